What follows belongs to an exercise in optimizing a design on an open flow for small area, a short achievable clock period and few clock cycles; a production flow would make more cautious choices. Where RTL was checked, it was by simulation tests only, not by an equivalence proof against the original. Runs are listed by start time; runs that overlapped did not see each other's results, and the first one shown may already differ from the original design. Some runs may be left out. An edit can pass the tests and still lose a function that they never use. Only the layout flow was run in runs 3 and 6; the RTL was not checked for function there. No activity file was given, so power comes from the tool's default toggle rates.

===== flow/config.mk =====
export PLATFORM = sky130hd
export DESIGN_NAME = execute_stage_md
export DESIGN_NICKNAME = execute_stage_md
export VERILOG_FILES = /design/flow/design.v
export SDC_FILE = /design/flow/constraint.sdc
export NUM_CORES = 4
export LEC_CHECK = 0
export CAP_MARGIN = 20
export CORE_MARGIN = 2
export CORE_UTILIZATION = 40
export SLEW_MARGIN = 20

===== flow/constraint.sdc =====
create_clock -name core_clock -period 8.0 [get_ports {clk}]
set_input_delay 1.6000 -clock core_clock [delete_from_list [all_inputs] [get_ports {clk}]]
set_output_delay 1.6000 -clock core_clock [all_outputs]
set_load 0.01 [all_outputs]

===== flow/run.sh =====
#!/bin/bash
# synth_recipe.tcl (not shown) runs the flow's synth.tcl, then flattens the netlist and writes it again
# the make line also repeats each setting of config.mk as NAME=value (left out here)
make -C /OpenROAD-flow-scripts/flow DESIGN_CONFIG=/design/flow/config.mk WORK_HOME=/design/flow/orfs CLKGATE_MAP_FILE= SYNTH_SCRIPT=/design/flow/synth_recipe.tcl finish

===== flow/design.v =====
package exe_pkg;
  localparam logic [4:0] ALU_ADD   = 5'd0;
  localparam logic [4:0] ALU_SUB   = 5'd1;
  localparam logic [4:0] ALU_AND   = 5'd2;
  localparam logic [4:0] ALU_OR    = 5'd3;
  localparam logic [4:0] ALU_XOR   = 5'd4;
  localparam logic [4:0] ALU_NOR   = 5'd5;
  localparam logic [4:0] ALU_SLT   = 5'd6;
  localparam logic [4:0] ALU_SLTU  = 5'd7;
  localparam logic [4:0] ALU_SLL   = 5'd8;
  localparam logic [4:0] ALU_SRL   = 5'd9;
  localparam logic [4:0] ALU_SRA   = 5'd10;
  localparam logic [4:0] ALU_SLLV  = 5'd11;
  localparam logic [4:0] ALU_SRLV  = 5'd12;
  localparam logic [4:0] ALU_SRAV  = 5'd13;
  localparam logic [4:0] ALU_LUI   = 5'd14;
  localparam logic [4:0] ALU_MULT  = 5'd16;
  localparam logic [4:0] ALU_MULTU = 5'd17;
  localparam logic [4:0] ALU_DIV   = 5'd18;
  localparam logic [4:0] ALU_DIVU  = 5'd19;
  localparam logic [4:0] ALU_MFHI  = 5'd20;
  localparam logic [4:0] ALU_MFLO  = 5'd21;
  localparam logic [4:0] ALU_MTHI  = 5'd22;
  localparam logic [4:0] ALU_MTLO  = 5'd23;
  localparam logic [1:0] SRC_RD2  = 2'b00;
  localparam logic [1:0] SRC_SIMM = 2'b01;
  localparam logic [1:0] SRC_ZIMM = 2'b10;
  localparam logic [1:0] FWD_RD  = 2'b00;
  localparam logic [1:0] FWD_WB  = 2'b01;
  localparam logic [1:0] FWD_MEM = 2'b10;
  localparam logic [1:0] MDOP_MULT  = 2'd0;
  localparam logic [1:0] MDOP_MULTU = 2'd1;
  localparam logic [1:0] MDOP_DIV   = 2'd2;
  localparam logic [1:0] MDOP_DIVU  = 2'd3;
  typedef enum logic [1:0] {S_IDLE, S_MUL, S_DIV} md_state_t;
  function automatic logic [1:0] md_sel(input logic [4:0] op);
    case (op)
      ALU_MULTU: md_sel = MDOP_MULTU;
      ALU_DIV:   md_sel = MDOP_DIV;
      ALU_DIVU:  md_sel = MDOP_DIVU;
      default:   md_sel = MDOP_MULT;
    endcase
  endfunction
endpackage
module md_iter_unit
#(
  parameter int WIDTH = 32
) (
  input  logic             clk,
  input  logic             rst_n,
  input  logic             start,
  input  logic [1:0]       op,
  input  logic [WIDTH-1:0] a,
  input  logic [WIDTH-1:0] b,
  input  logic             wr_hi,
  input  logic             wr_lo,
  output logic             busy,
  output logic [WIDTH-1:0] hi,
  output logic [WIDTH-1:0] lo
);
  localparam int CW = $clog2(WIDTH + 1);
  exe_pkg::md_state_t state, state_nx;
  logic [CW-1:0] cnt;
  logic [WIDTH-1:0] acc, mq, dvs, hi_r, lo_r;
  logic neg_lo, neg_hi;
  logic is_signed, a_neg, b_neg, last, div_ge;
  logic [WIDTH-1:0] mag_a, mag_b, acc_nx, mq_nx, rem_sub, fin_hi, fin_lo;
  logic [WIDTH:0] mul_sum, shifted;
  logic [2*WIDTH-1:0] prod_fix;
  always_comb begin
    is_signed = (op == exe_pkg::MDOP_MULT) || (op == exe_pkg::MDOP_DIV);
    a_neg     = is_signed & a[WIDTH-1];
    b_neg     = is_signed & b[WIDTH-1];
    mag_a     = a_neg ? -a : a;
    mag_b     = b_neg ? -b : b;
    mul_sum = {1'b0, acc} + (mq[0] ? {1'b0, dvs} : '0);
    shifted = {acc, mq[WIDTH-1]};
    div_ge  = shifted >= {1'b0, dvs};
    rem_sub = shifted[WIDTH-1:0] - dvs;
    acc_nx = acc;
    mq_nx  = mq;
    if (state == exe_pkg::S_MUL) begin
      acc_nx = mul_sum[WIDTH:1];
      mq_nx  = {mul_sum[0], mq[WIDTH-1:1]};
    end else if (state == exe_pkg::S_DIV) begin
      acc_nx = div_ge ? rem_sub : shifted[WIDTH-1:0];
      mq_nx  = {mq[WIDTH-2:0], div_ge};
    end
    prod_fix = neg_lo ? -{acc_nx, mq_nx} : {acc_nx, mq_nx};
    fin_lo   = neg_lo ? -mq_nx : mq_nx;
    fin_hi   = neg_hi ? -acc_nx : acc_nx;
    if (state == exe_pkg::S_MUL) {fin_hi, fin_lo} = prod_fix;
    last     = (cnt == CW'(1));
    state_nx = state;
    case (state)
      exe_pkg::S_IDLE:  if (start) state_nx = op[1] ? exe_pkg::S_DIV : exe_pkg::S_MUL;
      default: if (last) state_nx = exe_pkg::S_IDLE;
    endcase
  end
  always_ff @(posedge clk or negedge rst_n) begin
    if (!rst_n) begin
      state  <= exe_pkg::S_IDLE;
      cnt    <= '0;
      acc    <= '0;
      mq     <= '0;
      dvs    <= '0;
      neg_lo <= 1'b0;
      neg_hi <= 1'b0;
      hi_r   <= '0;
      lo_r   <= '0;
    end else begin
      state <= state_nx;
      if (state == exe_pkg::S_IDLE) begin
        if (start) begin
          cnt    <= CW'(WIDTH);
          acc    <= '0;
          mq     <= op[1] ? mag_a : mag_b;
          dvs    <= op[1] ? mag_b : mag_a;
          neg_lo <= (a_neg ^ b_neg) & (!op[1] || (b != '0));
          neg_hi <= a_neg & op[1];
        end else begin
          if (wr_hi) hi_r <= a;
          if (wr_lo) lo_r <= a;
        end
      end else begin
        cnt <= cnt - CW'(1);
        acc <= acc_nx;
        mq  <= mq_nx;
        if (last) begin
          hi_r <= fin_hi;
          lo_r <= fin_lo;
        end
      end
    end
  end
  assign busy = (state != exe_pkg::S_IDLE);
  assign hi   = hi_r;
  assign lo   = lo_r;
endmodule
module execute_stage_md
#(
  parameter int WIDTH  = 32,
  parameter int RA_W   = 5,
  parameter int CTRL_W = 5
) (
  input  logic              clk,
  input  logic              rst_n,
  input  logic              ValidE,
  input  logic              RegDstE,
  input  logic [1:0]        ALUSrcE,
  input  logic [CTRL_W-1:0] ALUControlE,
  input  logic [4:0]        shamtE,
  input  logic [WIDTH-1:0]  Rd1E,
  input  logic [WIDTH-1:0]  Rd2E,
  input  logic [RA_W-1:0]   RsE,
  input  logic [RA_W-1:0]   RtE,
  input  logic [RA_W-1:0]   RdE,
  input  logic [15:0]       immE,
  input  logic [WIDTH-1:0]  signImmE,
  input  logic [WIDTH-1:0]  ALUOutMIn,
  input  logic [WIDTH-1:0]  ResultW,
  input  logic [1:0]        ForwardAE,
  input  logic [1:0]        ForwardBE,
  output logic [RA_W-1:0]   RsEtoHU,
  output logic [RA_W-1:0]   RtEtoHU,
  output logic              MdStallE,
  output logic              ValidM,
  output logic [WIDTH-1:0]  ALUOutM,
  output logic [WIDTH-1:0]  WriteDataM,
  output logic [RA_W-1:0]   WriteRegM,
  output logic              MdBusy
);
  logic [WIDTH-1:0] src_a, fwd_b, src_b, alu_res, hi, lo;
  logic md_group, md_arith, md_start, wr_hi, wr_lo;
  assign RsEtoHU = RsE;
  assign RtEtoHU = RtE;
  always_comb begin
    case (ForwardAE)
      exe_pkg::FWD_WB:  src_a = ResultW;
      exe_pkg::FWD_MEM: src_a = ALUOutMIn;
      default: src_a = Rd1E;
    endcase
    case (ForwardBE)
      exe_pkg::FWD_WB:  fwd_b = ResultW;
      exe_pkg::FWD_MEM: fwd_b = ALUOutMIn;
      default: fwd_b = Rd2E;
    endcase
    case (ALUSrcE)
      exe_pkg::SRC_SIMM: src_b = signImmE;
      exe_pkg::SRC_ZIMM: src_b = WIDTH'(immE);
      default:  src_b = fwd_b;
    endcase
  end
  always_comb begin
    alu_res = '0;
    case (ALUControlE)
      exe_pkg::ALU_ADD:  alu_res = src_a + src_b;
      exe_pkg::ALU_SUB:  alu_res = src_a - src_b;
      exe_pkg::ALU_AND:  alu_res = src_a & src_b;
      exe_pkg::ALU_OR:   alu_res = src_a | src_b;
      exe_pkg::ALU_XOR:  alu_res = src_a ^ src_b;
      exe_pkg::ALU_NOR:  alu_res = ~(src_a | src_b);
      exe_pkg::ALU_SLT:  alu_res = {{(WIDTH-1){1'b0}}, $signed(src_a) < $signed(src_b)};
      exe_pkg::ALU_SLTU: alu_res = {{(WIDTH-1){1'b0}}, src_a < src_b};
      exe_pkg::ALU_SLL:  alu_res = src_b << shamtE;
      exe_pkg::ALU_SRL:  alu_res = src_b >> shamtE;
      exe_pkg::ALU_SRA:  alu_res = $signed(src_b) >>> shamtE;
      exe_pkg::ALU_SLLV: alu_res = src_b << src_a[4:0];
      exe_pkg::ALU_SRLV: alu_res = src_b >> src_a[4:0];
      exe_pkg::ALU_SRAV: alu_res = $signed(src_b) >>> src_a[4:0];
      exe_pkg::ALU_LUI:  alu_res = WIDTH'({immE, {WIDTH{1'b0}}} >> 16);
      exe_pkg::ALU_MFHI: alu_res = hi;
      exe_pkg::ALU_MFLO: alu_res = lo;
      default:  alu_res = '0;
    endcase
  end
  assign md_group = (ALUControlE == exe_pkg::ALU_MULT)  || (ALUControlE == exe_pkg::ALU_MULTU) ||
                    (ALUControlE == exe_pkg::ALU_DIV)   || (ALUControlE == exe_pkg::ALU_DIVU)  ||
                    (ALUControlE == exe_pkg::ALU_MFHI)  || (ALUControlE == exe_pkg::ALU_MFLO)  ||
                    (ALUControlE == exe_pkg::ALU_MTHI)  || (ALUControlE == exe_pkg::ALU_MTLO);
  assign md_arith = (ALUControlE == exe_pkg::ALU_MULT)  || (ALUControlE == exe_pkg::ALU_MULTU) ||
                    (ALUControlE == exe_pkg::ALU_DIV)   || (ALUControlE == exe_pkg::ALU_DIVU);
  assign MdStallE = ValidE & MdBusy & md_group;
  assign md_start = ValidE & ~MdBusy & md_arith;
  assign wr_hi    = ValidE & ~MdStallE & (ALUControlE == exe_pkg::ALU_MTHI);
  assign wr_lo    = ValidE & ~MdStallE & (ALUControlE == exe_pkg::ALU_MTLO);
  md_iter_unit #(.WIDTH(WIDTH)) u_md (
    .clk   (clk),
    .rst_n (rst_n),
    .start (md_start),
    .op    (exe_pkg::md_sel(ALUControlE)),
    .a     (src_a),
    .b     (fwd_b),
    .wr_hi (wr_hi),
    .wr_lo (wr_lo),
    .busy  (MdBusy),
    .hi    (hi),
    .lo    (lo)
  );
  always_ff @(posedge clk or negedge rst_n) begin
    if (!rst_n) begin
      ValidM     <= 1'b0;
      ALUOutM    <= '0;
      WriteDataM <= '0;
      WriteRegM  <= '0;
    end else begin
      ValidM     <= ValidE & ~MdStallE;
      ALUOutM    <= alu_res;
      WriteDataM <= fwd_b;
      WriteRegM  <= RegDstE ? RdE : RtE;
    end
  end
endmodule

==> results of run 1 <==
[routing by layer]
layer	global-route usage	share of wire
met5	0	0.00061
met4	0.222	0.059
met3	0.187	0.15
met2	0.618	0.38
met1	0.647	0.41
[metrics by stage]
step / worst slack (ns) / util
6_report: 0.664 / 0.484
2_1_floorplan: 1.71 / -
4_1_cts: 1.15 / 0.483
3_5_place_dp: 0.679 / 0.467
5_1_grt: 0.600 / 0.483
3_3_place_gp: 0.740 / 0.467
[synth_stat cells (12+ instances only)]
| library cell | count |
|---|---|
| nand2_1 | 491 |
| nand4_1 | 43 |
| mux2_2 | 63 |
| o211ai_1 | 72 |
| a22oi_1 | 91 |
| a31oi_1 | 64 |
| nand3_1 | 80 |
| a211oi_1 | 75 |
| o21ai_1 | 44 |
| and2_1 | 27 |
| mux2i_1 | 168 |
| nand2b_1 | 29 |
| o21ai_0 | 371 |
| clkbuf_1 | 258 |
| a21oi_1 | 437 |
| a221oi_1 | 40 |
| nor3_1 | 85 |
| nor4_1 | 25 |
| o221ai_1 | 36 |
| inv_1 | 169 |
| xnor2_1 | 101 |
| o22ai_1 | 42 |
| or3_1 | 25 |
| a22o_1 | 20 |
| a221o_1 | 36 |
| nor2_1 | 424 |
| a21o_1 | 53 |
| a41oi_1 | 12 |
| ha_1 | 172 |
| o31ai_1 | 31 |
| buf_1 | 33 |
| o21bai_1 | 29 |
| o21a_1 | 20 |
| xor2_1 | 47 |
| or2_2 | 13 |
| and3_1 | 34 |
| dfrtp_1 | 240 |
| nor2b_1 | 29 |
[state kept, by name, indices dropped and copies added, names as in the netlist]
signal and cells:
ALUOutM 32, WriteDataM 32, u_md.acc 32, u_md.dvs 32, u_md.hi_r 32, u_md.lo_r 32, u_md.mq 32, u_md.cnt 6
WriteRegM 5, u_md.state 2, ValidM 1, u_md.neg_hi 1, u_md.neg_lo 1
[cell type report]
type,count,area [um^2],share of cell area
multi-input combinational,3502,22400,0.623
tap,969,1210,0.0337
clock inverter,17,238,0.00660
timing repair buffer,499,4500,0.125
antenna,3,7.51,0.000209
inverter,172,648,0.0180
sequential,240,6010,0.167
clock buffer,45,962,0.0267
[worst max path at each step]
stage,end,start
global route,u_md.hi_r[0]$_DFFE_PN0P_,u_md.dvs[1]$_DFFE_PN0P_
global placement,ALUOutM[0]$_DFF_PN0_,ForwardBE[0]
detailed placement,ALUOutM[0]$_DFF_PN0_,ForwardBE[0]
finish,u_md.hi_r[0]$_DFFE_PN0P_,u_md.dvs[1]$_DFFE_PN0P_
floorplan,ALUOutM[30]$_DFF_PN0_,ForwardBE[0]
CTS,u_md.hi_r[0]$_DFFE_PN0P_,u_md.dvs[1]$_DFFE_PN0P_
[critical path, stage by stage (launching register included)]
cell,delay (ns)
dfrtp_1,0.55
inv_1,0.14
ha_1,0.36
nor2b_1,0.16
o31a_1,0.28
o211ai_1,0.47
a2111oi_4,0.19
o41ai_1,0.82
nor2b_1,0.50
ha_1,0.28
inv_1,0.09
or3_1,0.45
or2_2,0.42
nand2b_1,0.23
or2_2,0.34
o21ai_0,0.74
xnor2_1,0.19
a21oi_1,0.09
a211oi_1,0.64
o21ai_0,0.21
[power groups by stage]
stage | logic (mW) | clock network (mW) | registers, mW
after floorplan | 6.39 | 0 | 2.04
after global placement | 9.60 | 0 | 2.22
after detailed placement | 9.63 | 0 | 2.23
after CTS | 9.68 | 1.68 | 2.22
after global routing | 10.8 | 1.73 | 2.29
final | 10.1 | 1.69 | 2.25
[cells by family (layout without fill, tap and decap cells)]
| kind of cell | Yosys count | after routing | share of synthesized area |
|---|---|---|---|
| AOI/OAI and AO/OA | 1603 | 1603 | 0.341 |
| xor gates and xnor gates | 148 | 148 | 0.0430 |
| adders and majority gates | 176 | 176 | 0.0741 |
| buffers and inverters | 485 | 733 | 0.0625 |
| DFF | 240 | 240 | 0.199 |
| muxes | 232 | 232 | 0.0801 |
| other | 0 | 3 | 0 |
| and+or+nand+nor | 1343 | 1343 | 0.200 |
==> run summary, run 1 <==
first-pass GRT wire length 259 mm; Synth Area per Inst just over 7 um^2; worst min path class flip-flop to flip-flop; async set-reset flop share out of synthesis 1.00; f_max roughly 140 MHz; VDD IR max roughly 0.34 mV; Placed Area ~35,000 um^2; CTS resizes 0; final setup fails 0; area leader, netlist dfrtp_1; Hold Crit Depth 1; GRT Util Overall 0.466; vias per std cell approximately 7; synth warn 2; Hold WS approximately 0.48 ns; TritonCTS clock tree done; vias in the first global route roughly 33,000; MaxCap Viol Count 0; Post-CTS Repair Setup Buffers 0; R2R Path End u_md.hi_r[0]$_DFFE_PN0P_; final wirelength around 190 mm; Synth-to-Final Area Change 19.5%; pwr dens around 390 nW/um^2; Clk Latency, worst-skew pair 0.61 ns; crit end category flip-flop; H-Tree Depth 2; GRT overflow 0; pin count of the biggest net entering global routing 103; Clk Tree Root Cell clkbuf_16; startpoint class of the critical path flip-flop; port buffer count approximately 280; commonest cells after routing, fill and taps aside 489 x nand2_1, 435 x a21oi_1, 422 x nor2_1; initial antenna violation count 12; FP Rows 100; Hold Vio Cnt, Final 0; CP max FO 6; post-DR wirelength/cell 34.4 um; synthesized cell area approximately 30,000 um^2; Worst R2R Setup Slack 0.66 ns; dpl cells ~5,400; Cell variety after synth 92; Max Root-Sink Buffers 3; overall power about 14 mW; number of CTS-inserted buffers 34; core area approximately 74,000 um^2; DP HPWL between 150 and 200 mm; Leakage approximately 15 nW; critical path arrival 7.79 ns; routability congestion estimate 1.11; Design Area, Final 36,000 um^2; commonest non-fill, non-tap cell in the layout nand2_1; Max Transition Viols Final 0; DRC Markers 0; Seq/Total Area, Yosys 0.199; sequential share of power 0.160; setup TNS 0 ns; Pint slightly above 6 mW; hold endpoint u_md.lo_r[11]$_DFFE_PN0P_; Post-synth EDFFs 0; worst hold start u_md.lo_r[11]$_DFFE_PN0P_; Yosys reg bits 240; Initial Util 0.405; ys flop type dfrtp_1; final period utilization 0.917; Post-Synthesis Cells 4,227; # fillers around 7,500; share of cells above drive strength 1 0.0961; reg2reg path depth 19; clock-pin slew on the worst setup and hold paths ~0.060 ns; Setup Skew 0.0555 ns; die span in x ~280 um; ANT nets after route 0; Sw Ratio 0.561; Worst-Margin Slew between 1 and 1.5 ns; kind of critical path flip-flop to flip-flop; Req. time, crit path 8.45 ns; Synth top area share 0.199; Final Non-Filler Cells between 5,000 and 6,000; # clock sinks between 200 and 250; Post-CTS Hold Buffers 0; outcome timing/DRC/antenna clean; Slew HR 0.145; die footprint 77,500 um^2; Initial DRC Count around 6,400; TritonRoute pass-1 iters 11; I/O Pins a little under 300; Net Count, Synth roughly 4,600; final worst path period need approximately 7.3 ns; Clock Power Share 0.120; top cells by area, synth dfrtp_1 20%, a21oi_1 7.3%, ha_1 7.1%; die height 278 um; NetSw roughly 7.9 mW; Crit Reg-Reg Startpoint u_md.dvs[1]$_DFFE_PN0P_; unrepaired setup endpoints after global routing false; Comb power frac 0.720; # nets final just under 5,000; routed vias between 30,000 and 40,000
Testbench counts, summed over its fixed seeds: cycles 9,834.
==> run 2, diff against run 1 <==
==> flow/design.v (replaced) <==
package exe_pkg;
  localparam logic [4:0] ALU_ADD   = 5'd0;
  localparam logic [4:0] ALU_SUB   = 5'd1;
  localparam logic [4:0] ALU_AND   = 5'd2;
  localparam logic [4:0] ALU_OR    = 5'd3;
  localparam logic [4:0] ALU_XOR   = 5'd4;
  localparam logic [4:0] ALU_NOR   = 5'd5;
  localparam logic [4:0] ALU_SLT   = 5'd6;
  localparam logic [4:0] ALU_SLTU  = 5'd7;
  localparam logic [4:0] ALU_SLL   = 5'd8;
  localparam logic [4:0] ALU_SRL   = 5'd9;
  localparam logic [4:0] ALU_SRA   = 5'd10;
  localparam logic [4:0] ALU_SLLV  = 5'd11;
  localparam logic [4:0] ALU_SRLV  = 5'd12;
  localparam logic [4:0] ALU_SRAV  = 5'd13;
  localparam logic [4:0] ALU_LUI   = 5'd14;
  localparam logic [4:0] ALU_MULT  = 5'd16;
  localparam logic [4:0] ALU_MULTU = 5'd17;
  localparam logic [4:0] ALU_DIV   = 5'd18;
  localparam logic [4:0] ALU_DIVU  = 5'd19;
  localparam logic [4:0] ALU_MFHI  = 5'd20;
  localparam logic [4:0] ALU_MFLO  = 5'd21;
  localparam logic [4:0] ALU_MTHI  = 5'd22;
  localparam logic [4:0] ALU_MTLO  = 5'd23;
  localparam logic [1:0] SRC_RD2  = 2'b00;
  localparam logic [1:0] SRC_SIMM = 2'b01;
  localparam logic [1:0] SRC_ZIMM = 2'b10;
  localparam logic [1:0] FWD_RD  = 2'b00;
  localparam logic [1:0] FWD_WB  = 2'b01;
  localparam logic [1:0] FWD_MEM = 2'b10;
  localparam logic [1:0] MDOP_MULT  = 2'd0;
  localparam logic [1:0] MDOP_MULTU = 2'd1;
  localparam logic [1:0] MDOP_DIV   = 2'd2;
  localparam logic [1:0] MDOP_DIVU  = 2'd3;
  typedef enum logic [1:0] {S_IDLE, S_MUL, S_DIV} md_state_t;
  function automatic logic [1:0] md_sel(input logic [4:0] op);
    case (op)
      ALU_MULTU: md_sel = MDOP_MULTU;
      ALU_DIV:   md_sel = MDOP_DIV;
      ALU_DIVU:  md_sel = MDOP_DIVU;
      default:   md_sel = MDOP_MULT;
    endcase
  endfunction
  function automatic logic [35:0] add36(input logic [35:0] x, input logic [35:0] y,
                                       input logic cin);
    logic [35:0] g, p, G, P;
    logic [36:0] c;
    g = x & y;
    p = x ^ y;
    G = g;
    P = p;
    G[0] = g[0] | (p[0] & cin);
    for (int k = 0; k < 6; k++)
      for (int i = 35; i >= 0; i--)
        if ((i % (2 << k)) == (2 << k) - 1) begin
          G[i] = G[i] | (P[i] & G[i - (1 << k)]);
          P[i] = P[i] & P[i - (1 << k)];
        end
    for (int k = 4; k >= 0; k--)
      for (int i = 35; i >= 0; i--)
        if (i >= (3 << k) - 1 && (i % (2 << k)) == (1 << k) - 1) begin
          G[i] = G[i] | (P[i] & G[i - (1 << k)]);
          P[i] = P[i] & P[i - (1 << k)];
        end
    c = {G, cin};
    add36 = p ^ c[35:0];
  endfunction
  function automatic logic [31:0] cneg32(input logic [31:0] v, input logic neg);
    logic [31:0] o;
    o = v;
    for (int k = 0; k < 5; k++)
      for (int i = 31; i >= 0; i--)
        if ((i % (2 << k)) == (2 << k) - 1)
          o[i] = o[i] | o[i - (1 << k)];
    for (int k = 3; k >= 0; k--)
      for (int i = 31; i >= 0; i--)
        if (i >= (3 << k) - 1 && (i % (2 << k)) == (1 << k) - 1)
          o[i] = o[i] | o[i - (1 << k)];
    cneg32 = v ^ ({o[30:0], 1'b0} & {32{neg}});
  endfunction
  function automatic logic [4:0] clz32(input logic [31:0] v);
    logic [15:0] v16; logic [7:0] v8; logic [3:0] v4; logic [1:0] v2;
    logic z16, z8, z4, z2, z1;
    z16 = (v[31:16] == 16'd0); v16 = z16 ? v[15:0]  : v[31:16];
    z8  = (v16[15:8] == 8'd0); v8  = z8  ? v16[7:0] : v16[15:8];
    z4  = (v8[7:4] == 4'd0);   v4  = z4  ? v8[3:0]  : v8[7:4];
    z2  = (v4[3:2] == 2'd0);   v2  = z2  ? v4[1:0]  : v4[3:2];
    z1  = ~v2[1];
    clz32 = {z16, z8, z4, z2, z1};
  endfunction
endpackage
module md_iter_unit
#(
  parameter int WIDTH = 32
) (
  input  logic             clk,
  input  logic             rst_n,
  input  logic             start,
  input  logic [1:0]       op,
  input  logic [WIDTH-1:0] a,
  input  logic [WIDTH-1:0] b,
  input  logic             wr_hi,
  input  logic             wr_lo,
  output logic             busy,
  output logic [WIDTH-1:0] hi,
  output logic [WIDTH-1:0] lo
);
  localparam logic [1:0] PH_STEP = 2'd0, PH_SETUP = 2'd1, PH_FIX = 2'd2;
  logic [31:0] hi_r, lo_r, d;
  logic        busy_r, is_div, msgn, x, sa, nq;
  logic [1:0]  ph;
  logic [4:0]  cnt;
  function automatic logic [2:0] booth(input logic b2, input logic b1, input logic b0);
    booth = {b2, (b2 & ~b1 & ~b0) | (~b2 & b1 & b0), b1 ^ b0};
  endfunction
  logic        last, ge, st_signed, fix_needed;
  logic [2:0]  bd0, bd1;
  logic [35:0] mA, pp0, pp1, acc_x, cs_s, cs_c, msum;
  logic [31:0] r_nx, q_nx, nega_in, negb_in, nega, negb, d_al;
  logic        nega_c, negb_c;
  logic [4:0]  za, zb;
  logic [5:0]  n;
  always_comb begin
    last = (cnt == 5'd0);
    if (is_div) begin
      bd0 = 3'b101;
      bd1 = 3'b000;
    end else if (ph == PH_FIX) begin
      bd0 = 3'b001;
      bd1 = 3'b000;
    end else begin
      bd0 = booth(lo_r[1], lo_r[0], x);
      bd1 = booth(lo_r[3], lo_r[2], lo_r[1]);
    end
    mA    = {{4{msgn & d[31]}}, d};
    acc_x = {{4{~is_div & hi_r[31]}}, hi_r};
    pp0 = (({36{bd0[0]}} & mA) | ({36{bd0[1]}} & {mA[34:0], 1'b0})) ^ {36{bd0[2]}};
    pp1 = (({36{bd1[0]}} & mA) | ({36{bd1[1]}} & {mA[34:0], 1'b0})) ^ {36{bd1[2]}};
    pp1 = {pp1[33:0], bd1[2], bd1[2]};
    cs_s = acc_x ^ pp0 ^ pp1;
    cs_c = {((acc_x[34:0] & pp0[34:0]) | (acc_x[34:0] & pp1[34:0]) | (pp0[34:0] & pp1[34:0])), bd1[2]};
    msum = exe_pkg::add36(cs_s, cs_c, bd0[2]);
    ge   = ~msum[35];
    r_nx = ge ? msum[31:0] : hi_r;
    q_nx = {lo_r[30:0], ge};
    st_signed = op[1] & ~op[0];
    nega_in = start ? a : hi_r;
    negb_in = start ? b : lo_r;
    nega_c  = start ? (st_signed & a[31]) : sa;
    negb_c  = start ? (st_signed & b[31]) : nq;
    nega = exe_pkg::cneg32(nega_in, nega_c);
    negb = exe_pkg::cneg32(negb_in, negb_c);
    za = exe_pkg::clz32(hi_r);
    zb = exe_pkg::clz32(d);
    n  = {1'b0, zb} - {1'b0, za};
    d_al = d << n[4:0];
  end
  always_ff @(posedge clk or negedge rst_n) begin
    if (!rst_n) begin
      busy_r <= 1'b0;
      hi_r   <= '0;
      lo_r   <= '0;
    end else if (start) begin
      busy_r <= 1'b1;
      hi_r   <= op[1] ? nega : 32'd0;
      lo_r   <= b;
    end else if (busy_r) begin
      if (!is_div) begin
        if (ph == PH_FIX) begin
          hi_r   <= msum[31:0];
          busy_r <= 1'b0;
        end else begin
          hi_r <= msum[35:4];
          lo_r <= {msum[3:0], lo_r[31:4]};
          if (last && !(~msgn && lo_r[3])) busy_r <= 1'b0;
        end
      end else if (ph == PH_SETUP) begin
        if (d == 32'd0) begin
          lo_r <= 32'hFFFF_FFFF;
          if (!sa) busy_r <= 1'b0;
        end else begin
          lo_r <= 32'd0;
          if (n[5] && !sa) busy_r <= 1'b0;
        end
      end else if (ph == PH_FIX) begin
        hi_r   <= nega;
        lo_r   <= negb;
        busy_r <= 1'b0;
      end else begin
        hi_r <= r_nx;
        lo_r <= q_nx;
        if (last && !fix_needed) busy_r <= 1'b0;
      end
    end else begin
      if (wr_hi) hi_r <= a;
      if (wr_lo) lo_r <= a;
    end
  end
  assign fix_needed = sa | nq;
  always_ff @(posedge clk) begin
    if (start) begin
      is_div <= op[1];
      msgn   <= ~op[1] & ~op[0];
      ph     <= op[1] ? PH_SETUP : PH_STEP;
      x      <= 1'b0;
      cnt    <= 5'd7;
      d      <= op[1] ? negb : a;
      sa     <= st_signed & a[31];
      nq     <= st_signed & (a[31] ^ b[31]);
    end else if (busy_r) begin
      if (!is_div) begin
        x   <= lo_r[3];
        cnt <= cnt - 5'd1;
        if (last) ph <= PH_FIX;
      end else if (ph == PH_SETUP) begin
        cnt <= n[4:0];
        d   <= d_al;
        if (d == 32'd0) nq <= 1'b0;
        ph  <= (d == 32'd0 || n[5]) ? PH_FIX : PH_STEP;
      end else begin
        cnt <= cnt - 5'd1;
        d   <= {1'b0, d[31:1]};
        if (last) ph <= PH_FIX;
      end
    end
  end
  assign busy = busy_r;
  assign hi   = hi_r;
  assign lo   = lo_r;
endmodule
module execute_stage_md
#(
  parameter int WIDTH  = 32,
  parameter int RA_W   = 5,
  parameter int CTRL_W = 5
) (
  input  logic              clk,
  input  logic              rst_n,
  input  logic              ValidE,
  input  logic              RegDstE,
  input  logic [1:0]        ALUSrcE,
  input  logic [CTRL_W-1:0] ALUControlE,
  input  logic [4:0]        shamtE,
  input  logic [WIDTH-1:0]  Rd1E,
  input  logic [WIDTH-1:0]  Rd2E,
  input  logic [RA_W-1:0]   RsE,
  input  logic [RA_W-1:0]   RtE,
  input  logic [RA_W-1:0]   RdE,
  input  logic [15:0]       immE,
  input  logic [WIDTH-1:0]  signImmE,
  input  logic [WIDTH-1:0]  ALUOutMIn,
  input  logic [WIDTH-1:0]  ResultW,
  input  logic [1:0]        ForwardAE,
  input  logic [1:0]        ForwardBE,
  output logic [RA_W-1:0]   RsEtoHU,
  output logic [RA_W-1:0]   RtEtoHU,
  output logic              MdStallE,
  output logic              ValidM,
  output logic [WIDTH-1:0]  ALUOutM,
  output logic [WIDTH-1:0]  WriteDataM,
  output logic [RA_W-1:0]   WriteRegM,
  output logic              MdBusy
);
  logic [WIDTH-1:0] src_a, fwd_b, src_b, alu_res, hi, lo;
  logic md_group, md_arith, md_start, wr_hi, wr_lo, unit_busy;
  assign RsEtoHU = RsE;
  assign RtEtoHU = RtE;
  always_comb begin
    case (ForwardAE)
      exe_pkg::FWD_WB:  src_a = ResultW;
      exe_pkg::FWD_MEM: src_a = ALUOutMIn;
      default: src_a = Rd1E;
    endcase
    case (ForwardBE)
      exe_pkg::FWD_WB:  fwd_b = ResultW;
      exe_pkg::FWD_MEM: fwd_b = ALUOutMIn;
      default: fwd_b = Rd2E;
    endcase
    case (ALUSrcE)
      exe_pkg::SRC_SIMM: src_b = signImmE;
      exe_pkg::SRC_ZIMM: src_b = WIDTH'(immE);
      default:  src_b = fwd_b;
    endcase
  end
  logic        sub, shl, sra;
  logic [4:0]  shamt;
  logic [32:0] addr;
  logic [31:0] sh_in, sh_out, sh_rev;
  logic        lt_s, lt_u;
  always_comb begin
    sub  = (ALUControlE != exe_pkg::ALU_ADD);
    addr = {1'b0, src_a} + {1'b0, src_b ^ {32{sub}}} + {32'd0, sub};
    lt_u = ~addr[32];
    lt_s = (src_a[31] ^ src_b[31]) ? src_a[31] : addr[31];
    shl   = (ALUControlE == exe_pkg::ALU_SLL) || (ALUControlE == exe_pkg::ALU_SLLV);
    sra   = (ALUControlE == exe_pkg::ALU_SRA) || (ALUControlE == exe_pkg::ALU_SRAV);
    shamt = ((ALUControlE == exe_pkg::ALU_SLLV) || (ALUControlE == exe_pkg::ALU_SRLV) ||
             (ALUControlE == exe_pkg::ALU_SRAV)) ? src_a[4:0] : shamtE;
    for (int i = 0; i < 32; i++) sh_in[i] = shl ? src_b[31-i] : src_b[i];
    sh_out = 32'($signed({sra & src_b[31], sh_in}) >>> shamt);
    for (int i = 0; i < 32; i++) sh_rev[i] = sh_out[31-i];
  end
  always_comb begin
    alu_res = '0;
    case (ALUControlE)
      exe_pkg::ALU_ADD:  alu_res = addr[31:0];
      exe_pkg::ALU_SUB:  alu_res = addr[31:0];
      exe_pkg::ALU_AND:  alu_res = src_a & src_b;
      exe_pkg::ALU_OR:   alu_res = src_a | src_b;
      exe_pkg::ALU_XOR:  alu_res = src_a ^ src_b;
      exe_pkg::ALU_NOR:  alu_res = ~(src_a | src_b);
      exe_pkg::ALU_SLT:  alu_res = {31'd0, lt_s};
      exe_pkg::ALU_SLTU: alu_res = {31'd0, lt_u};
      exe_pkg::ALU_SLL:  alu_res = sh_rev;
      exe_pkg::ALU_SRL:  alu_res = sh_out;
      exe_pkg::ALU_SRA:  alu_res = sh_out;
      exe_pkg::ALU_SLLV: alu_res = sh_rev;
      exe_pkg::ALU_SRLV: alu_res = sh_out;
      exe_pkg::ALU_SRAV: alu_res = sh_out;
      exe_pkg::ALU_LUI:  alu_res = {immE, 16'd0};
      exe_pkg::ALU_MFHI: alu_res = hi;
      exe_pkg::ALU_MFLO: alu_res = lo;
      default:  alu_res = '0;
    endcase
  end
  assign md_group = (ALUControlE[4:3] == 2'b10);
  assign md_arith = (ALUControlE[4:2] == 3'b100);
  assign MdBusy   = unit_busy & ~md_arith;
  assign MdStallE = ValidE & MdBusy & md_group;
  assign md_start = ValidE & md_arith;
  assign wr_hi    = ValidE & ~unit_busy & (ALUControlE == exe_pkg::ALU_MTHI);
  assign wr_lo    = ValidE & ~unit_busy & (ALUControlE == exe_pkg::ALU_MTLO);
  md_iter_unit #(.WIDTH(WIDTH)) u_md (
    .clk   (clk),
    .rst_n (rst_n),
    .start (md_start),
    .op    (ALUControlE[1:0]),
    .a     (src_a),
    .b     (fwd_b),
    .wr_hi (wr_hi),
    .wr_lo (wr_lo),
    .busy  (unit_busy),
    .hi    (hi),
    .lo    (lo)
  );
  always_ff @(posedge clk or negedge rst_n) begin
    if (!rst_n) ValidM <= 1'b0;
    else        ValidM <= ValidE & ~MdStallE;
  end
  always_ff @(posedge clk) begin
    ALUOutM    <= alu_res;
    WriteDataM <= fwd_b;
    WriteRegM  <= RegDstE ? RdE : RtE;
  end
endmodule
==> run summary, run 2 <==
outcome timing/DRC/antenna clean; Clk Tree Root Cell clkbuf_16; crit end category flip-flop; die height 259 um (-6.9%); FP Rows 93 (-7.0%); Leakage 12.5 nW (-17%); GRT overflow 0 (unchanged); Multi-input gate area 20,000 um^2 (-11%); DP HPWL 112 mm (-26%); commonest non-fill, non-tap cell in the layout nand2_1; die footprint 67,200 um^2 (-13%); FF+latch area 4290 um^2 (-29%); Synth top area share 0.0682 (-0.131); critical path arrival 7.87 ns (+0.08 ns); post-DR wirelength/cell 31.8 um (-7.5%); Comb power frac 0.774 (+0.054); Clock Power Share 0.074 (-0.046); Pint 5.43 mW (-12%); Seq/Total Area, Yosys 0.164 (-0.0350); most instantiated library cell after synthesis nand2_1; final wirelength 143 mm (-24%); final worst path period need 7.51 ns (+0.172 ns); CP dominant cell by count a21o_1; VDD IR max 0.319 mV (-6.8%); worst min path class flip-flop to flip-flop; setup TNS 0 ns (unchanged); top cells by area, synth ha_1 6.8%, mux2i_1 6.8%, dfrtp_1 6.3%; synthesized cell area 26,100 um^2 (-13%); ys flop type dfxtp_1; pin count of the biggest net entering global routing 142 (+38%); # nets final 4,019 (-17%); Initial Util 0.404 (about the same); Req. time, crit path 8.36 ns (-0.09 ns); initial antenna violation count 11 (-1); startpoint class of the critical path flip-flop; f_max 133 MHz (-2.3%); Post-synth EDFFs 37 (+37); # fillers 6,583 (-13%); CP max FO 29 (+23); routability congestion estimate 1.07 (-4.2%); overall power 12.7 mW (-9.8%); NetSw 7.25 mW (-8.1%); Hold Vio Cnt, Final 0 (unchanged); die span in x 259 um (-6.9%); final setup fails 0 (unchanged); Synth-to-Final Area Change 17.3%; pre-CTS setup slack 0.391 ns (-0.288 ns); ANT nets after route 0 (unchanged); commonest cells after routing, fill and taps aside 343 x nand2_1, 317 x a21oi_1, 280 x clkdlybuf4s50_1; core area 64,500 um^2 (-13%); Max Transition Viols Final 0 (unchanged); area leader, netlist ha_1; Sw Ratio 0.572 (+0.0108); Slew HR 0.155 (+0.00992); synth warn 2 (unchanged); TritonRoute pass-1 iters 7 (-4); unrepaired setup endpoints after global routing false; Crit path largest cell delay 0.56 ns (-0.26 ns); MaxCap Viol Count 0 (unchanged); share of cells above drive strength 1 0.0900 (-0.00613); pwr dens 415 nW/um^2 (+6.1%); I/O Pins 293 (unchanged); Hold WS 0.518 ns (+0.0412 ns); H-Tree Depth 4 (+2); Max Root-Sink Buffers 2 (-1); vias in the first global route 27,700 (-17%); Initial DRC Count 4,934 (-23%); vias per std cell 6.75 (-1.4%); clock-pin slew on the worst setup and hold paths 0.09 ns (+0.03 ns); GRT Util Overall 0.413 (-0.0535); Synth Area per Inst 7.56 um^2 (+6.0%); synth cell count leaders 343 x nand2_1, 318 x a21oi_1, 282 x nor2_1; Post-CTS Repair Setup Buffers 0 (unchanged); Yosys reg bits 179 (-25%); # clock sinks 179 (-25%); Setup Skew 0.0228 ns (-0.0327 ns); setup ws final 0.492 ns (-0.172 ns); async set-reset flop share out of synthesis 0.369 (-0.631); kind of critical path flip-flop to flip-flop; Net Count, Synth 3,858 (-16%); Placed Area 30,000 um^2 (-14%); TritonCTS clock tree done; DRC Markers 0 (unchanged); Clk Latency, worst-skew pair 0.54 ns (-0.07 ns); port buffer count 282 (unchanged); Post-Synthesis Cells 3,450 (-18%); Cell variety after synth 101 (+9.8%); number of CTS-inserted buffers 17 (-50%); Worst-Margin Slew 1.25 ns (-0.0196 ns); final period utilization 0.938 (+0.0215); Worst path slowest cell edfxtp_1; first-pass GRT wire length 201 mm (-23%); sequential share of power 0.152 (-0.008); routed vias 30,240 (-19%); Design Area, Final 30,600 um^2 (-15%)
[run 2: cell types whose count changed after synthesis, moves of 46 or more]
cell / previous run / this run
dfrtp_1: 240 / 66
nand2_1: 491 / 343
nor2_1: 424 / 282
o21ai_0: 371 / 245
a21oi_1: 437 / 318
dfxtp_1: 0 / 76
a22oi_1: 91 / 160
clkbuf_1: 258 / 205
fa_1: 4 / 55
xnor2_1: 101 / 147
[run 2: logic make-up (layout without fill, tap and decap cells)]
| logic type | count (synthesis) | in the layout | synth area share |
|---|---|---|---|
| XOR/XNOR | 223 | 223 | 0.0749 |
| AND/OR/NAND/NOR | 914 | 914 | 0.159 |
| flip-flops | 179 | 179 | 0.164 |
| multiplexers | 230 | 230 | 0.0983 |
| AO/OA/AOI/OAI | 1252 | 1252 | 0.320 |
| buffers and inverters | 454 | 628 | 0.0727 |
| adder cells (fa/ha/maj) | 198 | 198 | 0.111 |
| other | 0 | 3 | 0 |
[run 2: through the flow]
stage	utilization	cells
floorplan	-	3450
global placement	0.465	4446
detailed placement	0.465	4446
CTS	0.474	4478
global route	0.474	4479
finish	0.474	4482
[run 2: critical path, delay by kind of cell, from the launching register on]
kind	cells	cell delay, ns
xor gates and xnor gates	5	1.00
DFF	1	0.56
adders and majority gates	4	1.49
and+or+nand+nor	3	0.75
AOI/OAI and AO/OA	15	3.17
buffers and inverters	1	0.34
[run 2: area by class of cell]
cell class / count / share of cell area
clock buffer: 18 / 0.0140
clock inverter: 14 / 0.00552
sequential: 179 / 0.140
inverter: 157 / 0.0194
multi-input combinational: 2817 / 0.655
tap: 855 / 0.0350
timing repair buffer: 439 / 0.131
antenna: 3 / 0.000245
[run 2: per-layer routing]
| layer | vias up | track usage | wire, um |
|---|---|---|---|
| met3 | 529 | 0.107 | 17400 |
| met5 | - | 0 | 233 |
| li1 | 13042 | - | - |
| met4 | 20 | 0.251 | 10300 |
| met1 | 14469 | 0.540 | 55300 |
| met2 | 2180 | 0.608 | 59300 |
[run 2: worst paths after layout]
| kind | startpoint | endpoint | slack [ns] | cells after the start |
|---|---|---|---|---|
| min | u_md.x$_SDFFE_PP0P_ | u_md.x$_SDFFE_PP0P_ | 0.52 | 2 |
| max | u_md.ph[0]$_DFFE_PN_ | u_md.hi_r[21]$_DFFE_PN0P_ | 0.49 | 28 |
| max reg2reg | u_md.ph[0]$_DFFE_PN_ | u_md.hi_r[21]$_DFFE_PN0P_ | 0.49 | 28 |
| min reg2reg | u_md.x$_SDFFE_PP0P_ | u_md.x$_SDFFE_PP0P_ | 0.52 | 2 |
| min in group asynchronous | rst_n | u_md.lo_r[7]$_DFFE_PN0P_ | 0.88 | 1 |
| max in group asynchronous | rst_n | u_md.busy_r$_DFF_PN0_ | 5.93 | 2 |
[run 2: power groups by stage]
stage | clock network (mW) | registers, mW | logic, mW
after floorplan | 0 | 1.47 | 6.55
after global placement | 0 | 1.88 | 9.52
after detailed placement | 0 | 1.88 | 9.51
after CTS | 0.944 | 1.86 | 9.56
after global routing | 0.973 | 1.91 | 10.5
final | 0.934 | 1.93 | 9.82
[run 2: what timing repair did]
action / CTS / global route
endpoints found under the setup margin: 0 / 5
resized for setup: 0 / 1
hold endpoints to repair: 0 / 0
hold buffers: 0 / 0
Testbench counts for the RTL of run 2, summed over its fixed seeds: cycles 3,734.
==> run 3, diff against run 2 <==
--- a/flow/design.v
+++ b/flow/design.v
@@ -107,5 +107,7 @@
 );
-  localparam logic [1:0] PH_STEP = 2'd0, PH_SETUP = 2'd1, PH_FIX = 2'd2;
+  localparam logic [1:0] PH_STEP = 2'd0, PH_SETUP = 2'd1, PH_CORR = 2'd2, PH_FIX = 2'd3;
+  localparam logic [2:0] BD_ZERO = 3'b000, BD_PLUS = 3'b001, BD_MINUS = 3'b101;
   logic [31:0] hi_r, lo_r, d;
-  logic        busy_r, is_div, msgn, x, sa, nq;
+  logic        busy_r, is_div, msgn, sa, nq, hs;
+  logic [2:0]  bd0, bd1;
   logic [1:0]  ph;
@@ -115,7 +117,6 @@
   endfunction
-  logic        last, ge, st_signed, fix_needed;
-  logic [2:0]  bd0, bd1;
+  logic        last, rneg, st_signed;
   logic [35:0] mA, pp0, pp1, acc_x, cs_s, cs_c, msum;
-  logic [31:0] r_nx, q_nx, nega_in, negb_in, nega, negb, d_al;
-  logic        nega_c, negb_c;
+  logic [31:0] nega_in, negb_in, nega, negb, d_al;
+  logic        nega_c, negb_c, d_zero;
   logic [4:0]  za, zb;
@@ -123,15 +124,5 @@
   always_comb begin
-    last = (cnt == 5'd0);
-    if (is_div) begin
-      bd0 = 3'b101;
-      bd1 = 3'b000;
-    end else if (ph == PH_FIX) begin
-      bd0 = 3'b001;
-      bd1 = 3'b000;
-    end else begin
-      bd0 = booth(lo_r[1], lo_r[0], x);
-      bd1 = booth(lo_r[3], lo_r[2], lo_r[1]);
-    end
+    last  = (cnt == 5'd0);
     mA    = {{4{msgn & d[31]}}, d};
-    acc_x = {{4{~is_div & hi_r[31]}}, hi_r};
+    acc_x = {{4{is_div ? hs : hi_r[31]}}, hi_r};
     pp0 = (({36{bd0[0]}} & mA) | ({36{bd0[1]}} & {mA[34:0], 1'b0})) ^ {36{bd0[2]}};
@@ -142,5 +133,3 @@
     msum = exe_pkg::add36(cs_s, cs_c, bd0[2]);
-    ge   = ~msum[35];
-    r_nx = ge ? msum[31:0] : hi_r;
-    q_nx = {lo_r[30:0], ge};
+    rneg = msum[35];
     st_signed = op[1] & ~op[0];
@@ -152,2 +141,3 @@
     negb = exe_pkg::cneg32(negb_in, negb_c);
+    d_zero = (d == 32'd0);
     za = exe_pkg::clz32(hi_r);
@@ -176,18 +166,23 @@
         end
-      end else if (ph == PH_SETUP) begin
-        if (d == 32'd0) begin
-          lo_r <= 32'hFFFF_FFFF;
-          if (!sa) busy_r <= 1'b0;
-        end else begin
-          lo_r <= 32'd0;
-          if (n[5] && !sa) busy_r <= 1'b0;
-        end
-      end else if (ph == PH_FIX) begin
-        hi_r   <= nega;
-        lo_r   <= negb;
-        busy_r <= 1'b0;
       end else begin
-        hi_r <= r_nx;
-        lo_r <= q_nx;
-        if (last && !fix_needed) busy_r <= 1'b0;
+        case (ph)
+          PH_SETUP: begin
+            lo_r <= d_zero ? 32'hFFFF_FFFF : 32'd0;
+            if ((d_zero || n[5]) && !sa) busy_r <= 1'b0;
+          end
+          PH_STEP: begin
+            hi_r <= msum[31:0];
+            lo_r <= {lo_r[30:0], ~rneg};
+            if (last && !rneg && !(sa || nq)) busy_r <= 1'b0;
+          end
+          PH_CORR: begin
+            hi_r <= msum[31:0];
+            if (!(sa || nq)) busy_r <= 1'b0;
+          end
+          default: begin
+            hi_r   <= nega;
+            lo_r   <= negb;
+            busy_r <= 1'b0;
+          end
+        endcase
       end
@@ -198,3 +193,2 @@
   end
-  assign fix_needed = sa | nq;
   always_ff @(posedge clk) begin
@@ -204,21 +198,41 @@
       ph     <= op[1] ? PH_SETUP : PH_STEP;
-      x      <= 1'b0;
       cnt    <= 5'd7;
       d      <= op[1] ? negb : a;
+      hs     <= 1'b0;
       sa     <= st_signed & a[31];
       nq     <= st_signed & (a[31] ^ b[31]);
+      bd0    <= op[1] ? BD_MINUS : booth(b[1], b[0], 1'b0);
+      bd1    <= op[1] ? BD_ZERO  : booth(b[3], b[2], b[1]);
     end else if (busy_r) begin
       if (!is_div) begin
-        x   <= lo_r[3];
         cnt <= cnt - 5'd1;
-        if (last) ph <= PH_FIX;
-      end else if (ph == PH_SETUP) begin
-        cnt <= n[4:0];
-        d   <= d_al;
-        if (d == 32'd0) nq <= 1'b0;
-        ph  <= (d == 32'd0 || n[5]) ? PH_FIX : PH_STEP;
+        if (last) begin
+          ph  <= PH_FIX;
+          bd0 <= BD_PLUS;
+          bd1 <= BD_ZERO;
+        end else begin
+          bd0 <= booth(lo_r[5], lo_r[4], lo_r[3]);
+          bd1 <= booth(lo_r[7], lo_r[6], lo_r[5]);
+        end
       end else begin
-        cnt <= cnt - 5'd1;
-        d   <= {1'b0, d[31:1]};
-        if (last) ph <= PH_FIX;
+        case (ph)
+          PH_SETUP: begin
+            cnt <= n[4:0];
+            d   <= d_al;
+            if (d_zero) nq <= 1'b0;
+            ph  <= (d_zero || n[5]) ? PH_FIX : PH_STEP;
+          end
+          PH_STEP: begin
+            hs  <= rneg;
+            bd0 <= rneg ? BD_PLUS : BD_MINUS;
+            cnt <= cnt - 5'd1;
+            if (!last) d <= {1'b0, d[31:1]};
+            else       ph <= rneg ? PH_CORR : PH_FIX;
+          end
+          PH_CORR: begin
+            hs <= 1'b0;
+            ph <= PH_FIX;
+          end
+          default: ;
+        endcase
       end
--- a/flow/config.mk
+++ b/flow/config.mk
@@ -10,2 +10,3 @@
 export CORE_UTILIZATION = 40
+export SETUP_SLACK_MARGIN = 1.5
 export SLEW_MARGIN = 20
==> run summary, run 3 <==
outcome timing/DRC/antenna clean; commonest non-fill, non-tap cell in the layout nor2_1; Adder-Cell Fraction of Synth Area 0.108 (-0.00243); I/O Pins 293 (unchanged); f_max 154 MHz (+16%); ANT nets after route 0 (unchanged); pin count of the biggest net entering global routing 67 (-53%); Clk Latency, worst-skew pair 0.53 ns (about the same); unrepaired setup endpoints after global routing true; initial antenna violation count 10 (-1); XOR/XNOR Fraction of Synth Area 0.0758 (+0.000917); critical path arrival 6.78 ns (-1.09 ns); routability congestion estimate 1.07 (+0.19%); startpoint class of the critical path flip-flop; Clk Tree Root Cell clkbuf_16; Hold Crit Depth 2 (unchanged); kind of critical path flip-flop to flip-flop; synthesized cell area 26,900 um^2 (+3.2%); Multi-input gate area 20,800 um^2 (+3.7%); Cell variety after synth 101 (unchanged); overall power 10.7 mW (-15%); share of cells above drive strength 1 0.0907 (+0.000758); TritonCTS clock tree done; worst-path cell chain or4_1 -> nor2_1 -> and4_4 -> nand2_1 -> nand2_1 -> o21ai_0 -> nor4_2 -> a21oi_1 -> a21boi_1 -> ha_2 -> inv_1 -> fa_1 -> buf_4 -> o21ai_0 -> mux2i_1 -> mux2i_1 -> nor2_1 -> o311a_1 -> a221oi_1; most instantiated library cell after synthesis nor2_1; # nets final 4,124 (+2.6%); Synth Area per Inst 7.50 um^2 (-0.78%); TritonRoute pass-1 iters 7 (unchanged); CP max FO 32 (+10%); FP Rows 95 (+2.2%); VDD IR max 0.710 mV (+120%); GRT Util Overall 0.416 (+0.00364); final setup fails 0 (unchanged); clock-pin slew on the worst setup and hold paths 0.08 ns (about the same); core area 66,900 um^2 (+3.8%); Post-Synthesis Cells 3,589 (+4.0%); number of CTS-inserted buffers 17 (unchanged); die height 263 um (+1.6%); ys flop type dfxtp_1; worst min path class flip-flop to flip-flop; pwr dens 341 nW/um^2 (-18%); Setup Skew 0.0146 ns (-0.00817 ns); MaxCap Viol Count 0 (unchanged); final period utilization 0.812 (-0.127); Worst-Margin Slew 1.28 ns (+0.0236 ns); Max Transition Viols Final 0 (unchanged); die span in x 263 um (+1.6%); DP HPWL 117 mm (+4.3%); crit end category flip-flop; DRC Markers 0 (unchanged); complex-gate fraction of the synthesized area 0.320 (about the same); simple-gate share of the synthesized area 0.163 (+0.00468); top cells by area, synth ha_1 6.7%, a21oi_1 6.2%, dfrtp_1 6.1%; first-pass GRT wire length 210 mm (+4.7%); main combinational cell family by area after synthesis compound AO/OA/AOI/OAI gates; Yosys reg bits 185 (+3.4%); final wirelength 149 mm (+4.6%); Initial Util 0.402 (-0.00230); setup TNS 0 ns (unchanged); Crit path largest cell delay 0.57 ns (about the same); post-DR wirelength/cell 32.4 um (+1.9%); Initial DRC Count 4,821 (-2.3%); vias per std cell 6.75 (about the same); FF+latch area 4460 um^2 (+4.2%); area leader, netlist ha_1; Leakage 12.4 nW (-0.62%); # fillers 6,791 (+3.2%); Design Area, Final 31,500 um^2 (+2.9%); synth cell count leaders 346 x nor2_1, 333 x a21oi_1, 326 x nand2_1; Slew HR 0.139 (-0.0159); Synth top area share 0.0674 (-0.000732); vias in the first global route 28,673 (+3.5%); async set-reset flop share out of synthesis 0.357 (-0.0120); # clock sinks 185 (+3.4%); Req. time, crit path 8.29 ns (-0.07 ns); final worst path period need 6.49 ns (-1.01 ns); Net Count, Synth 4,000 (+3.7%); commonest cells after routing, fill and taps aside 337 x nor2_1, 325 x nand2_1, 321 x a21oi_1; Synth-to-Final Area Change 16.9%; Max Root-Sink Buffers 2 (unchanged); H-Tree Depth 4 (unchanged); Hold Vio Cnt, Final 0 (unchanged); post-synthesis mux area share 0.0909 (-0.00744); synth warn 2 (unchanged); reg2reg path depth 19 (-32%); die footprint 69,400 um^2 (+3.2%); Post-synth EDFFs 43 (+16%); Worst path slowest cell o21ai_0; Placed Area 30,600 um^2 (+2.0%); Seq/Total Area, Yosys 0.166 (+0.00157); routed vias 31,039 (+2.6%); GRT overflow 0 (unchanged); port buffer count 282 (unchanged)
run 3: cell types whose count changed after synthesis, sizes merged, moves of 12 or more:
cell,delta
a221oi,+45
inv,+20
xnor2,+14
mux2,-12
nor2,+64
o211ai,+22
mux2i,-19
a222oi,-24
a22oi,-62
buf,+19
nand2,-19
or2,+13
nor2b,+12
run 3: cell families (layout without fill, tap and decap cells):
kind of cell / Yosys count / after routing
other: 0 / 1
DFF: 185 / 185
muxes: 209 / 209
AOI/OAI and AO/OA: 1292 / 1292
adders and majority gates: 200 / 200
buffers and inverters: 488 / 625
and+or+nand+nor: 982 / 982
xor gates and xnor gates: 233 / 233
run 3: area by class of cell:
| cell class | count | share of cell area |
|---|---|---|
| timing repair buffer | 414 | 0.123 |
| sequential | 185 | 0.142 |
| tap | 873 | 0.0347 |
| clock buffer | 19 | 0.0148 |
| multi-input combinational | 2916 | 0.660 |
| clock inverter | 13 | 0.00378 |
| inverter | 179 | 0.0215 |
| antenna | 1 | 0.0000795 |
run 3: power breakdown:
group          switching [mW]  internal (mW)
clock network           0.504          0.439
logic                    4.99           3.09
registers               0.476           1.24
total                    5.97           4.77
run 3: worst max-delay path: cells and delay by family (launching register included):
kind / cells / cell delay, ns
fa+ha+maj: 2 / 0.68
mux: 2 / 0.61
flops: 1 / 0.55
compound gates: 6 / 1.98
buf+inv: 2 / 0.33
simple gates: 7 / 2.09
run 3: repair_timing:
item / in CTS / in global routing
endpoints found under the hold margin: 0 / 0
setup buffers: 4 / 3
endpoints found under the setup margin: 25 / 44
hold buffers: 0 / 0
pin swaps: 2 / 5
gates resized for setup: 11 / 45
run 3: worst paths after layout:
check | slack, ns | end | start
setup / recovery | 1.51 | u_md.d[30]$_DFFE_PP_ | u_md.hi_r[28]$_DFFE_PN0P_
hold reg to reg | 0.50 | u_md.hs$_SDFFE_PP0P_ | u_md.hs$_SDFFE_PP0P_
max in group asynchronous | 6.35 | ValidM$_DFF_PN0_ | rst_n
min in group asynchronous | 1.14 | u_md.hi_r[20]$_DFFE_PN0P_ | rst_n
hold / removal | 0.50 | u_md.hs$_SDFFE_PP0P_ | u_md.hs$_SDFFE_PP0P_
setup reg to reg | 1.51 | u_md.d[30]$_DFFE_PP_ | u_md.hi_r[28]$_DFFE_PN0P_
run 3: routing by layer:
layer  global-route usage  wire, um  vias to the layer above
met4                0.283     12200                       12
met1                0.516     55700                    14885
met3                0.117     17300                      512
met5                    0        80                        -
met2                0.628     63900                     2231
li1                     -         -                    13399
run 3: through the flow:
step	util	cells	hold slack, ns	setup slack, ns
floorplan	-	3589	0.450	1.85
global placement	0.457	4560	0.466	0.733
detailed placement	0.457	4560	0.470	0.626
CTS	0.467	4596	0.491	1.44
global route	0.470	4599	0.535	1.42
finish	0.470	4600	0.496	1.51
==> run 4, diff against run 3 <==
--- a/flow/design.v
+++ b/flow/design.v
@@ -107,9 +107,15 @@
 );
-  localparam logic [1:0] PH_STEP = 2'd0, PH_SETUP = 2'd1, PH_CORR = 2'd2, PH_FIX = 2'd3;
+  localparam logic [2:0] P_STEP = 3'd0, P_SETUP = 3'd1, P_NEGD = 3'd2, P_NEGH = 3'd3,
+                         P_RFIN = 3'd4, P_FIXL = 3'd5, P_MFIX = 3'd6;
   localparam logic [2:0] BD_ZERO = 3'b000, BD_PLUS = 3'b001, BD_MINUS = 3'b101;
   logic [31:0] hi_r, lo_r, d;
-  logic        busy_r, is_div, msgn, sa, nq, hs;
+  logic        busy_r, is_div, msgn, sa, sb, nq, hs;
   logic [2:0]  bd0, bd1;
-  logic [1:0]  ph;
+  logic [2:0]  ph;
   logic [4:0]  cnt;
+  logic        zacc, ainv, msel_lo;
+  function automatic logic [2:0] dp_ctl(input logic [2:0] p, input logic s_a);
+    dp_ctl = {(p == P_NEGD) || (p == P_FIXL), (p == P_NEGH) || ((p == P_RFIN) && s_a),
+              (p == P_FIXL)};
+  endfunction
   function automatic logic [2:0] booth(input logic b2, input logic b1, input logic b0);
@@ -117,6 +123,6 @@
   endfunction
-  logic        last, rneg, st_signed;
-  logic [35:0] mA, pp0, pp1, acc_x, cs_s, cs_c, msum;
-  logic [31:0] nega_in, negb_in, nega, negb, d_al;
-  logic        nega_c, negb_c, d_zero;
+  logic        last, rneg, d_zero, st_signed, acc_e;
+  logic [31:0] msrc, d_al;
+  logic [33:0] mA;
+  logic [35:0] pp0, pp1, acc_x, cs_s, cs_c, msum;
   logic [4:0]  za, zb;
@@ -124,10 +130,14 @@
   always_comb begin
-    last  = (cnt == 5'd0);
-    mA    = {{4{msgn & d[31]}}, d};
-    acc_x = {{4{is_div ? hs : hi_r[31]}}, hi_r};
-    pp0 = (({36{bd0[0]}} & mA) | ({36{bd0[1]}} & {mA[34:0], 1'b0})) ^ {36{bd0[2]}};
-    pp1 = (({36{bd1[0]}} & mA) | ({36{bd1[1]}} & {mA[34:0], 1'b0})) ^ {36{bd1[2]}};
-    pp1 = {pp1[33:0], bd1[2], bd1[2]};
+    last    = (cnt == 5'd0);
+    msrc    = msel_lo ? lo_r : d;
+    mA      = {{2{msgn & msrc[31]}}, msrc};
+    acc_e   = ((is_div ? hs : hi_r[31]) & ~zacc) ^ ainv;
+    acc_x   = {2'b01, ~acc_e, acc_e, (hi_r & {32{~zacc}}) ^ {32{ainv}}};
+    pp0 = (({34{bd0[0]}} & mA) | ({34{bd0[1]}} & {mA[32:0], 1'b0})) ^ {34{bd0[2]}};
+    pp1 = (({34{bd1[0]}} & mA) | ({34{bd1[1]}} & {mA[32:0], 1'b0})) ^ {34{bd1[2]}};
+    pp0 = {2'b00, ~pp0[33], pp0[32:0]};
+    pp1 = {~pp1[33], pp1[32:0], bd1[2], bd1[2]};
     cs_s = acc_x ^ pp0 ^ pp1;
-    cs_c = {((acc_x[34:0] & pp0[34:0]) | (acc_x[34:0] & pp1[34:0]) | (pp0[34:0] & pp1[34:0])), bd1[2]};
+    cs_c = {((acc_x[34:0] & pp0[34:0]) | (acc_x[34:0] & pp1[34:0]) | (pp0[34:0] & pp1[34:0])),
+            bd1[2] | ainv};
     msum = exe_pkg::add36(cs_s, cs_c, bd0[2]);
@@ -135,8 +145,2 @@
     st_signed = op[1] & ~op[0];
-    nega_in = start ? a : hi_r;
-    negb_in = start ? b : lo_r;
-    nega_c  = start ? (st_signed & a[31]) : sa;
-    negb_c  = start ? (st_signed & b[31]) : nq;
-    nega = exe_pkg::cneg32(nega_in, nega_c);
-    negb = exe_pkg::cneg32(negb_in, negb_c);
     d_zero = (d == 32'd0);
@@ -154,36 +158,36 @@
       busy_r <= 1'b1;
-      hi_r   <= op[1] ? nega : 32'd0;
+      hi_r   <= op[1] ? a : 32'd0;
       lo_r   <= b;
     end else if (busy_r) begin
-      if (!is_div) begin
-        if (ph == PH_FIX) begin
-          hi_r   <= msum[31:0];
-          busy_r <= 1'b0;
-        end else begin
-          hi_r <= msum[35:4];
-          lo_r <= {msum[3:0], lo_r[31:4]};
-          if (last && !(~msgn && lo_r[3])) busy_r <= 1'b0;
-        end
-      end else begin
-        case (ph)
-          PH_SETUP: begin
-            lo_r <= d_zero ? 32'hFFFF_FFFF : 32'd0;
-            if ((d_zero || n[5]) && !sa) busy_r <= 1'b0;
-          end
-          PH_STEP: begin
+      case (ph)
+        P_STEP: begin
+          if (!is_div) begin
+            hi_r <= msum[35:4];
+            lo_r <= {msum[3:0], lo_r[31:4]};
+            if (last && !(~msgn && lo_r[3])) busy_r <= 1'b0;
+          end else begin
             hi_r <= msum[31:0];
             lo_r <= {lo_r[30:0], ~rneg};
-            if (last && !rneg && !(sa || nq)) busy_r <= 1'b0;
-          end
-          PH_CORR: begin
-            hi_r <= msum[31:0];
-            if (!(sa || nq)) busy_r <= 1'b0;
+            if (last && !rneg && !sa && !nq) busy_r <= 1'b0;
           end
-          default: begin
-            hi_r   <= nega;
-            lo_r   <= negb;
-            busy_r <= 1'b0;
-          end
-        endcase
-      end
+        end
+        P_SETUP: begin
+          lo_r <= d_zero ? 32'hFFFF_FFFF : 32'd0;
+          if ((d_zero || n[5]) && !sa) busy_r <= 1'b0;
+        end
+        P_NEGD: ;
+        P_NEGH: hi_r <= msum[31:0];
+        P_RFIN: begin
+          hi_r <= msum[31:0];
+          if (!nq) busy_r <= 1'b0;
+        end
+        P_FIXL: begin
+          lo_r   <= msum[31:0];
+          busy_r <= 1'b0;
+        end
+        default: begin   
+          hi_r   <= msum[31:0];
+          busy_r <= 1'b0;
+        end
+      endcase
     end else begin
@@ -197,43 +201,76 @@
       msgn   <= ~op[1] & ~op[0];
-      ph     <= op[1] ? PH_SETUP : PH_STEP;
       cnt    <= 5'd7;
-      d      <= op[1] ? negb : a;
+      d      <= op[1] ? b : a;
       hs     <= 1'b0;
       sa     <= st_signed & a[31];
+      sb     <= st_signed & b[31];
       nq     <= st_signed & (a[31] ^ b[31]);
-      bd0    <= op[1] ? BD_MINUS : booth(b[1], b[0], 1'b0);
-      bd1    <= op[1] ? BD_ZERO  : booth(b[3], b[2], b[1]);
-    end else if (busy_r) begin
-      if (!is_div) begin
-        cnt <= cnt - 5'd1;
-        if (last) begin
-          ph  <= PH_FIX;
-          bd0 <= BD_PLUS;
-          bd1 <= BD_ZERO;
-        end else begin
-          bd0 <= booth(lo_r[5], lo_r[4], lo_r[3]);
-          bd1 <= booth(lo_r[7], lo_r[6], lo_r[5]);
-        end
+      if (!op[1]) begin
+        ph  <= P_STEP;
+        {zacc, ainv, msel_lo} <= dp_ctl(P_STEP, st_signed & a[31]);
+        bd0 <= booth(b[1], b[0], 1'b0);
+        bd1 <= booth(b[3], b[2], b[1]);
       end else begin
-        case (ph)
-          PH_SETUP: begin
-            cnt <= n[4:0];
-            d   <= d_al;
-            if (d_zero) nq <= 1'b0;
-            ph  <= (d_zero || n[5]) ? PH_FIX : PH_STEP;
-          end
-          PH_STEP: begin
-            hs  <= rneg;
-            bd0 <= rneg ? BD_PLUS : BD_MINUS;
-            cnt <= cnt - 5'd1;
-            if (!last) d <= {1'b0, d[31:1]};
-            else       ph <= rneg ? PH_CORR : PH_FIX;
+        ph  <= (st_signed & b[31]) ? P_NEGD : (st_signed & a[31]) ? P_NEGH : P_SETUP;
+        {zacc, ainv, msel_lo} <= dp_ctl((st_signed & b[31]) ? P_NEGD : (st_signed & a[31]) ? P_NEGH : P_SETUP, st_signed & a[31]);
+        bd0 <= (st_signed & b[31]) ? BD_MINUS : BD_ZERO;
+        bd1 <= BD_ZERO;
+      end
+    end else if (busy_r) begin
+      case (ph)
+        P_STEP: begin
+          cnt <= cnt - 5'd1;
+          if (!is_div) begin
+            if (last) begin
+              ph  <= P_MFIX;
+              {zacc, ainv, msel_lo} <= dp_ctl(P_MFIX, sa);
+              bd0 <= BD_PLUS;
+              bd1 <= BD_ZERO;
+            end else begin
+              bd0 <= booth(lo_r[5], lo_r[4], lo_r[3]);
+              bd1 <= booth(lo_r[7], lo_r[6], lo_r[5]);
+            end
+          end else begin
+            hs <= rneg;
+            if (!last) begin
+              d   <= {1'b0, d[31:1]};
+              bd0 <= rneg ? BD_PLUS : BD_MINUS;
+            end else begin
+              ph  <= (rneg || sa) ? P_RFIN : P_FIXL;
+              {zacc, ainv, msel_lo} <= dp_ctl((rneg || sa) ? P_RFIN : P_FIXL, sa);
+              bd0 <= rneg ? (sa ? BD_MINUS : BD_PLUS) : (sa ? BD_ZERO : BD_MINUS);
+            end
           end
-          PH_CORR: begin
-            hs <= 1'b0;
-            ph <= PH_FIX;
+        end
+        P_NEGD: begin
+          d   <= msum[31:0];
+          ph  <= sa ? P_NEGH : P_SETUP;
+          {zacc, ainv, msel_lo} <= dp_ctl(sa ? P_NEGH : P_SETUP, sa);
+          bd0 <= BD_ZERO;
+        end
+        P_NEGH: begin
+          ph  <= P_SETUP;
+          {zacc, ainv, msel_lo} <= dp_ctl(P_SETUP, sa);
+        end
+        P_SETUP: begin
+          cnt <= n[4:0];
+          d   <= d_al;
+          if (d_zero || n[5]) begin
+            nq  <= 1'b0;
+            ph  <= P_RFIN;
+            {zacc, ainv, msel_lo} <= dp_ctl(P_RFIN, sa);
+            bd0 <= BD_ZERO;
+          end else begin
+            ph  <= P_STEP;
+            {zacc, ainv, msel_lo} <= dp_ctl(P_STEP, sa);
+            bd0 <= BD_MINUS;
           end
-          default: ;
-        endcase
-      end
+        end
+        P_RFIN: begin
+          ph  <= P_FIXL;
+          {zacc, ainv, msel_lo} <= dp_ctl(P_FIXL, sa);
+          bd0 <= BD_MINUS;
+        end
+        default: ;
+      endcase
     end
--- a/flow/config.mk
+++ b/flow/config.mk
@@ -10,3 +10,3 @@
 export CORE_UTILIZATION = 40
-export SETUP_SLACK_MARGIN = 1.5
+export SETUP_SLACK_MARGIN = 2.0
 export SLEW_MARGIN = 20
==> run summary, run 4 <==
GRT overflow 0 (unchanged); I/O Pins 293 (unchanged); commonest cells after routing, fill and taps aside 306 x nand2_1, 305 x nor2_1, 278 x a21oi_1; Leakage 12.4 nW (-0.34%); number of CTS-inserted buffers 17 (unchanged); vias in the first global route 27,406 (-4.4%); Hold Vio Cnt, Final 0 (unchanged); Pint 4.29 mW (-10%); Post-Synthesis Cells 3,358 (-6.4%); post-DR wirelength/cell 33.0 um (+1.9%); synth cell count leaders 310 x nor2_1, 306 x nand2_1, 289 x a21oi_1; routability congestion estimate 1.06 (-0.22%); Net Count, Synth 3,766 (-5.9%); Sw Ratio 0.585 (+0.0290); Synth-to-Final Area Change 20.1%; ys flop type dfxtp_1; critical path arrival 6.19 ns (-0.59 ns); Slew HR 0.186 (+0.0466); Max Root-Sink Buffers 2 (unchanged); top cells by area, synth ha_1 6.9%, mux2i_1 6.5%, dfrtp_1 6.4%; area leader, netlist ha_1; ANT nets after route 0 (unchanged); Clock Power Share 0.092 (+0.004); clock-pin slew on the worst setup and hold paths 0.10 ns (+0.02 ns); final period utilization 0.747 (-0.0645); setup TNS 0 ns (unchanged); final wirelength 146 mm (-2.1%); TritonRoute pass-1 iters 9 (+2); async set-reset flop share out of synthesis 0.349 (-0.00755); kind of critical path flip-flop to flip-flop; unrepaired setup endpoints after global routing true; routed vias 29,658 (-4.4%); DRC Markers 0 (unchanged); outcome timing/DRC/antenna clean; Synth top area share 0.0687 (+0.00125); Synth Area per Inst 7.70 um^2 (+2.8%); FF+latch area 4600 um^2 (+2.9%); die span in x 258 um (-1.9%); core area 64,200 um^2 (-4.0%); Max Transition Viols Final 0 (unchanged); Setup Skew 0.0249 ns (+0.0103 ns); Initial Util 0.403 (+0.000683); die height 258 um (-1.9%); share of cells above drive strength 1 0.123 (+0.0320); overall power 10.3 mW (-3.7%); FP Rows 93 (-2.1%); sequential share of power 0.153 (-0.006); f_max 167 MHz (+8.6%); Cell variety after synth 102 (+0.99%); # nets final 3,955 (-4.1%); vias per std cell 6.71 (-0.54%); startpoint class of the critical path flip-flop; DP HPWL 112 mm (-4.2%); fin util 0.484 (+0.0137); die footprint 66,700 um^2 (-3.8%); worst min path class flip-flop to flip-flop; initial antenna violation count 8 (-2); synth warn 2 (unchanged); H-Tree Depth 4 (unchanged); VDD IR max 0.262 mV (-63%); # clock sinks 189 (+2.2%); Clk Latency, worst-skew pair 0.51 ns (-0.02 ns); Clk Tree Root Cell clkbuf_16; Worst-Margin Slew 1.21 ns (-0.0651 ns); MaxCap Viol Count 0 (unchanged); Hold WS 0.503 ns (+0.00682 ns); port buffer count 282 (unchanged); # fillers 6,490 (-4.4%); most instantiated library cell after synthesis nor2_1; crit end category flip-flop; synthesized cell area 25,900 um^2 (-3.9%); commonest non-fill, non-tap cell in the layout nand2_1; Multi-input gate area 19,900 um^2 (-4.3%); Final Non-Filler Cells 4,419 (-3.9%); GRT Util Overall 0.422 (+0.00601); first-pass GRT wire length 203 mm (-3.3%); Yosys reg bits 189 (+2.2%); Req. time, crit path 8.21 ns (-0.08 ns); CP max FO 12 (-63%); Post-synth EDFFs 48 (+12%); Seq/Total Area, Yosys 0.178 (+0.0117); final setup fails 0 (unchanged); TritonCTS clock tree done; dpl cells 4,337 (-4.9%); final worst path period need 5.98 ns (-0.516 ns); Comb power frac 0.755 (+0.002); Initial DRC Count 4,783 (-0.79%); pwr dens 333 nW/um^2 (-2.5%); NetSw 6.05 mW (+1.3%); pin count of the biggest net entering global routing 76 (+13%)
## run 4: cell count changes in the layout (fill, tap and decap cells not counted), moves of 32 or more
cell	change
buf_4	+33
o21ai_0	-74
a21oi_1	-43
xor2_1	-43
nor2_1	-32
mux2_2	+40
## run 4: worst paths after layout
| kind | to | depth (start not counted) | start | slack [ns] |
|---|---|---|---|---|
| worst max-delay path | u_md.d[24]$_DFFE_PP_ | 21 | u_md.d[27]$_DFFE_PP_ | 2.02 |
| worst min-delay path | u_md.cnt[4]$_SDFFE_PP0P_ | 2 | u_md.cnt[4]$_SDFFE_PP0P_ | 0.50 |
| worst max register to register | u_md.d[24]$_DFFE_PP_ | 21 | u_md.d[27]$_DFFE_PP_ | 2.02 |
| worst min register to register | u_md.cnt[4]$_SDFFE_PP0P_ | 2 | u_md.cnt[4]$_SDFFE_PP0P_ | 0.50 |
| max in group asynchronous | u_md.busy_r$_DFF_PN0_ | 2 | rst_n | 5.84 |
| min in group asynchronous | u_md.hi_r[9]$_DFFE_PN0P_ | 1 | rst_n | 0.90 |
## run 4: logic make-up after synthesis
kind of cell | Yosys count | share of synthesized area
compound gates | 1116 | 0.293
simple gates | 960 | 0.171
buf+inv | 459 | 0.0739
mux | 256 | 0.112
fa+ha+maj | 198 | 0.112
flops | 189 | 0.178
xor+xnor | 180 | 0.0609
## run 4: power groups by stage
stage	combinational [mW]	clock (mW)	sequential (mW)
after CTS	7.18	0.948	1.55
final	7.80	0.950	1.58
after detailed placement	7.05	0	1.57
after floorplan	3.87	0	1.38
after global placement	7.06	0	1.57
after global routing	7.98	0.982	1.57
## run 4: what timing repair did
item                                    in CTS  in global routing
pin swaps                                    4                 17
setup buffers                               17                 26
endpoints found under the setup margin      44                 51
cloned                                       2                  1
resized for setup                           35                 73
hold buffers                                 0                  0
## run 4: layout make-up
type | instances | area share
Antenna cell | 4 | 0.000322
Clock buffer | 17 | 0.0137
Clock inverter | 15 | 0.00656
Inverter | 178 | 0.0218
Multi-Input combinational cell | 2710 | 0.640
Sequential cell | 189 | 0.148
Tap cell | 855 | 0.0344
Timing Repair Buffer | 450 | 0.136
Timing Repair inverter | 1 | 0.000242
## run 4: metrics by stage
| stage | setup slack, ns | cell area [um^2] |
|---|---|---|
| 6_report | 2.02 | 31100 |
| 5_1_grt | 1.97 | 31100 |
| 4_1_cts | 1.92 | 30500 |
| 3_5_place_dp | 0.964 | 29500 |
| 3_3_place_gp | 0.999 | 29500 |
| 2_1_floorplan | 2.04 | 25900 |
## run 4: metal layers
layer / vias up / track usage / share of wire / wire (um)
met4: 6 / 0.330 / 0.099 / 14400
met2: 2168 / 0.636 / 0.42 / 61700
met1: 14173 / 0.515 / 0.37 / 53800
met5: - / 0 / 0.00029 / 43
li1: 12731 / - / - / -
met3: 580 / 0.108 / 0.11 / 15900
## run 4: worst max-delay path: stages, from the launching register on
cell	delay [ns]
edfxtp_1	0.57
nor4_2	0.41
nand4_1	0.16
or2_1	0.34
clkinvlp_4	0.22
a21o_1	0.18
o21ai_0	0.08
o2111a_1	0.18
nor2b_1	0.14
a2111oi_0	0.38
o21ai_0	0.23
ha_1	0.27
fa_2	0.64
buf_4	0.18
mux2i_1	0.24
a21oi_1	0.12
nand2_1	0.09
nand2_1	0.07
o21ai_0	0.52
o221ai_1	0.21
a31oi_1	0.30
a21oi_1	0.14
Testbench counts for the RTL of run 4, summed over its fixed seeds: cycles 3,770.
==> run 5, diff against run 4 <==
--- a/flow/design.v
+++ b/flow/design.v
@@ -105,3 +105,8 @@
   output logic [WIDTH-1:0] hi,
-  output logic [WIDTH-1:0] lo
+  output logic [WIDTH-1:0] lo,
+  input  logic             sh_free,
+  output logic             sh_req,
+  output logic [WIDTH-1:0] sh_val,
+  output logic [4:0]       sh_amt,
+  input  logic [WIDTH-1:0] sh_res
 );
@@ -123,3 +128,3 @@
   endfunction
-  logic        last, rneg, d_zero, st_signed, acc_e;
+  logic        last, rneg, d_zero, st_signed, acc_e, setup_go;
   logic [31:0] msrc, d_al;
@@ -149,3 +154,6 @@
     n  = {1'b0, zb} - {1'b0, za};
-    d_al = d << n[4:0];
+    d_al = sh_res;
+    sh_req = busy_r & is_div & (ph == P_SETUP);
+    sh_val = d;
+    sh_amt = n[4:0];
   end
@@ -173,3 +181,3 @@
         end
-        P_SETUP: begin
+        P_SETUP: if (sh_free) begin
           lo_r <= d_zero ? 32'hFFFF_FFFF : 32'd0;
@@ -254,3 +262,3 @@
         end
-        P_SETUP: begin
+        P_SETUP: if (sh_free) begin
           cnt <= n[4:0];
@@ -314,4 +322,6 @@
 );
-  logic [WIDTH-1:0] src_a, fwd_b, src_b, alu_res, hi, lo;
-  logic md_group, md_arith, md_start, wr_hi, wr_lo, unit_busy;
+  logic [WIDTH-1:0] src_a, fwd_b, src_b, alu_res, hi, lo, md_sh_val;
+  logic [4:0]       md_sh_amt;
+  logic             sh_op, sh_free, md_sh;
+  logic md_group, md_arith, md_start, wr_hi, wr_lo, unit_busy, md_sh_req;
   assign RsEtoHU = RsE;
@@ -349,4 +359,9 @@
              (ALUControlE == exe_pkg::ALU_SRAV)) ? src_a[4:0] : shamtE;
-    for (int i = 0; i < 32; i++) sh_in[i] = shl ? src_b[31-i] : src_b[i];
-    sh_out = 32'($signed({sra & src_b[31], sh_in}) >>> shamt);
+    sh_op   = (ALUControlE >= exe_pkg::ALU_SLL) && (ALUControlE <= exe_pkg::ALU_SRAV);
+    sh_free = ~ValidE | ~sh_op;
+    md_sh   = md_sh_req & sh_free;
+    for (int i = 0; i < 32; i++)
+      sh_in[i] = md_sh ? md_sh_val[31-i] : shl ? src_b[31-i] : src_b[i];
+    if (md_sh) shamt = md_sh_amt;
+    sh_out = 32'($signed({sra & ~md_sh & src_b[31], sh_in}) >>> shamt);
     for (int i = 0; i < 32; i++) sh_rev[i] = sh_out[31-i];
@@ -394,3 +409,8 @@
     .hi    (hi),
-    .lo    (lo)
+    .lo    (lo),
+    .sh_free (sh_free),
+    .sh_req  (md_sh_req),
+    .sh_val  (md_sh_val),
+    .sh_amt  (md_sh_amt),
+    .sh_res  (sh_rev)
   );
==> run summary, run 5 <==
Crit Reg-Reg Startpoint u_md.d[10]$_DFFE_PP_; TritonCTS clock tree done; Synth Area per Inst 7.61 um^2 (-1.2%); number of CTS-inserted buffers 17 (unchanged); ANT nets after route 0 (unchanged); final wirelength 157 mm (+8.0%); GRT overflow 0 (unchanged); most instantiated library cell after synthesis nor2_1; kind of critical path flip-flop to flip-flop; synth cell count leaders 293 x nor2_1, 283 x a21oi_1, 262 x nand2_1; async set-reset flop share out of synthesis 0.349 (unchanged); routed vias 30,640 (+3.3%); pwr dens 287 nW/um^2 (-14%); CP max FO 5 (-7); CP dominant cell by count buf_4; post-DR wirelength/cell 36.4 um (+10%); pin count of the biggest net entering global routing 71 (-6.6%); worst min path class flip-flop to flip-flop; share of cells above drive strength 1 0.182 (+0.0588); Cell variety after synth 99 (-2.9%); post-synthesis mux area share 0.0631 (-0.0487); WP buf/inv 11 (+9); Design Area, Final 31,400 um^2 (+1.1%); die span in x 251 um (-2.8%); TritonRoute pass-1 iters 12 (+3); hold endpoint u_md.cnt[4]$_SDFFE_PP0P_; Synth-to-Final Area Change 28.6%; critical path depth 28 (+33%); Max Transition Viols Final 0 (unchanged); GRT Util Overall 0.484 (+0.0614); Comb power frac 0.711 (-0.044); Net Count, Synth 3,617 (-4.0%); Post-synth EDFFs 48 (unchanged); CP delay by family, top compound AO/OA/AOI/OAI gates; vias in the first global route 28,599 (+4.4%); Initial DRC Count 5,014 (+4.8%); R2R Path End u_md.d[20]$_DFFE_PP_; commonest cells after routing, fill and taps aside 280 x clkdlybuf4s50_1, 277 x nor2_1, 263 x a21oi_1; f_max 163 MHz (-2.8%); Placed Area 28,700 um^2 (-2.9%); XOR/XNOR Fraction of Synth Area 0.0667 (+0.00573); # clock sinks 189 (unchanged); synthesized cell area 24,400 um^2 (-5.6%); top cells by area, synth ha_1 7.3%, dfrtp_1 6.8%, dfxtp_1 6.1%; final period utilization 0.768 (+0.0212); MaxCap Viol Count 0 (unchanged); outcome timing/DRC/antenna clean; Hold Vio Cnt, Final 0 (unchanged); main combinational cell family by area after synthesis compound AO/OA/AOI/OAI gates; Req. time, crit path 8.24 ns (+0.03 ns); Seq/Total Area, Yosys 0.188 (+0.0104); final setup fails 0 (unchanged); reg2reg path depth 28 (+33%); startpoint class of the critical path flip-flop; Worst path slowest cell fa_2; # nets final 3,932 (-0.58%); vias per std cell 7.08 (+5.5%); I/O Pins 293 (unchanged); NetSw 4.85 mW (-20%); Adder-Cell Fraction of Synth Area 0.118 (+0.00615); Worst R2R Setup Slack 1.85 ns (-0.17 ns); FP Rows 90 (-3.2%); Crit path largest cell delay 0.50 ns (-0.14 ns); Clk Latency, worst-skew pair 0.54 ns (+0.03 ns); Synth top area share 0.0727 (+0.00404); H-Tree Depth 4 (unchanged); port buffer count 282 (unchanged); Max Root-Sink Buffers 2 (unchanged); core area 60,400 um^2 (-6.0%); VDD IR max 0.472 mV (+80%); ys flop type dfxtp_1; Hold Crit Depth 2 (unchanged); die footprint 63,100 um^2 (-5.5%); simple-gate share of the synthesized area 0.164 (-0.00678); setup TNS 0 ns (unchanged); complex-gate fraction of the synthesized area 0.325 (+0.0324); Leakage 12.3 nW (-0.43%); Hold WS 0.543 ns (+0.0400 ns); DRC Markers 0 (unchanged); critical path arrival 6.39 ns (+0.20 ns); Initial Util 0.405 (+0.00205); Clk Tree Root Cell clkbuf_16; Post-Synthesis Cells 3,209 (-4.4%); routability congestion estimate 1.09 (+2.2%); area leader, netlist ha_1; Pint 4.18 mW (-2.6%); DP HPWL 121 mm (+8.0%); Yosys reg bits 189 (unchanged); unrepaired setup endpoints after global routing true; Clock Power Share 0.112 (+0.020); Worst-Margin Slew 1.27 ns (+0.0590 ns); final worst path period need 6.15 ns (+0.170 ns); initial antenna violation count 16 (+8); Sw Ratio 0.537 (-0.0477); commonest non-fill, non-tap cell in the layout clkdlybuf4s50_1; first-pass GRT wire length 216 mm (+6.4%); Final Non-Filler Cells 4,327 (-2.1%); worst hold start u_md.cnt[4]$_SDFFE_PP0P_; Setup Skew 0.0301 ns (+0.00518 ns); synth warn 2 (unchanged); dpl cells 4,198 (-3.2%); clock-pin slew on the worst setup and hold paths 0.09 ns (about the same); crit end category flip-flop; overall power 9.03 mW (-13%); Slew HR 0.147 (-0.0392); sequential share of power 0.177 (+0.024); die height 251 um (-2.8%)
-- run 5: cell types whose count changed after synthesis, sizes merged, moves of 13 or more --
cell,before,now
mux4,19,1
nand3b,12,26
o21ai,195,226
a221oi,70,53
inv,177,164
nand2,306,264
nor2,315,296
o22ai,20,35
clkbuf,194,181
mux2i,168,79
a22oi,106,167
-- run 5: power groups by stage --
stage               Sequential, mW  Clock [mW]  Combinational [mW]
floorplan                     1.34           0                3.32
global placement              1.57           0                5.40
detailed placement            1.57           0                5.50
CTS                           1.55        1.01                5.80
global route                  1.57        1.03                6.67
finish                        1.60        1.02                6.42
-- run 5: worst min-delay path, cell delays in order, from the launching register on --
cell and delay [ns]:
dfxtp_1 0.35, o41ai_1 0.08, a21oi_1 0.07
-- run 5: layout make-up --
class                           count  area, um^2
Inverter                          165         631
Clock inverter                     15         209
Antenna cell                        8        20.0
Clock buffer                       17         425
Sequential cell                   189        4600
Timing Repair Buffer              573        5220
Multi-Input combinational cell   2578       19300
Tap cell                          782         978
Fill cell                        5816       28900
-- run 5: timing repair --
action / 4_1_cts / 5_1_grt
resized for setup: 107 / 173
pin swaps: 38 / 67
hold buffers: 0 / 0
endpoints found under the setup margin: 94 / 80
cloned: 2 / 3
setup buffers: 49 / 34
-- run 5: how the worst max path moves through the flow --
stage | start | endpoint | slack [ns]
2_1_floorplan | ALUSrcE[0] | ALUOutM[30]$_DFF_P_ | 2.02
3_3_place_gp | ForwardBE[0] | ALUOutM[15]$_DFF_P_ | 0.73
3_5_place_dp | ForwardBE[0] | ALUOutM[15]$_DFF_P_ | 0.78
4_1_cts | u_md.msel_lo$_SDFFCE_PP0P_ | u_md.bd0[2]$_DFFE_PP_ | 1.97
5_1_grt | u_md.bd0[0]$_DFFE_PP_ | u_md.bd0[2]$_DFFE_PP_ | 1.77
6_report | u_md.d[10]$_DFFE_PP_ | u_md.d[20]$_DFFE_PP_ | 1.85
-- run 5: cell families after synthesis --
logic type,after synthesis
AOI/OAI and AO/OA,1180
buffers and inverters,443
DFF,189
adders and majority gates,197
muxes,143
and+or+nand+nor,871
xor gates and xnor gates,186
-- run 5: layer usage --
| metal | routed length, um | vias up | global-route usage |
|---|---|---|---|
| met1 | 56600 | 14673 | 0.583 |
| met2 | 64600 | 2707 | 0.709 |
| li1 | - | 12495 | - |
| met4 | 14200 | 14 | 0.334 |
| met3 | 21900 | 751 | 0.186 |
| met5 | 204 | - | 0 |
-- run 5: metrics by stage --
stage | utilization | setup slack [ns]
floorplan | - | 2.02
global placement | 0.475 | 0.735
detailed placement | 0.475 | 0.785
CTS | 0.501 | 1.97
global route | 0.520 | 1.77
finish | 0.520 | 1.85
Testbench counts for the RTL of run 5, summed over its fixed seeds: cycles 3,782.
==> run 6, diff against run 5 <==
--- a/flow/design.v
+++ b/flow/design.v
@@ -120,6 +120,5 @@
   logic [4:0]  cnt;
-  logic        zacc, ainv, msel_lo;
-  function automatic logic [2:0] dp_ctl(input logic [2:0] p, input logic s_a);
-    dp_ctl = {(p == P_NEGD) || (p == P_FIXL), (p == P_NEGH) || ((p == P_RFIN) && s_a),
-              (p == P_FIXL)};
+  logic        zacc, ainv;
+  function automatic logic [1:0] dp_ctl(input logic [2:0] p, input logic s_a);
+    dp_ctl = {(p == P_NEGD) || (p == P_FIXL), (p == P_NEGH) || ((p == P_RFIN) && s_a)};
   endfunction
@@ -129,3 +128,3 @@
   logic        last, rneg, d_zero, st_signed, acc_e, setup_go;
-  logic [31:0] msrc, d_al;
+  logic [31:0] d_al;
   logic [33:0] mA;
@@ -136,4 +135,3 @@
     last    = (cnt == 5'd0);
-    msrc    = msel_lo ? lo_r : d;
-    mA      = {{2{msgn & msrc[31]}}, msrc};
+    mA      = {{2{msgn & d[31]}}, d};
     acc_e   = ((is_div ? hs : hi_r[31]) & ~zacc) ^ ainv;
@@ -217,3 +215,3 @@
         ph  <= P_STEP;
-        {zacc, ainv, msel_lo} <= dp_ctl(P_STEP, st_signed & a[31]);
+        {zacc, ainv} <= dp_ctl(P_STEP, st_signed & a[31]);
         bd0 <= booth(b[1], b[0], 1'b0);
@@ -222,3 +220,3 @@
         ph  <= (st_signed & b[31]) ? P_NEGD : (st_signed & a[31]) ? P_NEGH : P_SETUP;
-        {zacc, ainv, msel_lo} <= dp_ctl((st_signed & b[31]) ? P_NEGD : (st_signed & a[31]) ? P_NEGH : P_SETUP, st_signed & a[31]);
+        {zacc, ainv} <= dp_ctl((st_signed & b[31]) ? P_NEGD : (st_signed & a[31]) ? P_NEGH : P_SETUP, st_signed & a[31]);
         bd0 <= (st_signed & b[31]) ? BD_MINUS : BD_ZERO;
@@ -233,3 +231,3 @@
               ph  <= P_MFIX;
-              {zacc, ainv, msel_lo} <= dp_ctl(P_MFIX, sa);
+              {zacc, ainv} <= dp_ctl(P_MFIX, sa);
               bd0 <= BD_PLUS;
@@ -246,4 +244,5 @@
             end else begin
+              if (!rneg) d <= {lo_r[30:0], 1'b1};
               ph  <= (rneg || sa) ? P_RFIN : P_FIXL;
-              {zacc, ainv, msel_lo} <= dp_ctl((rneg || sa) ? P_RFIN : P_FIXL, sa);
+              {zacc, ainv} <= dp_ctl((rneg || sa) ? P_RFIN : P_FIXL, sa);
               bd0 <= rneg ? (sa ? BD_MINUS : BD_PLUS) : (sa ? BD_ZERO : BD_MINUS);
@@ -255,3 +254,3 @@
           ph  <= sa ? P_NEGH : P_SETUP;
-          {zacc, ainv, msel_lo} <= dp_ctl(sa ? P_NEGH : P_SETUP, sa);
+          {zacc, ainv} <= dp_ctl(sa ? P_NEGH : P_SETUP, sa);
           bd0 <= BD_ZERO;
@@ -260,3 +259,3 @@
           ph  <= P_SETUP;
-          {zacc, ainv, msel_lo} <= dp_ctl(P_SETUP, sa);
+          {zacc, ainv} <= dp_ctl(P_SETUP, sa);
         end
@@ -268,3 +267,3 @@
             ph  <= P_RFIN;
-            {zacc, ainv, msel_lo} <= dp_ctl(P_RFIN, sa);
+            {zacc, ainv} <= dp_ctl(P_RFIN, sa);
             bd0 <= BD_ZERO;
@@ -272,3 +271,3 @@
             ph  <= P_STEP;
-            {zacc, ainv, msel_lo} <= dp_ctl(P_STEP, sa);
+            {zacc, ainv} <= dp_ctl(P_STEP, sa);
             bd0 <= BD_MINUS;
@@ -277,4 +276,5 @@
         P_RFIN: begin
+          d   <= lo_r;
           ph  <= P_FIXL;
-          {zacc, ainv, msel_lo} <= dp_ctl(P_FIXL, sa);
+          {zacc, ainv} <= dp_ctl(P_FIXL, sa);
           bd0 <= BD_MINUS;
==> flow/flow/run.sh (new file) <==
#!/bin/bash
# Standard ORFS layout (standard.sh, standard synthesis included),
# except that the port buffers are buf_2 cells (resizable within the buf
# family) instead of the resizer's default pick.
set -euo pipefail
bash standard.sh BUFFER_PORTS_ARGS="-buffer_cell sky130_fd_sc_hd__buf_2" finish > flow_make.log 2>&1
==> flow/standard.sh (new file) <==
#!/bin/bash
# synth_recipe.tcl (not shown) runs the flow's synth.tcl, then flattens the netlist and writes it again
# the make line also repeats each setting of config.mk as NAME=value (left out here)
make -C /OpenROAD-flow-scripts/flow DESIGN_CONFIG=/design/flow/config.mk WORK_HOME=/design/flow/orfs CLKGATE_MAP_FILE= SYNTH_SCRIPT=/design/flow/synth_recipe.tcl "${@:-finish}"
removed: flow/run.sh
==> run summary, run 6 <==
Yosys reg bits 188 (-0.53%); VDD IR max 0.218 mV (-54%); Synth Area per Inst 7.36 um^2 (-3.3%); WP buf/inv 2 (-9); routed vias 31,467 (+2.7%); ANT nets after route 0 (unchanged); CP max FO 20 (+15); die span in x 256 um (+2.0%); routability congestion estimate 1.10 (+1.2%); kind of critical path input port to flip-flop; Post-CTS Hold Buffers 0 (unchanged); DRC Markers 0 (unchanged); worst-path cell chain buf_2 -> nor3b_4 -> nand2_2 -> o22ai_1 -> o21ai_0 -> o21ai_0 -> mux2i_1 -> o22ai_1 -> a2111oi_0 -> buf_4 -> a211oi_2 -> o22ai_1; CP dominant cell by count o22ai_1; MaxCap Viol Count 0 (unchanged); crit end category flip-flop; pwr dens 255 nW/um^2 (-11%); Clk Tree Root Cell clkbuf_16; first-pass GRT wire length 217 mm (+0.16%); vias in the first global route 28,595 (-0.014%); Seq/Total Area, Yosys 0.179 (-0.00861); CP delay by family, top compound AO/OA/AOI/OAI gates; final worst path period need 6.21 ns (+0.0630 ns); Synth-to-Final Area Change 17.2%; share of cells above drive strength 1 0.198 (+0.0161); post-DR wirelength/cell 34.9 um (-4.2%); FP Rows 92 (+2.2%); # clock sinks 188 (-0.53%); top cells by area, synth ha_1 7.0%, dfrtp_1 6.5%, dfxtp_1 5.9%; FF+latch area 4570 um^2 (-0.63%); startpoint class of the critical path input port; Worst-Margin Slew 1.23 ns (-0.0463 ns); critical path arrival 6.46 ns (+0.07 ns); area leader, netlist ha_1; Net Count, Synth 3,862 (+6.8%); Crit path largest cell delay 1.09 ns (+0.59 ns); Max Transition Viols Final 0 (unchanged); DP HPWL 120 mm (-0.35%); fin util 0.474 (-0.0468); Worst path slowest cell o22ai_1; worst min path class flip-flop to flip-flop; # nets final 4,094 (+4.1%); Max Root-Sink Buffers 2 (unchanged); Leakage 12.4 nW (+0.83%); overall power 7.61 mW (-16%); final period utilization 0.776 (+0.00788); Req. time, crit path 8.25 ns (about the same); synth warn 2 (unchanged); final setup fails 0 (unchanged); vias per std cell 6.92 (-2.3%); Initial Util 0.404 (-0.000807); Cell variety after synth 103 (+4.0%); H-Tree Depth 4 (unchanged); Post-synth EDFFs 47 (-2.1%); GRT Util Overall 0.461 (-0.0227); outcome timing/DRC/antenna clean; Multi-input gate area 19,500 um^2 (+0.76%); synthesized cell area 25,400 um^2 (+4.1%); TritonCTS clock tree done; Clk Latency, worst-skew pair 0.52 ns (-0.02 ns); Initial DRC Count 5,164 (+3.0%); GRT overflow 0 (unchanged); I/O Pins 293 (unchanged); initial antenna violation count 4 (-12); Synth top area share 0.0698 (-0.00287); # fillers 6,443 (+11%); most instantiated library cell after synthesis nand2_1; Slew HR 0.183 (+0.0366); pin count of the biggest net entering global routing 65 (-8.5%); synth cell count leaders 366 x nand2_1, 290 x a21oi_1, 275 x nor2_1; commonest non-fill, non-tap cell in the layout nand2_1; f_max 161 MHz (-1.0%); clock-pin slew on the worst setup and hold paths 0.10 ns (about the same); final wirelength 159 mm (+0.64%); number of CTS-inserted buffers 17 (unchanged); async set-reset flop share out of synthesis 0.351 (+0.00186); Hold Vio Cnt, Final 0 (unchanged); core area 63,000 um^2 (+4.3%); Post-Synthesis Cells 3,454 (+7.6%); TritonRoute pass-1 iters 9 (-3); die footprint 65,600 um^2 (+4.0%); port buffer count 282 (unchanged); unrepaired setup endpoints after global routing true; ys flop type dfxtp_1; die height 256 um (+2.0%); commonest cells after routing, fill and taps aside 361 x nand2_1, 288 x a21oi_1, 280 x buf_2; Setup Skew 0.0255 ns (-0.00463 ns); setup TNS 0 ns (unchanged)
run 6: cell count changes in the layout (fill, tap and decap cells not counted), sizes merged, moves of 30 or more:
cell,before,now
a211oi,76,42
buf,290,529
clkdlybuf4s50,280,0
mux2,63,22
nand2,264,367
o211ai,45,75
o21ai,226,264
run 6: worst paths after layout:
kind	startpoint	end	slack [ns]	cells past startpoint
setup / recovery	ALUControlE[3]	u_md.d[19]$_DFFE_PP_	1.79	12
hold / removal	u_md.cnt[3]$_SDFFE_PP0P_	u_md.cnt[3]$_SDFFE_PP0P_	0.51	2
setup reg to reg	u_md.d[17]$_DFFE_PP_	u_md.d[18]$_DFFE_PP_	2.07	23
hold reg to reg	u_md.cnt[3]$_SDFFE_PP0P_	u_md.cnt[3]$_SDFFE_PP0P_	0.51	2
max in group asynchronous	rst_n	u_md.busy_r$_DFF_PN0_	5.88	2
min in group asynchronous	rst_n	u_md.hi_r[9]$_DFFE_PN0P_	0.90	1
run 6: through the flow:
stage               cells  setup WS [ns]  area [um^2]  hold slack [ns]
global placement     4442          0.793        28000            0.488
floorplan            3454           2.01        25400            0.463
detailed placement   4442          0.903        28000            0.492
finish               4547           1.79        29800            0.507
global route         4545           1.91        29800            0.572
CTS                  4487           1.93        28900            0.512
run 6: area by class of cell:
class / count / area share
multi-input cells: 2774 / 0.653
flip-flops and latches: 188 / 0.153
repair buffers: 529 / 0.113
well taps: 846 / 0.0355
inverters: 175 / 0.0225
clock buffers: 17 / 0.0143
clock inverters: 15 / 0.00784
repair inverters: 1 / 0.000168
diodes: 2 / 0.000168
run 6: kinds of logic (layout without fill, tap and decap cells):
logic type,count (synthesis),in the layout,synth area share
simple gates,1001,1004,0.180
buf+inv,495,737,0.0793
mux,116,116,0.0482
xor+xnor,183,183,0.0636
compound gates,1274,1274,0.336
other cells,0,2,0
fa+ha+maj,197,197,0.113
flops,188,188,0.179
run 6: power breakdown:
group | switching [mW] | total [mW] | internal (mW)
registers | 0.399 | 1.56 | 1.16
logic | 3.28 | 5.02 | 1.74
clock network | 0.576 | 1.03 | 0.450
run 6: routing by layer:
layer,GRT usage,up-vias,part of all wire
li1,-,13160,-
met1,0.572,14818,0.37
met2,0.636,2763,0.39
met3,0.168,724,0.14
met4,0.375,2,0.10
met5,0,-,0.000082
run 6: tightest hold or removal path, stage by stage (launching register included):
cell,delay (ns)
dfxtp_1,0.35
nand2_1,0.06
a21oi_1,0.05
run 6: timing repair:
action | in CTS | in global routing
resized for setup | 40 | 102
setup buffers | 10 | 56
hold endpoints to repair | 0 | 0
pin swaps | 4 | 29
setup endpoints to repair | 103 | 98
gates cloned | 3 | 1
==> run 7, diff against run 6 <==
--- a/flow/design.v
+++ b/flow/design.v
@@ -244,6 +244,5 @@
             end else begin
-              if (!rneg) d <= {lo_r[30:0], 1'b1};
-              ph  <= (rneg || sa) ? P_RFIN : P_FIXL;
-              {zacc, ainv} <= dp_ctl((rneg || sa) ? P_RFIN : P_FIXL, sa);
-              bd0 <= rneg ? (sa ? BD_MINUS : BD_PLUS) : (sa ? BD_ZERO : BD_MINUS);
+              ph  <= P_RFIN;
+              {zacc, ainv} <= dp_ctl(P_RFIN, sa);
+              bd0 <= rneg ? (sa ? BD_MINUS : BD_PLUS) : BD_ZERO;
             end
@@ -355,8 +354,7 @@
     lt_s = (src_a[31] ^ src_b[31]) ? src_a[31] : addr[31];
-    shl   = (ALUControlE == exe_pkg::ALU_SLL) || (ALUControlE == exe_pkg::ALU_SLLV);
-    sra   = (ALUControlE == exe_pkg::ALU_SRA) || (ALUControlE == exe_pkg::ALU_SRAV);
-    shamt = ((ALUControlE == exe_pkg::ALU_SLLV) || (ALUControlE == exe_pkg::ALU_SRLV) ||
-             (ALUControlE == exe_pkg::ALU_SRAV)) ? src_a[4:0] : shamtE;
-    sh_op   = (ALUControlE >= exe_pkg::ALU_SLL) && (ALUControlE <= exe_pkg::ALU_SRAV);
-    sh_free = ~ValidE | ~sh_op;
+    shl   = (ALUControlE[2:0] == 3'd0) || (ALUControlE[2:0] == 3'd3);   
+    sra   = (ALUControlE[2:0] == 3'd2) || (ALUControlE[2:0] == 3'd5);   
+    shamt = (ALUControlE[2] | (ALUControlE[1] & ALUControlE[0])) ? src_a[4:0] : shamtE;
+    sh_op   = ~ALUControlE[4] & ALUControlE[3];
+    sh_free = ~sh_op;
     md_sh   = md_sh_req & sh_free;
==> run summary, run 7 <==
Sw Ratio 0.561 (+0.00148); Comb power frac 0.662 (+0.002); GR peak layer met2; met3 GRT Util 0.195 (+0.0269); Synth Area per Inst 7.44 um^2 (+1.0%); I/O Pins 293 (unchanged); area leader, netlist ha_1; DP HPWL 120 mm (about the same); Leakage 12.0 nW (-3.3%); top cells by area, synth ha_1 7.2%, dfrtp_1 6.8%, a21oi_1 6.4%; Post-CTS Hold Buffers 0 (unchanged); worst hold start u_md.cnt[4]$_SDFFE_PP0P_; GR met1 Demand/Resource 0.595 (+0.0228); Req. time, crit path 8.25 ns (about the same); die footprint 63,100 um^2 (-3.9%); Post-Synthesis Cells 3,283 (-5.0%); Max Root-Sink Buffers 2 (unchanged); routed vias 30,566 (-2.9%); NetSw 4.23 mW (-0.58%); FP Rows 90 (-2.2%); commonest non-fill, non-tap cell in the layout a21oi_1; Max Transition Viols Final 0 (unchanged); f_max 168 MHz (+4.6%); # nets final 3,906 (-4.6%); pin count of the biggest net entering global routing 70 (+7.7%); kind of critical path flip-flop to flip-flop; fin util 0.477 (+0.00303); final setup fails 0 (unchanged); synth cell count leaders 313 x a21oi_1, 280 x nand2_1, 270 x nor2_1; Seq/Total Area, Yosys 0.187 (+0.00743); synth warn 2 (unchanged); Clk Tree Root Cell clkbuf_16; core area 60,400 um^2 (-4.1%); MaxCap Viol Count 0 (unchanged); TritonRoute pass-1 iters 9 (unchanged); final period utilization 0.742 (-0.0343); unrepaired setup endpoints after global routing false; H-Tree Depth 4 (unchanged); vias in the first global route 27,260 (-4.7%); Yosys reg bits 188 (unchanged); Initial DRC Count 5,942 (+15%); commonest cells after routing, fill and taps aside 305 x a21oi_1, 283 x buf_2, 279 x nand2_1; Synth top area share 0.0717 (+0.00187); critical path arrival 6.19 ns (-0.27 ns); pwr dens 262 nW/um^2 (+2.8%); die height 251 um (-2.0%); final wirelength 157 mm (-0.81%); GRT Util Overall 0.480 (+0.0193); setup ws final 2.06 ns (+0.274 ns); sequential share of power 0.212 (+0.007); port buffer count 282 (unchanged); Crit Reg-Reg Startpoint u_md.d[18]$_DFFE_PP_; startpoint class of the critical path flip-flop; pre-CTS setup slack 1.11 ns (+0.210 ns); grt met2 use 0.668 (+0.0320); async set-reset flop share out of synthesis 0.351 (unchanged); Initial Util 0.405 (+0.000704); Setup Skew 0.0187 ns (-0.00675 ns); share of cells above drive strength 1 0.196 (-0.00121); setup TNS 0 ns (unchanged); Post-synth EDFFs 47 (unchanged); first-pass GRT wire length 213 mm (-1.8%); Synth-to-Final Area Change 17.8%; worst min path class flip-flop to flip-flop; outcome timing/DRC/antenna clean; Pint 3.31 mW (-1.2%); Clock Power Share 0.126 (-0.009); GRT overflow 0 (unchanged); ys flop type dfxtp_1; Design Area, Final 28,800 um^2 (-3.5%); TritonCTS clock tree done; Hold Vio Cnt, Final 0 (unchanged); Net Count, Synth 3,689 (-4.5%); Worst-Margin Slew 1.28 ns (+0.0551 ns); die span in x 251 um (-2.0%); vias per std cell 7.09 (+2.4%); ANT nets after route 0 (unchanged); clock-pin slew on the worst setup and hold paths 0.09 ns (about the same); number of CTS-inserted buffers 17 (unchanged); crit end category flip-flop; initial antenna violation count 18 (+14); DRC Markers 0 (unchanged); CP max FO 11 (-45%); # clock sinks 188 (unchanged); final worst path period need 5.94 ns (-0.274 ns); Cell variety after synth 82 (-20%); Clk Latency, worst-skew pair 0.51 ns (about the same); Slew HR 0.141 (-0.0425); synthesized cell area 24,400 um^2 (-4.0%); routability congestion estimate 1.09 (-0.95%); VDD IR max 0.176 mV (-19%); post-DR wirelength/cell 36.5 um (+4.6%); most instantiated library cell after synthesis a21oi_1; CP startpoint u_md.d[18]$_DFFE_PP_; Placed Area 27,000 um^2 (-3.6%)
run 7: power groups by stage:
stage | Clock, mW | Sequential [mW] | Combinational, mW
finish | 0.951 | 1.60 | 4.99
CTS | 0.942 | 1.54 | 4.56
floorplan | 0 | 1.33 | 2.58
global route | 0.978 | 1.57 | 5.15
global placement | 0 | 1.57 | 4.47
detailed placement | 0 | 1.57 | 4.45
run 7: final cells by class:
type,count,area [um^2]
Clock inverter,14,164
Fill cell,6175,31600
Antenna cell,18,45.0
Tap cell,782,978
Multi-Input combinational cell,2613,18700
Timing Repair Buffer,501,3190
Clock buffer,18,450
Inverter,179,691
Sequential cell,188,4570
run 7: critical path: stages (launching register included):
cell and delay [ns]:
edfxtp_1 0.41, nor4_1 0.40, nand4_1 0.28, nand2b_2 0.32
inv_4 0.14, a21oi_1 0.08, o21ai_1 0.17, nand2b_1 0.16
inv_1 0.07, a221o_1 0.29, a21oi_1 0.18, nand2_1 0.07
nand2_1 0.07, ha_1 0.17, inv_1 0.07, fa_2 0.56
nor4_4 0.34, buf_4 0.22, a21oi_4 0.07, buf_4 0.22
mux2i_1 0.15, mux2i_1 0.25, o21a_1 0.39, o221a_2 0.44
o21ai_0 0.15
run 7: path summary, 6_finish.rpt:
path,endpoint,slack (ns),depth (start not counted)
worst min register to register,u_md.cnt[4]$_SDFFE_PP0P_,0.49,2
max in group asynchronous,u_md.busy_r$_DFF_PN0_,6.02,1
worst max register to register,u_md.d[26]$_DFFE_PP_,2.06,24
worst max-delay path,u_md.d[26]$_DFFE_PP_,2.06,24
worst min-delay path,u_md.cnt[4]$_SDFFE_PP0P_,0.49,2
min in group asynchronous,u_md.hi_r[18]$_DFFE_PN0P_,1.25,1
run 7: layer usage:
layer / part of all wire / wire length, um
met5: 0.00077 / 121
met1: 0.36 / 57300
met4: 0.090 / 14200
met2: 0.40 / 62300
met3: 0.15 / 23200
run 7: what timing repair did:
action                     CTS  global route
setup endpoints to repair   87            72
pin swaps                    4            17
gates cloned                 2             4
gates resized for setup     63            72
setup buffers               15            38
run 7: cells by family (layout without fill, tap and decap cells):
family | after synthesis | in the layout | share of synthesized area
buffers and inverters | 486 | 712 | 0.0777
other | 0 | 18 | 0
xor gates and xnor gates | 183 | 183 | 0.0659
adders and majority gates | 195 | 195 | 0.117
and+or+nand+nor | 852 | 852 | 0.159
DFF | 188 | 188 | 0.187
muxes | 97 | 97 | 0.0408
AOI/OAI and AO/OA | 1282 | 1286 | 0.353
run 7: through the flow:
| step | total power, mW | hold slack, ns | cells |
|---|---|---|---|
| 2_1_floorplan | 3.91 | 0.453 | 3283 |
| 3_3_place_gp | 6.04 | 0.470 | 4203 |
| 3_5_place_dp | 6.01 | 0.483 | 4203 |
| 4_1_cts | 7.04 | 0.496 | 4252 |
| 5_1_grt | 7.70 | 0.548 | 4295 |
| 6_report | 7.54 | 0.493 | 4313 |
Testbench counts for the RTL of run 7, summed over its fixed seeds: cycles 3,785.
==> run 8, diff against run 7 <==
==> flow/flow/run.sh (replaced) <==
#!/bin/bash
# Standard ORFS layout (standard.sh, standard synthesis included),
# except that the port buffers are buf_1 cells (resizable within the buf
# family) instead of the resizer's default pick.
set -euo pipefail
bash standard.sh BUFFER_PORTS_ARGS="-buffer_cell sky130_fd_sc_hd__buf_1" finish > flow_make.log 2>&1
==> run summary, run 8 <==
DRC Markers 0 (unchanged); unrepaired setup endpoints after global routing true; Worst-Margin Slew 1.28 ns (+0.00108 ns); # fillers 6,212 (+0.60%); final period utilization 0.752 (+0.00969); H-Tree Depth 4 (unchanged); GRT overflow 0 (unchanged); Synth Area per Inst 7.44 um^2 (unchanged); die footprint 63,100 um^2 (unchanged); Yosys reg bits 188 (unchanged); pin count of the biggest net entering global routing 69 (-1.4%); share of cells above drive strength 1 0.122 (-0.0742); initial antenna violation count 11 (-7); R2R Path End ALUOutM[3]$_DFF_P_; Synth top area share 0.0717 (unchanged); synth cell count leaders 313 x a21oi_1, 280 x nand2_1, 270 x nor2_1; worst-path cell chain or4_1 -> nor2_2 -> o211a_1 -> o211ai_1 -> o21ai_1 -> nand2b_1 -> inv_1 -> a221o_1 -> a21oi_1 -> nand2_1 -> nand2_1 -> ha_4 -> inv_1 -> fa_2 -> a21o_1 -> a21oi_1 -> xor2_2 -> mux2i_2 -> nor2_4 -> a21oi_1 -> nor2_1 -> a221oi_2 -> o21ai_0; DP HPWL 126 mm (+4.4%); Cell variety after synth 82 (unchanged); final wirelength 163 mm (+3.6%); pre-CTS setup slack 0.983 ns (-0.130 ns); commonest non-fill, non-tap cell in the layout a21oi_1; final setup fails 0 (unchanged); GRT Util Overall 0.501 (+0.0207); kind of critical path flip-flop to flip-flop; overall power 7.59 mW (+0.60%); TritonRoute pass-1 iters 12 (+3); Req. time, crit path 8.36 ns (+0.11 ns); core area 60,400 um^2 (unchanged); ys flop type dfxtp_1; Slew HR 0.140 (-0.000784); die height 251 um (unchanged); synthesized cell area 24,400 um^2 (unchanged); Net Count, Synth 3,689 (unchanged); async set-reset flop share out of synthesis 0.351 (unchanged); VDD IR max 0.183 mV (+4.2%); setup ws final 1.99 ns (-0.0775 ns); FF+latch area 4570 um^2 (about the same); met3 GRT Util 0.184 (-0.0107); CP delay by family, top simple AND/OR/NAND/NOR gates; worst min path class flip-flop to flip-flop; Setup Skew 0.0172 ns (-0.00152 ns); top cells by area, synth ha_1 7.2%, dfrtp_1 6.8%, a21oi_1 6.4%; Worst path slowest cell nor2_1; Clk Tree Root Cell clkbuf_16; die span in x 251 um (unchanged); pwr dens 266 nW/um^2 (+1.5%); Worst R2R Setup Slack 1.99 ns (-0.08 ns); Hold WS 0.492 ns (-0.00101 ns); vias in the first global route 27,779 (+1.9%); first-pass GRT wire length 222 mm (+4.3%); # nets final 3,904 (-0.051%); grt met2 use 0.705 (+0.0374); MaxCap Viol Count 0 (unchanged); f_max 166 MHz (-1.3%); WP buf/inv 2 (-3); startpoint class of the critical path flip-flop; Leakage 11.2 nW (-6.3%); Crit Reg-Reg Startpoint u_md.d[8]$_DFFE_PP_; most instantiated library cell after synthesis a21oi_1; Design Area, Final 28,500 um^2 (-0.91%); Multi-input gate area 18,800 um^2 (+0.46%); ANT nets after route 0 (unchanged); TritonCTS clock tree done; clock-pin slew on the worst setup and hold paths 0.08 ns (about the same); GR met1 Demand/Resource 0.630 (+0.0351); GR peak layer met2; setup TNS 0 ns (unchanged); synth warn 2 (unchanged); Max Root-Sink Buffers 2 (unchanged); CP max FO 6 (-5); port buffer count 282 (unchanged); final worst path period need 6.01 ns (+0.0775 ns); I/O Pins 293 (unchanged); # clock sinks 188 (unchanged); commonest cells after routing, fill and taps aside 302 x a21oi_1, 280 x nand2_1, 278 x buf_1; area leader, netlist ha_1; outcome timing/DRC/antenna clean; dpl cells 4,217 (+0.33%); crit end category flip-flop; post-DR wirelength/cell 37.9 um (+4.0%); routed vias 30,461 (-0.34%); critical path arrival 6.37 ns (+0.18 ns); Initial DRC Count 5,356 (-9.9%); Initial Util 0.405 (unchanged); vias per std cell 7.09 (about the same); Crit path largest cell delay 0.75 ns (+0.19 ns); Seq/Total Area, Yosys 0.187 (unchanged); Clk Latency, worst-skew pair 0.52 ns (about the same); FP Rows 90 (unchanged); Post-Synthesis Cells 3,283 (unchanged); hold endpoint u_md.cnt[4]$_SDFFE_PP0P_; Synth-to-Final Area Change 16.7%; number of CTS-inserted buffers 17 (unchanged); Placed Area 26,800 um^2 (-0.82%); Hold Crit Depth 2 (unchanged); Final Non-Filler Cells 4,295 (-0.42%); fin util 0.472 (-0.00433); worst hold start u_md.cnt[4]$_SDFFE_PP0P_; Hold Vio Cnt, Final 0 (unchanged); CP dominant cell by count a21oi_1; Max Transition Viols Final 0 (unchanged); routability congestion estimate 1.08 (-0.82%); reg2reg path depth 23 (-4.2%); Post-synth EDFFs 47 (unchanged)
==> run 8: cell types whose count changed in the layout (fill, tap and decap cells not counted), moves of 4 or more <==
cell	before	now
nor2_2	6	11
diode_2	18	2
buf_1	0	278
buf_2	283	1
o311ai_1	4	0
nor2_1	260	256
xor2_1	38	34
==> run 8: cell families after synthesis <==
family                   share of synthesized area
multiplexers                                0.0408
AO/OA/AOI/OAI                                0.353
adder cells (fa/ha/maj)                      0.117
buffers and inverters                       0.0777
XOR/XNOR                                    0.0659
flip-flops                                   0.187
AND/OR/NAND/NOR                              0.159
==> run 8: how the worst max path moves through the flow <==
stage / from / end / slack [ns] / depth (start not counted)
finish: u_md.d[8]$_DFFE_PP_ / ALUOutM[3]$_DFF_P_ / 1.99 / 23
global route: u_md.bd0[2]$_DFFE_PP_ / u_md.bd0[2]$_DFFE_PP_ / 1.97 / 22
CTS: u_md.d[8]$_DFFE_PP_ / u_md.d[19]$_DFFE_PP_ / 1.97 / 26
detailed placement: u_md.d[30]$_DFFE_PP_ / ALUOutM[14]$_DFF_P_ / 0.98 / 26
global placement: u_md.d[30]$_DFFE_PP_ / u_md.d[17]$_DFFE_PP_ / 1.07 / 26
floorplan: ALUSrcE[0] / ALUOutM[0]$_DFF_P_ / 2.00 / 20
==> run 8: final cells by class <==
class                      instances  area share
tap                              782      0.0343
clock buffer                      17      0.0149
multi-input combinational       2610       0.658
clock inverter                    15     0.00658
antenna                            2    0.000176
timing repair buffer             502       0.101
inverter                         179      0.0238
sequential                       188       0.160
==> run 8: timing repair <==
action,in CTS,in global routing
cloned,2,1
resized for setup,76,78
setup buffers,14,27
endpoints found under the setup margin,80,77
hold buffers,0,0
pin swaps,6,17
==> run 8: routing by layer <==
| metal | routed length [um] | share of wire | vias to the layer above |
|---|---|---|---|
| li1 | - | - | 12631 |
| met1 | 60000 | 0.37 | 14433 |
| met2 | 64100 | 0.39 | 2734 |
| met3 | 23700 | 0.15 | 645 |
| met4 | 14900 | 0.091 | 18 |
| met5 | 126 | 0.00077 | - |
==> run 8: worst register-to-register path: stages, from the launching register on <==
cell	delay (ns)
edfxtp_1	0.45
or4_1	0.56
nor2_2	0.18
o211a_1	0.22
o211ai_1	0.16
o21ai_1	0.20
nand2b_1	0.16
inv_1	0.07
a221o_1	0.29
a21oi_1	0.18
nand2_1	0.07
nand2_1	0.11
ha_4	0.15
inv_1	0.05
fa_2	0.41
a21o_1	0.16
a21oi_1	0.22
xor2_2	0.31
mux2i_2	0.20
nor2_4	0.34
a21oi_1	0.14
nor2_1	0.75
a221oi_2	0.23
o21ai_0	0.26
==> run 8: where the power goes <==
part | leakage [nW] | internal, mW | switching (mW) | total [mW]
Combinational | 9.15 | 1.69 | 3.38 | 5.07
Sequential | 1.79 | 1.17 | 0.406 | 1.57
Clock | 0.293 | 0.427 | 0.516 | 0.943
Total | 11.2 | 3.28 | 4.30 | 7.59
==> run 9, diff against run 8 <==
--- a/flow/design.v
+++ b/flow/design.v
@@ -113,3 +113,3 @@
   localparam logic [2:0] P_STEP = 3'd0, P_SETUP = 3'd1, P_NEGD = 3'd2, P_NEGH = 3'd3,
-                         P_RFIN = 3'd4, P_FIXL = 3'd5, P_MFIX = 3'd6;
+                         P_RFIN = 3'd4, P_FIXL = 3'd5, P_MFIX = 3'd6, P_ALIGN = 3'd7;
   localparam logic [2:0] BD_ZERO = 3'b000, BD_PLUS = 3'b001, BD_MINUS = 3'b101;
@@ -153,5 +153,5 @@
     d_al = sh_res;
-    sh_req = busy_r & is_div & (ph == P_SETUP);
+    sh_req = busy_r & is_div & (ph == P_ALIGN);
     sh_val = d;
-    sh_amt = n[4:0];
+    sh_amt = cnt;
   end
@@ -179,3 +179,3 @@
         end
-        P_SETUP: if (sh_free) begin
+        P_SETUP: begin
           lo_r <= d_zero ? 32'hFFFF_FFFF : 32'd0;
@@ -183,3 +183,3 @@
         end
-        P_NEGD: ;
+        P_NEGD, P_ALIGN: ;
         P_NEGH: hi_r <= msum[31:0];
@@ -260,5 +260,4 @@
         end
-        P_SETUP: if (sh_free) begin
+        P_SETUP: begin
           cnt <= n[4:0];
-          d   <= d_al;
           if (d_zero || n[5]) begin
@@ -269,7 +268,12 @@
           end else begin
-            ph  <= P_STEP;
-            {zacc, ainv} <= dp_ctl(P_STEP, sa);
-            bd0 <= BD_MINUS;
+            ph  <= P_ALIGN;
+            {zacc, ainv} <= dp_ctl(P_ALIGN, sa);
           end
         end
+        P_ALIGN: if (sh_free) begin
+          d   <= d_al;
+          ph  <= P_STEP;
+          {zacc, ainv} <= dp_ctl(P_STEP, sa);
+          bd0 <= BD_MINUS;
+        end
         P_RFIN: begin
==> flow/flow/run.sh (replaced) <==
#!/bin/bash
# Standard ORFS layout (standard.sh, standard synthesis included),
# except that the port buffers are buf_2 cells (resizable within the buf
# family) instead of the resizer's default pick.
set -euo pipefail
bash standard.sh BUFFER_PORTS_ARGS="-buffer_cell sky130_fd_sc_hd__buf_2" finish > flow_make.log 2>&1
==> run summary, run 9 <==
Max Transition Viols Final 0 (unchanged); Post-CTS Hold Buffers 0 (unchanged); FP Rows 91 (+1.1%); startpoint class of the critical path input port; core area 61,500 um^2 (+1.9%); DRC Markers 0 (unchanged); # clock sinks 188 (unchanged); Clk Tree Root Cell clkbuf_16; synthesized cell area 24,800 um^2 (+1.4%); Hold Vio Cnt, Final 0 (unchanged); port buffer count 282 (unchanged); TritonRoute pass-1 iters 19 (+7); outcome timing/DRC/antenna clean; Synth-to-Final Area Change 13.1%; TritonCTS clock tree done; setup TNS 0 ns (unchanged); critical path arrival 6.46 ns (+0.09 ns); vias per std cell 6.94 (-2.1%); commonest cells after routing, fill and taps aside 285 x nand2_1, 280 x buf_2, 263 x nor2_1, 263 x a21oi_1, 253 x o21ai_0; Synth top area share 0.0708 (-0.000957); CP dominant cell by count o22ai_1; area leader, netlist ha_1; kind of critical path input port to flip-flop; Setup Skew 0.0176 ns (+0.000419 ns); commonest non-fill, non-tap cell in the layout nand2_1; routed vias 29,501 (-3.2%); DP HPWL 119 mm (-5.6%); Initial DRC Count 4,874 (-9.0%); Post-Synthesis Cells 3,283 (unchanged); ANT nets after route 0 (unchanged); final worst path period need 6.14 ns (+0.122 ns); Synth Area per Inst 7.54 um^2 (+1.4%); Req. time, crit path 8.32 ns (-0.04 ns); GRT Util Overall 0.467 (-0.0346); final period utilization 0.767 (+0.0152); crit end category flip-flop; first-pass GRT wire length 210 mm (-5.5%); ys flop type dfxtp_1; f_max 163 MHz (-2.0%); share of cells above drive strength 1 0.183 (+0.0609); number of CTS-inserted buffers 17 (unchanged); Seq/Total Area, Yosys 0.184 (-0.00249); dpl cells 4,200 (-0.40%); Final Non-Filler Cells 4,251 (-1.0%); Max Root-Sink Buffers 2 (unchanged); Clk Latency, worst-skew pair 0.52 ns (about the same); clock-pin slew on the worst setup and hold paths 0.09 ns (about the same); routability congestion estimate 1.06 (-1.8%); Crit path largest cell delay 0.88 ns (+0.13 ns); synth cell count leaders 286 x nand2_1, 268 x a21oi_1, 266 x nor2_1; # nets final 3,851 (-1.4%); die footprint 63,900 um^2 (+1.3%); async set-reset flop share out of synthesis 0.351 (unchanged); initial antenna violation count 7 (-4); top cells by area, synth ha_1 7.1%, dfrtp_1 6.7%, dfxtp_1 6.1%; H-Tree Depth 4 (unchanged); final setup fails 0 (unchanged); I/O Pins 293 (unchanged); pin count of the biggest net entering global routing 73 (+5.8%); vias in the first global route 27,206 (-2.1%); Hold WS 0.553 ns (+0.0615 ns); pwr dens 274 nW/um^2 (+2.8%); die height 253 um (+0.66%); Leakage 11.9 nW (+6.0%); GRT overflow 0 (unchanged); final wirelength 152 mm (-6.5%); Yosys reg bits 188 (unchanged); Initial Util 0.403 (-0.00204); unrepaired setup endpoints after global routing true; Placed Area 27,100 um^2 (+1.1%); worst-path cell chain buf_2 -> inv_1 -> ha_2 -> buf_4 -> a22oi_1 -> o21ai_1 -> o22ai_1 -> a21oi_1 -> o22ai_1 -> o32ai_1 -> mux2i_1 -> o221ai_1 -> nand2_1 -> a311oi_1; Worst-Margin Slew 1.26 ns (-0.0254 ns); Net Count, Synth 3,689 (unchanged); Slew HR 0.163 (+0.0227); worst min path class flip-flop to flip-flop; CP max FO 22 (+16); MaxCap Viol Count 0 (unchanged); Cell variety after synth 103 (+26%); die span in x 253 um (+0.66%); Design Area, Final 28,000 um^2 (-1.8%); VDD IR max 0.204 mV (+11%); post-DR wirelength/cell 35.8 um (-5.5%); most instantiated library cell after synthesis nand2_1; synth warn 2 (unchanged); Worst path slowest cell o21ai_1; Post-synth EDFFs 47 (unchanged)
-- run 9: path summary, 6_finish.rpt --
check,from,to,slack [ns],cells after the start
max in group asynchronous,rst_n,u_md.busy_r$_DFF_PN0_,5.89,2
setup reg to reg,u_md.d[6]$_DFFE_PP_,u_md.lo_r[0]$_DFFE_PN0P_,2.20,23
hold / removal,u_md.hs$_SDFFE_PP0P_,u_md.hs$_SDFFE_PP0P_,0.55,2
setup / recovery,ForwardBE[1],u_md.d[18]$_DFFE_PP_,1.86,14
min in group asynchronous,rst_n,u_md.hi_r[8]$_DFFE_PN0P_,0.89,1
hold reg to reg,u_md.hs$_SDFFE_PP0P_,u_md.hs$_SDFFE_PP0P_,0.55,2
-- run 9: kinds of logic after synthesis --
kind of cell	synth area share
flops	0.184
mux	0.0596
simple gates	0.153
buf+inv	0.0781
fa+ha+maj	0.115
compound gates	0.343
xor+xnor	0.0670
-- run 9: layout make-up --
type,count,area (um^2)
fill,6402,33500
multi-input combinational,2623,18500
sequential,188,4570
timing repair buffer,439,2640
tap,790,988
inverter,176,663
clock buffer,17,425
clock inverter,15,206
antenna,3,7.51
-- run 9: what timing repair did --
action                                  CTS  global route
endpoints found under the setup margin   23            37
resized for setup                        12            24
pin swaps                                 1             3
setup buffers                             5            11
-- run 9: per-stage QoR --
stage          total power [mW]  utilization  setup slack (ns)
2_1_floorplan              4.24            -              2.06
3_3_place_gp               6.34        0.440              1.45
3_5_place_dp               6.30        0.440              1.37
4_1_cts                    7.31        0.452              2.01
5_1_grt                    7.91        0.455              1.94
6_report                   7.66        0.455              1.86
-- run 9: routing by layer --
metal | up-vias | routed length, um | global-route usage
met3 | 539 | 20800 | 0.159
met1 | 14115 | 56900 | 0.587
li1 | 12468 | - | -
met4 | 8 | 12900 | 0.332
met2 | 2371 | 61600 | 0.663
met5 | - | 45 | 0.00541
-- run 9: critical path, delay by kind of cell --
kind	cells	cell delay [ns]
AO/OA/AOI/OAI	8	3.55
adder cells (fa/ha/maj)	1	0.31
buffers and inverters	3	0.50
multiplexers	1	0.18
AND/OR/NAND/NOR	1	0.28
-- run 9: power breakdown --
part           total, mW  internal (mW)  switching [mW]
clock              0.967          0.436           0.532
combinational       4.98           1.72            3.26
sequential          1.71           1.18           0.531
Testbench counts for the RTL of run 9, summed over its fixed seeds: cycles 3,816.
==> run 10, diff against run 9 <==
--- a/flow/design.v
+++ b/flow/design.v
@@ -208,3 +208,2 @@
       cnt    <= 5'd7;
-      d      <= op[1] ? b : a;
       hs     <= 1'b0;
@@ -241,3 +240,2 @@
             if (!last) begin
-              d   <= {1'b0, d[31:1]};
               bd0 <= rneg ? BD_PLUS : BD_MINUS;
@@ -251,3 +249,2 @@
         P_NEGD: begin
-          d   <= msum[31:0];
           ph  <= sa ? P_NEGH : P_SETUP;
@@ -273,3 +270,2 @@
         P_ALIGN: if (sh_free) begin
-          d   <= d_al;
           ph  <= P_STEP;
@@ -279,3 +275,2 @@
         P_RFIN: begin
-          d   <= lo_r;
           ph  <= P_FIXL;
@@ -288,2 +283,16 @@
   end
+  logic [31:0] d_oth;
+  logic        align_go;
+  always_comb begin
+    d_oth = d;
+    if (start)
+      d_oth = op[1] ? b : a;
+    else if (busy_r && is_div) begin
+      if (ph == P_STEP && !last) d_oth = {1'b0, d[31:1]};
+      if (ph == P_NEGD)          d_oth = msum[31:0];
+      if (ph == P_RFIN)          d_oth = lo_r;
+    end
+    align_go = !start && busy_r && is_div && (ph == P_ALIGN) && sh_free;
+  end
+  always_ff @(posedge clk) d <= align_go ? d_al : d_oth;
   assign busy = busy_r;
@@ -342,7 +351,14 @@
     endcase
-    case (ALUSrcE)
-      exe_pkg::SRC_SIMM: src_b = signImmE;
-      exe_pkg::SRC_ZIMM: src_b = WIDTH'(immE);
-      default:  src_b = fwd_b;
-    endcase
+  end
+  always_comb begin
+    logic use_f, sel_rd, sel_wb, sel_mem, sel_s, sel_z;
+    use_f   = (ALUSrcE == 2'b00) || (ALUSrcE == 2'b11);
+    sel_s   = (ALUSrcE == exe_pkg::SRC_SIMM);
+    sel_z   = (ALUSrcE == exe_pkg::SRC_ZIMM);
+    sel_wb  = use_f && (ForwardBE == exe_pkg::FWD_WB);
+    sel_mem = use_f && (ForwardBE == exe_pkg::FWD_MEM);
+    sel_rd  = use_f && !(ForwardBE == exe_pkg::FWD_WB) && !(ForwardBE == exe_pkg::FWD_MEM);
+    src_b = ({WIDTH{sel_rd}}  & Rd2E)      | ({WIDTH{sel_wb}} & ResultW) |
+            ({WIDTH{sel_mem}} & ALUOutMIn) | ({WIDTH{sel_s}}  & signImmE) |
+            ({WIDTH{sel_z}}   & WIDTH'(immE));
   end
==> run summary, run 10 <==
commonest non-fill, non-tap cell in the layout buf_2; final worst path period need 5.87 ns (-0.262 ns); crit end category flip-flop; first-pass GRT wire length 212 mm (+1.3%); Yosys reg bits 188 (unchanged); Seq/Total Area, Yosys 0.190 (+0.00613); Synth Area per Inst 7.84 um^2 (+3.9%); Initial DRC Count 4,887 (+0.27%); Post-Synthesis Cells 3,058 (-6.9%); DP HPWL 119 mm (+0.62%); Max Root-Sink Buffers 2 (unchanged); CP max FO 7 (-68%); Clk Latency, worst-skew pair 0.52 ns (about the same); unrepaired setup endpoints after global routing true; Adder-Cell Fraction of Synth Area 0.120 (+0.00467); kind of critical path flip-flop to flip-flop; final period utilization 0.734 (-0.0328); critical path arrival 6.12 ns (-0.34 ns); port buffer count 282 (unchanged); worst min path class flip-flop to flip-flop; core area 59,100 um^2 (-3.8%); Clk Tree Root Cell clkbuf_16; routability congestion estimate 1.09 (+2.3%); met3 GRT Util 0.180 (+0.0208); XOR/XNOR Fraction of Synth Area 0.0676 (+0.000661); Synth-to-Final Area Change 14.9%; NetSw 5.51 mW (+28%); Req. time, crit path 8.24 ns (-0.08 ns); Cell variety after synth 90 (-13%); most instantiated library cell after synthesis nand2_1; GR peak layer met2; f_max 170 MHz (+4.5%); Synth top area share 0.0731 (+0.00235); die footprint 61,900 um^2 (-3.2%); sequential share of power 0.196 (-0.028); final setup fails 0 (unchanged); ANT nets after route 0 (unchanged); vias per std cell 7.24 (+4.3%); Initial Util 0.405 (+0.00255); I/O Pins 293 (unchanged); Max Transition Viols Final 0 (unchanged); top cells by area, synth ha_1 7.3%, dfrtp_1 6.9%, dfxtp_1 6.3%; post-DR wirelength/cell 38.5 um (+7.3%); outcome timing/DRC/antenna clean; grt met2 use 0.680 (+0.0171); setup ws final 2.13 ns (+0.262 ns); Pint 3.78 mW (+13%); initial antenna violation count 14 (+7); synthesized cell area 24,000 um^2 (-3.2%); commonest cells after routing, fill and taps aside 282 x buf_2, 268 x nand2_1, 215 x a21oi_1; synth warn 2 (unchanged); TritonCTS clock tree done; Post-CTS Hold Buffers 0 (unchanged); async set-reset flop share out of synthesis 0.351 (unchanged); pwr dens 337 nW/um^2 (+23%); Hold Vio Cnt, Final 0 (unchanged); setup TNS 0 ns (unchanged); clock-pin slew on the worst setup and hold paths 0.10 ns (about the same); Net Count, Synth 3,465 (-6.1%); pin count of the biggest net entering global routing 67 (-8.2%); Worst-Margin Slew 1.33 ns (+0.0725 ns); GRT Util Overall 0.484 (+0.0172); die height 249 um (-1.6%); number of CTS-inserted buffers 17 (unchanged); synth cell count leaders 268 x nand2_1, 215 x a21oi_1, 201 x clkbuf_1; GR met1 Demand/Resource 0.585 (-0.00130); area leader, netlist ha_1; ys flop type dfxtp_1; die span in x 249 um (-1.6%); startpoint class of the critical path flip-flop; Clock Power Share 0.108 (-0.018); DRC Markers 0 (unchanged); complex-gate fraction of the synthesized area 0.322 (-0.0209); Post-synth EDFFs 47 (unchanged); Sw Ratio 0.593 (+0.0292); Slew HR 0.111 (-0.0514); share of cells above drive strength 1 0.196 (+0.0127); post-synthesis mux area share 0.0702 (+0.0106); final wirelength 155 mm (+2.0%); TritonRoute pass-1 iters 10 (-9); routed vias 29,243 (-0.87%); H-Tree Depth 4 (unchanged); # clock sinks 188 (unchanged); vias in the first global route 27,484 (+1.0%); MaxCap Viol Count 0 (unchanged); main combinational cell family by area after synthesis compound AO/OA/AOI/OAI gates; Setup Skew 0.0242 ns (+0.00655 ns); VDD IR max 0.321 mV (+57%); # nets final 3,654 (-5.1%); GRT overflow 0 (unchanged); FP Rows 89 (-2.2%); pre-CTS setup slack 1.20 ns (-0.171 ns); Leakage 12.1 nW (+1.2%); Comb power frac 0.696 (+0.046); fin util 0.465 (+0.00994); simple-gate share of the synthesized area 0.152 (-0.00149)
-- run 10: cell types whose count changed after synthesis, sizes merged, moves of 31 or more --
cell | before | now
a22o | 2 | 38
a21oi | 271 | 215
o21ai | 312 | 185
nor2 | 267 | 200
a21o | 34 | 65
o22ai | 99 | 53
-- run 10: final timing paths --
check	start	end	slack, ns	cells after the start
max in group asynchronous	rst_n	u_md.hi_r[0]$_DFFE_PN0P_	5.99	2
worst max-delay path	u_md.bd0[0]$_DFFE_PP_	u_md.d[28]$_DFFE_PP_	2.13	18
worst max register to register	u_md.bd0[0]$_DFFE_PP_	u_md.d[28]$_DFFE_PP_	2.13	18
worst min register to register	u_md.hs$_SDFFE_PP0P_	u_md.hs$_SDFFE_PP0P_	0.51	2
min in group asynchronous	rst_n	u_md.hi_r[12]$_DFFE_PN0P_	1.32	2
worst min-delay path	u_md.hs$_SDFFE_PP0P_	u_md.hs$_SDFFE_PP0P_	0.51	2
-- run 10: logic make-up (layout without fill, tap and decap cells) --
kind of cell             count (synthesis)  after routing
other                                    0              6
AND/OR/NAND/NOR                        786            787
buffers and inverters                  469            670
AO/OA/AOI/OAI                         1096           1096
adder cells (fa/ha/maj)                196            196
flip-flops                             188            188
XOR/XNOR                               185            185
multiplexers                           138            138
-- run 10: area by class of cell --
class,instances,area (um^2)
inverter,182,688
sequential,188,4560
antenna,6,15.0
fill,5878,31600
multi-input combinational,2402,17900
clock inverter,15,240
tap,773,967
timing repair buffer,456,2760
clock buffer,17,425
-- run 10: timing repair --
item	CTS	global route
resized for setup	15	33
pin swaps	1	7
gates cloned	0	2
setup buffers	8	10
setup endpoints to repair	24	30
-- run 10: stage by stage --
step | hold WS [ns] | instances | instance area (um^2) | power (mW)
global route | 0.521 | 4033 | 27500 | 9.46
floorplan | 0.454 | 3058 | 24000 | 4.73
CTS | 0.507 | 4019 | 27200 | 8.62
finish | 0.513 | 4039 | 27500 | 9.29
detailed placement | 0.498 | 3979 | 26400 | 7.56
global placement | 0.476 | 3979 | 26400 | 7.50
-- run 10: power groups by stage --
stage	sequential (mW)	clock, mW	combinational, mW
after global routing	1.78	1.04	6.64
after detailed placement	1.77	0	5.78
after CTS	1.75	1.00	5.86
after floorplan	1.42	0	3.32
after global placement	1.77	0	5.73
final	1.82	1.00	6.46
-- run 10: worst max-delay path: stages, from the launching register on --
cell and delay, ns:
edfxtp_1 0.53, buf_12 0.20, a22oi_1 0.21, xor2_1 0.26
fa_1 0.46, inv_1 0.07, ha_2 0.31, a21o_1 0.19
a21o_1 0.18, a221o_1 0.38, a221o_1 0.36, o21ai_2 0.17
a21oi_1 0.09, or2_4 0.29, fa_1 0.64, mux2i_1 0.28
o22ai_1 0.12, a2111oi_0 0.79, a21oi_1 0.08
-- run 10: layer usage --
metal,up-vias,part of all wire
li1,11822,-
met2,2666,0.40
met5,-,0.0020
met1,14059,0.36
met3,676,0.14
met4,20,0.098
Testbench counts for the RTL of run 10, summed over its fixed seeds: cycles 3,816.
==> run 11, diff against run 10 <==
--- a/flow/design.v
+++ b/flow/design.v
@@ -114,3 +114,3 @@
                          P_RFIN = 3'd4, P_FIXL = 3'd5, P_MFIX = 3'd6, P_ALIGN = 3'd7;
-  localparam logic [2:0] BD_ZERO = 3'b000, BD_PLUS = 3'b001, BD_MINUS = 3'b101;
+  localparam logic [2:0] BD_ZERO = 3'b000, BD_PLUS = 3'b001, BD_MINUS = 3'b101, BD_TWO = 3'b010;
   logic [31:0] hi_r, lo_r, d;
@@ -120,5 +120,12 @@
   logic [4:0]  cnt;
+  logic [4:0]  ra;      
   logic        zacc, ainv;
   function automatic logic [1:0] dp_ctl(input logic [2:0] p, input logic s_a);
-    dp_ctl = {(p == P_NEGD) || (p == P_FIXL), (p == P_NEGH) || ((p == P_RFIN) && s_a)};
+    dp_ctl = {(p == P_NEGD) || (p == P_FIXL) || (p == P_ALIGN),
+              (p == P_NEGH) || ((p == P_RFIN) && s_a)};
+  endfunction
+  function automatic logic [5:0] align_bd(input logic [4:0] r);
+    if (r >= 5'd3)      align_bd = {BD_TWO,  BD_ZERO};   
+    else if (r == 5'd2) align_bd = {BD_PLUS, BD_ZERO};   
+    else                align_bd = {BD_ZERO, BD_TWO};    
   endfunction
@@ -155,3 +162,3 @@
     sh_val = d;
-    sh_amt = cnt;
+    sh_amt = ra;
   end
@@ -264,8 +271,14 @@
             bd0 <= BD_ZERO;
+          end else if (n[4:0] == 5'd0) begin
+            ph  <= P_STEP;
+            {zacc, ainv} <= dp_ctl(P_STEP, sa);
+            bd0 <= BD_MINUS;
           end else begin
+            ra  <= n[4:0];
             ph  <= P_ALIGN;
             {zacc, ainv} <= dp_ctl(P_ALIGN, sa);
+            {bd1, bd0} <= align_bd(n[4:0]);
           end
         end
-        P_ALIGN: if (sh_free) begin
+        P_ALIGN: if (sh_free || ra <= 5'd3) begin
           ph  <= P_STEP;
@@ -273,2 +286,6 @@
           bd0 <= BD_MINUS;
+          bd1 <= BD_ZERO;
+        end else begin
+          ra  <= ra - 5'd3;
+          {bd1, bd0} <= align_bd(ra - 5'd3);
         end
@@ -293,2 +310,3 @@
       if (ph == P_RFIN)          d_oth = lo_r;
+      if (ph == P_ALIGN)         d_oth = msum[31:0];
     end
==> run summary, run 11 <==
outcome timing/DRC/antenna clean; Setup Skew 0.0321 ns (+0.00791 ns); Cell variety after synth 89 (-1.1%); final worst path period need 6.12 ns (+0.249 ns); Max Root-Sink Buffers 2 (unchanged); Synth Area per Inst 7.64 um^2 (-2.4%); commonest cells after routing, fill and taps aside 281 x nand2_1, 281 x buf_2, 271 x a21oi_1; Synth top area share 0.0730 (-0.000148); Clock Power Share 0.094 (-0.014); crit end category flip-flop; MaxCap Viol Count 0 (unchanged); CP max FO 4 (-3); NetSw 6.51 mW (+18%); Post-synth EDFFs 52 (+11%); die span in x 251 um (+0.80%); Pint 4.39 mW (+16%); vias in the first global route 26,493 (-3.6%); pre-CTS setup slack 1.21 ns (+0.00660 ns); WP buf/inv 2 (unchanged); area leader, netlist ha_1; CP delay by family, top adder cells; port buffer count 282 (unchanged); Yosys reg bits 193 (+2.7%); ANT nets after route 0 (unchanged); Comb power frac 0.716 (+0.020); H-Tree Depth 4 (unchanged); synth warn 2 (unchanged); Crit Reg-Reg Startpoint u_md.hi_r[0]$_DFFE_PN0P_; synthesized cell area 24,400 um^2 (+1.6%); Worst R2R Setup Slack 1.88 ns (-0.25 ns); overall power 10.9 mW (+17%); async set-reset flop share out of synthesis 0.342 (-0.00909); Seq/Total Area, Yosys 0.194 (+0.00310); number of CTS-inserted buffers 17 (unchanged); Crit path largest cell delay 0.78 ns (about the same); Initial DRC Count 5,379 (+10%); final wirelength 149 mm (-4.3%); die height 251 um (+0.80%); Initial Util 0.404 (-0.000998); routed vias 29,387 (+0.49%); startpoint class of the critical path flip-flop; share of cells above drive strength 1 0.184 (-0.0117); CP dominant cell by count fa_1; GRT overflow 0 (unchanged); Worst-Margin Slew 1.30 ns (-0.0318 ns); vias per std cell 7.05 (-2.7%); Req. time, crit path 8.39 ns (+0.15 ns); Placed Area 26,700 um^2 (+1.0%); Net Count, Synth 3,595 (+3.8%); critical path arrival 6.51 ns (+0.39 ns); first-pass GRT wire length 203 mm (-4.5%); Final Non-Filler Cells 4,171 (+3.3%); dpl cells 4,096 (+2.9%); kind of critical path flip-flop to flip-flop; post-DR wirelength/cell 35.6 um (-7.3%); Setup crit end u_md.d[21]$_DFFE_PP_; synth cell count leaders 281 x nand2_1, 277 x a21oi_1, 276 x nor2_1; Clk Latency, worst-skew pair 0.53 ns (about the same); core area 60,200 um^2 (+1.9%); most instantiated library cell after synthesis nand2_1; TritonCTS clock tree done; reg2reg path depth 18 (unchanged); Worst path slowest cell nor3_1; fin util 0.462 (-0.00369); f_max 163 MHz (-4.1%); Sw Ratio 0.597 (+0.00414); DP HPWL 113 mm (-5.0%); routability congestion estimate 1.07 (-1.4%); final period utilization 0.765 (+0.0311); worst min path class flip-flop to flip-flop; clock-pin slew on the worst setup and hold paths 0.12 ns (+0.02 ns); worst-path cell chain nor2b_2 -> xnor2_1 -> fa_1 -> inv_1 -> fa_1 -> fa_2 -> a21oi_2 -> nand4b_1 -> a21boi_1 -> o32a_1 -> a41oi_2 -> buf_4 -> o21bai_1 -> fa_1 -> xor2_1 -> o22ai_1 -> nor3_1 -> a221o_1; # clock sinks 193 (+2.7%); unrepaired setup endpoints after global routing false; Clk Tree Root Cell clkbuf_16; sequential share of power 0.190 (-0.006); CP startpoint u_md.hi_r[0]$_DFFE_PN0P_; Hold WS 0.512 ns (-0.00133 ns); Slew HR 0.130 (+0.0190); Max Transition Viols Final 0 (unchanged); FP Rows 90 (+1.1%); final setup fails 0 (unchanged); pin count of the biggest net entering global routing 82 (+22%); setup TNS 0 ns (unchanged); die footprint 62,900 um^2 (+1.6%); Synth-to-Final Area Change 14.2%; GRT Util Overall 0.457 (-0.0266); Design Area, Final 27,800 um^2 (+1.1%); Post-Synthesis Cells 3,186 (+4.2%); TritonRoute pass-1 iters 14 (+4); setup ws final 1.88 ns (-0.249 ns); initial antenna violation count 18 (+4); I/O Pins 293 (unchanged); Hold Vio Cnt, Final 0 (unchanged); VDD IR max 0.323 mV (+0.59%); top cells by area, synth ha_1 7.3%, dfrtp_1 6.8%, edfxtp_1 6.4%; R2R Path End u_md.d[21]$_DFFE_PP_; pwr dens 392 nW/um^2 (+16%); ys flop type dfxtp_1; # nets final 3,765 (+3.0%); Leakage 11.8 nW (-2.1%); Hold Crit Depth 2 (unchanged); critical path depth 18 (unchanged); DRC Markers 0 (unchanged)
==> run 11: cell type report <==
class                           count  area, um^2
Sequential cell                   193        4720
Timing Repair Buffer              437        2660
Multi-Input combinational cell   2513       18000
Clock inverter                     15         241
Fill cell                        6145       32400
Inverter                          194         732
Clock buffer                       17         425
Tap cell                          782         978
Antenna cell                       20        50.0
==> run 11: kinds of logic (layout without fill, tap and decap cells) <==
| logic type | after synthesis | in the layout | share of synthesized area |
|---|---|---|---|
| AOI/OAI and AO/OA | 1146 | 1146 | 0.323 |
| other | 0 | 20 | 0 |
| DFF | 193 | 193 | 0.194 |
| and+or+nand+nor | 833 | 834 | 0.153 |
| adders and majority gates | 198 | 198 | 0.119 |
| xor gates and xnor gates | 185 | 185 | 0.0665 |
| buffers and inverters | 481 | 663 | 0.0793 |
| muxes | 150 | 150 | 0.0658 |
==> run 11: power groups by stage <==
| stage | Sequential [mW] | Combinational, mW | Clock (mW) |
|---|---|---|---|
| after global routing | 2.01 | 8.01 | 1.06 |
| after floorplan | 1.53 | 4.26 | 0 |
| after CTS | 1.97 | 7.12 | 1.03 |
| after detailed placement | 1.99 | 6.94 | 0 |
| after global placement | 2.00 | 6.95 | 0 |
| final | 2.07 | 7.80 | 1.03 |
==> run 11: timing repair <==
item                       4_1_cts  5_1_grt
setup buffers                    6       15
gates cloned                     1        1
hold buffers                     0        0
pin swaps                        2        6
resized for setup               17       25
setup endpoints to repair       25       41
==> run 11: tightest hold or removal path, delay by kind of cell, from the launching register on <==
family | cells | cell delay [ns]
flip-flops | 1 | 0.34
AO/OA/AOI/OAI | 2 | 0.13
==> run 11: layer usage <==
| metal | GRT usage | share of wire | vias to the layer above |
|---|---|---|---|
| met5 | 0 | 0.00032 | - |
| met4 | 0.377 | 0.10 | 8 |
| met3 | 0.162 | 0.14 | 687 |
| met2 | 0.644 | 0.40 | 2728 |
| met1 | 0.558 | 0.36 | 13867 |
| li1 | - | - | 12097 |
==> run 11: worst min path at each step <==
stage	startpoint	slack, ns	endpoint
after floorplan	u_md.hs$_SDFFE_PP0P_	0.45	u_md.hs$_SDFFE_PP0P_
after global placement	u_md.hs$_SDFFE_PP0P_	0.48	u_md.hs$_SDFFE_PP0P_
after detailed placement	u_md.hs$_SDFFE_PP0P_	0.49	u_md.hs$_SDFFE_PP0P_
after CTS	u_md.hs$_SDFFE_PP0P_	0.50	u_md.hs$_SDFFE_PP0P_
after global routing	u_md.hs$_SDFFE_PP0P_	0.55	u_md.hs$_SDFFE_PP0P_
final	u_md.hs$_SDFFE_PP0P_	0.51	u_md.hs$_SDFFE_PP0P_
Testbench counts for the RTL of run 11, summed over its fixed seeds: cycles 3,793.
==> run 12, diff against run 11 <==
--- a/flow/design.v
+++ b/flow/design.v
@@ -169,41 +169,47 @@
       lo_r   <= '0;
-    end else if (start) begin
-      busy_r <= 1'b1;
-      hi_r   <= op[1] ? a : 32'd0;
-      lo_r   <= b;
-    end else if (busy_r) begin
-      case (ph)
-        P_STEP: begin
-          if (!is_div) begin
-            hi_r <= msum[35:4];
-            lo_r <= {msum[3:0], lo_r[31:4]};
-            if (last && !(~msgn && lo_r[3])) busy_r <= 1'b0;
-          end else begin
+    end else begin
+      if (start) begin
+        busy_r <= 1'b1;
+        hi_r   <= op[1] ? a : 32'd0;
+        lo_r   <= b;
+      end else if (busy_r) begin
+        case (ph)
+          P_STEP: begin
+            if (!is_div) begin
+              hi_r <= msum[35:4];
+              lo_r <= {msum[3:0], lo_r[31:4]};
+              if (last && !(~msgn && lo_r[3])) busy_r <= 1'b0;
+            end else begin
+              hi_r <= msum[31:0];
+              lo_r <= {lo_r[30:0], ~rneg};
+              if (last && !rneg && !sa && !nq) busy_r <= 1'b0;
+            end
+          end
+          P_SETUP: begin
+            lo_r <= d_zero ? 32'hFFFF_FFFF : 32'd0;
+            if ((d_zero || n[5]) && !sa) busy_r <= 1'b0;
+          end
+          P_NEGD, P_ALIGN: ;
+          P_NEGH: hi_r <= msum[31:0];
+          P_RFIN: begin
             hi_r <= msum[31:0];
-            lo_r <= {lo_r[30:0], ~rneg};
-            if (last && !rneg && !sa && !nq) busy_r <= 1'b0;
+            if (!nq) busy_r <= 1'b0;
           end
-        end
-        P_SETUP: begin
-          lo_r <= d_zero ? 32'hFFFF_FFFF : 32'd0;
-          if ((d_zero || n[5]) && !sa) busy_r <= 1'b0;
-        end
-        P_NEGD, P_ALIGN: ;
-        P_NEGH: hi_r <= msum[31:0];
-        P_RFIN: begin
-          hi_r <= msum[31:0];
-          if (!nq) busy_r <= 1'b0;
-        end
-        P_FIXL: begin
-          lo_r   <= msum[31:0];
-          busy_r <= 1'b0;
-        end
-        default: begin   
-          hi_r   <= msum[31:0];
-          busy_r <= 1'b0;
-        end
-      endcase
-    end else begin
-      if (wr_hi) hi_r <= a;
-      if (wr_lo) lo_r <= a;
+          P_FIXL: begin
+            lo_r   <= msum[31:0];
+            busy_r <= 1'b0;
+          end
+          default: begin   
+            hi_r   <= msum[31:0];
+            busy_r <= 1'b0;
+          end
+        endcase
+      end else begin
+        if (wr_hi) hi_r <= a;
+        if (wr_lo) lo_r <= a;
+      end
+      if (!start && busy_r && is_div && (ph == P_STEP)) begin
+        lo_r[0] <= ~rneg;
+        if (last && !sa && !nq) busy_r <= rneg;
+      end
     end
@@ -299,2 +305,7 @@
     end
+    if (!start && busy_r && is_div && (ph == P_STEP)) begin
+      hs  <= rneg;
+      bd0 <= last ? (rneg ? (sa ? BD_MINUS : BD_PLUS) : BD_ZERO)
+                  : (rneg ? BD_PLUS : BD_MINUS);
+    end
   end
==> run summary, run 12 <==
kind of critical path input port to flip-flop; Setup Skew 0.0207 ns (-0.0114 ns); Max Root-Sink Buffers 2 (unchanged); Net Count, Synth 3,589 (-0.17%); final period utilization 0.731 (-0.0344); complex-gate fraction of the synthesized area 0.333 (+0.00982); async set-reset flop share out of synthesis 0.342 (unchanged); setup ws final 2.15 ns (+0.275 ns); CP max FO 32 (+28); final setup fails 0 (unchanged); critical path arrival 6.26 ns (-0.25 ns); FP Rows 90 (unchanged); die height 252 um (+0.57%); Yosys reg bits 193 (unchanged); crit end category flip-flop; # fillers 6,215 (+1.1%); worst hold start u_md.cnt[4]$_SDFFE_PP0P_; grt met2 use 0.605 (-0.0389); DP HPWL 107 mm (-5.8%); outcome timing/DRC/antenna clean; share of cells above drive strength 1 0.170 (-0.0138); synthesized cell area 24,600 um^2 (+1.2%); routed vias 29,355 (-0.11%); die footprint 63,600 um^2 (+1.1%); Leakage 11.6 nW (-1.6%); post-DR wirelength/cell 34.2 um (-4.1%); area leader, netlist ha_1; Worst R2R Setup Slack 2.21 ns (+0.33 ns); commonest cells after routing, fill and taps aside 281 x buf_2, 276 x nor2_1, 255 x a21oi_1; port buffer count 282 (unchanged); Synth-to-Final Area Change 12.4%; Synth top area share 0.0721 (-0.000834); die span in x 252 um (+0.57%); Adder-Cell Fraction of Synth Area 0.117 (-0.00217); pin count of the biggest net entering global routing 77 (-6.1%); hold endpoint u_md.cnt[4]$_SDFFE_PP0P_; GRT Util Overall 0.430 (-0.0267); Crit Reg-Reg Startpoint u_md.hi_r[0]$_DFFE_PN0P_; worst min path class flip-flop to flip-flop; Clk Latency, worst-skew pair 0.52 ns (about the same); MaxCap Viol Count 0 (unchanged); GRT overflow 0 (unchanged); clock-pin slew on the worst setup and hold paths 0.10 ns (-0.02 ns); Slew HR 0.149 (+0.0184); DRC Markers 0 (unchanged); TritonCTS clock tree done; Cell variety after synth 91 (+2.2%); startpoint class of the critical path input port; TritonRoute pass-1 iters 9 (-5); Worst-Margin Slew 1.27 ns (-0.0289 ns); final worst path period need 5.85 ns (-0.275 ns); GR met1 Demand/Resource 0.516 (-0.0425); Final Non-Filler Cells 4,111 (-1.4%); Hold Vio Cnt, Final 0 (unchanged); ANT nets after route 0 (unchanged); first-pass GRT wire length 197 mm (-2.8%); top cells by area, synth ha_1 7.2%, dfrtp_1 6.7%, edfxtp_1 6.5%; vias per std cell 7.14 (+1.3%); setup TNS 0 ns (unchanged); met3 GRT Util 0.166 (+0.00377); Max Transition Viols Final 0 (unchanged); Synth Area per Inst 7.74 um^2 (+1.3%); post-synthesis mux area share 0.0506 (-0.0152); VDD IR max 0.567 mV (+76%); Hold WS 0.540 ns (+0.0285 ns); Initial Util 0.407 (+0.00239); pwr dens 389 nW/um^2 (-0.57%); pre-CTS setup slack 1.54 ns (+0.337 ns); most instantiated library cell after synthesis nor2_1; vias in the first global route 26,862 (+1.4%); XOR/XNOR Fraction of Synth Area 0.0690 (+0.00244); core area 60,600 um^2 (+0.56%); # clock sinks 193 (unchanged); number of CTS-inserted buffers 17 (unchanged); initial antenna violation count 14 (-4); Post-synth EDFFs 53 (+1.9%); Initial DRC Count 5,153 (-4.2%); dpl cells 4,061 (-0.85%); R2R Path End u_md.d[26]$_DFFE_PP_; Post-Synthesis Cells 3,181 (-0.16%); I/O Pins 293 (unchanged); commonest non-fill, non-tap cell in the layout buf_2; # nets final 3,720 (-1.2%); Seq/Total Area, Yosys 0.192 (-0.00181); Req. time, crit path 8.41 ns (+0.02 ns); final wirelength 141 mm (-5.5%); Clk Tree Root Cell clkbuf_16; main combinational cell family by area after synthesis compound AO/OA/AOI/OAI gates; reg2reg path depth 19 (+1); f_max 171 MHz (+4.7%); routability congestion estimate 1.07 (-0.30%); simple-gate share of the synthesized area 0.162 (+0.00928); Hold Crit Depth 2 (unchanged); synth warn 2 (unchanged); unrepaired setup endpoints after global routing true; H-Tree Depth 4 (unchanged); GR peak layer met2; synth cell count leaders 282 x nor2_1, 257 x a21oi_1, 219 x nand2_1; ys flop type dfxtp_1
==> run 12: cell count changes after synthesis, moves of 17 or more <==
cell,change
a21o_1,+17
a21oi_1,-20
a222oi_1,-19
mux2_2,-17
mux2i_1,-32
nand2_1,-62
nand3_1,+37
nor3_1,+24
nor4_1,+28
o21ai_0,-50
o221ai_1,+22
==> run 12: worst max-delay path by stage <==
stage	end	slack, ns	startpoint
floorplan	u_md.busy_r$_DFF_PN0_	2.16	u_md.bd0[0]$_DFFE_PP_
global placement	u_md.busy_r$_DFF_PN0_	1.54	u_md.bd0[0]$_DFFE_PP_
detailed placement	u_md.busy_r$_DFF_PN0_	1.54	u_md.bd0[0]$_DFFE_PP_
CTS	u_md.busy_r$_DFF_PN0_	2.02	u_md.bd0[0]$_DFFE_PP_
global route	u_md.ra[3]$_DFFE_PP_	1.94	u_md.hi_r[27]$_DFFE_PN0P_
finish	ALUOutM[22]$_DFF_P_	2.15	ForwardAE[0]
==> run 12: critical path, cell delays in order <==
cell	delay (ns)
buf_2	0.11
inv_1	0.10
ha_4	0.41
a221o_1	0.40
nand2_1	0.52
mux2i_1	0.58
fa_1	0.33
a21oi_1	0.13
o211a_1	0.30
or4_1	0.55
a31oi_1	0.23
a211oi_1	0.12
xnor2_1	0.15
a21oi_1	0.35
o21ai_0	0.14
a31o_2	0.23
==> run 12: routing by layer <==
layer | share of wire | routed length (um)
met4 | 0.10 | 14300
met5 | 0.0012 | 166
met2 | 0.40 | 55900
met1 | 0.36 | 50000
met3 | 0.14 | 20200
==> run 12: timing repair <==
action,in CTS,in global routing
setup buffers,0,13
gates cloned,0,1
hold buffers,0,0
pin swaps,1,10
setup endpoints to repair,19,24
resized for setup,5,17
==> run 12: cells by family after synthesis <==
logic type	after synthesis
AO/OA/AOI/OAI	1150
XOR/XNOR	194
adder cells (fa/ha/maj)	197
buffers and inverters	473
flip-flops	193
multiplexers	108
AND/OR/NAND/NOR	866
==> run 12: where the power goes <==
group / switching (mW) / total, mW / internal (mW)
registers: 0.719 / 2.03 / 1.31
logic: 5.02 / 7.73 / 2.71
clock network: 0.566 / 1.02 / 0.456
==> run 12: final cells by class <==
type	instances	area, um^2	area share
Sequential cell	193	4730	0.171
Clock inverter	15	239	0.00863
Antenna cell	4	10.0	0.000361
Multi-Input combinational cell	2515	18300	0.660
Timing Repair Buffer	406	2380	0.0859
Clock buffer	17	425	0.0154
Tap cell	782	978	0.0353
Inverter	179	672	0.0243
==> run 12: per-stage QoR <==
step	util	instance area (um^2)	total power, mW
2_1_floorplan	-	24600	6.06
3_3_place_gp	0.442	26800	9.10
3_5_place_dp	0.442	26800	9.10
4_1_cts	0.453	27500	10.2
5_1_grt	0.457	27700	11.1
6_report	0.457	27700	10.8
Testbench counts for the RTL of run 12, summed over its fixed seeds: cycles 3,793.
==> run 13, diff against run 12 <==
--- a/flow/design.v
+++ b/flow/design.v
@@ -312,3 +312,3 @@
   logic [31:0] d_oth;
-  logic        align_go;
+  logic        align_go, d_msum;
   always_comb begin
@@ -319,9 +319,8 @@
       if (ph == P_STEP && !last) d_oth = {1'b0, d[31:1]};
-      if (ph == P_NEGD)          d_oth = msum[31:0];
       if (ph == P_RFIN)          d_oth = lo_r;
-      if (ph == P_ALIGN)         d_oth = msum[31:0];
     end
+    d_msum   = !start && busy_r && is_div && ((ph == P_NEGD) || (ph == P_ALIGN));
     align_go = !start && busy_r && is_div && (ph == P_ALIGN) && sh_free;
   end
-  always_ff @(posedge clk) d <= align_go ? d_al : d_oth;
+  always_ff @(posedge clk) d <= align_go ? d_al : d_msum ? msum[31:0] : d_oth;
   assign busy = busy_r;
==> run summary, run 13 <==
outcome timing/DRC/antenna clean; Clk Tree Root Cell clkbuf_16; kind of critical path input port to flip-flop; initial antenna violation count 15 (+1); simple-gate share of the synthesized area 0.156 (-0.00599); synthesized cell area 24,400 um^2 (-0.75%); TritonRoute pass-1 iters 11 (+2); pwr dens 353 nW/um^2 (-9.3%); GRT overflow 0 (unchanged); main combinational cell family by area after synthesis compound AO/OA/AOI/OAI gates; Seq/Total Area, Yosys 0.193 (+0.00145); die span in x 251 um (-0.37%); DP HPWL 108 mm (+1.4%); Post-Synthesis Cells 3,182 (+0.031%); I/O Pins 293 (unchanged); GR met1 Demand/Resource 0.536 (+0.0201); Clock Power Share 0.104 (+0.009); FP Rows 90 (unchanged); ys flop type dfxtp_1; Net Count, Synth 3,590 (+0.028%); Sw Ratio 0.573 (-0.0110); Max Transition Viols Final 0 (unchanged); critical path arrival 6.21 ns (-0.05 ns); Post-synth EDFFs 53 (unchanged); MaxCap Viol Count 0 (unchanged); number of CTS-inserted buffers 17 (unchanged); sequential share of power 0.194 (+0.006); die height 251 um (-0.37%); final period utilization 0.729 (-0.00216); setup TNS 0 ns (unchanged); die footprint 63,100 um^2 (-0.74%); CP max FO 23 (-28%); most instantiated library cell after synthesis nor2_1; final wirelength 142 mm (+0.95%); final worst path period need 5.83 ns (-0.0172 ns); DRC Markers 0 (unchanged); # nets final 3,737 (+0.46%); port buffer count 282 (unchanged); VDD IR max 0.253 mV (-55%); Worst R2R Setup Slack 2.22 ns (about the same); H-Tree Depth 4 (unchanged); vias per std cell 6.88 (-3.7%); post-DR wirelength/cell 34.3 um (+0.36%); first-pass GRT wire length 197 mm (about the same); commonest non-fill, non-tap cell in the layout nor2_1; Synth top area share 0.0727 (+0.000546); final setup fails 0 (unchanged); fin util 0.458 (+0.000649); Adder-Cell Fraction of Synth Area 0.118 (+0.000885); Synth-to-Final Area Change 13.0%; post-synthesis mux area share 0.0758 (+0.0253); Multi-input gate area 18,000 um^2 (-1.6%); Cell variety after synth 88 (-3.3%); f_max 172 MHz (+0.30%); complex-gate fraction of the synthesized area 0.309 (-0.0239); Initial Util 0.405 (-0.00155); met3 GRT Util 0.156 (-0.00967); top cells by area, synth ha_1 7.3%, dfrtp_1 6.8%, edfxtp_1 6.5%; Worst-Margin Slew 1.23 ns (-0.0403 ns); Hold Vio Cnt, Final 0 (unchanged); Slew HR 0.177 (+0.0280); ANT nets after route 0 (unchanged); # fillers 6,231 (+0.26%); Leakage 12.1 nW (+4.3%); commonest cells after routing, fill and taps aside 292 x nor2_1, 281 x buf_2, 242 x nand2_1; synth warn 2 (unchanged); clock-pin slew on the worst setup and hold paths 0.09 ns (about the same); Pint 4.16 mW (-7.1%); crit end category flip-flop; Setup Skew 0.0293 ns (+0.00860 ns); Synth Area per Inst 7.68 um^2 (-0.78%); routed vias 28,430 (-3.2%); grt met2 use 0.613 (+0.00818); core area 60,400 um^2 (-0.37%); unrepaired setup endpoints after global routing true; synth cell count leaders 297 x nor2_1, 245 x nand2_1, 224 x a21oi_1; Req. time, crit path 8.38 ns (-0.03 ns); Max Root-Sink Buffers 2 (unchanged); Yosys reg bits 193 (unchanged); vias in the first global route 25,880 (-3.7%); Post-CTS Hold Buffers 0 (unchanged); share of cells above drive strength 1 0.174 (+0.00392); GRT Util Overall 0.438 (+0.00801); GR peak layer met2; Clk Latency, worst-skew pair 0.52 ns (about the same); pin count of the biggest net entering global routing 71 (-7.8%); NetSw 5.59 mW (-11%); Initial DRC Count 4,581 (-11%); # clock sinks 193 (unchanged); worst min path class flip-flop to flip-flop; Comb power frac 0.703 (-0.014); routability congestion estimate 1.07 (+0.41%); area leader, netlist ha_1; FF+latch area 4730 um^2 (about the same); TritonCTS clock tree done; XOR/XNOR Fraction of Synth Area 0.0666 (-0.00234); async set-reset flop share out of synthesis 0.342 (unchanged); startpoint class of the critical path input port
==> run 13: changes by cell type in the layout (fill, tap and decap cells not counted), sizes merged, moves of 14 or more <==
cell / previous run / this run
mux2i: 60 / 129
o21ai: 164 / 208
a21oi: 257 / 225
o221ai: 59 / 28
nand2: 219 / 245
nor4: 42 / 16
a311oi: 3 / 26
nor3: 75 / 53
buf: 405 / 422
o211ai: 41 / 58
inv: 193 / 209
nor2: 282 / 297
a211oi: 38 / 52
==> run 13: through the flow <==
step           power (mW)  hold WS, ns  std cells  area, um^2  setup WS [ns]
5_1_grt              10.1        0.554       4126       27600           1.96
3_5_place_dp         8.20        0.505       4082       26700           1.11
3_3_place_gp         8.21        0.500       4081       26700           1.14
2_1_floorplan        5.57        0.472       3182       24400           2.04
6_report             9.76        0.522       4135       27600           2.17
4_1_cts              9.29        0.527       4118       27400           2.01
==> run 13: cell type report <==
type / instances / share of cell area
diodes: 11 / 0.000996
multi-input cells: 2496 / 0.650
repair buffers: 422 / 0.0907
inverters: 199 / 0.0271
clock inverters: 15 / 0.00892
well taps: 782 / 0.0354
clock buffers: 17 / 0.0154
flip-flops and latches: 193 / 0.171
==> run 13: worst max-delay path, cell delays in order <==
cell	delay (ns)
buf_2	0.11
inv_1	0.05
ha_2	0.39
nor3b_4	0.08
buf_4	0.16
buf_4	0.23
a222oi_1	0.90
xnor2_1	0.27
ha_1	0.46
a21o_1	0.20
o21ba_2	0.26
o21bai_1	0.07
a21oi_1	0.22
o21bai_1	0.09
a21o_1	0.24
nor3_1	0.20
a21oi_1	0.18
mux2i_1	0.18
o41ai_1	0.30
==> run 13: worst paths after layout <==
path | startpoint | to | cells past startpoint
max | ForwardBE[0] | ALUOutM[0]$_DFF_P_ | 19
min | u_md.cnt[2]$_SDFFE_PP1P_ | u_md.cnt[2]$_SDFFE_PP1P_ | 1
max reg2reg | u_md.hi_r[0]$_DFFE_PN0P_ | u_md.bd0[2]$_DFFE_PP_ | 24
min reg2reg | u_md.cnt[2]$_SDFFE_PP1P_ | u_md.cnt[2]$_SDFFE_PP1P_ | 1
max in group asynchronous | rst_n | u_md.hi_r[0]$_DFFE_PN0P_ | 2
min in group asynchronous | rst_n | u_md.lo_r[22]$_DFFE_PN0P_ | 1
==> run 13: cell families (layout without fill, tap and decap cells) <==
| kind of cell | Yosys count | count (layout) |
|---|---|---|
| compound gates | 1085 | 1085 |
| xor+xnor | 186 | 186 |
| fa+ha+maj | 197 | 197 |
| buf+inv | 493 | 653 |
| flops | 193 | 193 |
| mux | 179 | 179 |
| other cells | 0 | 11 |
| simple gates | 849 | 849 |
==> run 13: power groups by stage <==
stage | sequential, mW | combinational, mW | clock (mW)
6_report | 1.89 | 6.86 | 1.01
4_1_cts | 1.82 | 6.46 | 1.02
3_3_place_gp | 1.84 | 6.37 | 0
5_1_grt | 1.86 | 7.21 | 1.05
2_1_floorplan | 1.49 | 4.08 | 0
3_5_place_dp | 1.84 | 6.35 | 0
==> run 13: timing repair <==
item                       4_1_cts  5_1_grt
hold endpoints to repair         0        0
setup buffers                    4        6
resized for setup               18       16
setup endpoints to repair       10       13
pin swaps                        2        8
==> run 13: metal layers <==
| metal | part of all wire | wire, um | vias to the layer above |
|---|---|---|---|
| met3 | 0.14 | 19200 | 596 |
| li1 | - | - | 11987 |
| met5 | 0.00073 | 103 | - |
| met1 | 0.37 | 52000 | 13420 |
| met2 | 0.40 | 56800 | 2417 |
| met4 | 0.097 | 13800 | 10 |
Testbench counts for the RTL of run 13, summed over its fixed seeds: cycles 3,793.

## separate check: timing with driven ports
The results above use ideal ports. As a check the final layouts listed here were re-extracted and re-timed, cells and wires unchanged. Step 1: set_driving_cell puts a clkbuf_16 on clk and a buf_2 on each other input, an assumption about the parent block. Step 2 adds t to the input delays and takes it off the output delays; t is the mean of the earliest and latest rising clock arrival at the registers after step 1. Input paths then give back, and output paths get back, about the clock's delay inside the block. Three values: no drivers, after step 1, after step 2; two values: the first two.
run | t (ns) | setup slack, ns | worst data-port slew with drivers (ns)
run 1 | 0.653 | 0.664 / 0.664 / 0.398 | 0.08
run 2 | 0.598 | 0.492 / 0.492 / 0.323 | 0.08
run 3 | 0.585 | 1.506 / 1.506 / 1.063 | 0.08
run 4 | 0.550 | 2.022 / 2.022 / 1.546 | 0.07
run 5 | 0.591 | 1.853 / 1.853 / 1.405 | 0.06
run 6 | 0.572 | 1.790 / 1.831 / 1.259 | 0.07
run 7 | 0.575 | 2.064 / 2.064 / 1.536 | 0.08
run 8 | 0.583 | 1.986 / 1.986 / 1.457 | 0.09
run 9 | 0.575 | 1.865 / 1.906 / 1.331 | 0.08
run 10 | 0.568 | 2.127 / 2.127 / 1.603 | 0.07
run 11 | 0.576 | 1.878 / 1.878 / 1.613 | 0.15
run 12 | 0.568 | 2.153 / 2.191 / 1.623 | 0.08
run 13 | 0.564 | 2.170 / 2.205 / 1.641 | 0.06
After both steps every run listed still meets setup and hold. The setup slack of run 9, which loses most, moves by +0.041 ns with the drivers and by -0.534 ns with both steps.
